From an optimization exercise on the open Yosys and OpenROAD flow, aimed at small area, a short achievable clock period and few clock cycles; shortcuts taken in it are not production practice.
Function was checked by simulation only, so behaviour that the tests miss may differ from the original.
The runs stand in the order in which they began. Some may have run side by side, so a run need not build on the results above it, and the first need not be the original design.
Not every run is shown, and edits may drop behaviour that the tests do not exercise.

**design/flow/constraint.sdc**
```tcl
create_clock -name core_clock -period 11.0 [get_ports {clk}]
set_input_delay 2.2000 -clock core_clock [delete_from_list [all_inputs] [get_ports {clk}]]
set_output_delay 2.2000 -clock core_clock [all_outputs]
set_load 0.01 [all_outputs]
```
**design/flow/design.v**
```verilog
`default_nettype none
package cnn_pkg;
    typedef logic [8-1:0] sample_t;
    typedef logic signed [8-1:0] weight_t;
    typedef logic signed [20-1:0] acc_t;
    typedef logic [8-1:0] feature_t;
    typedef logic [8*8-1:0] feature_vec_t;
    typedef logic [8*3*8-1:0] weights_flat_t;
    typedef logic [8*8-1:0] biases_flat_t;
    typedef logic [$clog2(4+1)-1:0] credit_cnt_t;
endpackage
`default_nettype wire
`timescale 1ns/1ps
`default_nettype none
module credit_fifo
#(
    parameter int WIDTH = 9
) (
    input  wire logic             clk,
    input  wire logic             rst_n,
    input  wire logic             i_wr_valid,
    input  wire logic [WIDTH-1:0] i_wr_data,
    input  wire logic             i_rd_pop,
    output logic                  o_rd_valid,
    output logic [WIDTH-1:0]      o_rd_data,
    output logic                  o_credit
);
    localparam int DEPTH    = 4;
    localparam int PTR_BITS = (DEPTH > 1) ? $clog2(DEPTH) : 1;
    typedef logic [PTR_BITS-1:0] ptr_t;
    logic [WIDTH-1:0] mem [DEPTH];
    ptr_t             wr_ptr;
    ptr_t             rd_ptr;
    cnn_pkg::credit_cnt_t      count;
    logic             do_pop;
    function automatic ptr_t next_ptr(input ptr_t ptr);
        if (ptr == ptr_t'(DEPTH - 1)) begin
            next_ptr = '0;
        end else begin
            next_ptr = ptr + 1'b1;
        end
    endfunction
    assign do_pop     = i_rd_pop && (count != '0);
    assign o_rd_valid = (count != '0);
    assign o_rd_data  = mem[rd_ptr];
    always_ff @(posedge clk) begin
        if (i_wr_valid) begin
            mem[wr_ptr] <= i_wr_data;
        end
    end
    always_ff @(posedge clk or negedge rst_n) begin
        if (!rst_n) begin
            wr_ptr   <= '0;
            rd_ptr   <= '0;
            count    <= '0;
            o_credit <= 1'b0;
        end else begin
            if (i_wr_valid) begin
                wr_ptr <= next_ptr(wr_ptr);
            end
            if (do_pop) begin
                rd_ptr <= next_ptr(rd_ptr);
            end
            case ({i_wr_valid, do_pop})
                2'b10:   count <= count + 1'b1;
                2'b01:   count <= count - 1'b1;
                default: count <= count;
            endcase
            o_credit <= do_pop;
        end
    end
endmodule
`default_nettype wire
`timescale 1ns/1ps
`default_nettype none
module kernel_store
(
    input  wire logic          clk,
    input  wire logic          rst_n,
    input  wire logic          i_load_weights,
    input  wire cnn_pkg::weights_flat_t i_weights,
    input  wire logic          i_load_biases,
    input  wire cnn_pkg::biases_flat_t  i_biases,
    output cnn_pkg::weights_flat_t      o_weights,
    output cnn_pkg::biases_flat_t       o_biases
);
    always_ff @(posedge clk or negedge rst_n) begin
        if (!rst_n) begin
            o_weights <= '0;
        end else if (i_load_weights) begin
            o_weights <= i_weights;
        end
    end
    always_ff @(posedge clk or negedge rst_n) begin
        if (!rst_n) begin
            o_biases <= '0;
        end else if (i_load_biases) begin
            o_biases <= i_biases;
        end
    end
endmodule
`default_nettype wire
`timescale 1ns/1ps
`default_nettype none
module conv1d_relu
(
    input  wire logic          clk,
    input  wire logic          rst_n,
    input  wire logic          i_in_valid,
    input  wire cnn_pkg::sample_t       i_in_sample,
    input  wire logic          i_in_last,
    output logic               o_in_pop,
    input  wire cnn_pkg::weights_flat_t i_weights,
    input  wire cnn_pkg::biases_flat_t  i_biases,
    output logic               o_feat_valid,
    output cnn_pkg::feature_vec_t       o_feat_data,
    output logic               o_feat_last,
    input  wire logic          i_feat_credit
);
    localparam int ACT  = 8;
    localparam int NF   = 8;
    localparam int TAPS = 3;
    localparam int ACC  = 20;
    typedef enum logic [1:0] {
        IDLE,
        RUN,
        FLUSH
    } conv_state_e;
    conv_state_e  state;
    cnn_pkg::sample_t      win_left;
    cnn_pkg::sample_t      win_cur;
    logic         win_in_seq;
    cnn_pkg::credit_cnt_t  credits;
    logic         has_credit;
    logic         pop;
    logic         emit;
    cnn_pkg::sample_t      taps [TAPS];
    logic signed [ACC-1:0] acc [NF];
    cnn_pkg::feature_vec_t feat_next;
    function automatic logic signed [ACC-1:0] tap_term(input logic [ACT-1:0] w,
                                                       input logic [ACT-1:0] x);
        logic [ACC-1:0] ws;
        logic [ACC-1:0] xs;
        ws = {{(ACC-ACT){w[ACT-1]}}, w};
        xs = {{(ACC-ACT){1'b0}}, x};
        tap_term = $signed(ws) * $signed(xs);
    endfunction
    function automatic logic [ACT-1:0] relu_sat(input logic signed [ACC-1:0] sum);
        if (sum[ACC-1]) begin
            relu_sat = '0;
        end else if (|sum[ACC-2:ACT]) begin
            relu_sat = '1;
        end else begin
            relu_sat = sum[ACT-1:0];
        end
    endfunction
    assign has_credit = (credits != '0);
    assign pop        = (state != FLUSH) && i_in_valid && has_credit;
    assign emit       = ((state == RUN) && pop) || ((state == FLUSH) && has_credit);
    assign o_in_pop   = pop;
    always_comb begin
        taps[0] = win_in_seq ? win_left : '0;
        taps[1] = win_cur;
        taps[2] = (state == FLUSH) ? '0 : i_in_sample;
    end
    always_comb begin
        for (int f = 0; f < NF; f++) begin
            acc[f] = {{(ACC-ACT){i_biases[f*ACT+ACT-1]}}, i_biases[f*ACT +: ACT]};
            for (int t = 0; t < TAPS; t++) begin
                acc[f] = acc[f] + tap_term(i_weights[(f*TAPS+t)*ACT +: ACT],
                                           taps[t]);
            end
            feat_next[f*ACT +: ACT] = relu_sat(acc[f]);
        end
    end
    always_ff @(posedge clk or negedge rst_n) begin
        if (!rst_n) begin
            state <= IDLE;
        end else begin
            case (state)
                IDLE: begin
                    if (pop) begin
                        state <= i_in_last ? FLUSH : RUN;
                    end
                end
                RUN: begin
                    if (pop && i_in_last) begin
                        state <= FLUSH;
                    end
                end
                FLUSH: begin
                    if (has_credit) begin
                        state <= IDLE;
                    end
                end
                default: state <= IDLE;
            endcase
        end
    end
    always_ff @(posedge clk) begin
        if (pop) begin
            win_left <= win_cur;
            win_cur  <= i_in_sample;
        end
    end
    always_ff @(posedge clk or negedge rst_n) begin
        if (!rst_n) begin
            win_in_seq <= 1'b0;
        end else if (pop) begin
            win_in_seq <= (state == RUN);
        end
    end
    always_ff @(posedge clk or negedge rst_n) begin
        if (!rst_n) begin
            credits <= cnn_pkg::credit_cnt_t'(4);
        end else begin
            case ({emit, i_feat_credit})
                2'b10:   credits <= credits - 1'b1;
                2'b01:   credits <= credits + 1'b1;
                default: credits <= credits;
            endcase
        end
    end
    always_ff @(posedge clk or negedge rst_n) begin
        if (!rst_n) begin
            o_feat_valid <= 1'b0;
            o_feat_last  <= 1'b0;
        end else begin
            o_feat_valid <= emit;
            if (emit) begin
                o_feat_last <= (state == FLUSH);
            end
        end
    end
    always_ff @(posedge clk) begin
        if (emit) begin
            o_feat_data <= feat_next;
        end
    end
endmodule
`default_nettype wire
`timescale 1ns/1ps
`default_nettype none
module max_pool_pair
(
    input  wire logic         clk,
    input  wire logic         rst_n,
    input  wire logic         i_in_valid,
    input  wire cnn_pkg::feature_vec_t i_in_data,
    input  wire logic         i_in_last,
    output logic              o_in_pop,
    input  wire logic         i_out_credit,
    output logic              o_out_valid,
    output cnn_pkg::feature_vec_t      o_out_data,
    output logic              o_out_last
);
    localparam int ACT = 8;
    localparam int NF  = 8;
    cnn_pkg::feature_vec_t held;
    logic         held_valid;
    cnn_pkg::feature_vec_t pair_max;
    cnn_pkg::credit_cnt_t  credits;
    logic         has_credit;
    logic         pop;
    logic         emit;
    function automatic cnn_pkg::feature_t feat_max(input cnn_pkg::feature_t a, input cnn_pkg::feature_t b);
        feat_max = (a > b) ? a : b;
    endfunction
    assign has_credit = (credits != '0);
    assign pop        = i_in_valid && has_credit;
    assign emit       = pop && (held_valid || i_in_last);
    assign o_in_pop   = pop;
    always_comb begin
        for (int f = 0; f < NF; f++) begin
            pair_max[f*ACT +: ACT] = feat_max(held[f*ACT +: ACT], i_in_data[f*ACT +: ACT]);
        end
    end
    always_ff @(posedge clk or negedge rst_n) begin
        if (!rst_n) begin
            held_valid <= 1'b0;
        end else if (pop) begin
            held_valid <= !held_valid && !i_in_last;
        end
    end
    always_ff @(posedge clk) begin
        if (pop && !held_valid) begin
            held <= i_in_data;
        end
    end
    always_ff @(posedge clk or negedge rst_n) begin
        if (!rst_n) begin
            credits <= cnn_pkg::credit_cnt_t'(4);
        end else begin
            case ({emit, i_out_credit})
                2'b10:   credits <= credits - 1'b1;
                2'b01:   credits <= credits + 1'b1;
                default: credits <= credits;
            endcase
        end
    end
    always_ff @(posedge clk or negedge rst_n) begin
        if (!rst_n) begin
            o_out_valid <= 1'b0;
            o_out_last  <= 1'b0;
        end else begin
            o_out_valid <= emit;
            if (emit) begin
                o_out_last <= i_in_last;
            end
        end
    end
    always_ff @(posedge clk) begin
        if (emit) begin
            o_out_data <= held_valid ? pair_max : i_in_data;
        end
    end
endmodule
`default_nettype wire
`timescale 1ns/1ps
`default_nettype none
module cnn_layer_top
(
    input  wire logic          clk,
    input  wire logic          rst_n,
    input  wire logic          i_sample_valid,
    input  wire cnn_pkg::sample_t       i_sample,
    input  wire logic          i_sample_last,
    output logic               o_sample_credit,
    input  wire logic          i_load_weights,
    input  wire cnn_pkg::weights_flat_t i_weights,
    input  wire logic          i_load_biases,
    input  wire cnn_pkg::biases_flat_t  i_biases,
    output logic               o_feat_valid,
    output cnn_pkg::feature_vec_t       o_feat,
    output logic               o_feat_last,
    input  wire logic          i_feat_credit
);
    localparam int SMP_W  = 8;
    localparam int FEAT_W = 8 * 8;
    logic              smp_rd_valid;
    logic [SMP_W:0]    smp_rd_data;
    logic              smp_pop;
    cnn_pkg::weights_flat_t     weights;
    cnn_pkg::biases_flat_t      biases;
    logic              feat_rd_valid;
    logic [FEAT_W:0]   feat_rd_data;
    logic              feat_pop;
    logic              link_valid;
    cnn_pkg::feature_vec_t      link_data;
    logic              link_last;
    logic              link_credit;
    credit_fifo #(
        .WIDTH(SMP_W + 1)
    ) u_sample_fifo (
        .clk        (clk),
        .rst_n      (rst_n),
        .i_wr_valid (i_sample_valid),
        .i_wr_data  ({i_sample_last, i_sample}),
        .i_rd_pop   (smp_pop),
        .o_rd_valid (smp_rd_valid),
        .o_rd_data  (smp_rd_data),
        .o_credit   (o_sample_credit)
    );
    kernel_store u_kernel_store (
        .clk            (clk),
        .rst_n          (rst_n),
        .i_load_weights (i_load_weights),
        .i_weights      (i_weights),
        .i_load_biases  (i_load_biases),
        .i_biases       (i_biases),
        .o_weights      (weights),
        .o_biases       (biases)
    );
    conv1d_relu u_conv (
        .clk         (clk),
        .rst_n       (rst_n),
        .i_in_valid  (smp_rd_valid),
        .i_in_sample (smp_rd_data[SMP_W-1:0]),
        .i_in_last   (smp_rd_data[SMP_W]),
        .o_in_pop    (smp_pop),
        .i_weights   (weights),
        .i_biases    (biases),
        .o_feat_valid  (link_valid),
        .o_feat_data   (link_data),
        .o_feat_last   (link_last),
        .i_feat_credit (link_credit)
    );
    credit_fifo #(
        .WIDTH(FEAT_W + 1)
    ) u_feat_fifo (
        .clk        (clk),
        .rst_n      (rst_n),
        .i_wr_valid (link_valid),
        .i_wr_data  ({link_last, link_data}),
        .i_rd_pop   (feat_pop),
        .o_rd_valid (feat_rd_valid),
        .o_rd_data  (feat_rd_data),
        .o_credit   (link_credit)
    );
    max_pool_pair u_pool (
        .clk          (clk),
        .rst_n        (rst_n),
        .i_in_valid   (feat_rd_valid),
        .i_in_data    (feat_rd_data[FEAT_W-1:0]),
        .i_in_last    (feat_rd_data[FEAT_W]),
        .o_in_pop     (feat_pop),
        .i_out_credit (i_feat_credit),
        .o_out_valid  (o_feat_valid),
        .o_out_data   (o_feat),
        .o_out_last   (o_feat_last)
    );
endmodule
`default_nettype wire
```
**design/flow/run.sh**
```bash
#!/bin/bash
# synth_recipe.tcl (not shown) runs the flow's synth.tcl, then flattens the netlist and writes it again
# the make line also repeats each setting of config.mk as NAME=value (left out here)
make -C /OpenROAD-flow-scripts/flow DESIGN_CONFIG=/design/flow/config.mk WORK_HOME=/design/flow/orfs CLKGATE_MAP_FILE= SYNTH_SCRIPT=/design/flow/synth_recipe.tcl finish
```
**design/flow/config.mk**
```make
export PLATFORM = sky130hd
export DESIGN_NAME = cnn_layer_top
export DESIGN_NICKNAME = cnn_layer_top
export VERILOG_FILES = /design/flow/design.v
export SDC_FILE = /design/flow/constraint.sdc
export NUM_CORES = 4
export LEC_CHECK = 0
export CAP_MARGIN = 20
export CORE_MARGIN = 2
export CORE_UTILIZATION = 40
export SLEW_MARGIN = 20
```
==> results by group, run 1 <==
Drt
  – Routed Wire Length: 278000 µm
  – DR pass1 iterations: 6
  – Via count: 69300
  – Via density: 5.28
  – DRC violations left: 0
  – Post-DRT Antenna Nets: 0
  – Iteration-0 DRC Markers: 4844
  – WL per Instance: 21.2 µm

Clock network
  – CTS Buf Count: 94
  – CTS clk-pin slew, worst paths: 0.06 ns
  – Sink Count: 790
  – CTS tree: built
  – CTS resizes: 0
  – Worst-Skew Late Latency: 0.77 ns
  – Bufs on Longest Clock Path: 3
  – H-Tree Depth: 3
  – Postcts setup bufs: 0
  – Post-CTS Hold Fix Bufs: 0
  – Root Buffer: clkbuf_16

Final layout
  – Area Overhead vs Synth: 10.4%
  – Final net count: 12600
  – Most common cell after layout, fill and taps aside: inv_1
  – Fraction of layout cells with a size suffix above 1: 0.0578
  – Fillers: 22700
  – Final Non-Filler Cells: 13100
  – Most frequent cells in the layout: inv_1, ha_1, fa_1
  – Post-layout util: 0.443

Synth
  – Gate Count Post-Synth: 9668
  – Sequential share of the synthesized area: 0.231
  – Post-Syn Nets: 12400
  – Cell area after synthesis: 96500 µm²
  – Post-synth cell types: 83
  – Fraction of registers with async set or reset after synthesis: 0.362
  – Post-synth EDFFs: 504
  – Mean Syn Cell Area: 9.98 µm²
  – Yosys warns: 7
  – Number of synthesized register bits: 790
  – Main synth FF type: edfxtp_1

Global routing
  – First-pass GRT wire length: 431000 µm
  – GR Overflow Total: 0
  – Largest net degree at the start of global routing: 201
  – Initial antenna violation count: 19
  – Vias in the first global route: 72000
  – Overall Global Routing Usage: 0.230

Min path
  – Hold path startpoint: u_feat_fifo.count[2]
  – Hold Path Stages: 1
  – Hold crit path type: flip-flop to flip-flop
  – Worst Hold End: u_feat_fifo.count[2]

Worst setup path
  – Crit Path Max Fanout: 29
  – CP arrival: 10.28 ns
  – Worst Setup End Kind: flip-flop
  – R2r worst-path depth: 32
  – Startpoint Class: flip-flop
  – Crit path from: u_conv.win_in_seq
  – Reg-to-Reg End: u_conv.o_feat_data[2]
  – Setup CP Type: flip-flop to flip-flop
  – Worst EP required: 11.47 ns
  – Reg-to-reg startpoint: u_conv.win_in_seq
  – Slowest cell on crit path: a2111oi_2
  – CP peak stage delay: 0.88 ns
  – Flop-to-flop setup slack: 1.19 ns

STA
  – Slew margin rel.: 0.289
  – RSZ-0062 raised after global routing: false
  – Final period util: 0.891
  – Final Critical Period: 9.81 ns
  – Final setup viols: 0
  – Peak Freq: 0.102 GHz
  – Max Slew Vio Count: 0
  – Clock Skew: 0.0566 ns
  – Least-Margin Pin Slew: 1.06 ns
  – Final Hold Vio Count: 0
  – Setup_tns: 0 ns

Floorplanning
  – Top-level port count: 338
  – Rows: 180
  – Die height: 495 µm
  – Die W: 495 µm
  – Initial Utilization: 0.402
  – CORE AREA: 240000 µm²
  – Die ar.: 245000 µm²

Flow run
  – Max Cap Viol: 0

Placement
  – PortBufs: 337
  – Final HPWL DP: 221000 µm
  – Dpl cells: 12900
  – Routability cong.: 0.927

Outcome
  – Status: no timing/DRC/antenna violations
## critical path: cells and delay by family (launching register included)
kind	cells	cell delay [ns]
flip-flops	1	0.61
AO/OA/AOI/OAI	11	2.80
buffers and inverters	5	0.71
adder cells (fa/ha/maj)	9	3.51
XOR/XNOR	1	0.40
AND/OR/NAND/NOR	6	1.42
## synthesized netlist by cell type, drive strengths merged, types with 39 or more instances
library cell | instances | area [µm²]
clkbuf | 299 | 1130
edfxtp | 504 | 15100
a21o | 116 | 872
ha | 1286 | 16100
mux2 | 192 | 2160
inv | 1901 | 7140
fa | 1164 | 23300
and2 | 303 | 1900
o21a | 82 | 616
xnor2 | 207 | 1810
nand2b | 120 | 753
nor2b | 73 | 457
a21oi | 278 | 1400
nand3 | 55 | 275
xor2 | 145 | 1270
mux4 | 74 | 1670
nand2 | 825 | 3100
nor3 | 86 | 430
or2 | 40 | 250
buf | 39 | 155
and3 | 588 | 3680
dfrtp | 284 | 7110
o21ai | 313 | 1570
nor2 | 310 | 1160
## per-layer routing
| metal | global-route usage | up-vias | routed length (µm) |
|---|---|---|---|
| met5 | 0 | - | 115 |
| met3 | 0.0443 | 348 | 21800 |
| met1 | 0.347 | 34900 | 134000 |
| met4 | 0.0603 | 20 | 7440 |
| li1 | - | 31900 | - |
| met2 | 0.335 | 2126 | 115000 |
## flip-flops by register name, summed over array words and instances (netlist names), 8 cells and up
signal / flops
u_conv.win_left: 8
u_sample_fifo.mem: 36
u_conv.o_feat_data: 64
u_pool.o_out_data: 64
u_kernel_store.o_weights: 192
u_feat_fifo.mem: 260
u_kernel_store.o_biases: 64
u_pool.held: 64
u_conv.win_cur: 8
## cells by family (layout without fill, tap and decap cells)
| group | Yosys count | count (layout) | share of synthesized area |
|---|---|---|---|
| XOR/XNOR | 352 | 352 | 0.0320 |
| buffers and inverters | 2247 | 2503 | 0.0876 |
| adder cells (fa/ha/maj) | 2450 | 2450 | 0.408 |
| AND/OR/NAND/NOR | 2495 | 2495 | 0.131 |
| other | 0 | 3 | 0 |
| flip-flops | 790 | 790 | 0.231 |
| AO/OA/AOI/OAI | 1057 | 1057 | 0.0693 |
| multiplexers | 277 | 277 | 0.0408 |
## final cells by class
cell class / instances / area (µm²) / area share
tap: 3185 / 3990 / 0.0374
sequential: 790 / 22300 / 0.209
timing repair buffer: 418 / 4090 / 0.0384
clock inverter: 66 / 761 / 0.00714
inverter: 1909 / 7170 / 0.0672
multi-input combinational: 6631 / 65800 / 0.617
antenna: 3 / 7.51 / 0.0000705
clock buffer: 110 / 2460 / 0.0231
## worst max-delay path by stage
stage                                  end  slack [ns]  cells after the start
global placement    u_conv.o_feat_data[11]        1.49                     29
floorplan           u_conv.o_feat_data[11]        1.80                     34
CTS                  u_conv.o_feat_data[2]        1.33                     32
finish               u_conv.o_feat_data[2]        1.19                     32
global route         u_conv.o_feat_data[6]        0.61                     31
detailed placement   u_conv.o_feat_data[2]        1.38                     32
## metrics by stage
| stage | instance area [µm²] | setup slack [ns] | hold WS [ns] |
|---|---|---|---|
| 6_report | 107000 | 1.19 | 0.488 |
| 5_1_grt | 107000 | 0.612 | 0.498 |
| 4_1_cts | 107000 | 1.33 | 0.486 |
| 3_5_place_dp | 103000 | 1.38 | 0.475 |
| 3_3_place_gp | 103000 | 1.49 | 0.456 |
| 2_1_floorplan | 96500 | 1.80 | 0.424 |
Testbench counts, summed over its fixed seeds: cycles 8,137.
Power of run 1 is not shown: the default activity estimate is doubtful for this run.
==> inputs of run 2 (changes only) <==
==> design/flow/design.v (replaced) <==
`default_nettype none
package cnn_pkg;
    typedef logic [8-1:0] sample_t;
    typedef logic signed [8-1:0] weight_t;
    typedef logic signed [20-1:0] acc_t;
    typedef logic [8-1:0] feature_t;
    typedef logic [8*8-1:0] feature_vec_t;
    typedef logic [8*3*8-1:0] weights_flat_t;
    typedef logic [8*8-1:0] biases_flat_t;
    typedef logic [$clog2(4+1)-1:0] credit_cnt_t;
endpackage
`default_nettype wire
`timescale 1ns/1ps
`default_nettype none
module credit_fifo
#(
    parameter int WIDTH = 9
) (
    input  wire logic             clk,
    input  wire logic             rst_n,
    input  wire logic             i_wr_valid,
    input  wire logic [WIDTH-1:0] i_wr_data,
    input  wire logic             i_rd_pop,
    output logic                  o_rd_valid,
    output logic [WIDTH-1:0]      o_rd_data,
    output logic                  o_credit
);
    localparam int DEPTH = 4;
    logic [WIDTH-1:0] mem [DEPTH];
    logic [1:0]       wr_ptr;
    logic [1:0]       rd_ptr;
    logic [DEPTH-1:0] full;
    assign o_rd_valid = full[rd_ptr];
    assign o_rd_data  = mem[rd_ptr];
    always_ff @(posedge clk) begin
        if (i_wr_valid) begin
            mem[wr_ptr] <= i_wr_data;
        end
    end
    always_ff @(posedge clk or negedge rst_n) begin
        if (!rst_n) begin
            wr_ptr   <= '0;
            rd_ptr   <= '0;
            full     <= '0;
            o_credit <= 1'b0;
        end else begin
            if (i_wr_valid) begin
                wr_ptr <= wr_ptr + 1'b1;
            end
            if (i_rd_pop) begin
                rd_ptr <= rd_ptr + 1'b1;
            end
            for (int i = 0; i < DEPTH; i++) begin
                if (i_wr_valid && wr_ptr == 2'(i)) begin
                    full[i] <= 1'b1;
                end else if (i_rd_pop && rd_ptr == 2'(i)) begin
                    full[i] <= 1'b0;
                end
            end
            o_credit <= i_rd_pop;
        end
    end
endmodule
`default_nettype wire
`timescale 1ns/1ps
`default_nettype none
module kernel_store
(
    input  wire logic          clk,
    input  wire logic          rst_n,
    input  wire logic          i_load_weights,
    input  wire cnn_pkg::weights_flat_t i_weights,
    input  wire logic          i_load_biases,
    input  wire cnn_pkg::biases_flat_t  i_biases,
    output cnn_pkg::weights_flat_t      o_weights,
    output logic               o_w_valid,
    output cnn_pkg::biases_flat_t       o_biases
);
    localparam int ACT  = 8;
    localparam int NF   = 8;
    localparam int TAPS = 3;
    cnn_pkg::weights_flat_t w_mask;
    cnn_pkg::biases_flat_t  b_mask;
    always_comb begin
        for (int f = 0; f < NF; f++) begin
            for (int t = 0; t < TAPS; t++) begin
                w_mask[(f*TAPS+t)*ACT +: ACT] = (f < NF/2) ? 8'h7f : 8'h80;
            end
            b_mask[f*ACT +: ACT] = (f < NF/2) ? 8'h80 : 8'h7f;
        end
    end
    always_ff @(posedge clk) begin
        if (i_load_weights) begin
            o_weights <= i_weights ^ w_mask;
        end
    end
    always_ff @(posedge clk or negedge rst_n) begin
        if (!rst_n) begin
            o_w_valid <= 1'b0;
        end else if (i_load_weights) begin
            o_w_valid <= 1'b1;
        end
    end
    always_ff @(posedge clk or negedge rst_n) begin
        if (!rst_n) begin
            o_biases <= b_mask;
        end else if (i_load_biases) begin
            o_biases <= i_biases ^ b_mask;
        end
    end
endmodule
`default_nettype wire
`timescale 1ns/1ps
`default_nettype none
module conv1d_relu
(
    input  wire logic          clk,
    input  wire logic          rst_n,
    input  wire logic          i_in_valid,
    input  wire cnn_pkg::sample_t       i_in_sample,
    input  wire logic          i_in_last,
    output logic               o_in_pop,
    input  wire cnn_pkg::weights_flat_t i_weights,
    input  wire logic          i_w_valid,
    input  wire cnn_pkg::biases_flat_t  i_biases,
    input  wire logic          i_feat_credit,
    output logic               o_y_valid,
    output logic               o_y_odd,
    output logic               o_y_last,
    output cnn_pkg::feature_vec_t       o_y
);
    localparam int ACT  = 8;
    localparam int NF   = 8;
    localparam int TAPS = 3;
    localparam int DS   = 2 + 1;
    cnn_pkg::sample_t  win_left;
    cnn_pkg::sample_t  win_cur;
    logic              cur_valid;
    logic              cur_last;
    logic              left_in_seq;
    logic              cur_odd;
    cnn_pkg::credit_cnt_t credits;
    logic              credit_r;
    logic              has_credit;
    logic              need_credit;
    logic              fire;
    logic              pop;
    assign has_credit  = (credits != '0);
    assign need_credit = cur_odd || cur_last;
    assign fire = cur_valid && (cur_last || i_in_valid) && (has_credit || !need_credit);
    assign pop  = i_in_valid && (!cur_valid || fire);
    assign o_in_pop = pop;
    cnn_pkg::sample_t  x0, x1, x2;
    cnn_pkg::sample_t  xn0, xn1, xn2;
    cnn_pkg::sample_t  t0, t1, t2;
    assign t0 = (left_in_seq && i_w_valid) ? win_left : '0;
    assign t1 = i_w_valid ? win_cur : '0;
    assign t2 = (!cur_last && i_w_valid) ? i_in_sample : '0;
    always_ff @(posedge clk) begin
        x0  <= t0;
        x1  <= t1;
        x2  <= t2;
        xn0 <= ~t0;
        xn1 <= ~t1;
        xn2 <= ~t2;
    end
    always_ff @(posedge clk) begin
        if (pop) begin
            win_cur <= i_in_sample;
        end
        if (fire) begin
            win_left <= win_cur;
        end
    end
    always_ff @(posedge clk or negedge rst_n) begin
        if (!rst_n) begin
            cur_valid   <= 1'b0;
            cur_last    <= 1'b0;
            left_in_seq <= 1'b0;
            cur_odd     <= 1'b0;
        end else begin
            if (pop || fire) begin
                cur_valid <= pop;
            end
            if (pop) begin
                cur_last <= i_in_last;
            end
            if (pop || fire) begin
                left_in_seq <= fire && !cur_last;
                cur_odd     <= fire && !cur_last && !cur_odd;
            end
        end
    end
    always_ff @(posedge clk or negedge rst_n) begin
        if (!rst_n) begin
            credit_r <= 1'b0;
            credits  <= cnn_pkg::credit_cnt_t'(4);
        end else begin
            credit_r <= i_feat_credit;
            case ({fire && need_credit, credit_r})
                2'b10:   credits <= credits - 1'b1;
                2'b01:   credits <= credits + 1'b1;
                default: credits <= credits;
            endcase
        end
    end
    logic [DS:0] v_pipe, odd_pipe, last_pipe;
    assign v_pipe[0]    = fire;
    assign odd_pipe[0]  = cur_odd;
    assign last_pipe[0] = cur_last;
    for (genvar s = 1; s <= DS; s++) begin : g_flags
        always_ff @(posedge clk or negedge rst_n) begin
            if (!rst_n) begin
                v_pipe[s] <= 1'b0;
            end else begin
                v_pipe[s] <= v_pipe[s-1];
            end
        end
        always_ff @(posedge clk) begin
            odd_pipe[s]  <= odd_pipe[s-1];
            last_pipe[s] <= last_pipe[s-1];
        end
    end
    assign o_y_valid = v_pipe[DS];
    assign o_y_odd   = odd_pipe[DS];
    assign o_y_last  = last_pipe[DS];
    for (genvar f = 0; f < NF; f++) begin : g_filter
        if (f < NF/2) begin : g_p
            cnn_dot3p u_dot (
                .clk (clk),
                .x0  (x0),
                .xn0 (xn0),
                .x1  (x1),
                .xn1 (xn1),
                .x2  (x2),
                .xn2 (xn2),
                .wq0 (i_weights[(f*TAPS+0)*ACT +: ACT]),
                .wq1 (i_weights[(f*TAPS+1)*ACT +: ACT]),
                .wq2 (i_weights[(f*TAPS+2)*ACT +: ACT]),
                .bq  (i_biases[f*ACT +: ACT]),
                .y   (o_y[f*ACT +: ACT])
            );
        end else begin : g_n
            cnn_dot3n u_dot (
                .clk (clk),
                .x0  (x0),
                .xn0 (xn0),
                .x1  (x1),
                .xn1 (xn1),
                .x2  (x2),
                .xn2 (xn2),
                .wq0 (i_weights[(f*TAPS+0)*ACT +: ACT]),
                .wq1 (i_weights[(f*TAPS+1)*ACT +: ACT]),
                .wq2 (i_weights[(f*TAPS+2)*ACT +: ACT]),
                .bq  (i_biases[f*ACT +: ACT]),
                .y   (o_y[f*ACT +: ACT])
            );
        end
    end
endmodule
module cnn_dot3p (
    input  wire logic       clk,
    input  wire logic [7:0] x0,
    input  wire logic [7:0] xn0,
    input  wire logic [7:0] x1,
    input  wire logic [7:0] xn1,
    input  wire logic [7:0] x2,
    input  wire logic [7:0] xn2,
    input  wire logic [7:0] wq0,
    input  wire logic [7:0] wq1,
    input  wire logic [7:0] wq2,
    input  wire logic [7:0] bq,
    output logic      [7:0] y
);
    logic p1;
    logic p2;
    logic p3;
    logic p4;
    logic p5;
    logic p6;
    logic p7;
    logic p8;
    logic p9;
    logic p10;
    logic p11;
    logic p12;
    logic p13;
    logic p14;
    logic p15;
    logic p16;
    logic p17;
    logic p18;
    logic p19;
    logic p20;
    logic p21;
    logic p22;
    logic p23;
    logic p24;
    logic p25;
    logic p26;
    logic p27;
    logic p28;
    logic p29;
    logic p30;
    logic p31;
    logic p32;
    logic p33;
    logic p34;
    logic p35;
    logic p36;
    logic p37;
    logic p38;
    logic p39;
    logic p40;
    logic p41;
    logic p42;
    logic p43;
    logic p44;
    logic p45;
    logic p46;
    logic p47;
    logic p48;
    logic p49;
    logic p50;
    logic p51;
    logic p52;
    logic p53;
    logic p54;
    logic p55;
    logic p56;
    logic p57;
    logic p58;
    logic p59;
    logic p60;
    logic p61;
    logic p62;
    logic p63;
    logic p64;
    logic p65;
    logic p66;
    logic p67;
    logic p68;
    logic p69;
    logic p70;
    logic p71;
    logic p72;
    logic p73;
    logic p74;
    logic p75;
    logic p76;
    logic p77;
    logic p78;
    logic p79;
    logic p80;
    logic p81;
    logic p82;
    logic p83;
    logic p84;
    logic p85;
    logic p86;
    logic p87;
    logic p88;
    logic p89;
    logic p90;
    logic p91;
    logic p92;
    logic p93;
    logic p94;
    logic p95;
    logic p96;
    logic p97;
    logic p98;
    logic p99;
    logic p100;
    logic p101;
    logic p102;
    logic p103;
    logic p104;
    logic p105;
    logic p106;
    logic p107;
    logic p108;
    logic p109;
    logic p110;
    logic p111;
    logic p112;
    logic p113;
    logic p114;
    logic p115;
    logic p116;
    logic p117;
    logic p118;
    logic p119;
    logic p120;
    logic p121;
    logic p122;
    logic p123;
    logic p124;
    logic p125;
    logic p126;
    logic p127;
    logic p128;
    logic p129;
    logic p130;
    logic p131;
    logic p132;
    logic p133;
    logic p134;
    logic p135;
    logic p136;
    logic p137;
    logic p138;
    logic p139;
    logic p140;
    logic p141;
    logic p142;
    logic p143;
    logic p144;
    logic p145;
    logic p146;
    logic p147;
    logic p148;
    logic p149;
    logic p150;
    logic p151;
    logic p152;
    logic p153;
    logic p154;
    logic p155;
    logic p156;
    logic p157;
    logic p158;
    logic p159;
    logic p160;
    logic p161;
    logic p162;
    logic p163;
    logic p164;
    logic p165;
    logic p166;
    logic p167;
    logic p168;
    logic p169;
    logic p170;
    logic p171;
    logic p172;
    logic p173;
    logic p174;
    logic p175;
    logic p176;
    logic p177;
    logic p178;
    logic p179;
    logic p180;
    logic p181;
    logic p182;
    logic p183;
    logic p184;
    logic p185;
    logic p186;
    logic p187;
    logic p188;
    logic p189;
    logic p190;
    logic p191;
    logic p192;
    logic p193;
    logic p194;
    logic p195;
    logic p196;
    logic p197;
    logic p198;
    logic p199;
    logic p200;
    logic s201, c202;
    logic s203, c204;
    logic s205, c206;
    logic s207, c208;
    logic s209, c210;
    logic s211, c212;
    logic s213, c214;
    logic s215, c216;
    logic s217, c218;
    logic s219, c220;
    logic s221, c222;
    logic s223, c224;
    logic s225, c226;
    logic s227, c228;
    logic s229, c230;
    logic s231, c232;
    logic s233, c234;
    logic s235, c236;
    logic s237, c238;
    logic s239, c240;
    logic s241, c242;
    logic s243, c244;
    logic s245, c246;
    logic s247, c248;
    logic s249, c250;
    logic s251, c252;
    logic s253, c254;
    logic s255, c256;
    logic s257, c258;
    logic s259, c260;
    logic s261, c262;
    logic s263, c264;
    logic s265, c266;
    logic s267, c268;
    logic s269, c270;
    logic s271, c272;
    logic s273, c274;
    logic s275, c276;
    logic s277, c278;
    logic s279, c280;
    logic s281, c282;
    logic s283, c284;
    logic s285, c286;
    logic s287, c288;
    logic s289, c290;
    logic s291, c292;
    logic s293, c294;
    logic s295, c296;
    logic s297, c298;
    logic s299, c300;
    logic s301, c302;
    logic s303, c304;
    logic s305, c306;
    logic s307, c308;
    logic s309, c310;
    logic s311, c312;
    logic s313, c314;
    logic s315, c316;
    logic s317, c318;
    logic s319, c320;
    logic s321, c322;
    logic s323, c324;
    logic s325, c326;
    logic s327, c328;
    logic s329, c330;
    logic s331, c332;
    logic s333, c334;
    logic s335, c336;
    logic s337, c338;
    logic s339, c340;
    logic s341, c342;
    logic s343, c344;
    logic s345, c346;
    logic s347, c348;
    logic s349, c350;
    logic s351, c352;
    logic s353, c354;
    logic s355, c356;
    logic s357, c358;
    logic s359, c360;
    logic s361, c362;
    logic s363, c364;
    logic s365, c366;
    logic s367, c368;
    logic s369, c370;
    logic s371, c372;
    logic s373, c374;
    logic s375, c376;
    logic s377, c378;
    logic s379, c380;
    logic s381, c382;
    logic s383, c384;
    logic s385, c386;
    logic s387, c388;
    logic s389, c390;
    logic s391, c392;
    logic s393, c394;
    logic s395, c396;
    logic s397, c398;
    logic s399, c400;
    logic s401, c402;
    logic s403, c404;
    logic s405, c406;
    logic s407, c408;
    logic s409, c410;
    logic s411, c412;
    logic s413, c414;
    logic s415, c416;
    logic s417, c418;
    logic s419, c420;
    logic s421, c422;
    logic s423, c424;
    logic s425, c426;
    logic s427, c428;
    logic s429, c430;
    logic s431, c432;
    logic s433, c434;
    logic s435, c436;
    logic s437, c438;
    logic s439, c440;
    logic s441, c442;
    logic s443, c444;
    logic s445, c446;
    logic s447, c448;
    logic s449, c450;
    logic s451, c452;
    logic s453, c454;
    logic s455, c456;
    logic s457, c458;
    logic s459, c460;
    logic s461, c462;
    logic s463, c464;
    logic s465, c466;
    logic s467, c468;
    logic s469, c470;
    logic s471, c472;
    logic s473, c474;
    logic s475, c476;
    logic s477, c478;
    logic s479, c480;
    logic s481, c482;
    logic s483, c484;
    logic s485, c486;
    logic s487, c488;
    logic s489, c490;
    logic s491, c492;
    logic s493, c494;
    logic s495, c496;
    logic s497, c498;
    logic s499, c500;
    logic r1_p1;
    logic r1_p2;
    logic r1_p3;
    logic r1_p4;
    logic r1_p10;
    logic r1_p11;
    logic r1_s375;
    logic r1_s447;
    logic r1_s379;
    logic r1_c448;
    logic r1_s449;
    logic r1_s451;
    logic r1_c450;
    logic r1_c452;
    logic r1_s453;
    logic r1_s455;
    logic r1_c454;
    logic r1_c456;
    logic r1_s457;
    logic r1_s459;
    logic r1_c458;
    logic r1_c460;
    logic r1_s461;
    logic r1_s463;
    logic r1_c462;
    logic r1_c464;
    logic r1_s465;
    logic r1_s467;
    logic r1_c466;
    logic r1_c468;
    logic r1_s469;
    logic r1_s471;
    logic r1_c470;
    logic r1_c472;
    logic r1_s473;
    logic r1_s475;
    logic r1_c474;
    logic r1_c476;
    logic r1_s477;
    logic r1_s479;
    logic r1_c478;
    logic r1_c480;
    logic r1_s481;
    logic r1_s483;
    logic r1_c482;
    logic r1_c484;
    logic r1_s485;
    logic r1_s487;
    logic r1_c486;
    logic r1_c488;
    logic r1_s489;
    logic r1_s491;
    logic r1_c490;
    logic r1_c492;
    logic r1_s493;
    logic r1_s495;
    logic r1_c494;
    logic r1_c496;
    logic r1_s497;
    logic r1_s499;
    logic r1_c498;
    logic r1_c500;
    logic s501, c502;
    logic s503, c504;
    logic s505, c506;
    logic s507, c508;
    logic s509, c510;
    logic s511, c512;
    logic s513, c514;
    logic s515, c516;
    logic s517, c518;
    logic s519, c520;
    logic s521, c522;
    logic s523, c524;
    logic s525, c526;
    logic s527, c528;
    logic s529, c530;
    logic s531, c532;
    logic s533, c534;
    logic s535, c536;
    logic s537, c538;
    logic s539, c540;
    logic s541, c542;
    logic s543, c544;
    logic s545, c546;
    logic s547, c548;
    logic s549, c550;
    logic s551, c552;
    logic s553, c554;
    logic s555, c556;
    logic s557, c558;
    logic s559, c560;
    logic s561, c562;
    logic s563, c564;
    logic [17:0] row_a, row_b, sum;
    logic [7:0] y_c;
    assign p1 = ~(wq0[0] | xn0[0]);
    assign p2 = ~(wq1[0] | xn1[0]);
    assign p3 = ~(wq2[0] | xn2[0]);
    assign p4 = bq[0];
    assign p5 = ~(wq0[1] | xn0[0]);
    assign p6 = ~(wq0[0] | xn0[1]);
    assign p7 = ~(wq1[1] | xn1[0]);
    assign p8 = ~(wq1[0] | xn1[1]);
    assign p9 = ~(wq2[1] | xn2[0]);
    assign p10 = ~(wq2[0] | xn2[1]);
    assign p11 = bq[1];
    assign p12 = ~(wq0[2] | xn0[0]);
    assign p13 = ~(wq0[1] | xn0[1]);
    assign p14 = ~(wq0[0] | xn0[2]);
    assign p15 = ~(wq1[2] | xn1[0]);
    assign p16 = ~(wq1[1] | xn1[1]);
    assign p17 = ~(wq1[0] | xn1[2]);
    assign p18 = ~(wq2[2] | xn2[0]);
    assign p19 = ~(wq2[1] | xn2[1]);
    assign p20 = ~(wq2[0] | xn2[2]);
    assign p21 = bq[2];
    assign p22 = ~(wq0[3] | xn0[0]);
    assign p23 = ~(wq0[2] | xn0[1]);
    assign p24 = ~(wq0[1] | xn0[2]);
    assign p25 = ~(wq0[0] | xn0[3]);
    assign p26 = ~(wq1[3] | xn1[0]);
    assign p27 = ~(wq1[2] | xn1[1]);
    assign p28 = ~(wq1[1] | xn1[2]);
    assign p29 = ~(wq1[0] | xn1[3]);
    assign p30 = ~(wq2[3] | xn2[0]);
    assign p31 = ~(wq2[2] | xn2[1]);
    assign p32 = ~(wq2[1] | xn2[2]);
    assign p33 = ~(wq2[0] | xn2[3]);
    assign p34 = bq[3];
    assign p35 = ~(wq0[4] | xn0[0]);
    assign p36 = ~(wq0[3] | xn0[1]);
    assign p37 = ~(wq0[2] | xn0[2]);
    assign p38 = ~(wq0[1] | xn0[3]);
    assign p39 = ~(wq0[0] | xn0[4]);
    assign p40 = ~(wq1[4] | xn1[0]);
    assign p41 = ~(wq1[3] | xn1[1]);
    assign p42 = ~(wq1[2] | xn1[2]);
    assign p43 = ~(wq1[1] | xn1[3]);
    assign p44 = ~(wq1[0] | xn1[4]);
    assign p45 = ~(wq2[4] | xn2[0]);
    assign p46 = ~(wq2[3] | xn2[1]);
    assign p47 = ~(wq2[2] | xn2[2]);
    assign p48 = ~(wq2[1] | xn2[3]);
    assign p49 = ~(wq2[0] | xn2[4]);
    assign p50 = bq[4];
    assign p51 = ~(wq0[5] | xn0[0]);
    assign p52 = ~(wq0[4] | xn0[1]);
    assign p53 = ~(wq0[3] | xn0[2]);
    assign p54 = ~(wq0[2] | xn0[3]);
    assign p55 = ~(wq0[1] | xn0[4]);
    assign p56 = ~(wq0[0] | xn0[5]);
    assign p57 = ~(wq1[5] | xn1[0]);
    assign p58 = ~(wq1[4] | xn1[1]);
    assign p59 = ~(wq1[3] | xn1[2]);
    assign p60 = ~(wq1[2] | xn1[3]);
    assign p61 = ~(wq1[1] | xn1[4]);
    assign p62 = ~(wq1[0] | xn1[5]);
    assign p63 = ~(wq2[5] | xn2[0]);
    assign p64 = ~(wq2[4] | xn2[1]);
    assign p65 = ~(wq2[3] | xn2[2]);
    assign p66 = ~(wq2[2] | xn2[3]);
    assign p67 = ~(wq2[1] | xn2[4]);
    assign p68 = ~(wq2[0] | xn2[5]);
    assign p69 = bq[5];
    assign p70 = ~(wq0[6] | xn0[0]);
    assign p71 = ~(wq0[5] | xn0[1]);
    assign p72 = ~(wq0[4] | xn0[2]);
    assign p73 = ~(wq0[3] | xn0[3]);
    assign p74 = ~(wq0[2] | xn0[4]);
    assign p75 = ~(wq0[1] | xn0[5]);
    assign p76 = ~(wq0[0] | xn0[6]);
    assign p77 = ~(wq1[6] | xn1[0]);
    assign p78 = ~(wq1[5] | xn1[1]);
    assign p79 = ~(wq1[4] | xn1[2]);
    assign p80 = ~(wq1[3] | xn1[3]);
    assign p81 = ~(wq1[2] | xn1[4]);
    assign p82 = ~(wq1[1] | xn1[5]);
    assign p83 = ~(wq1[0] | xn1[6]);
    assign p84 = ~(wq2[6] | xn2[0]);
    assign p85 = ~(wq2[5] | xn2[1]);
    assign p86 = ~(wq2[4] | xn2[2]);
    assign p87 = ~(wq2[3] | xn2[3]);
    assign p88 = ~(wq2[2] | xn2[4]);
    assign p89 = ~(wq2[1] | xn2[5]);
    assign p90 = ~(wq2[0] | xn2[6]);
    assign p91 = bq[6];
    assign p92 = ~(wq0[7] & x0[0]);
    assign p93 = ~(wq0[6] | xn0[1]);
    assign p94 = ~(wq0[5] | xn0[2]);
    assign p95 = ~(wq0[4] | xn0[3]);
    assign p96 = ~(wq0[3] | xn0[4]);
    assign p97 = ~(wq0[2] | xn0[5]);
    assign p98 = ~(wq0[1] | xn0[6]);
    assign p99 = ~(wq0[0] | xn0[7]);
    assign p100 = ~(wq1[7] & x1[0]);
    assign p101 = ~(wq1[6] | xn1[1]);
    assign p102 = ~(wq1[5] | xn1[2]);
    assign p103 = ~(wq1[4] | xn1[3]);
    assign p104 = ~(wq1[3] | xn1[4]);
    assign p105 = ~(wq1[2] | xn1[5]);
    assign p106 = ~(wq1[1] | xn1[6]);
    assign p107 = ~(wq1[0] | xn1[7]);
    assign p108 = ~(wq2[7] & x2[0]);
    assign p109 = ~(wq2[6] | xn2[1]);
    assign p110 = ~(wq2[5] | xn2[2]);
    assign p111 = ~(wq2[4] | xn2[3]);
    assign p112 = ~(wq2[3] | xn2[4]);
    assign p113 = ~(wq2[2] | xn2[5]);
    assign p114 = ~(wq2[1] | xn2[6]);
    assign p115 = ~(wq2[0] | xn2[7]);
    assign p116 = bq[7];
    assign p117 = ~(wq0[7] & x0[1]);
    assign p118 = ~(wq0[6] | xn0[2]);
    assign p119 = ~(wq0[5] | xn0[3]);
    assign p120 = ~(wq0[4] | xn0[4]);
    assign p121 = ~(wq0[3] | xn0[5]);
    assign p122 = ~(wq0[2] | xn0[6]);
    assign p123 = ~(wq0[1] | xn0[7]);
    assign p124 = ~(wq1[7] & x1[1]);
    assign p125 = ~(wq1[6] | xn1[2]);
    assign p126 = ~(wq1[5] | xn1[3]);
    assign p127 = ~(wq1[4] | xn1[4]);
    assign p128 = ~(wq1[3] | xn1[5]);
    assign p129 = ~(wq1[2] | xn1[6]);
    assign p130 = ~(wq1[1] | xn1[7]);
    assign p131 = ~(wq2[7] & x2[1]);
    assign p132 = ~(wq2[6] | xn2[2]);
    assign p133 = ~(wq2[5] | xn2[3]);
    assign p134 = ~(wq2[4] | xn2[4]);
    assign p135 = ~(wq2[3] | xn2[5]);
    assign p136 = ~(wq2[2] | xn2[6]);
    assign p137 = ~(wq2[1] | xn2[7]);
    assign p138 = ~(wq0[7] & x0[2]);
    assign p139 = ~(wq0[6] | xn0[3]);
    assign p140 = ~(wq0[5] | xn0[4]);
    assign p141 = ~(wq0[4] | xn0[5]);
    assign p142 = ~(wq0[3] | xn0[6]);
    assign p143 = ~(wq0[2] | xn0[7]);
    assign p144 = ~(wq1[7] & x1[2]);
    assign p145 = ~(wq1[6] | xn1[3]);
    assign p146 = ~(wq1[5] | xn1[4]);
    assign p147 = ~(wq1[4] | xn1[5]);
    assign p148 = ~(wq1[3] | xn1[6]);
    assign p149 = ~(wq1[2] | xn1[7]);
    assign p150 = ~(wq2[7] & x2[2]);
    assign p151 = ~(wq2[6] | xn2[3]);
    assign p152 = ~(wq2[5] | xn2[4]);
    assign p153 = ~(wq2[4] | xn2[5]);
    assign p154 = ~(wq2[3] | xn2[6]);
    assign p155 = ~(wq2[2] | xn2[7]);
    assign p156 = ~(wq0[7] & x0[3]);
    assign p157 = ~(wq0[6] | xn0[4]);
    assign p158 = ~(wq0[5] | xn0[5]);
    assign p159 = ~(wq0[4] | xn0[6]);
    assign p160 = ~(wq0[3] | xn0[7]);
    assign p161 = ~(wq1[7] & x1[3]);
    assign p162 = ~(wq1[6] | xn1[4]);
    assign p163 = ~(wq1[5] | xn1[5]);
    assign p164 = ~(wq1[4] | xn1[6]);
    assign p165 = ~(wq1[3] | xn1[7]);
    assign p166 = ~(wq2[7] & x2[3]);
    assign p167 = ~(wq2[6] | xn2[4]);
    assign p168 = ~(wq2[5] | xn2[5]);
    assign p169 = ~(wq2[4] | xn2[6]);
    assign p170 = ~(wq2[3] | xn2[7]);
    assign p171 = ~(wq0[7] & x0[4]);
    assign p172 = ~(wq0[6] | xn0[5]);
    assign p173 = ~(wq0[5] | xn0[6]);
    assign p174 = ~(wq0[4] | xn0[7]);
    assign p175 = ~(wq1[7] & x1[4]);
    assign p176 = ~(wq1[6] | xn1[5]);
    assign p177 = ~(wq1[5] | xn1[6]);
    assign p178 = ~(wq1[4] | xn1[7]);
    assign p179 = ~(wq2[7] & x2[4]);
    assign p180 = ~(wq2[6] | xn2[5]);
    assign p181 = ~(wq2[5] | xn2[6]);
    assign p182 = ~(wq2[4] | xn2[7]);
    assign p183 = ~(wq0[7] & x0[5]);
    assign p184 = ~(wq0[6] | xn0[6]);
    assign p185 = ~(wq0[5] | xn0[7]);
    assign p186 = ~(wq1[7] & x1[5]);
    assign p187 = ~(wq1[6] | xn1[6]);
    assign p188 = ~(wq1[5] | xn1[7]);
    assign p189 = ~(wq2[7] & x2[5]);
    assign p190 = ~(wq2[6] | xn2[6]);
    assign p191 = ~(wq2[5] | xn2[7]);
    assign p192 = ~(wq0[7] & x0[6]);
    assign p193 = ~(wq0[6] | xn0[7]);
    assign p194 = ~(wq1[7] & x1[6]);
    assign p195 = ~(wq1[6] | xn1[7]);
    assign p196 = ~(wq2[7] & x2[6]);
    assign p197 = ~(wq2[6] | xn2[7]);
    assign p198 = ~(wq0[7] & x0[7]);
    assign p199 = ~(wq1[7] & x1[7]);
    assign p200 = ~(wq2[7] & x2[7]);
    cnn_fa u_s201 (.a(p70), .b(p71), .c(p72), .s(s201), .co(c202));
    cnn_ha u_s203 (.a(p73), .b(p74), .s(s203), .co(c204));
    cnn_fa u_s205 (.a(p92), .b(p93), .c(p94), .s(s205), .co(c206));
    cnn_fa u_s207 (.a(p95), .b(p96), .c(p97), .s(s207), .co(c208));
    cnn_fa u_s209 (.a(p98), .b(p99), .c(p100), .s(s209), .co(c210));
    cnn_fa u_s211 (.a(p101), .b(p102), .c(p103), .s(s211), .co(c212));
    assign s213 = ~(p117 ^ p118);
    assign c214 = p117 | p118;
    cnn_fa u_s215 (.a(p119), .b(p120), .c(p121), .s(s215), .co(c216));
    cnn_fa u_s217 (.a(p122), .b(p123), .c(p124), .s(s217), .co(c218));
    cnn_ha u_s219 (.a(p125), .b(p126), .s(s219), .co(c220));
    cnn_fa u_s221 (.a(p138), .b(p139), .c(p140), .s(s221), .co(c222));
    cnn_ha u_s223 (.a(p141), .b(p142), .s(s223), .co(c224));
    cnn_fa u_s225 (.a(p35), .b(p36), .c(p37), .s(s225), .co(c226));
    cnn_ha u_s227 (.a(p38), .b(p39), .s(s227), .co(c228));
    cnn_fa u_s229 (.a(p51), .b(p52), .c(p53), .s(s229), .co(c230));
    cnn_fa u_s231 (.a(p54), .b(p55), .c(p56), .s(s231), .co(c232));
    cnn_fa u_s233 (.a(p57), .b(p58), .c(p59), .s(s233), .co(c234));
    cnn_fa u_s235 (.a(p60), .b(p61), .c(p62), .s(s235), .co(c236));
    cnn_fa u_s237 (.a(p75), .b(p76), .c(p77), .s(s237), .co(c238));
    cnn_fa u_s239 (.a(p78), .b(p79), .c(p80), .s(s239), .co(c240));
    cnn_fa u_s241 (.a(p81), .b(p82), .c(p83), .s(s241), .co(c242));
    cnn_fa u_s243 (.a(p84), .b(p85), .c(p86), .s(s243), .co(c244));
    cnn_fa u_s245 (.a(p87), .b(p88), .c(p89), .s(s245), .co(c246));
    cnn_fa u_s247 (.a(p104), .b(p105), .c(p106), .s(s247), .co(c248));
    cnn_fa u_s249 (.a(p107), .b(p108), .c(p109), .s(s249), .co(c250));
    cnn_fa u_s251 (.a(p110), .b(p111), .c(p112), .s(s251), .co(c252));
    cnn_fa u_s253 (.a(p113), .b(p114), .c(p115), .s(s253), .co(c254));
    cnn_fa u_s255 (.a(p116), .b(c202), .c(c204), .s(s255), .co(c256));
    cnn_ha u_s257 (.a(s205), .b(s207), .s(s257), .co(c258));
    cnn_fa u_s259 (.a(p127), .b(p128), .c(p129), .s(s259), .co(c260));
    cnn_fa u_s261 (.a(p130), .b(p131), .c(p132), .s(s261), .co(c262));
    cnn_fa u_s263 (.a(p133), .b(p134), .c(p135), .s(s263), .co(c264));
    cnn_fa u_s265 (.a(p136), .b(p137), .c(c206), .s(s265), .co(c266));
    cnn_fa u_s267 (.a(c208), .b(c210), .c(c212), .s(s267), .co(c268));
    cnn_fa u_s269 (.a(s213), .b(s215), .c(s217), .s(s269), .co(c270));
    cnn_fa u_s271 (.a(p143), .b(p144), .c(p145), .s(s271), .co(c272));
    cnn_fa u_s273 (.a(p146), .b(p147), .c(p148), .s(s273), .co(c274));
    cnn_fa u_s275 (.a(p149), .b(p150), .c(p151), .s(s275), .co(c276));
    cnn_fa u_s277 (.a(p152), .b(p153), .c(p154), .s(s277), .co(c278));
    cnn_fa u_s279 (.a(p155), .b(c214), .c(c216), .s(s279), .co(c280));
    cnn_fa u_s281 (.a(c218), .b(c220), .c(s221), .s(s281), .co(c282));
    cnn_fa u_s283 (.a(p156), .b(p157), .c(p158), .s(s283), .co(c284));
    cnn_fa u_s285 (.a(p159), .b(p160), .c(p161), .s(s285), .co(c286));
    cnn_fa u_s287 (.a(p162), .b(p163), .c(p164), .s(s287), .co(c288));
    cnn_fa u_s289 (.a(p165), .b(p166), .c(p167), .s(s289), .co(c290));
    cnn_fa u_s291 (.a(p168), .b(p169), .c(p170), .s(s291), .co(c292));
    cnn_fa u_s293 (.a(p171), .b(p172), .c(p173), .s(s293), .co(c294));
    cnn_fa u_s295 (.a(p174), .b(p175), .c(p176), .s(s295), .co(c296));
    cnn_ha u_s297 (.a(p12), .b(p13), .s(s297), .co(c298));
    cnn_fa u_s299 (.a(p22), .b(p23), .c(p24), .s(s299), .co(c300));
    cnn_fa u_s301 (.a(p25), .b(p26), .c(p27), .s(s301), .co(c302));
    cnn_ha u_s303 (.a(p28), .b(p29), .s(s303), .co(c304));
    cnn_fa u_s305 (.a(p40), .b(p41), .c(p42), .s(s305), .co(c306));
    cnn_fa u_s307 (.a(p43), .b(p44), .c(p45), .s(s307), .co(c308));
    cnn_fa u_s309 (.a(p46), .b(p47), .c(p48), .s(s309), .co(c310));
    cnn_ha u_s311 (.a(p49), .b(p50), .s(s311), .co(c312));
    cnn_fa u_s313 (.a(p63), .b(p64), .c(p65), .s(s313), .co(c314));
    cnn_fa u_s315 (.a(p66), .b(p67), .c(p68), .s(s315), .co(c316));
    cnn_fa u_s317 (.a(p69), .b(c226), .c(c228), .s(s317), .co(c318));
    cnn_fa u_s319 (.a(s229), .b(s231), .c(s233), .s(s319), .co(c320));
    cnn_fa u_s321 (.a(p90), .b(p91), .c(s201), .s(s321), .co(c322));
    cnn_fa u_s323 (.a(s203), .b(c230), .c(c232), .s(s323), .co(c324));
    cnn_fa u_s325 (.a(c234), .b(c236), .c(s237), .s(s325), .co(c326));
    cnn_fa u_s327 (.a(s239), .b(s241), .c(s243), .s(s327), .co(c328));
    cnn_fa u_s329 (.a(s209), .b(s211), .c(c238), .s(s329), .co(c330));
    cnn_fa u_s331 (.a(c240), .b(c242), .c(c244), .s(s331), .co(c332));
    cnn_fa u_s333 (.a(c246), .b(s247), .c(s249), .s(s333), .co(c334));
    cnn_fa u_s335 (.a(s251), .b(s253), .c(s255), .s(s335), .co(c336));
    cnn_fa u_s337 (.a(s219), .b(c248), .c(c250), .s(s337), .co(c338));
    cnn_fa u_s339 (.a(c252), .b(c254), .c(c256), .s(s339), .co(c340));
    cnn_fa u_s341 (.a(c258), .b(s259), .c(s261), .s(s341), .co(c342));
    cnn_fa u_s343 (.a(s263), .b(s265), .c(s267), .s(s343), .co(c344));
    cnn_fa u_s345 (.a(s223), .b(c260), .c(c262), .s(s345), .co(c346));
    cnn_fa u_s347 (.a(c264), .b(c266), .c(c268), .s(s347), .co(c348));
    cnn_fa u_s349 (.a(c270), .b(s271), .c(s273), .s(s349), .co(c350));
    cnn_fa u_s351 (.a(s275), .b(s277), .c(s279), .s(s351), .co(c352));
    cnn_fa u_s353 (.a(c222), .b(c224), .c(c272), .s(s353), .co(c354));
    cnn_fa u_s355 (.a(c274), .b(c276), .c(c278), .s(s355), .co(c356));
    cnn_fa u_s357 (.a(c280), .b(c282), .c(s283), .s(s357), .co(c358));
    cnn_fa u_s359 (.a(s285), .b(s287), .c(s289), .s(s359), .co(c360));
    cnn_fa u_s361 (.a(p177), .b(p178), .c(p179), .s(s361), .co(c362));
    cnn_fa u_s363 (.a(p180), .b(p181), .c(p182), .s(s363), .co(c364));
    cnn_fa u_s365 (.a(c284), .b(c286), .c(c288), .s(s365), .co(c366));
    cnn_fa u_s367 (.a(c290), .b(c292), .c(s293), .s(s367), .co(c368));
    cnn_fa u_s369 (.a(p183), .b(p184), .c(p185), .s(s369), .co(c370));
    cnn_fa u_s371 (.a(p186), .b(p187), .c(p188), .s(s371), .co(c372));
    cnn_fa u_s373 (.a(p189), .b(p190), .c(p191), .s(s373), .co(c374));
    cnn_ha u_s375 (.a(p5), .b(p6), .s(s375), .co(c376));
    cnn_fa u_s377 (.a(p14), .b(p15), .c(p16), .s(s377), .co(c378));
    cnn_fa u_s379 (.a(p17), .b(p18), .c(p19), .s(s379), .co(c380));
    cnn_fa u_s381 (.a(p30), .b(p31), .c(p32), .s(s381), .co(c382));
    cnn_fa u_s383 (.a(p33), .b(p34), .c(c298), .s(s383), .co(c384));
    cnn_ha u_s385 (.a(s299), .b(s301), .s(s385), .co(c386));
    cnn_fa u_s387 (.a(s225), .b(s227), .c(c300), .s(s387), .co(c388));
    cnn_fa u_s389 (.a(c302), .b(c304), .c(s305), .s(s389), .co(c390));
    cnn_fa u_s391 (.a(s307), .b(s309), .c(s311), .s(s391), .co(c392));
    cnn_fa u_s393 (.a(s235), .b(c306), .c(c308), .s(s393), .co(c394));
    cnn_fa u_s395 (.a(c310), .b(c312), .c(s313), .s(s395), .co(c396));
    cnn_fa u_s397 (.a(s315), .b(s317), .c(s319), .s(s397), .co(c398));
    cnn_fa u_s399 (.a(s245), .b(c314), .c(c316), .s(s399), .co(c400));
    cnn_fa u_s401 (.a(c318), .b(c320), .c(s321), .s(s401), .co(c402));
    cnn_fa u_s403 (.a(s323), .b(s325), .c(s327), .s(s403), .co(c404));
    cnn_fa u_s405 (.a(s257), .b(c322), .c(c324), .s(s405), .co(c406));
    cnn_fa u_s407 (.a(c326), .b(c328), .c(s329), .s(s407), .co(c408));
    cnn_fa u_s409 (.a(s331), .b(s333), .c(s335), .s(s409), .co(c410));
    cnn_fa u_s411 (.a(s269), .b(c330), .c(c332), .s(s411), .co(c412));
    cnn_fa u_s413 (.a(c334), .b(c336), .c(s337), .s(s413), .co(c414));
    cnn_fa u_s415 (.a(s339), .b(s341), .c(s343), .s(s415), .co(c416));
    cnn_fa u_s417 (.a(s281), .b(c338), .c(c340), .s(s417), .co(c418));
    cnn_fa u_s419 (.a(c342), .b(c344), .c(s345), .s(s419), .co(c420));
    cnn_fa u_s421 (.a(s347), .b(s349), .c(s351), .s(s421), .co(c422));
    cnn_fa u_s423 (.a(s291), .b(c346), .c(c348), .s(s423), .co(c424));
    cnn_fa u_s425 (.a(c350), .b(c352), .c(s353), .s(s425), .co(c426));
    cnn_fa u_s427 (.a(s355), .b(s357), .c(s359), .s(s427), .co(c428));
    cnn_fa u_s429 (.a(s295), .b(c354), .c(c356), .s(s429), .co(c430));
    cnn_fa u_s431 (.a(c358), .b(c360), .c(s361), .s(s431), .co(c432));
    cnn_fa u_s433 (.a(s363), .b(s365), .c(s367), .s(s433), .co(c434));
    cnn_fa u_s435 (.a(c294), .b(c296), .c(c362), .s(s435), .co(c436));
    cnn_fa u_s437 (.a(c364), .b(c366), .c(c368), .s(s437), .co(c438));
    cnn_fa u_s439 (.a(s369), .b(s371), .c(s373), .s(s439), .co(c440));
    cnn_fa u_s441 (.a(p192), .b(p193), .c(p194), .s(s441), .co(c442));
    cnn_fa u_s443 (.a(p195), .b(p196), .c(p197), .s(s443), .co(c444));
    cnn_fa u_s445 (.a(c370), .b(c372), .c(c374), .s(s445), .co(c446));
    cnn_fa u_s447 (.a(p7), .b(p8), .c(p9), .s(s447), .co(c448));
    cnn_fa u_s449 (.a(p20), .b(p21), .c(s297), .s(s449), .co(c450));
    cnn_ha u_s451 (.a(c376), .b(s377), .s(s451), .co(c452));
    cnn_fa u_s453 (.a(s303), .b(c378), .c(c380), .s(s453), .co(c454));
    cnn_fa u_s455 (.a(s381), .b(s383), .c(s385), .s(s455), .co(c456));
    cnn_fa u_s457 (.a(c382), .b(c384), .c(c386), .s(s457), .co(c458));
    cnn_fa u_s459 (.a(s387), .b(s389), .c(s391), .s(s459), .co(c460));
    cnn_fa u_s461 (.a(c388), .b(c390), .c(c392), .s(s461), .co(c462));
    cnn_fa u_s463 (.a(s393), .b(s395), .c(s397), .s(s463), .co(c464));
    cnn_fa u_s465 (.a(c394), .b(c396), .c(c398), .s(s465), .co(c466));
    cnn_fa u_s467 (.a(s399), .b(s401), .c(s403), .s(s467), .co(c468));
    cnn_fa u_s469 (.a(c400), .b(c402), .c(c404), .s(s469), .co(c470));
    cnn_fa u_s471 (.a(s405), .b(s407), .c(s409), .s(s471), .co(c472));
    cnn_fa u_s473 (.a(c406), .b(c408), .c(c410), .s(s473), .co(c474));
    cnn_fa u_s475 (.a(s411), .b(s413), .c(s415), .s(s475), .co(c476));
    cnn_fa u_s477 (.a(c412), .b(c414), .c(c416), .s(s477), .co(c478));
    cnn_fa u_s479 (.a(s417), .b(s419), .c(s421), .s(s479), .co(c480));
    cnn_fa u_s481 (.a(c418), .b(c420), .c(c422), .s(s481), .co(c482));
    cnn_fa u_s483 (.a(s423), .b(s425), .c(s427), .s(s483), .co(c484));
    cnn_fa u_s485 (.a(c424), .b(c426), .c(c428), .s(s485), .co(c486));
    cnn_fa u_s487 (.a(s429), .b(s431), .c(s433), .s(s487), .co(c488));
    cnn_fa u_s489 (.a(c430), .b(c432), .c(c434), .s(s489), .co(c490));
    cnn_fa u_s491 (.a(s435), .b(s437), .c(s439), .s(s491), .co(c492));
    cnn_fa u_s493 (.a(c436), .b(c438), .c(c440), .s(s493), .co(c494));
    cnn_fa u_s495 (.a(s441), .b(s443), .c(s445), .s(s495), .co(c496));
    cnn_fa u_s497 (.a(p198), .b(p199), .c(p200), .s(s497), .co(c498));
    cnn_fa u_s499 (.a(c442), .b(c444), .c(c446), .s(s499), .co(c500));
    cnn_ha u_s501 (.a(r1_p1), .b(r1_p2), .s(s501), .co(c502));
    cnn_fa u_s503 (.a(r1_p10), .b(r1_p11), .c(r1_s375), .s(s503), .co(c504));
    cnn_fa u_s505 (.a(r1_s379), .b(r1_c448), .c(r1_s449), .s(s505), .co(c506));
    cnn_fa u_s507 (.a(r1_c450), .b(r1_c452), .c(r1_s453), .s(s507), .co(c508));
    cnn_fa u_s509 (.a(r1_c454), .b(r1_c456), .c(r1_s457), .s(s509), .co(c510));
    cnn_fa u_s511 (.a(r1_c458), .b(r1_c460), .c(r1_s461), .s(s511), .co(c512));
    cnn_fa u_s513 (.a(r1_c462), .b(r1_c464), .c(r1_s465), .s(s513), .co(c514));
    cnn_fa u_s515 (.a(r1_c466), .b(r1_c468), .c(r1_s469), .s(s515), .co(c516));
    cnn_fa u_s517 (.a(r1_c470), .b(r1_c472), .c(r1_s473), .s(s517), .co(c518));
    cnn_fa u_s519 (.a(r1_c474), .b(r1_c476), .c(r1_s477), .s(s519), .co(c520));
    cnn_fa u_s521 (.a(r1_c478), .b(r1_c480), .c(r1_s481), .s(s521), .co(c522));
    cnn_fa u_s523 (.a(r1_c482), .b(r1_c484), .c(r1_s485), .s(s523), .co(c524));
    cnn_fa u_s525 (.a(r1_c486), .b(r1_c488), .c(r1_s489), .s(s525), .co(c526));
    cnn_fa u_s527 (.a(r1_c490), .b(r1_c492), .c(r1_s493), .s(s527), .co(c528));
    cnn_fa u_s529 (.a(r1_c494), .b(r1_c496), .c(r1_s497), .s(s529), .co(c530));
    assign s531 = ~r1_c498;
    assign c532 = r1_c498;
    cnn_ha u_s533 (.a(r1_p3), .b(r1_p4), .s(s533), .co(c534));
    cnn_fa u_s535 (.a(r1_s447), .b(c502), .c(s503), .s(s535), .co(c536));
    cnn_fa u_s537 (.a(r1_s451), .b(c504), .c(s505), .s(s537), .co(c538));
    cnn_fa u_s539 (.a(r1_s455), .b(c506), .c(s507), .s(s539), .co(c540));
    cnn_fa u_s541 (.a(r1_s459), .b(c508), .c(s509), .s(s541), .co(c542));
    cnn_fa u_s543 (.a(r1_s463), .b(c510), .c(s511), .s(s543), .co(c544));
    cnn_fa u_s545 (.a(r1_s467), .b(c512), .c(s513), .s(s545), .co(c546));
    cnn_fa u_s547 (.a(r1_s471), .b(c514), .c(s515), .s(s547), .co(c548));
    cnn_fa u_s549 (.a(r1_s475), .b(c516), .c(s517), .s(s549), .co(c550));
    cnn_fa u_s551 (.a(r1_s479), .b(c518), .c(s519), .s(s551), .co(c552));
    cnn_fa u_s553 (.a(r1_s483), .b(c520), .c(s521), .s(s553), .co(c554));
    cnn_fa u_s555 (.a(r1_s487), .b(c522), .c(s523), .s(s555), .co(c556));
    cnn_fa u_s557 (.a(r1_s491), .b(c524), .c(s525), .s(s557), .co(c558));
    cnn_fa u_s559 (.a(r1_s495), .b(c526), .c(s527), .s(s559), .co(c560));
    cnn_fa u_s561 (.a(r1_s499), .b(c528), .c(s529), .s(s561), .co(c562));
    cnn_fa u_s563 (.a(r1_c500), .b(c530), .c(s531), .s(s563), .co(c564));
    assign row_a = {1'b1, c532, c562, c560, c558, c556, c554, c552, c550, c548, c546, c544, c542, c540, c538, c536, c534, s501};
    assign row_b = {1'b0, c564, s563, s561, s559, s557, s555, s553, s551, s549, s547, s545, s543, s541, s539, s537, s535, s533};
    assign sum = row_a + row_b;
    assign y_c = sum[17] ? 8'd0 : (|sum[16:8]) ? 8'd255 : sum[7:0];
    always_ff @(posedge clk) begin
        r1_p1 <= p1;
        r1_p2 <= p2;
        r1_p3 <= p3;
        r1_p4 <= p4;
        r1_p10 <= p10;
        r1_p11 <= p11;
        r1_s375 <= s375;
        r1_s447 <= s447;
        r1_s379 <= s379;
        r1_c448 <= c448;
        r1_s449 <= s449;
        r1_s451 <= s451;
        r1_c450 <= c450;
        r1_c452 <= c452;
        r1_s453 <= s453;
        r1_s455 <= s455;
        r1_c454 <= c454;
        r1_c456 <= c456;
        r1_s457 <= s457;
        r1_s459 <= s459;
        r1_c458 <= c458;
        r1_c460 <= c460;
        r1_s461 <= s461;
        r1_s463 <= s463;
        r1_c462 <= c462;
        r1_c464 <= c464;
        r1_s465 <= s465;
        r1_s467 <= s467;
        r1_c466 <= c466;
        r1_c468 <= c468;
        r1_s469 <= s469;
        r1_s471 <= s471;
        r1_c470 <= c470;
        r1_c472 <= c472;
        r1_s473 <= s473;
        r1_s475 <= s475;
        r1_c474 <= c474;
        r1_c476 <= c476;
        r1_s477 <= s477;
        r1_s479 <= s479;
        r1_c478 <= c478;
        r1_c480 <= c480;
        r1_s481 <= s481;
        r1_s483 <= s483;
        r1_c482 <= c482;
        r1_c484 <= c484;
        r1_s485 <= s485;
        r1_s487 <= s487;
        r1_c486 <= c486;
        r1_c488 <= c488;
        r1_s489 <= s489;
        r1_s491 <= s491;
        r1_c490 <= c490;
        r1_c492 <= c492;
        r1_s493 <= s493;
        r1_s495 <= s495;
        r1_c494 <= c494;
        r1_c496 <= c496;
        r1_s497 <= s497;
        r1_s499 <= s499;
        r1_c498 <= c498;
        r1_c500 <= c500;
    end
    always_ff @(posedge clk) y <= y_c;
endmodule
module cnn_dot3n (
    input  wire logic       clk,
    input  wire logic [7:0] x0,
    input  wire logic [7:0] xn0,
    input  wire logic [7:0] x1,
    input  wire logic [7:0] xn1,
    input  wire logic [7:0] x2,
    input  wire logic [7:0] xn2,
    input  wire logic [7:0] wq0,
    input  wire logic [7:0] wq1,
    input  wire logic [7:0] wq2,
    input  wire logic [7:0] bq,
    output logic      [7:0] y
);
    logic p1;
    logic p2;
    logic p3;
    logic p4;
    logic p5;
    logic p6;
    logic p7;
    logic p8;
    logic p9;
    logic p10;
    logic p11;
    logic p12;
    logic p13;
    logic p14;
    logic p15;
    logic p16;
    logic p17;
    logic p18;
    logic p19;
    logic p20;
    logic p21;
    logic p22;
    logic p23;
    logic p24;
    logic p25;
    logic p26;
    logic p27;
    logic p28;
    logic p29;
    logic p30;
    logic p31;
    logic p32;
    logic p33;
    logic p34;
    logic p35;
    logic p36;
    logic p37;
    logic p38;
    logic p39;
    logic p40;
    logic p41;
    logic p42;
    logic p43;
    logic p44;
    logic p45;
    logic p46;
    logic p47;
    logic p48;
    logic p49;
    logic p50;
    logic p51;
    logic p52;
    logic p53;
    logic p54;
    logic p55;
    logic p56;
    logic p57;
    logic p58;
    logic p59;
    logic p60;
    logic p61;
    logic p62;
    logic p63;
    logic p64;
    logic p65;
    logic p66;
    logic p67;
    logic p68;
    logic p69;
    logic p70;
    logic p71;
    logic p72;
    logic p73;
    logic p74;
    logic p75;
    logic p76;
    logic p77;
    logic p78;
    logic p79;
    logic p80;
    logic p81;
    logic p82;
    logic p83;
    logic p84;
    logic p85;
    logic p86;
    logic p87;
    logic p88;
    logic p89;
    logic p90;
    logic p91;
    logic p92;
    logic p93;
    logic p94;
    logic p95;
    logic p96;
    logic p97;
    logic p98;
    logic p99;
    logic p100;
    logic p101;
    logic p102;
    logic p103;
    logic p104;
    logic p105;
    logic p106;
    logic p107;
    logic p108;
    logic p109;
    logic p110;
    logic p111;
    logic p112;
    logic p113;
    logic p114;
    logic p115;
    logic p116;
    logic p117;
    logic p118;
    logic p119;
    logic p120;
    logic p121;
    logic p122;
    logic p123;
    logic p124;
    logic p125;
    logic p126;
    logic p127;
    logic p128;
    logic p129;
    logic p130;
    logic p131;
    logic p132;
    logic p133;
    logic p134;
    logic p135;
    logic p136;
    logic p137;
    logic p138;
    logic p139;
    logic p140;
    logic p141;
    logic p142;
    logic p143;
    logic p144;
    logic p145;
    logic p146;
    logic p147;
    logic p148;
    logic p149;
    logic p150;
    logic p151;
    logic p152;
    logic p153;
    logic p154;
    logic p155;
    logic p156;
    logic p157;
    logic p158;
    logic p159;
    logic p160;
    logic p161;
    logic p162;
    logic p163;
    logic p164;
    logic p165;
    logic p166;
    logic p167;
    logic p168;
    logic p169;
    logic p170;
    logic p171;
    logic p172;
    logic p173;
    logic p174;
    logic p175;
    logic p176;
    logic p177;
    logic p178;
    logic p179;
    logic p180;
    logic p181;
    logic p182;
    logic p183;
    logic p184;
    logic p185;
    logic p186;
    logic p187;
    logic p188;
    logic p189;
    logic p190;
    logic p191;
    logic p192;
    logic p193;
    logic p194;
    logic p195;
    logic p196;
    logic p197;
    logic p198;
    logic p199;
    logic p200;
    logic s201, c202;
    logic s203, c204;
    logic s205, c206;
    logic s207, c208;
    logic s209, c210;
    logic s211, c212;
    logic s213, c214;
    logic s215, c216;
    logic s217, c218;
    logic s219, c220;
    logic s221, c222;
    logic s223, c224;
    logic s225, c226;
    logic s227, c228;
    logic s229, c230;
    logic s231, c232;
    logic s233, c234;
    logic s235, c236;
    logic s237, c238;
    logic s239, c240;
    logic s241, c242;
    logic s243, c244;
    logic s245, c246;
    logic s247, c248;
    logic s249, c250;
    logic s251, c252;
    logic s253, c254;
    logic s255, c256;
    logic s257, c258;
    logic s259, c260;
    logic s261, c262;
    logic s263, c264;
    logic s265, c266;
    logic s267, c268;
    logic s269, c270;
    logic s271, c272;
    logic s273, c274;
    logic s275, c276;
    logic s277, c278;
    logic s279, c280;
    logic s281, c282;
    logic s283, c284;
    logic s285, c286;
    logic s287, c288;
    logic s289, c290;
    logic s291, c292;
    logic s293, c294;
    logic s295, c296;
    logic s297, c298;
    logic s299, c300;
    logic s301, c302;
    logic s303, c304;
    logic s305, c306;
    logic s307, c308;
    logic s309, c310;
    logic s311, c312;
    logic s313, c314;
    logic s315, c316;
    logic s317, c318;
    logic s319, c320;
    logic s321, c322;
    logic s323, c324;
    logic s325, c326;
    logic s327, c328;
    logic s329, c330;
    logic s331, c332;
    logic s333, c334;
    logic s335, c336;
    logic s337, c338;
    logic s339, c340;
    logic s341, c342;
    logic s343, c344;
    logic s345, c346;
    logic s347, c348;
    logic s349, c350;
    logic s351, c352;
    logic s353, c354;
    logic s355, c356;
    logic s357, c358;
    logic s359, c360;
    logic s361, c362;
    logic s363, c364;
    logic s365, c366;
    logic s367, c368;
    logic s369, c370;
    logic s371, c372;
    logic s373, c374;
    logic s375, c376;
    logic s377, c378;
    logic s379, c380;
    logic s381, c382;
    logic s383, c384;
    logic s385, c386;
    logic s387, c388;
    logic s389, c390;
    logic s391, c392;
    logic s393, c394;
    logic s395, c396;
    logic s397, c398;
    logic s399, c400;
    logic s401, c402;
    logic s403, c404;
    logic s405, c406;
    logic s407, c408;
    logic s409, c410;
    logic s411, c412;
    logic s413, c414;
    logic s415, c416;
    logic s417, c418;
    logic s419, c420;
    logic s421, c422;
    logic s423, c424;
    logic s425, c426;
    logic s427, c428;
    logic s429, c430;
    logic s431, c432;
    logic s433, c434;
    logic s435, c436;
    logic s437, c438;
    logic s439, c440;
    logic s441, c442;
    logic s443, c444;
    logic s445, c446;
    logic s447, c448;
    logic s449, c450;
    logic s451, c452;
    logic s453, c454;
    logic s455, c456;
    logic s457, c458;
    logic s459, c460;
    logic s461, c462;
    logic s463, c464;
    logic s465, c466;
    logic s467, c468;
    logic s469, c470;
    logic s471, c472;
    logic s473, c474;
    logic s475, c476;
    logic s477, c478;
    logic s479, c480;
    logic s481, c482;
    logic s483, c484;
    logic s485, c486;
    logic s487, c488;
    logic s489, c490;
    logic s491, c492;
    logic s493, c494;
    logic s495, c496;
    logic s497, c498;
    logic s499, c500;
    logic s501, c502;
    logic s503, c504;
    logic s505, c506;
    logic s507, c508;
    logic s509, c510;
    logic s511, c512;
    logic s513, c514;
    logic s515, c516;
    logic s517, c518;
    logic r1_p2;
    logic r1_p3;
    logic r1_p4;
    logic r1_s461;
    logic r1_s389;
    logic r1_c462;
    logic r1_s463;
    logic r1_s465;
    logic r1_c464;
    logic r1_c466;
    logic r1_s467;
    logic r1_s469;
    logic r1_c468;
    logic r1_c470;
    logic r1_s471;
    logic r1_s473;
    logic r1_c472;
    logic r1_c474;
    logic r1_s475;
    logic r1_s477;
    logic r1_c476;
    logic r1_c478;
    logic r1_s479;
    logic r1_s481;
    logic r1_c480;
    logic r1_c482;
    logic r1_s483;
    logic r1_s485;
    logic r1_c484;
    logic r1_c486;
    logic r1_s487;
    logic r1_s489;
    logic r1_c488;
    logic r1_c490;
    logic r1_s491;
    logic r1_s493;
    logic r1_c492;
    logic r1_c494;
    logic r1_s495;
    logic r1_s497;
    logic r1_c496;
    logic r1_c498;
    logic r1_s499;
    logic r1_s501;
    logic r1_c500;
    logic r1_c502;
    logic r1_s503;
    logic r1_s505;
    logic r1_c504;
    logic r1_c506;
    logic r1_s507;
    logic r1_s509;
    logic r1_c508;
    logic r1_c510;
    logic r1_s511;
    logic r1_s513;
    logic r1_c512;
    logic r1_c514;
    logic r1_s515;
    logic r1_s517;
    logic r1_c516;
    logic r1_c518;
    logic s519, c520;
    logic s521, c522;
    logic s523, c524;
    logic s525, c526;
    logic s527, c528;
    logic s529, c530;
    logic s531, c532;
    logic s533, c534;
    logic s535, c536;
    logic s537, c538;
    logic s539, c540;
    logic s541, c542;
    logic s543, c544;
    logic s545, c546;
    logic s547, c548;
    logic s549, c550;
    logic s551, c552;
    logic s553, c554;
    logic s555, c556;
    logic s557, c558;
    logic s559, c560;
    logic s561, c562;
    logic s563, c564;
    logic s565, c566;
    logic s567, c568;
    logic s569, c570;
    logic s571, c572;
    logic s573, c574;
    logic s575, c576;
    logic s577, c578;
    logic s579, c580;
    logic s581, c582;
    logic [17:0] row_a, row_b, sum;
    logic [7:0] y_c;
    assign p1 = ~(wq0[0] & x0[0]);
    assign p2 = ~(wq1[0] & x1[0]);
    assign p3 = ~(wq2[0] & x2[0]);
    assign p4 = bq[0];
    assign p5 = ~(wq0[1] & x0[0]);
    assign p6 = ~(wq0[0] & x0[1]);
    assign p7 = ~(wq1[1] & x1[0]);
    assign p8 = ~(wq1[0] & x1[1]);
    assign p9 = ~(wq2[1] & x2[0]);
    assign p10 = ~(wq2[0] & x2[1]);
    assign p11 = bq[1];
    assign p12 = ~(wq0[2] & x0[0]);
    assign p13 = ~(wq0[1] & x0[1]);
    assign p14 = ~(wq0[0] & x0[2]);
    assign p15 = ~(wq1[2] & x1[0]);
    assign p16 = ~(wq1[1] & x1[1]);
    assign p17 = ~(wq1[0] & x1[2]);
    assign p18 = ~(wq2[2] & x2[0]);
    assign p19 = ~(wq2[1] & x2[1]);
    assign p20 = ~(wq2[0] & x2[2]);
    assign p21 = bq[2];
    assign p22 = ~(wq0[3] & x0[0]);
    assign p23 = ~(wq0[2] & x0[1]);
    assign p24 = ~(wq0[1] & x0[2]);
    assign p25 = ~(wq0[0] & x0[3]);
    assign p26 = ~(wq1[3] & x1[0]);
    assign p27 = ~(wq1[2] & x1[1]);
    assign p28 = ~(wq1[1] & x1[2]);
    assign p29 = ~(wq1[0] & x1[3]);
    assign p30 = ~(wq2[3] & x2[0]);
    assign p31 = ~(wq2[2] & x2[1]);
    assign p32 = ~(wq2[1] & x2[2]);
    assign p33 = ~(wq2[0] & x2[3]);
    assign p34 = bq[3];
    assign p35 = ~(wq0[4] & x0[0]);
    assign p36 = ~(wq0[3] & x0[1]);
    assign p37 = ~(wq0[2] & x0[2]);
    assign p38 = ~(wq0[1] & x0[3]);
    assign p39 = ~(wq0[0] & x0[4]);
    assign p40 = ~(wq1[4] & x1[0]);
    assign p41 = ~(wq1[3] & x1[1]);
    assign p42 = ~(wq1[2] & x1[2]);
    assign p43 = ~(wq1[1] & x1[3]);
    assign p44 = ~(wq1[0] & x1[4]);
    assign p45 = ~(wq2[4] & x2[0]);
    assign p46 = ~(wq2[3] & x2[1]);
    assign p47 = ~(wq2[2] & x2[2]);
    assign p48 = ~(wq2[1] & x2[3]);
    assign p49 = ~(wq2[0] & x2[4]);
    assign p50 = bq[4];
    assign p51 = ~(wq0[5] & x0[0]);
    assign p52 = ~(wq0[4] & x0[1]);
    assign p53 = ~(wq0[3] & x0[2]);
    assign p54 = ~(wq0[2] & x0[3]);
    assign p55 = ~(wq0[1] & x0[4]);
    assign p56 = ~(wq0[0] & x0[5]);
    assign p57 = ~(wq1[5] & x1[0]);
    assign p58 = ~(wq1[4] & x1[1]);
    assign p59 = ~(wq1[3] & x1[2]);
    assign p60 = ~(wq1[2] & x1[3]);
    assign p61 = ~(wq1[1] & x1[4]);
    assign p62 = ~(wq1[0] & x1[5]);
    assign p63 = ~(wq2[5] & x2[0]);
    assign p64 = ~(wq2[4] & x2[1]);
    assign p65 = ~(wq2[3] & x2[2]);
    assign p66 = ~(wq2[2] & x2[3]);
    assign p67 = ~(wq2[1] & x2[4]);
    assign p68 = ~(wq2[0] & x2[5]);
    assign p69 = bq[5];
    assign p70 = ~(wq0[6] & x0[0]);
    assign p71 = ~(wq0[5] & x0[1]);
    assign p72 = ~(wq0[4] & x0[2]);
    assign p73 = ~(wq0[3] & x0[3]);
    assign p74 = ~(wq0[2] & x0[4]);
    assign p75 = ~(wq0[1] & x0[5]);
    assign p76 = ~(wq0[0] & x0[6]);
    assign p77 = ~(wq1[6] & x1[0]);
    assign p78 = ~(wq1[5] & x1[1]);
    assign p79 = ~(wq1[4] & x1[2]);
    assign p80 = ~(wq1[3] & x1[3]);
    assign p81 = ~(wq1[2] & x1[4]);
    assign p82 = ~(wq1[1] & x1[5]);
    assign p83 = ~(wq1[0] & x1[6]);
    assign p84 = ~(wq2[6] & x2[0]);
    assign p85 = ~(wq2[5] & x2[1]);
    assign p86 = ~(wq2[4] & x2[2]);
    assign p87 = ~(wq2[3] & x2[3]);
    assign p88 = ~(wq2[2] & x2[4]);
    assign p89 = ~(wq2[1] & x2[5]);
    assign p90 = ~(wq2[0] & x2[6]);
    assign p91 = bq[6];
    assign p92 = ~(wq0[7] | xn0[0]);
    assign p93 = ~(wq0[6] & x0[1]);
    assign p94 = ~(wq0[5] & x0[2]);
    assign p95 = ~(wq0[4] & x0[3]);
    assign p96 = ~(wq0[3] & x0[4]);
    assign p97 = ~(wq0[2] & x0[5]);
    assign p98 = ~(wq0[1] & x0[6]);
    assign p99 = ~(wq0[0] & x0[7]);
    assign p100 = ~(wq1[7] | xn1[0]);
    assign p101 = ~(wq1[6] & x1[1]);
    assign p102 = ~(wq1[5] & x1[2]);
    assign p103 = ~(wq1[4] & x1[3]);
    assign p104 = ~(wq1[3] & x1[4]);
    assign p105 = ~(wq1[2] & x1[5]);
    assign p106 = ~(wq1[1] & x1[6]);
    assign p107 = ~(wq1[0] & x1[7]);
    assign p108 = ~(wq2[7] | xn2[0]);
    assign p109 = ~(wq2[6] & x2[1]);
    assign p110 = ~(wq2[5] & x2[2]);
    assign p111 = ~(wq2[4] & x2[3]);
    assign p112 = ~(wq2[3] & x2[4]);
    assign p113 = ~(wq2[2] & x2[5]);
    assign p114 = ~(wq2[1] & x2[6]);
    assign p115 = ~(wq2[0] & x2[7]);
    assign p116 = bq[7];
    assign p117 = ~(wq0[7] | xn0[1]);
    assign p118 = ~(wq0[6] & x0[2]);
    assign p119 = ~(wq0[5] & x0[3]);
    assign p120 = ~(wq0[4] & x0[4]);
    assign p121 = ~(wq0[3] & x0[5]);
    assign p122 = ~(wq0[2] & x0[6]);
    assign p123 = ~(wq0[1] & x0[7]);
    assign p124 = ~(wq1[7] | xn1[1]);
    assign p125 = ~(wq1[6] & x1[2]);
    assign p126 = ~(wq1[5] & x1[3]);
    assign p127 = ~(wq1[4] & x1[4]);
    assign p128 = ~(wq1[3] & x1[5]);
    assign p129 = ~(wq1[2] & x1[6]);
    assign p130 = ~(wq1[1] & x1[7]);
    assign p131 = ~(wq2[7] | xn2[1]);
    assign p132 = ~(wq2[6] & x2[2]);
    assign p133 = ~(wq2[5] & x2[3]);
    assign p134 = ~(wq2[4] & x2[4]);
    assign p135 = ~(wq2[3] & x2[5]);
    assign p136 = ~(wq2[2] & x2[6]);
    assign p137 = ~(wq2[1] & x2[7]);
    assign p138 = ~(wq0[7] | xn0[2]);
    assign p139 = ~(wq0[6] & x0[3]);
    assign p140 = ~(wq0[5] & x0[4]);
    assign p141 = ~(wq0[4] & x0[5]);
    assign p142 = ~(wq0[3] & x0[6]);
    assign p143 = ~(wq0[2] & x0[7]);
    assign p144 = ~(wq1[7] | xn1[2]);
    assign p145 = ~(wq1[6] & x1[3]);
    assign p146 = ~(wq1[5] & x1[4]);
    assign p147 = ~(wq1[4] & x1[5]);
    assign p148 = ~(wq1[3] & x1[6]);
    assign p149 = ~(wq1[2] & x1[7]);
    assign p150 = ~(wq2[7] | xn2[2]);
    assign p151 = ~(wq2[6] & x2[3]);
    assign p152 = ~(wq2[5] & x2[4]);
    assign p153 = ~(wq2[4] & x2[5]);
    assign p154 = ~(wq2[3] & x2[6]);
    assign p155 = ~(wq2[2] & x2[7]);
    assign p156 = ~(wq0[7] | xn0[3]);
    assign p157 = ~(wq0[6] & x0[4]);
    assign p158 = ~(wq0[5] & x0[5]);
    assign p159 = ~(wq0[4] & x0[6]);
    assign p160 = ~(wq0[3] & x0[7]);
    assign p161 = ~(wq1[7] | xn1[3]);
    assign p162 = ~(wq1[6] & x1[4]);
    assign p163 = ~(wq1[5] & x1[5]);
    assign p164 = ~(wq1[4] & x1[6]);
    assign p165 = ~(wq1[3] & x1[7]);
    assign p166 = ~(wq2[7] | xn2[3]);
    assign p167 = ~(wq2[6] & x2[4]);
    assign p168 = ~(wq2[5] & x2[5]);
    assign p169 = ~(wq2[4] & x2[6]);
    assign p170 = ~(wq2[3] & x2[7]);
    assign p171 = ~(wq0[7] | xn0[4]);
    assign p172 = ~(wq0[6] & x0[5]);
    assign p173 = ~(wq0[5] & x0[6]);
    assign p174 = ~(wq0[4] & x0[7]);
    assign p175 = ~(wq1[7] | xn1[4]);
    assign p176 = ~(wq1[6] & x1[5]);
    assign p177 = ~(wq1[5] & x1[6]);
    assign p178 = ~(wq1[4] & x1[7]);
    assign p179 = ~(wq2[7] | xn2[4]);
    assign p180 = ~(wq2[6] & x2[5]);
    assign p181 = ~(wq2[5] & x2[6]);
    assign p182 = ~(wq2[4] & x2[7]);
    assign p183 = ~(wq0[7] | xn0[5]);
    assign p184 = ~(wq0[6] & x0[6]);
    assign p185 = ~(wq0[5] & x0[7]);
    assign p186 = ~(wq1[7] | xn1[5]);
    assign p187 = ~(wq1[6] & x1[6]);
    assign p188 = ~(wq1[5] & x1[7]);
    assign p189 = ~(wq2[7] | xn2[5]);
    assign p190 = ~(wq2[6] & x2[6]);
    assign p191 = ~(wq2[5] & x2[7]);
    assign p192 = ~(wq0[7] | xn0[6]);
    assign p193 = ~(wq0[6] & x0[7]);
    assign p194 = ~(wq1[7] | xn1[6]);
    assign p195 = ~(wq1[6] & x1[7]);
    assign p196 = ~(wq2[7] | xn2[6]);
    assign p197 = ~(wq2[6] & x2[7]);
    assign p198 = ~(wq0[7] | xn0[7]);
    assign p199 = ~(wq1[7] | xn1[7]);
    assign p200 = ~(wq2[7] | xn2[7]);
    assign s201 = ~p51;
    assign c202 = p51;
    assign s203 = ~(p70 ^ p71);
    assign c204 = p70 | p71;
    cnn_fa u_s205 (.a(p72), .b(p73), .c(p74), .s(s205), .co(c206));
    cnn_ha u_s207 (.a(p75), .b(p76), .s(s207), .co(c208));
    assign s209 = ~(p92 ^ p93);
    assign c210 = p92 | p93;
    cnn_fa u_s211 (.a(p94), .b(p95), .c(p96), .s(s211), .co(c212));
    cnn_fa u_s213 (.a(p97), .b(p98), .c(p99), .s(s213), .co(c214));
    cnn_fa u_s215 (.a(p100), .b(p101), .c(p102), .s(s215), .co(c216));
    cnn_fa u_s217 (.a(p103), .b(p104), .c(p105), .s(s217), .co(c218));
    assign s219 = ~(p117 ^ p118);
    assign c220 = p117 | p118;
    cnn_fa u_s221 (.a(p119), .b(p120), .c(p121), .s(s221), .co(c222));
    cnn_fa u_s223 (.a(p122), .b(p123), .c(p124), .s(s223), .co(c224));
    cnn_fa u_s225 (.a(p125), .b(p126), .c(p127), .s(s225), .co(c226));
    assign s227 = ~(p138 ^ p139);
    assign c228 = p138 | p139;
    cnn_fa u_s229 (.a(p140), .b(p141), .c(p142), .s(s229), .co(c230));
    assign s231 = ~p22;
    assign c232 = p22;
    assign s233 = ~(p35 ^ p36);
    assign c234 = p35 | p36;
    cnn_fa u_s235 (.a(p37), .b(p38), .c(p39), .s(s235), .co(c236));
    cnn_ha u_s237 (.a(p40), .b(p41), .s(s237), .co(c238));
    cnn_fa u_s239 (.a(p52), .b(p53), .c(p54), .s(s239), .co(c240));
    cnn_fa u_s241 (.a(p55), .b(p56), .c(p57), .s(s241), .co(c242));
    cnn_fa u_s243 (.a(p58), .b(p59), .c(p60), .s(s243), .co(c244));
    cnn_fa u_s245 (.a(p61), .b(p62), .c(p63), .s(s245), .co(c246));
    cnn_ha u_s247 (.a(p64), .b(p65), .s(s247), .co(c248));
    cnn_fa u_s249 (.a(p77), .b(p78), .c(p79), .s(s249), .co(c250));
    cnn_fa u_s251 (.a(p80), .b(p81), .c(p82), .s(s251), .co(c252));
    cnn_fa u_s253 (.a(p83), .b(p84), .c(p85), .s(s253), .co(c254));
    cnn_fa u_s255 (.a(p86), .b(p87), .c(p88), .s(s255), .co(c256));
    cnn_fa u_s257 (.a(p89), .b(p90), .c(p91), .s(s257), .co(c258));
    cnn_ha u_s259 (.a(c202), .b(s203), .s(s259), .co(c260));
    cnn_fa u_s261 (.a(p106), .b(p107), .c(p108), .s(s261), .co(c262));
    cnn_fa u_s263 (.a(p109), .b(p110), .c(p111), .s(s263), .co(c264));
    cnn_fa u_s265 (.a(p112), .b(p113), .c(p114), .s(s265), .co(c266));
    cnn_fa u_s267 (.a(p115), .b(p116), .c(c204), .s(s267), .co(c268));
    cnn_fa u_s269 (.a(c206), .b(c208), .c(s209), .s(s269), .co(c270));
    cnn_fa u_s271 (.a(s211), .b(s213), .c(s215), .s(s271), .co(c272));
    cnn_fa u_s273 (.a(p128), .b(p129), .c(p130), .s(s273), .co(c274));
    cnn_fa u_s275 (.a(p131), .b(p132), .c(p133), .s(s275), .co(c276));
    cnn_fa u_s277 (.a(p134), .b(p135), .c(p136), .s(s277), .co(c278));
    cnn_fa u_s279 (.a(p137), .b(c210), .c(c212), .s(s279), .co(c280));
    cnn_fa u_s281 (.a(c214), .b(c216), .c(c218), .s(s281), .co(c282));
    cnn_fa u_s283 (.a(s219), .b(s221), .c(s223), .s(s283), .co(c284));
    cnn_fa u_s285 (.a(p143), .b(p144), .c(p145), .s(s285), .co(c286));
    cnn_fa u_s287 (.a(p146), .b(p147), .c(p148), .s(s287), .co(c288));
    cnn_fa u_s289 (.a(p149), .b(p150), .c(p151), .s(s289), .co(c290));
    cnn_fa u_s291 (.a(p152), .b(p153), .c(p154), .s(s291), .co(c292));
    cnn_fa u_s293 (.a(p155), .b(c220), .c(c222), .s(s293), .co(c294));
    cnn_fa u_s295 (.a(c224), .b(c226), .c(s227), .s(s295), .co(c296));
    cnn_fa u_s297 (.a(p156), .b(p157), .c(p158), .s(s297), .co(c298));
    cnn_fa u_s299 (.a(p159), .b(p160), .c(p161), .s(s299), .co(c300));
    cnn_fa u_s301 (.a(p162), .b(p163), .c(p164), .s(s301), .co(c302));
    cnn_fa u_s303 (.a(p165), .b(p166), .c(p167), .s(s303), .co(c304));
    cnn_fa u_s305 (.a(p168), .b(p169), .c(p170), .s(s305), .co(c306));
    cnn_fa u_s307 (.a(p171), .b(p172), .c(p173), .s(s307), .co(c308));
    cnn_fa u_s309 (.a(p174), .b(p175), .c(p176), .s(s309), .co(c310));
    assign s311 = ~(p12 ^ p13);
    assign c312 = p12 | p13;
    cnn_fa u_s313 (.a(p23), .b(p24), .c(p25), .s(s313), .co(c314));
    cnn_fa u_s315 (.a(p26), .b(p27), .c(p28), .s(s315), .co(c316));
    cnn_ha u_s317 (.a(p29), .b(p30), .s(s317), .co(c318));
    cnn_fa u_s319 (.a(p42), .b(p43), .c(p44), .s(s319), .co(c320));
    cnn_fa u_s321 (.a(p45), .b(p46), .c(p47), .s(s321), .co(c322));
    cnn_fa u_s323 (.a(p48), .b(p49), .c(p50), .s(s323), .co(c324));
    cnn_ha u_s325 (.a(c232), .b(s233), .s(s325), .co(c326));
    cnn_fa u_s327 (.a(p66), .b(p67), .c(p68), .s(s327), .co(c328));
    cnn_fa u_s329 (.a(p69), .b(s201), .c(c234), .s(s329), .co(c330));
    cnn_fa u_s331 (.a(c236), .b(c238), .c(s239), .s(s331), .co(c332));
    cnn_fa u_s333 (.a(s241), .b(s243), .c(s245), .s(s333), .co(c334));
    cnn_fa u_s335 (.a(s205), .b(s207), .c(c240), .s(s335), .co(c336));
    cnn_fa u_s337 (.a(c242), .b(c244), .c(c246), .s(s337), .co(c338));
    cnn_fa u_s339 (.a(c248), .b(s249), .c(s251), .s(s339), .co(c340));
    cnn_fa u_s341 (.a(s253), .b(s255), .c(s257), .s(s341), .co(c342));
    cnn_fa u_s343 (.a(s217), .b(c250), .c(c252), .s(s343), .co(c344));
    cnn_fa u_s345 (.a(c254), .b(c256), .c(c258), .s(s345), .co(c346));
    cnn_fa u_s347 (.a(c260), .b(s261), .c(s263), .s(s347), .co(c348));
    cnn_fa u_s349 (.a(s265), .b(s267), .c(s269), .s(s349), .co(c350));
    cnn_fa u_s351 (.a(s225), .b(c262), .c(c264), .s(s351), .co(c352));
    cnn_fa u_s353 (.a(c266), .b(c268), .c(c270), .s(s353), .co(c354));
    cnn_fa u_s355 (.a(c272), .b(s273), .c(s275), .s(s355), .co(c356));
    cnn_fa u_s357 (.a(s277), .b(s279), .c(s281), .s(s357), .co(c358));
    cnn_fa u_s359 (.a(s229), .b(c274), .c(c276), .s(s359), .co(c360));
    cnn_fa u_s361 (.a(c278), .b(c280), .c(c282), .s(s361), .co(c362));
    cnn_fa u_s363 (.a(c284), .b(s285), .c(s287), .s(s363), .co(c364));
    cnn_fa u_s365 (.a(s289), .b(s291), .c(s293), .s(s365), .co(c366));
    cnn_fa u_s367 (.a(c228), .b(c230), .c(c286), .s(s367), .co(c368));
    cnn_fa u_s369 (.a(c288), .b(c290), .c(c292), .s(s369), .co(c370));
    cnn_fa u_s371 (.a(c294), .b(c296), .c(s297), .s(s371), .co(c372));
    cnn_fa u_s373 (.a(s299), .b(s301), .c(s303), .s(s373), .co(c374));
    cnn_fa u_s375 (.a(p177), .b(p178), .c(p179), .s(s375), .co(c376));
    cnn_fa u_s377 (.a(p180), .b(p181), .c(p182), .s(s377), .co(c378));
    cnn_fa u_s379 (.a(c298), .b(c300), .c(c302), .s(s379), .co(c380));
    cnn_fa u_s381 (.a(c304), .b(c306), .c(s307), .s(s381), .co(c382));
    cnn_fa u_s383 (.a(p183), .b(p184), .c(p185), .s(s383), .co(c384));
    cnn_fa u_s385 (.a(p186), .b(p187), .c(p188), .s(s385), .co(c386));
    cnn_fa u_s387 (.a(p189), .b(p190), .c(p191), .s(s387), .co(c388));
    cnn_ha u_s389 (.a(p5), .b(p6), .s(s389), .co(c390));
    cnn_fa u_s391 (.a(p14), .b(p15), .c(p16), .s(s391), .co(c392));
    cnn_fa u_s393 (.a(p17), .b(p18), .c(p19), .s(s393), .co(c394));
    cnn_fa u_s395 (.a(p31), .b(p32), .c(p33), .s(s395), .co(c396));
    cnn_fa u_s397 (.a(p34), .b(s231), .c(c312), .s(s397), .co(c398));
    cnn_ha u_s399 (.a(s313), .b(s315), .s(s399), .co(c400));
    cnn_fa u_s401 (.a(s235), .b(s237), .c(c314), .s(s401), .co(c402));
    cnn_fa u_s403 (.a(c316), .b(c318), .c(s319), .s(s403), .co(c404));
    cnn_fa u_s405 (.a(s321), .b(s323), .c(s325), .s(s405), .co(c406));
    cnn_fa u_s407 (.a(s247), .b(c320), .c(c322), .s(s407), .co(c408));
    cnn_fa u_s409 (.a(c324), .b(c326), .c(s327), .s(s409), .co(c410));
    cnn_fa u_s411 (.a(s329), .b(s331), .c(s333), .s(s411), .co(c412));
    cnn_fa u_s413 (.a(s259), .b(c328), .c(c330), .s(s413), .co(c414));
    cnn_fa u_s415 (.a(c332), .b(c334), .c(s335), .s(s415), .co(c416));
    cnn_fa u_s417 (.a(s337), .b(s339), .c(s341), .s(s417), .co(c418));
    cnn_fa u_s419 (.a(s271), .b(c336), .c(c338), .s(s419), .co(c420));
    cnn_fa u_s421 (.a(c340), .b(c342), .c(s343), .s(s421), .co(c422));
    cnn_fa u_s423 (.a(s345), .b(s347), .c(s349), .s(s423), .co(c424));
    cnn_fa u_s425 (.a(s283), .b(c344), .c(c346), .s(s425), .co(c426));
    cnn_fa u_s427 (.a(c348), .b(c350), .c(s351), .s(s427), .co(c428));
    cnn_fa u_s429 (.a(s353), .b(s355), .c(s357), .s(s429), .co(c430));
    cnn_fa u_s431 (.a(s295), .b(c352), .c(c354), .s(s431), .co(c432));
    cnn_fa u_s433 (.a(c356), .b(c358), .c(s359), .s(s433), .co(c434));
    cnn_fa u_s435 (.a(s361), .b(s363), .c(s365), .s(s435), .co(c436));
    cnn_fa u_s437 (.a(s305), .b(c360), .c(c362), .s(s437), .co(c438));
    cnn_fa u_s439 (.a(c364), .b(c366), .c(s367), .s(s439), .co(c440));
    cnn_fa u_s441 (.a(s369), .b(s371), .c(s373), .s(s441), .co(c442));
    cnn_fa u_s443 (.a(s309), .b(c368), .c(c370), .s(s443), .co(c444));
    cnn_fa u_s445 (.a(c372), .b(c374), .c(s375), .s(s445), .co(c446));
    cnn_fa u_s447 (.a(s377), .b(s379), .c(s381), .s(s447), .co(c448));
    cnn_fa u_s449 (.a(c308), .b(c310), .c(c376), .s(s449), .co(c450));
    cnn_fa u_s451 (.a(c378), .b(c380), .c(c382), .s(s451), .co(c452));
    cnn_fa u_s453 (.a(s383), .b(s385), .c(s387), .s(s453), .co(c454));
    cnn_fa u_s455 (.a(p192), .b(p193), .c(p194), .s(s455), .co(c456));
    cnn_fa u_s457 (.a(p195), .b(p196), .c(p197), .s(s457), .co(c458));
    cnn_fa u_s459 (.a(c384), .b(c386), .c(c388), .s(s459), .co(c460));
    assign s461 = ~p1;
    assign c462 = p1;
    cnn_fa u_s463 (.a(p7), .b(p8), .c(p9), .s(s463), .co(c464));
    cnn_ha u_s465 (.a(p10), .b(p11), .s(s465), .co(c466));
    cnn_fa u_s467 (.a(p20), .b(p21), .c(s311), .s(s467), .co(c468));
    cnn_fa u_s469 (.a(c390), .b(s391), .c(s393), .s(s469), .co(c470));
    cnn_fa u_s471 (.a(s317), .b(c392), .c(c394), .s(s471), .co(c472));
    cnn_fa u_s473 (.a(s395), .b(s397), .c(s399), .s(s473), .co(c474));
    cnn_fa u_s475 (.a(c396), .b(c398), .c(c400), .s(s475), .co(c476));
    cnn_fa u_s477 (.a(s401), .b(s403), .c(s405), .s(s477), .co(c478));
    cnn_fa u_s479 (.a(c402), .b(c404), .c(c406), .s(s479), .co(c480));
    cnn_fa u_s481 (.a(s407), .b(s409), .c(s411), .s(s481), .co(c482));
    cnn_fa u_s483 (.a(c408), .b(c410), .c(c412), .s(s483), .co(c484));
    cnn_fa u_s485 (.a(s413), .b(s415), .c(s417), .s(s485), .co(c486));
    cnn_fa u_s487 (.a(c414), .b(c416), .c(c418), .s(s487), .co(c488));
    cnn_fa u_s489 (.a(s419), .b(s421), .c(s423), .s(s489), .co(c490));
    cnn_fa u_s491 (.a(c420), .b(c422), .c(c424), .s(s491), .co(c492));
    cnn_fa u_s493 (.a(s425), .b(s427), .c(s429), .s(s493), .co(c494));
    cnn_fa u_s495 (.a(c426), .b(c428), .c(c430), .s(s495), .co(c496));
    cnn_fa u_s497 (.a(s431), .b(s433), .c(s435), .s(s497), .co(c498));
    cnn_fa u_s499 (.a(c432), .b(c434), .c(c436), .s(s499), .co(c500));
    cnn_fa u_s501 (.a(s437), .b(s439), .c(s441), .s(s501), .co(c502));
    cnn_fa u_s503 (.a(c438), .b(c440), .c(c442), .s(s503), .co(c504));
    cnn_fa u_s505 (.a(s443), .b(s445), .c(s447), .s(s505), .co(c506));
    cnn_fa u_s507 (.a(c444), .b(c446), .c(c448), .s(s507), .co(c508));
    cnn_fa u_s509 (.a(s449), .b(s451), .c(s453), .s(s509), .co(c510));
    cnn_fa u_s511 (.a(c450), .b(c452), .c(c454), .s(s511), .co(c512));
    cnn_fa u_s513 (.a(s455), .b(s457), .c(s459), .s(s513), .co(c514));
    cnn_fa u_s515 (.a(p198), .b(p199), .c(p200), .s(s515), .co(c516));
    cnn_fa u_s517 (.a(c456), .b(c458), .c(c460), .s(s517), .co(c518));
    cnn_ha u_s519 (.a(r1_p2), .b(r1_p3), .s(s519), .co(c520));
    cnn_fa u_s521 (.a(r1_s389), .b(r1_c462), .c(r1_s463), .s(s521), .co(c522));
    cnn_fa u_s523 (.a(r1_c464), .b(r1_c466), .c(r1_s467), .s(s523), .co(c524));
    cnn_fa u_s525 (.a(r1_c468), .b(r1_c470), .c(r1_s471), .s(s525), .co(c526));
    cnn_fa u_s527 (.a(r1_c472), .b(r1_c474), .c(r1_s475), .s(s527), .co(c528));
    cnn_fa u_s529 (.a(r1_c476), .b(r1_c478), .c(r1_s479), .s(s529), .co(c530));
    cnn_fa u_s531 (.a(r1_c480), .b(r1_c482), .c(r1_s483), .s(s531), .co(c532));
    cnn_fa u_s533 (.a(r1_c484), .b(r1_c486), .c(r1_s487), .s(s533), .co(c534));
    cnn_fa u_s535 (.a(r1_c488), .b(r1_c490), .c(r1_s491), .s(s535), .co(c536));
    cnn_fa u_s537 (.a(r1_c492), .b(r1_c494), .c(r1_s495), .s(s537), .co(c538));
    cnn_fa u_s539 (.a(r1_c496), .b(r1_c498), .c(r1_s499), .s(s539), .co(c540));
    cnn_fa u_s541 (.a(r1_c500), .b(r1_c502), .c(r1_s503), .s(s541), .co(c542));
    cnn_fa u_s543 (.a(r1_c504), .b(r1_c506), .c(r1_s507), .s(s543), .co(c544));
    cnn_fa u_s545 (.a(r1_c508), .b(r1_c510), .c(r1_s511), .s(s545), .co(c546));
    cnn_fa u_s547 (.a(r1_c512), .b(r1_c514), .c(r1_s515), .s(s547), .co(c548));
    assign s549 = ~r1_c516;
    assign c550 = r1_c516;
    cnn_ha u_s551 (.a(r1_p4), .b(r1_s461), .s(s551), .co(c552));
    cnn_fa u_s553 (.a(r1_s465), .b(c520), .c(s521), .s(s553), .co(c554));
    cnn_fa u_s555 (.a(r1_s469), .b(c522), .c(s523), .s(s555), .co(c556));
    cnn_fa u_s557 (.a(r1_s473), .b(c524), .c(s525), .s(s557), .co(c558));
    cnn_fa u_s559 (.a(r1_s477), .b(c526), .c(s527), .s(s559), .co(c560));
    cnn_fa u_s561 (.a(r1_s481), .b(c528), .c(s529), .s(s561), .co(c562));
    cnn_fa u_s563 (.a(r1_s485), .b(c530), .c(s531), .s(s563), .co(c564));
    cnn_fa u_s565 (.a(r1_s489), .b(c532), .c(s533), .s(s565), .co(c566));
    cnn_fa u_s567 (.a(r1_s493), .b(c534), .c(s535), .s(s567), .co(c568));
    cnn_fa u_s569 (.a(r1_s497), .b(c536), .c(s537), .s(s569), .co(c570));
    cnn_fa u_s571 (.a(r1_s501), .b(c538), .c(s539), .s(s571), .co(c572));
    cnn_fa u_s573 (.a(r1_s505), .b(c540), .c(s541), .s(s573), .co(c574));
    cnn_fa u_s575 (.a(r1_s509), .b(c542), .c(s543), .s(s575), .co(c576));
    cnn_fa u_s577 (.a(r1_s513), .b(c544), .c(s545), .s(s577), .co(c578));
    cnn_fa u_s579 (.a(r1_s517), .b(c546), .c(s547), .s(s579), .co(c580));
    cnn_fa u_s581 (.a(r1_c518), .b(c548), .c(s549), .s(s581), .co(c582));
    assign row_a = {1'b1, c550, c580, c578, c576, c574, c572, c570, c568, c566, c564, c562, c560, c558, c556, c554, c552, s519};
    assign row_b = {1'b0, c582, s581, s579, s577, s575, s573, s571, s569, s567, s565, s563, s561, s559, s557, s555, s553, s551};
    assign sum = row_a + row_b;
    assign y_c = !sum[17] ? 8'd0 : (~&sum[16:8]) ? 8'd255 : ~sum[7:0];
    always_ff @(posedge clk) begin
        r1_p2 <= p2;
        r1_p3 <= p3;
        r1_p4 <= p4;
        r1_s461 <= s461;
        r1_s389 <= s389;
        r1_c462 <= c462;
        r1_s463 <= s463;
        r1_s465 <= s465;
        r1_c464 <= c464;
        r1_c466 <= c466;
        r1_s467 <= s467;
        r1_s469 <= s469;
        r1_c468 <= c468;
        r1_c470 <= c470;
        r1_s471 <= s471;
        r1_s473 <= s473;
        r1_c472 <= c472;
        r1_c474 <= c474;
        r1_s475 <= s475;
        r1_s477 <= s477;
        r1_c476 <= c476;
        r1_c478 <= c478;
        r1_s479 <= s479;
        r1_s481 <= s481;
        r1_c480 <= c480;
        r1_c482 <= c482;
        r1_s483 <= s483;
        r1_s485 <= s485;
        r1_c484 <= c484;
        r1_c486 <= c486;
        r1_s487 <= s487;
        r1_s489 <= s489;
        r1_c488 <= c488;
        r1_c490 <= c490;
        r1_s491 <= s491;
        r1_s493 <= s493;
        r1_c492 <= c492;
        r1_c494 <= c494;
        r1_s495 <= s495;
        r1_s497 <= s497;
        r1_c496 <= c496;
        r1_c498 <= c498;
        r1_s499 <= s499;
        r1_s501 <= s501;
        r1_c500 <= c500;
        r1_c502 <= c502;
        r1_s503 <= s503;
        r1_s505 <= s505;
        r1_c504 <= c504;
        r1_c506 <= c506;
        r1_s507 <= s507;
        r1_s509 <= s509;
        r1_c508 <= c508;
        r1_c510 <= c510;
        r1_s511 <= s511;
        r1_s513 <= s513;
        r1_c512 <= c512;
        r1_c514 <= c514;
        r1_s515 <= s515;
        r1_s517 <= s517;
        r1_c516 <= c516;
        r1_c518 <= c518;
    end
    always_ff @(posedge clk) y <= y_c;
endmodule
module cnn_fa (
    input  wire logic a,
    input  wire logic b,
    input  wire logic c,
    output logic      s,
    output logic      co
);
    assign s  = a ^ b ^ c;
    assign co = (a & b) | (a & c) | (b & c);
endmodule
module cnn_ha (
    input  wire logic a,
    input  wire logic b,
    output logic      s,
    output logic      co
);
    assign s  = a ^ b;
    assign co = a & b;
endmodule
`default_nettype wire
`timescale 1ns/1ps
`default_nettype none
module max_pool_pair
(
    input  wire logic         clk,
    input  wire logic         rst_n,
    input  wire logic         i_in_valid,
    input  wire logic         i_in_odd,
    input  wire logic         i_in_last,
    input  wire cnn_pkg::feature_vec_t i_in_data,
    output logic              o_out_valid,
    output cnn_pkg::feature_vec_t      o_out_data,
    output logic              o_out_last
);
    localparam int ACT = 8;
    localparam int NF  = 8;
    always_ff @(posedge clk) begin
        for (int f = 0; f < NF; f++) begin
            if (i_in_valid && (!i_in_odd || (i_in_data[f*ACT +: ACT] > o_out_data[f*ACT +: ACT]))) begin
                o_out_data[f*ACT +: ACT] <= i_in_data[f*ACT +: ACT];
            end
        end
        o_out_last <= i_in_last;
    end
    always_ff @(posedge clk or negedge rst_n) begin
        if (!rst_n) begin
            o_out_valid <= 1'b0;
        end else begin
            o_out_valid <= i_in_valid && (i_in_odd || i_in_last);
        end
    end
endmodule
`default_nettype wire
`timescale 1ns/1ps
`default_nettype none
module cnn_layer_top
(
    input  wire logic          clk,
    input  wire logic          rst_n,
    input  wire logic          i_sample_valid,
    input  wire cnn_pkg::sample_t       i_sample,
    input  wire logic          i_sample_last,
    output logic               o_sample_credit,
    input  wire logic          i_load_weights,
    input  wire cnn_pkg::weights_flat_t i_weights,
    input  wire logic          i_load_biases,
    input  wire cnn_pkg::biases_flat_t  i_biases,
    output logic               o_feat_valid,
    output cnn_pkg::feature_vec_t       o_feat,
    output logic               o_feat_last,
    input  wire logic          i_feat_credit
);
    localparam int SMP_W = 8;
    logic              smp_rd_valid;
    logic [SMP_W:0]    smp_rd_data;
    logic              smp_pop;
    cnn_pkg::weights_flat_t     weights;
    logic              w_valid;
    cnn_pkg::biases_flat_t      biases;
    logic              y_valid;
    logic              y_odd;
    logic              y_last;
    cnn_pkg::feature_vec_t      y;
    credit_fifo #(
        .WIDTH(SMP_W + 1)
    ) u_sample_fifo (
        .clk        (clk),
        .rst_n      (rst_n),
        .i_wr_valid (i_sample_valid),
        .i_wr_data  ({i_sample_last, i_sample}),
        .i_rd_pop   (smp_pop),
        .o_rd_valid (smp_rd_valid),
        .o_rd_data  (smp_rd_data),
        .o_credit   (o_sample_credit)
    );
    kernel_store u_kernel_store (
        .clk            (clk),
        .rst_n          (rst_n),
        .i_load_weights (i_load_weights),
        .i_weights      (i_weights),
        .i_load_biases  (i_load_biases),
        .i_biases       (i_biases),
        .o_weights      (weights),
        .o_w_valid      (w_valid),
        .o_biases       (biases)
    );
    conv1d_relu u_conv (
        .clk           (clk),
        .rst_n         (rst_n),
        .i_in_valid    (smp_rd_valid),
        .i_in_sample   (smp_rd_data[SMP_W-1:0]),
        .i_in_last     (smp_rd_data[SMP_W]),
        .o_in_pop      (smp_pop),
        .i_weights     (weights),
        .i_w_valid     (w_valid),
        .i_biases      (biases),
        .i_feat_credit (i_feat_credit),
        .o_y_valid     (y_valid),
        .o_y_odd       (y_odd),
        .o_y_last      (y_last),
        .o_y           (y)
    );
    max_pool_pair u_pool (
        .clk         (clk),
        .rst_n       (rst_n),
        .i_in_valid  (y_valid),
        .i_in_odd    (y_odd),
        .i_in_last   (y_last),
        .i_in_data   (y),
        .o_out_valid (o_feat_valid),
        .o_out_data  (o_feat),
        .o_out_last  (o_feat_last)
    );
endmodule
`default_nettype wire
--- a/design/flow/config.mk
+++ b/design/flow/config.mk
@@ -8,4 +8,8 @@
 export CAP_MARGIN = 20
 export CORE_MARGIN = 2
 export CORE_UTILIZATION = 40
+export CTS_BUF_LIST = sky130_fd_sc_hd__clkbuf_4 sky130_fd_sc_hd__clkbuf_8
+export CTS_CLUSTER_SIZE = 20
 export SLEW_MARGIN = 20
+export SYNTH_HIERARCHICAL = 1
+export SYNTH_MINIMUM_KEEP_SIZE = 0
==> results by group, run 2 <==
Outcome
  – Status: no timing/DRC/antenna violations

Synth
  – Post-synth EDFFs: 308
  – Number of synthesized register bits: 1009
  – Fraction of registers with async set or reset after synthesis: 0.0852
  – Count leader, synth: fa_1
  – Top-area cell type share of the netlist area: 0.381
  – Area contributors post-synth: fa_1, dfxtp_1, edfxtp_1
  – Cell area after synthesis: 71300 µm²
  – Post-Syn Nets: 7876
  – Gate Count Post-Synth: 5915
  – Post-synth cell types: 80
  – Sequential share of the synthesized area: 0.333
  – Post-synth top area cell: fa_1
  – Yosys warns: 12
  – Mean Syn Cell Area: 12.0 µm²
  – Commonest cells post-synth: fa_1, nand2_1, nor2_1
  – Main synth FF type: dfxtp_1

Floorplanning
  – Die W: 426 µm
  – Die ar.: 182000 µm²
  – CORE AREA: 176000 µm²
  – Top-level port count: 338
  – Initial Utilization: 0.404
  – Die height: 426 µm
  – Rows: 154

Global routing
  – GR Overflow Total: 0
  – Vias in the first global route: 53500
  – Initial antenna violation count: 9
  – First-pass GRT wire length: 319000 µm
  – Overall Global Routing Usage: 0.236
  – Largest net degree at the start of global routing: 116

Final layout
  – Final net count: 8223
  – Reg with most FFs: u_kernel_store.o_weights
  – Max FFs per register: 192
  – Storage cell area: 23800 µm²
  – Most frequent cells in the layout: fa_1, nand2_1, nor2_1
  – Fillers: 16000
  – Most common cell after layout, fill and taps aside: fa_1
  – Area Overhead vs Synth: 13.7%
  – Top Registers: u_kernel_store.o_weights: 192 flops, u_kernel_store.o_biases: 64 flops, u_pool.o_out_data: 64 flops
  – Area occupied by multi-input gates: 45200 µm²
  – Fraction of layout cells with a size suffix above 1: 0.0953

Min path
  – Hold crit path type: flip-flop to flip-flop
  – Hold Path Stages: 0

Drt
  – Routed Wire Length: 209000 µm
  – Iteration-0 DRC Markers: 3211
  – DRC violations left: 0
  – Via density: 5.32
  – Post-DRT Antenna Nets: 0
  – WL per Instance: 23.8 µm
  – DR pass1 iterations: 6
  – Via count: 46600

Worst setup path
  – Slowest cell on crit path: clkdlybuf4s50_1
  – Buf/Inv on CP: 1
  – CP arrival: 1.87 ns
  – Worst EP required: 8.80 ns
  – Top delay family on crit path: buffers and inverters
  – CP Cell Sequence: clkdlybuf4s50_1
  – R2r worst-path depth: 12
  – Logic depth of the worst path, buffers included: 1
  – Setup CP Type: flip-flop to output pin
  – Startpoint Class: flip-flop
  – Crit Path Max Fanout: 2
  – CP peak stage delay: 0.55 ns
  – Worst Setup End Kind: output pin

Clock network
  – H-Tree Depth: 4
  – CTS tree: built
  – Worst-Skew Late Latency: 0.94 ns
  – Postcts setup bufs: 0
  – CTS Buf Count: 179
  – CTS resizes: 0
  – Sink Count: 1009
  – Post-CTS Hold Fix Bufs: 0
  – Root Buffer: clkbuf_8
  – CTS clk-pin slew, worst paths: 0.06 ns
  – Bufs on Longest Clock Path: 3

STA
  – Final Critical Period: 4.07 ns
  – Final period util: 0.370
  – Final Hold Vio Count: 0
  – RSZ-0062 raised after global routing: false
  – Setup_tns: 0 ns
  – Max Slew Vio Count: 0
  – Clock Skew: 0.0430 ns
  – Final setup viols: 0
  – Slew margin rel.: 0.216
  – Peak Freq: 0.246 GHz
  – Least-Margin Pin Slew: 1.18 ns

Placement
  – Routability cong.: 0.895
  – PortBufs: 337
  – Final HPWL DP: 152000 µm

Flow run
  – Max Cap Viol: 0
## run 2: cell count changes after synthesis, moves of 186 or more
cell	delta
edfxtp_1	-196
mux2_2	-186
dfxtp_1	+615
inv_1	-1562
and3_1	-576
ha_1	-953
fa_1	+193
nor2_1	+525
and2_1	-254
dfrtp_1	-231
o21ai_0	-263
## run 2: path summary, 6_finish.rpt
kind                                                           from  slack [ns]                                end
worst min-delay path                             u_conv.odd_pipe[2]        0.33                 u_conv.odd_pipe[3]
worst max-delay path                          u_pool.o_out_data[63]        6.93                         o_feat[63]
min in group asynchronous                                     rst_n        1.41            u_sample_fifo.wr_ptr[1]
worst min register to register                   u_conv.odd_pipe[2]        0.33                 u_conv.odd_pipe[3]
max in group asynchronous                                     rst_n        8.36        u_kernel_store.o_biases[48]
worst max register to register  u_conv.g_filter[1].g_p.u_dot.r1_p10        7.04  u_conv.g_filter[1].g_p.u_dot.y[6]
## run 2: per-layer routing
metal  GRT usage  vias to the layer above  wire length, µm  share of wire
met5           0                        -               43        0.00021
met4       0.125                        6            12000          0.057
met3      0.0501                      640            13700          0.066
met2       0.401                     2001           103000           0.49
met1       0.280                    24100            79600           0.38
li1            -                    19800                -              -
## run 2: final cells by class
cell class	count	share of cell area
diodes	8	0.000247
clock buffers	258	0.0400
clock inverters	71	0.00900
inverters	339	0.0157
multi-input cells	4344	0.558
flip-flops and latches	1009	0.294
well taps	2340	0.0361
repair buffers	389	0.0466
## run 2: logic make-up after synthesis
logic type	Yosys count	share of synthesized area
simple gates	2010	0.120
fa+ha+maj	1690	0.440
flops	1009	0.333
buf+inv	562	0.0318
compound gates	483	0.0500
mux	84	0.0157
xor+xnor	77	0.00946
## run 2: modules after synthesis (local to each module, per instance), a selection
module	cells	cell area, µm²	copies in the design
kernel_store	457	8770	1
max_pool_pair	305	3710	1
cnn_dot3n	445	3400	4
cnn_dot3p	419	3240	4
conv1d_relu	166	2280	1
cnn_fa	1	20.0	1348
cnn_ha	1	12.5	96
## run 2: metrics by stage
stage | util | std cells | setup slack [ns] | cell area, µm² | hold slack, ns
2_1_floorplan | - | 5915 | 7.35 | 71300 | 0.310
3_3_place_gp | 0.436 | 8421 | 6.89 | 77000 | 0.311
3_5_place_dp | 0.436 | 8421 | 6.85 | 77000 | 0.313
4_1_cts | 0.459 | 8750 | 6.79 | 81000 | 0.329
5_1_grt | 0.459 | 8752 | 6.79 | 81000 | 0.337
6_report | 0.459 | 8758 | 6.93 | 81000 | 0.329
Testbench counts for the RTL of run 2, summed over its fixed seeds: cycles 8,009.
Power of run 2 is left out: the tool's default activity adds up to more than one toggle a clock period on the data nets, which glitch-free logic cannot reach.
==> inputs of run 3 (changes only) <==
--- a/design/flow/config.mk
+++ b/design/flow/config.mk
@@ -8,8 +8,6 @@
 export CAP_MARGIN = 20
 export CORE_MARGIN = 2
 export CORE_UTILIZATION = 40
-export CTS_BUF_LIST = sky130_fd_sc_hd__clkbuf_4 sky130_fd_sc_hd__clkbuf_8
-export CTS_CLUSTER_SIZE = 20
 export SLEW_MARGIN = 20
 export SYNTH_HIERARCHICAL = 1
 export SYNTH_MINIMUM_KEEP_SIZE = 0
==> results by group, run 3 <==
Outcome
  – Status: no timing/DRC/antenna violations

STA
  – Max Slew Vio Count: 0
  – Final Critical Period: 3.95 ns
  – Final period util: 0.359
  – Slew margin rel.: 0.231
  – Least-Margin Pin Slew: 1.15 ns
  – Clock Skew: 0.0368 ns
  – Final setup viols: 0
  – RSZ-0062 raised after global routing: false
  – Setup_tns: 0 ns
  – Peak Freq: 0.253 GHz
  – Final Hold Vio Count: 0

Global routing
  – Vias in the first global route: 52900
  – GR Overflow Total: 0
  – Overall Global Routing Usage: 0.234
  – Met1 GRT Util: 0.280
  – Met2 Track Usage GR: 0.401
  – M3 GR Usage: 0.0441
  – Global routing's busiest layer: met2
  – First-pass GRT wire length: 318000 µm
  – Largest net degree at the start of global routing: 116
  – Initial antenna violation count: 9

Drt
  – DR pass1 iterations: 7
  – Via count: 46200
  – Via density: 5.34
  – Routed Wire Length: 208000 µm
  – WL per Instance: 24.0 µm
  – DRC violations left: 0
  – Iteration-0 DRC Markers: 3216
  – Post-DRT Antenna Nets: 0

Synth
  – Cell area after synthesis: 71300 µm²
  – Yosys warns: 12
  – Number of synthesized register bits: 1009
  – Main synth FF type: dfxtp_1
  – Area contributors post-synth: fa_1, dfxtp_1, edfxtp_1
  – Post-Syn Nets: 7876
  – Top-area cell type share of the netlist area: 0.381
  – Commonest cells post-synth: fa_1, nand2_1, nor2_1
  – Fraction of registers with async set or reset after synthesis: 0.0852
  – Sequential share of the synthesized area: 0.333
  – Post-synth top area cell: fa_1
  – Mean Syn Cell Area: 12.0 µm²
  – Gate Count Post-Synth: 5915
  – Post-synth EDFFs: 308
  – Post-synth cell types: 80
  – Count leader, synth: fa_1

Floorplanning
  – Rows: 154
  – Initial Utilization: 0.404
  – Die ar.: 182000 µm²
  – Top-level port count: 338
  – Die W: 426 µm
  – Die height: 426 µm
  – CORE AREA: 176000 µm²

Clock network
  – Post-CTS Hold Fix Bufs: 0
  – Sink Count: 1009
  – Postcts setup bufs: 0
  – Bufs on Longest Clock Path: 3
  – CTS clk-pin slew, worst paths: 0.06 ns
  – Worst-Skew Late Latency: 0.77 ns
  – CTS tree: built
  – H-Tree Depth: 3
  – CTS resizes: 0
  – CTS Buf Count: 113
  – Root Buffer: clkbuf_16

Placement
  – PortBufs: 337
  – Routability cong.: 0.895
  – Final HPWL DP: 152000 µm

Flow run
  – Max Cap Viol: 0

Worst setup path
  – Startpoint Class: flip-flop
  – Buf/Inv on CP: 1
  – CP arrival: 4.60 ns
  – Critical path's most frequent cell: fa_1
  – Worst Setup End Kind: flip-flop
  – Setup CP Type: flip-flop to flip-flop
  – Crit Path Max Fanout: 8
  – CP Cell Sequence: fa_1 -> fa_1 -> inv_1 -> fa_1 -> nand2b_1 -> a21oi_2 -> o21bai_1 -> mux2i_1 -> or4b_4 -> a2111oi_4 -> nand4b_4 -> o21a_1
  – Slowest cell on crit path: or4b_4
  – Top delay family on crit path: adder cells
  – CP peak stage delay: 0.54 ns
  – Worst EP required: 11.65 ns

Min path
  – Hold crit path type: flip-flop to flip-flop

Final layout
  – Area Overhead vs Synth: 13.7%
  – Fraction of layout cells with a size suffix above 1: 0.0764
  – Reg with most FFs: u_kernel_store.o_weights
  – Most frequent cells in the layout: fa_1, nand2_1, nor2_1
  – Max FFs per register: 192
  – Top Registers: u_kernel_store.o_weights: 192 flops, u_kernel_store.o_biases: 64 flops, u_pool.o_out_data: 64 flops
  – Final net count: 8157
  – Most common cell after layout, fill and taps aside: fa_1
==> run 3: Yosys stat by module, one instance, submodules excluded, a selection <==
module,cells inside,flip-flops and latches
cnn_dot3n,445,70
max_pool_pair,305,66
cnn_fa,1,0
cnn_ha,1,0
conv1d_relu,166,81
kernel_store,457,257
cnn_dot3p,419,70
==> run 3: final cells by class <==
class	instances	area (µm²)
clock inverter	68	816
timing repair buffer	389	3780
multi-input combinational	4344	45200
antenna	8	20.0
tap	2340	2930
sequential	1009	23800
fill	16000	95500
inverter	339	1270
clock buffer	147	3140
==> run 3: metal layers <==
| layer | vias up | part of all wire |
|---|---|---|
| met5 | - | 0.00033 |
| met4 | 10 | 0.055 |
| met3 | 611 | 0.064 |
| met2 | 1915 | 0.50 |
| met1 | 24000 | 0.38 |
| li1 | 19600 | - |
==> run 3: cell families (layout without fill, tap and decap cells) <==
group                      count (synthesis)  in the layout  synth area share
muxes                                     84             84            0.0157
and+or+nand+nor                         2010           2010             0.120
buffers and inverters                    562            943            0.0318
AOI/OAI and AO/OA                        483            483            0.0500
adders and majority gates               1690           1690             0.440
other                                      0              8                 0
DFF                                     1009           1009             0.333
xor gates and xnor gates                  77             77           0.00946
==> run 3: path summary, 6_finish.rpt <==
kind	from	end	slack (ns)	cells past startpoint
min reg2reg	u_conv.odd_pipe[2]	u_conv.odd_pipe[3]	0.33	0
max reg2reg	u_conv.g_filter[1].g_p.u_dot.r1_p10	u_conv.g_filter[1].g_p.u_dot.y[6]	7.05	12
min	u_conv.odd_pipe[2]	u_conv.odd_pipe[3]	0.33	0
max in group asynchronous	rst_n	u_kernel_store.o_biases[63]	8.17	2
min in group asynchronous	rst_n	u_sample_fifo.wr_ptr[1]	1.58	1
max	u_conv.g_filter[1].g_p.u_dot.r1_p10	u_conv.g_filter[1].g_p.u_dot.y[6]	7.05	12
==> run 3: stage by stage <==
stage | util | setup slack, ns | hold WS [ns] | instances | cell area [µm²]
6_report | 0.459 | 7.05 | 0.328 | 8644 | 81000
2_1_floorplan | - | 7.35 | 0.310 | 5915 | 71300
4_1_cts | 0.459 | 7.01 | 0.329 | 8636 | 81000
3_5_place_dp | 0.436 | 6.85 | 0.313 | 8421 | 77000
3_3_place_gp | 0.436 | 6.89 | 0.311 | 8421 | 77000
5_1_grt | 0.459 | 6.83 | 0.338 | 8636 | 81000
Power of run 3 is left out for the same reason.
==> inputs of run 4 (changes only) <==
==> design/flow/flow/run.sh (new file) <==
#!/bin/bash
# The standard layout, with plain buffers (buf_2) on the ports instead of the
# delay buffers buffer_ports picks by default. Everything else, synthesis
# included, is the standard flow (standard.sh).
set -euo pipefail
export BUFFER_PORTS_ARGS="-buffer_cell sky130_fd_sc_hd__buf_2"
bash standard.sh > standard.log 2>&1
==> design/flow/standard.sh (new file) <==
#!/bin/bash
# synth_recipe.tcl (not shown) runs the flow's synth.tcl, then flattens the netlist and writes it again
# the make line also repeats each setting of config.mk as NAME=value (left out here)
make -C /OpenROAD-flow-scripts/flow DESIGN_CONFIG=/design/flow/config.mk WORK_HOME=/design/flow/orfs CLKGATE_MAP_FILE= SYNTH_SCRIPT=/design/flow/synth_recipe.tcl "${@:-finish}"
removed: design/flow/run.sh
==> results by group, run 4 <==
Final layout
  – Fillers: 16300
  – Storage cell area: 23800 µm²
  – Max FFs per register: 192
  – Top Registers: u_kernel_store.o_weights: 192 flops, u_kernel_store.o_biases: 64 flops, u_pool.o_out_data: 64 flops
  – Fraction of layout cells with a size suffix above 1: 0.131
  – Most common cell after layout, fill and taps aside: fa_1
  – Reg with most FFs: u_kernel_store.o_weights
  – Final net count: 8157
  – Area occupied by multi-input gates: 45200 µm²
  – Final Non-Filler Cells: 8639
  – Most frequent cells in the layout: fa_1, nand2_1, nor2_1
  – Area Overhead vs Synth: 11.2%

Synth
  – Largest family of logic cells by synthesized area: adder cells
  – Cell area after synthesis: 71300 µm²
  – XOR/XNOR share of the synthesized area: 0.00946
  – Fraction of registers with async set or reset after synthesis: 0.0852
  – Count leader, synth: fa_1
  – Gate Count Post-Synth: 5915
  – Yosys warns: 12
  – Multiplexer share of the synthesized area: 0.0157
  – Number of synthesized register bits: 1009
  – Mean Syn Cell Area: 12.0 µm²
  – Post-Syn Nets: 7876
  – Area contributors post-synth: fa_1, dfxtp_1, edfxtp_1
  – Top-area cell type share of the netlist area: 0.381
  – Simple-Gate Fraction of Synth Area: 0.120
  – Post-synth EDFFs: 308
  – Main synth FF type: dfxtp_1
  – Adder-Cell Fraction of Synth Area: 0.440
  – Sequential share of the synthesized area: 0.333
  – Commonest cells post-synth: fa_1, nand2_1, nor2_1
  – Post-synth top area cell: fa_1
  – Post-synth cell types: 80
  – Compound-Gate Fraction of Synth Area: 0.0500

Global routing
  – GR Overflow Total: 0
  – Initial antenna violation count: 17
  – M3 GR Usage: 0.0415
  – First-pass GRT wire length: 315000 µm
  – Global routing's busiest layer: met2
  – Largest net degree at the start of global routing: 87
  – Met2 Track Usage GR: 0.393
  – Vias in the first global route: 52600
  – Overall Global Routing Usage: 0.232
  – Met1 GRT Util: 0.280

Clock network
  – H-Tree Depth: 3
  – Postcts setup bufs: 0
  – Bufs on Longest Clock Path: 3
  – CTS tree: built
  – Root Buffer: clkbuf_16
  – Post-CTS Hold Fix Bufs: 0
  – CTS Buf Count: 112
  – Worst-Skew Late Latency: 0.77 ns
  – Sink Count: 1009
  – CTS clk-pin slew, worst paths: 0.06 ns
  – CTS resizes: 0

Drt
  – Via count: 46300
  – DR pass1 iterations: 6
  – Post-DRT Antenna Nets: 0
  – Routed Wire Length: 206000 µm
  – WL per Instance: 23.9 µm
  – Via density: 5.36
  – Iteration-0 DRC Markers: 3225
  – DRC violations left: 0

Floorplanning
  – Initial Utilization: 0.404
  – Die ar.: 182000 µm²
  – CORE AREA: 176000 µm²
  – Die W: 426 µm
  – Die height: 426 µm
  – Top-level port count: 338
  – Rows: 154

Flow run
  – Max Cap Viol: 0

Worst setup path
  – Crit Path Max Fanout: 8
  – CP arrival: 4.62 ns
  – Worst EP required: 11.63 ns
  – Setup CP Type: flip-flop to flip-flop
  – Worst Setup End Kind: flip-flop
  – Startpoint Class: flip-flop

Min path
  – Hold crit path type: flip-flop to flip-flop

STA
  – Clock Skew: 0.0487 ns
  – Peak Freq: 0.251 GHz
  – Final Critical Period: 3.99 ns
  – Post-route setup slack: 7.01 ns
  – Slew margin rel.: 0.182
  – Final setup viols: 0
  – Least-Margin Pin Slew: 1.23 ns
  – Setup_tns: 0 ns
  – Final period util: 0.363
  – Max Slew Vio Count: 0
  – RSZ-0062 raised after global routing: false
  – Final Hold Vio Count: 0

Placement
  – Dpl cells: 8422
  – PortBufs: 337
  – Final HPWL DP: 153000 µm
  – Place WS: 6.23 ns
  – Routability cong.: 0.901

Outcome
  – Status: no timing/DRC/antenna violations
-- run 4: cell counts after synthesis --
Identical to the previous run, type by type.
-- run 4: critical path, cell delays in order, from the launching register on --
cell and delay [ns]:
dfxtp_1 0.32, fa_1 0.49, fa_1 0.52, inv_1 0.06, fa_1 0.42, nand2b_1 0.20
a21oi_2 0.24, o21bai_1 0.13, mux2i_1 0.15, or4b_4 0.54, a2111oi_4 0.33, nand4b_4 0.24
o21a_1 0.24
-- run 4: per-module statistics from Yosys (local to each module, per instance), excerpt --
module         copies in the design  cell area [µm²]  flops+latches  cells inside
max_pool_pair                     1             3710             66           305
conv1d_relu                       1             2280             81           166
cnn_dot3n                         4             3400             70           445
kernel_store                      1             8770            257           457
cnn_dot3p                         4             3240             70           419
cnn_fa                         1348             20.0              0             1
cnn_ha                           96             12.5              0             1
-- run 4: layout make-up --
cell class                      instances  area share
Antenna cell                            3   0.0000947
Clock buffer                          155      0.0421
Clock inverter                         59     0.00732
Inverter                              339      0.0161
Multi-Input combinational cell       4344       0.571
Sequential cell                      1009       0.300
Tap cell                             2340      0.0369
Timing Repair Buffer                  390      0.0265
-- run 4: stage by stage --
stage	hold WS [ns]	cell area, µm²	utilization
2_1_floorplan	0.310	71300	-
3_3_place_gp	0.311	75300	0.427
3_5_place_dp	0.319	75300	0.427
4_1_cts	0.332	79300	0.449
5_1_grt	0.338	79300	0.449
6_report	0.328	79300	0.449
-- run 4: worst paths after layout --
path                                                      from                                 to  slack (ns)  depth (start not counted)
min in group asynchronous                                rst_n             u_sample_fifo.o_credit        1.59                          1
setup reg to reg           u_conv.g_filter[1].g_p.u_dot.r1_p10  u_conv.g_filter[1].g_p.u_dot.y[0]        7.01                         12
hold reg to reg                            u_conv.last_pipe[1]                u_conv.last_pipe[2]        0.33                          0
hold / removal                             u_conv.last_pipe[1]                u_conv.last_pipe[2]        0.33                          0
setup / recovery           u_conv.g_filter[1].g_p.u_dot.r1_p10  u_conv.g_filter[1].g_p.u_dot.y[0]        7.01                         12
max in group asynchronous                                rst_n        u_kernel_store.o_biases[55]        8.20                          2
-- run 4: routing by layer --
layer,share of wire,vias up
li1,-,19600
met1,0.38,24100
met2,0.49,1919
met3,0.066,656
met4,0.063,12
met5,0.00028,-
-- run 4: logic make-up (layout without fill, tap and decap cells) --
group | Yosys count | count (layout)
other cells | 0 | 3
mux | 84 | 84
simple gates | 2010 | 2010
flops | 1009 | 1009
buf+inv | 562 | 943
compound gates | 483 | 483
fa+ha+maj | 1690 | 1690
xor+xnor | 77 | 77
Power of run 4 is left out for the same reason.
==> inputs of run 5 (changes only) <==
==> design/flow/flow/run.sh (replaced) <==
#!/bin/bash
set -euo pipefail
export BUFFER_PORTS_ARGS="-buffer_cell sky130_fd_sc_hd__buf_2"
export SETUP_SLACK_MARGIN=7.3
bash standard.sh > standard.log 2>&1
==> results by group, run 5 <==
Global routing
  – Met1 GRT Util: 0.280
  – Vias in the first global route: 52700
  – Global routing's busiest layer: met2
  – GR Overflow Total: 0
  – Largest net degree at the start of global routing: 87
  – First-pass GRT wire length: 316000 µm
  – Overall Global Routing Usage: 0.233
  – Met2 Track Usage GR: 0.394
  – Initial antenna violation count: 20
  – M3 GR Usage: 0.0413

Placement
  – PortBufs: 337
  – Routability cong.: 0.901
  – Final HPWL DP: 153000 µm
  – Dpl cells: 8422

Clock network
  – CTS clk-pin slew, worst paths: 0.06 ns
  – CTS tree: built
  – Worst-Skew Late Latency: 0.77 ns
  – Post-CTS Hold Fix Bufs: 0
  – Bufs on Longest Clock Path: 3
  – CTS Buf Count: 112
  – Root Buffer: clkbuf_16
  – Sink Count: 1009
  – H-Tree Depth: 3

Outcome
  – Status: no timing/DRC/antenna violations

STA
  – Setup_tns: 0 ns
  – Max Slew Vio Count: 0
  – Clock Skew: 0.0489 ns
  – Slew margin rel.: 0.186
  – Peak Freq: 0.268 GHz
  – Least-Margin Pin Slew: 1.22 ns
  – Final Critical Period: 3.74 ns
  – Final Hold Vio Count: 0
  – Final period util: 0.340
  – RSZ-0062 raised after global routing: true
  – Final setup viols: 0
  – WHS: 0.329 ns

Synth
  – Fraction of registers with async set or reset after synthesis: 0.0852
  – Post-synth top area cell: fa_1
  – Cell area after synthesis: 71300 µm²
  – Area contributors post-synth: fa_1, dfxtp_1, edfxtp_1
  – Count leader, synth: fa_1
  – Number of synthesized register bits: 1009
  – Yosys warns: 12
  – Main synth FF type: dfxtp_1
  – Mean Syn Cell Area: 12.0 µm²
  – Commonest cells post-synth: fa_1, nand2_1, nor2_1
  – Top-area cell type share of the netlist area: 0.381
  – Sequential share of the synthesized area: 0.333
  – Post-Syn Nets: 7876
  – Post-synth EDFFs: 308
  – Gate Count Post-Synth: 5915
  – Post-synth cell types: 80

Drt
  – Via density: 5.35
  – Routed Wire Length: 207000 µm
  – DR pass1 iterations: 7
  – WL per Instance: 23.9 µm
  – Iteration-0 DRC Markers: 3089
  – DRC violations left: 0
  – Post-DRT Antenna Nets: 0
  – Via count: 46300

Worst setup path
  – Crit Path Max Fanout: 8
  – Setup CP Type: flip-flop to flip-flop
  – Worst EP required: 11.63 ns
  – Flop-to-flop setup slack: 7.26 ns
  – Startpoint Class: flip-flop
  – Worst Setup End Kind: flip-flop
  – CP arrival: 4.37 ns

Flow run
  – Max Cap Viol: 0

Final layout
  – Final net count: 8170
  – Most frequent cells in the layout: fa_1, nand2_1, nor2_1
  – Fraction of layout cells with a size suffix above 1: 0.139
  – Max FFs per register: 192
  – Area Overhead vs Synth: 11.8%
  – Reg with most FFs: u_kernel_store.o_weights
  – Post-layout util: 0.452
  – Final Non-Filler Cells: 8652
  – Most common cell after layout, fill and taps aside: fa_1
  – Top Registers: u_kernel_store.o_weights: 192 flops, u_kernel_store.o_biases: 64 flops, u_pool.o_out_data: 64 flops

Floorplanning
  – CORE AREA: 176000 µm²
  – Die height: 426 µm
  – Die ar.: 182000 µm²
  – Initial Utilization: 0.404
  – Top-level port count: 338
  – Rows: 154
  – Die W: 426 µm

Min path
  – Hold crit path type: flip-flop to flip-flop
-- run 5: modules after synthesis (local to each module, per instance), excerpt --
module | flip-flops and latches | cells inside | times used | cell area, µm²
cnn_fa | 0 | 1 | 1348 | 20.0
cnn_dot3p | 70 | 419 | 4 | 3240
max_pool_pair | 66 | 305 | 1 | 3710
cnn_ha | 0 | 1 | 96 | 12.5
kernel_store | 257 | 457 | 1 | 8770
cnn_dot3n | 70 | 445 | 4 | 3400
-- run 5: final timing paths --
| check | end | depth (start not counted) | startpoint |
|---|---|---|---|
| setup / recovery | u_conv.g_filter[1].g_p.u_dot.y[0] | 12 | u_conv.g_filter[1].g_p.u_dot.r1_s375 |
| hold / removal | u_conv.last_pipe[2] | 0 | u_conv.last_pipe[1] |
| setup reg to reg | u_conv.g_filter[1].g_p.u_dot.y[0] | 12 | u_conv.g_filter[1].g_p.u_dot.r1_s375 |
| hold reg to reg | u_conv.last_pipe[2] | 0 | u_conv.last_pipe[1] |
| max in group asynchronous | u_kernel_store.o_biases[47] | 2 | rst_n |
| min in group asynchronous | u_conv.v_pipe[2] | 1 | rst_n |
-- run 5: stage by stage --
stage	area (µm²)	setup WS, ns
6_report	79700	7.26
5_1_grt	79700	7.16
4_1_cts	79500	7.25
3_5_place_dp	75300	6.23
3_3_place_gp	75300	6.30
2_1_floorplan	71300	7.35
-- run 5: area by class of cell --
type | instances | area (µm²)
flip-flops and latches | 1009 | 23800
fillers | 16200 | 96800
diodes | 3 | 7.51
repair buffers | 403 | 2300
clock buffers | 155 | 3340
multi-input cells | 4344 | 45500
well taps | 2340 | 2930
inverters | 339 | 1270
clock inverters | 59 | 581
-- run 5: logic make-up (layout without fill, tap and decap cells) --
group	count (synthesis)	after routing	synth area share
adder cells (fa/ha/maj)	1690	1690	0.440
multiplexers	84	84	0.0157
flip-flops	1009	1009	0.333
AO/OA/AOI/OAI	483	483	0.0500
buffers and inverters	562	956	0.0318
other	0	3	0
XOR/XNOR	77	77	0.00946
AND/OR/NAND/NOR	2010	2010	0.120
-- run 5: per-layer routing --
layer | vias to the layer above | wire length [µm]
met4 | 16 | 13100
met3 | 653 | 13500
met1 | 24100 | 79300
met2 | 1896 | 101000
li1 | 19600 | -
met5 | - | 92
-- run 5: timing repair --
action                     in CTS  in global routing
hold endpoints to repair        0                  0
gates resized for setup        29                 47
setup buffers                   6                  7
setup endpoints to repair     139                140
pin swaps                      54                 15
gates cloned                    0                  0
-- run 5: critical path, stage by stage, from the launching register on --
cell,delay [ns]
dfxtp_2,0.32
fa_1,0.49
fa_1,0.56
inv_2,0.05
fa_2,0.34
nand2b_4,0.17
a21oi_4,0.20
o21bai_1,0.10
mux2i_1,0.14
or4b_4,0.51
a2111oi_4,0.25
nand4b_4,0.24
o21a_1,0.26
Power of run 5 is left out for the same reason.
==> inputs of run 6 (changes only) <==
--- a/design/flow/design.v
+++ b/design/flow/design.v
@@ -718,6 +718,10 @@
     logic s563, c564;
     logic [17:0] row_a, row_b, sum;
     logic [7:0] y_c;
+    logic [8:0] lo;
+    logic [9:0] hi0, hi1, hi;
+    logic neg_c, big_c, neg, big;
+    logic [7:0] low_c, low;
     assign p1 = ~(wq0[0] | xn0[0]);
     assign p2 = ~(wq1[0] | xn1[0]);
     assign p3 = ~(wq2[0] | xn2[0]);
@@ -1104,8 +1108,13 @@
     cnn_fa u_s563 (.a(r1_c500), .b(c530), .c(s531), .s(s563), .co(c564));
     assign row_a = {1'b1, c532, c562, c560, c558, c556, c554, c552, c550, c548, c546, c544, c542, c540, c538, c536, c534, s501};
     assign row_b = {1'b0, c564, s563, s561, s559, s557, s555, s553, s551, s549, s547, s545, s543, s541, s539, s537, s535, s533};
-    assign sum = row_a + row_b;
-    assign y_c = sum[17] ? 8'd0 : (|sum[16:8]) ? 8'd255 : sum[7:0];
+    assign lo  = {1'b0, row_a[7:0]} + {1'b0, row_b[7:0]};
+    assign hi0 = row_a[17:8] + row_b[17:8];
+    assign hi1 = row_a[17:8] + row_b[17:8] + 1'b1;
+    assign hi  = lo[8] ? hi1 : hi0;
+    assign neg_c = hi[9];
+    assign big_c = |hi[8:0];
+    assign low_c = lo[7:0];
     always_ff @(posedge clk) begin
         r1_p1 <= p1;
         r1_p2 <= p2;
@@ -1170,7 +1179,12 @@
         r1_c498 <= c498;
         r1_c500 <= c500;
     end
-    always_ff @(posedge clk) y <= y_c;
+    always_ff @(posedge clk) begin
+        low <= low_c;
+        neg <= neg_c;
+        big <= big_c;
+    end
+    assign y = neg ? 8'd0 : big ? 8'd255 : low;
 endmodule
 module cnn_dot3n (
     input  wire logic       clk,
@@ -1641,6 +1655,10 @@
     logic s581, c582;
     logic [17:0] row_a, row_b, sum;
     logic [7:0] y_c;
+    logic [8:0] lo;
+    logic [9:0] hi0, hi1, hi;
+    logic neg_c, big_c, neg, big;
+    logic [7:0] low_c, low;
     assign p1 = ~(wq0[0] & x0[0]);
     assign p2 = ~(wq1[0] & x1[0]);
     assign p3 = ~(wq2[0] & x2[0]);
@@ -2044,8 +2062,13 @@
     cnn_fa u_s581 (.a(r1_c518), .b(c548), .c(s549), .s(s581), .co(c582));
     assign row_a = {1'b1, c550, c580, c578, c576, c574, c572, c570, c568, c566, c564, c562, c560, c558, c556, c554, c552, s519};
     assign row_b = {1'b0, c582, s581, s579, s577, s575, s573, s571, s569, s567, s565, s563, s561, s559, s557, s555, s553, s551};
-    assign sum = row_a + row_b;
-    assign y_c = !sum[17] ? 8'd0 : (~&sum[16:8]) ? 8'd255 : ~sum[7:0];
+    assign lo  = {1'b0, row_a[7:0]} + {1'b0, row_b[7:0]};
+    assign hi0 = row_a[17:8] + row_b[17:8];
+    assign hi1 = row_a[17:8] + row_b[17:8] + 1'b1;
+    assign hi  = lo[8] ? hi1 : hi0;
+    assign neg_c = !hi[9];
+    assign big_c = ~&hi[8:0];
+    assign low_c = ~lo[7:0];
     always_ff @(posedge clk) begin
         r1_p2 <= p2;
         r1_p3 <= p3;
@@ -2110,7 +2133,12 @@
         r1_c516 <= c516;
         r1_c518 <= c518;
     end
-    always_ff @(posedge clk) y <= y_c;
+    always_ff @(posedge clk) begin
+        low <= low_c;
+        neg <= neg_c;
+        big <= big_c;
+    end
+    assign y = neg ? 8'd0 : big ? 8'd255 : low;
 endmodule
 module cnn_fa (
     input  wire logic a,
==> design/flow/flow/run.sh (replaced) <==
#!/bin/bash
# The standard layout, with plain buffers (buf_2) on the ports instead of the
# delay buffers buffer_ports picks by default. Everything else, synthesis
# included, is the standard flow (standard.sh).
set -euo pipefail
export BUFFER_PORTS_ARGS="-buffer_cell sky130_fd_sc_hd__buf_2"
bash standard.sh > standard.log 2>&1
==> results by group, run 6 <==
Clock network
  – Postcts setup bufs: 0
  – Worst-Skew Late Latency: 0.80 ns
  – CTS resizes: 0
  – CTS clk-pin slew, worst paths: 0.06 ns
  – Sink Count: 1025
  – Bufs on Longest Clock Path: 3
  – H-Tree Depth: 3
  – Post-CTS Hold Fix Bufs: 0
  – Root Buffer: clkbuf_16
  – CTS Buf Count: 116
  – CTS tree: built

Worst setup path
  – CP Cell Sequence: buf_8 -> buf_4 -> buf_4
  – CP arrival: 4.41 ns
  – Worst EP required: 11.41 ns
  – Crit Path Max Fanout: 98
  – Top delay family on crit path: buffers and inverters
  – Critical path's most frequent cell: buf_4
  – Buf/Inv on CP: 3
  – Setup CP Type: input pin to flip-flop
  – Slowest cell on crit path: buf_4
  – Worst Setup End Kind: flip-flop
  – Flop-to-flop setup slack: 7.05 ns
  – Startpoint Class: input pin
  – CP peak stage delay: 0.66 ns

Synth
  – Count leader, synth: fa_1
  – Sequential share of the synthesized area: 0.338
  – Main synth FF type: dfxtp_1
  – Fraction of registers with async set or reset after synthesis: 0.0839
  – Yosys warns: 12
  – Top-area cell type share of the netlist area: 0.384
  – Mean Syn Cell Area: 12.1 µm²
  – Cell area after synthesis: 71200 µm²
  – Post-synth cell types: 79
  – Post-Syn Nets: 7848
  – Commonest cells post-synth: fa_1, nor2_1, nand2_1
  – Number of synthesized register bits: 1025
  – Gate Count Post-Synth: 5871
  – Post-synth EDFFs: 308
  – Post-synth top area cell: fa_1
  – Area contributors post-synth: fa_1, dfxtp_1, edfxtp_1

Drt
  – Via count: 45600
  – WL per Instance: 24.0 µm
  – Post-DRT Antenna Nets: 0
  – DR pass1 iterations: 5
  – Via density: 5.28
  – Routed Wire Length: 207000 µm
  – Iteration-0 DRC Markers: 3455
  – DRC violations left: 0

Floorplanning
  – Rows: 154
  – Initial Utilization: 0.403
  – Top-level port count: 338
  – Die height: 426 µm
  – Die ar.: 181000 µm²
  – Die W: 426 µm
  – CORE AREA: 176000 µm²

Outcome
  – Status: no timing/DRC/antenna violations

Min path
  – Hold crit path type: flip-flop to flip-flop

STA
  – Slew margin rel.: 0.246
  – Clock Skew: 0.0727 ns
  – Max Slew Vio Count: 0
  – Final Critical Period: 4.00 ns
  – Final setup viols: 0
  – Final Hold Vio Count: 0
  – RSZ-0062 raised after global routing: false
  – Setup_tns: 0 ns
  – Least-Margin Pin Slew: 1.13 ns
  – Final period util: 0.363
  – Peak Freq: 0.250 GHz

Final layout
  – Most common cell after layout, fill and taps aside: fa_1
  – Most frequent cells in the layout: fa_1, nor2_1, nand2_1
  – Reg with most FFs: u_kernel_store.o_weights
  – Top Registers: u_kernel_store.o_weights: 192 flops, u_kernel_store.o_biases: 64 flops, u_pool.o_out_data: 64 flops
  – Fraction of layout cells with a size suffix above 1: 0.133
  – Area Overhead vs Synth: 11.8%
  – Final net count: 8161
  – Max FFs per register: 192

Placement
  – Routability cong.: 0.884
  – Final HPWL DP: 151000 µm
  – PortBufs: 337

Global routing
  – Initial antenna violation count: 16
  – GR Overflow Total: 0
  – First-pass GRT wire length: 315000 µm
  – Largest net degree at the start of global routing: 99
  – Vias in the first global route: 51100
  – Overall Global Routing Usage: 0.233

Flow run
  – Max Cap Viol: 0
[run 6: final timing paths]
check                                     from                                    to  cells after the start
setup / recovery                i_load_weights          u_kernel_store.o_weights[64]                      3
hold / removal             u_conv.last_pipe[2]                   u_conv.last_pipe[3]                      0
setup reg to reg                 u_conv.xn0[3]  u_conv.g_filter[2].g_p.u_dot.r1_s475                      6
hold reg to reg            u_conv.last_pipe[2]                   u_conv.last_pipe[3]                      0
max in group asynchronous                rst_n           u_kernel_store.o_biases[20]                      2
min in group asynchronous                rst_n                u_sample_fifo.o_credit                      1
[run 6: cell families (layout without fill, tap and decap cells)]
| family | count (synthesis) | count (layout) | synth area share |
|---|---|---|---|
| AOI/OAI and AO/OA | 351 | 351 | 0.0364 |
| xor gates and xnor gates | 113 | 113 | 0.0143 |
| adders and majority gates | 1706 | 1706 | 0.444 |
| buffers and inverters | 566 | 983 | 0.0314 |
| DFF | 1025 | 1025 | 0.338 |
| muxes | 80 | 80 | 0.0152 |
| other | 0 | 5 | 0 |
| and+or+nand+nor | 2030 | 2030 | 0.121 |
[run 6: modules after synthesis, one instance, submodules excluded, a selection]
module | flops+latches | area, µm²
kernel_store | 257 | 8770
cnn_dot3n | 72 | 3310
max_pool_pair | 66 | 3710
cnn_fa | 0 | 20.0
cnn_ha | 0 | 12.5
conv1d_relu | 81 | 2280
cnn_dot3p | 72 | 3300
[run 6: routing by layer]
layer,track usage,part of all wire,up-vias
met1,0.294,0.39,23600
met2,0.381,0.47,2062
met4,0.115,0.053,16
li1,-,-,19300
met3,0.0490,0.078,580
met5,0,0.00039,-
[run 6: final cells by class]
class                           instances  area [µm²]
Clock inverter                         76         932
Antenna cell                            5        12.5
Clock buffer                          146        3230
Multi-Input combinational cell       4280       44900
Timing Repair Buffer                  390        2100
Sequential cell                      1025       24100
Tap cell                             2340        2930
Inverter                              371        1390
Fill cell                           16100       96900
[run 6: metrics by stage]
stage | area [µm²] | worst slack, ns | hold slack, ns | util | instances
after floorplan | 71200 | 7.56 | 0.310 | - | 5871
after global placement | 75400 | 6.30 | 0.313 | 0.427 | 8406
after detailed placement | 75400 | 6.29 | 0.312 | 0.427 | 8406
after CTS | 79600 | 7.08 | 0.327 | 0.451 | 8628
after global routing | 79600 | 6.92 | 0.332 | 0.451 | 8631
final | 79600 | 7.00 | 0.327 | 0.451 | 8633
Testbench counts for the RTL of run 6, summed over its fixed seeds: cycles 8,009.
Power of run 6 is left out for the same reason.
==> inputs of run 7 (changes only) <==
==> design/flow/flow/run.sh (replaced) <==
#!/bin/bash
set -euo pipefail
export BUFFER_PORTS_ARGS="-buffer_cell sky130_fd_sc_hd__buf_2"
export SETUP_SLACK_MARGIN=7.6
bash standard.sh > standard.log 2>&1
--- a/design/flow/config.mk
+++ b/design/flow/config.mk
@@ -8,6 +8,8 @@
 export CAP_MARGIN = 20
 export CORE_MARGIN = 2
 export CORE_UTILIZATION = 40
+export CTS_CLUSTER_DIAMETER = 120
+export CTS_CLUSTER_SIZE = 30
 export SLEW_MARGIN = 20
 export SYNTH_HIERARCHICAL = 1
 export SYNTH_MINIMUM_KEEP_SIZE = 0
==> results by group, run 7 <==
Outcome
  – Status: no timing/DRC/antenna violations

Worst setup path
  – Worst Setup End Kind: output pin
  – Worst EP required: 8.80 ns
  – R2r worst-path depth: 12
  – Reg-to-Reg End: u_conv.g_filter[3].g_p.u_dot.neg
  – Setup CP Type: flip-flop to output pin
  – Startpoint Class: flip-flop
  – Crit path from: u_pool.o_out_data[47]
  – CP Cell Sequence: buf_2
  – Top delay family on crit path: flip-flops
  – CP arrival: 1.33 ns
  – Buf/Inv on CP: 1
  – Crit Path Max Fanout: 2
  – Reg-to-reg startpoint: u_conv.g_filter[3].g_p.u_dot.r1_s473
  – CP peak stage delay: 0.43 ns
  – Slowest cell on crit path: edfxtp_1
  – Crit path capture: o_feat[47]
  – Flop-to-flop setup slack: 7.59 ns
  – Logic depth of the worst path, buffers included: 1

Final layout
  – Top Registers: u_kernel_store.o_weights: 192 flops, u_kernel_store.o_biases: 64 flops, u_pool.o_out_data: 64 flops
  – Final net count: 8279
  – Reg with most FFs: u_kernel_store.o_weights
  – Post-layout util: 0.451
  – Final Non-Filler Cells: 8685
  – Most common cell after layout, fill and taps aside: fa_1
  – Area Overhead vs Synth: 11.9%
  – Most frequent cells in the layout: fa_1, nor2_1, nand2_1
  – Max FFs per register: 192
  – Fraction of layout cells with a size suffix above 1: 0.154
  – Fillers: 16300

Clock network
  – Bufs on Longest Clock Path: 3
  – Sink Count: 1025
  – CTS Buf Count: 44
  – CTS tree: built
  – Post-CTS Hold Fix Bufs: 0
  – Root Buffer: clkbuf_16
  – H-Tree Depth: 2
  – Worst-Skew Late Latency: 0.74 ns
  – CTS clk-pin slew, worst paths: 0.12 ns

Global routing
  – Largest net degree at the start of global routing: 89
  – Met2 Track Usage GR: 0.380
  – First-pass GRT wire length: 315000 µm
  – Initial antenna violation count: 17
  – GR Overflow Total: 0
  – Overall Global Routing Usage: 0.234
  – Global routing's busiest layer: met2
  – M3 GR Usage: 0.0436
  – Vias in the first global route: 49900
  – Met1 GRT Util: 0.303

Synth
  – Sequential share of the synthesized area: 0.338
  – Post-synth cell types: 79
  – Number of synthesized register bits: 1025
  – Post-synth EDFFs: 308
  – Post-synth top area cell: fa_1
  – Mean Syn Cell Area: 12.1 µm²
  – Area contributors post-synth: fa_1, dfxtp_1, edfxtp_1
  – Count leader, synth: fa_1
  – Yosys warns: 12
  – Cell area after synthesis: 71200 µm²
  – Top-area cell type share of the netlist area: 0.384
  – Main synth FF type: dfxtp_1
  – Fraction of registers with async set or reset after synthesis: 0.0839
  – Commonest cells post-synth: fa_1, nor2_1, nand2_1
  – Post-Syn Nets: 7848
  – Gate Count Post-Synth: 5871

Drt
  – Via density: 5.29
  – Routed Wire Length: 213000 µm
  – DRC violations left: 0
  – Iteration-0 DRC Markers: 3718
  – DR pass1 iterations: 6
  – Post-DRT Antenna Nets: 0
  – WL per Instance: 24.5 µm
  – Via count: 46000

Placement
  – Routability cong.: 0.900
  – Dpl cells: 8407
  – Final HPWL DP: 153000 µm
  – PortBufs: 337

STA
  – Setup_tns: 0 ns
  – RSZ-0062 raised after global routing: true
  – Final setup viols: 0
  – Final Critical Period: 3.53 ns
  – Max Slew Vio Count: 0
  – Least-Margin Pin Slew: 1.02 ns
  – Peak Freq: 0.283 GHz
  – Slew margin rel.: 0.318
  – Final Hold Vio Count: 0
  – Clock Skew: 0.0636 ns
  – Final period util: 0.321

Floorplanning
  – Die height: 426 µm
  – CORE AREA: 176000 µm²
  – Die W: 426 µm
  – Rows: 154
  – Initial Utilization: 0.403
  – Top-level port count: 338
  – Die ar.: 181000 µm²

Min path
  – Hold crit path type: flip-flop to flip-flop

Flow run
  – Max Cap Viol: 0
## run 7: cell counts after synthesis
Identical to the previous run, type by type.
## run 7: per-module statistics from Yosys (local to each module, per instance), excerpt
module / cell area, µm² / flops+latches / copies in the design / cells inside
kernel_store: 8770 / 257 / 1 / 457
max_pool_pair: 3710 / 66 / 1 / 305
cnn_dot3n: 3310 / 72 / 4 / 424
cnn_dot3p: 3300 / 72 / 4 / 429
conv1d_relu: 2280 / 81 / 1 / 166
cnn_fa: 20.0 / 0 / 1348 / 1
cnn_ha: 12.5 / 0 / 96 / 1
## run 7: logic make-up (layout without fill, tap and decap cells)
| group | after synthesis | in the layout | share of synthesized area |
|---|---|---|---|
| fa+ha+maj | 1706 | 1706 | 0.444 |
| xor+xnor | 113 | 113 | 0.0143 |
| mux | 80 | 80 | 0.0152 |
| flops | 1025 | 1025 | 0.338 |
| buf+inv | 566 | 1033 | 0.0314 |
| compound gates | 351 | 351 | 0.0364 |
| simple gates | 2030 | 2030 | 0.121 |
| other cells | 0 | 7 | 0 |
## run 7: how the worst min path moves through the flow
stage / depth (start not counted) / start / end / slack (ns)
finish: 0 / u_conv.odd_pipe[1] / u_conv.odd_pipe[2] / 0.32
global route: 0 / u_conv.odd_pipe[1] / u_conv.odd_pipe[2] / 0.34
CTS: 0 / u_conv.odd_pipe[1] / u_conv.odd_pipe[2] / 0.33
detailed placement: 0 / u_conv.odd_pipe[1] / u_conv.odd_pipe[2] / 0.31
global placement: 0 / u_conv.odd_pipe[1] / u_conv.odd_pipe[2] / 0.31
floorplan: 0 / u_conv.last_pipe[1] / u_conv.last_pipe[2] / 0.31
## run 7: final cells by class
class	instances	area, µm²	share of cell area
flip-flops and latches	1025	24200	0.304
multi-input cells	4280	45400	0.570
clock inverters	19	260	0.00327
well taps	2340	2930	0.0368
inverters	371	1390	0.0175
diodes	7	17.5	0.000220
clock buffers	63	1180	0.0148
repair buffers	580	4260	0.0536
## run 7: stage by stage
stage	cell area (µm²)	hold slack, ns	setup WS [ns]
after floorplan	71200	0.310	7.60
after global placement	75400	0.310	6.29
after detailed placement	75400	0.312	6.23
after CTS	78200	0.326	7.42
after global routing	79600	0.339	7.42
final	79600	0.320	7.47
## run 7: routing by layer
| layer | vias up | wire length [µm] |
|---|---|---|
| li1 | 19500 | - |
| met3 | 582 | 16900 |
| met1 | 23800 | 83000 |
| met2 | 2101 | 101000 |
| met5 | - | 110 |
| met4 | 18 | 12400 |
## run 7: what timing repair did
| action | 4_1_cts | 5_1_grt |
|---|---|---|
| pin swaps | 20 | 46 |
| setup buffers | 76 | 103 |
| gates cloned | 3 | 7 |
| gates resized for setup | 145 | 105 |
| setup endpoints to repair | 356 | 159 |
Power of run 7 is left out for the same reason.
==> inputs of run 8 (changes only) <==
--- a/design/flow/config.mk
+++ b/design/flow/config.mk
@@ -8,8 +8,6 @@
 export CAP_MARGIN = 20
 export CORE_MARGIN = 2
 export CORE_UTILIZATION = 40
-export CTS_CLUSTER_DIAMETER = 120
-export CTS_CLUSTER_SIZE = 30
 export SLEW_MARGIN = 20
 export SYNTH_HIERARCHICAL = 1
 export SYNTH_MINIMUM_KEEP_SIZE = 0
==> results by group, run 8 <==
Synth
  – Cell area after synthesis: 71200 µm²
  – Area contributors post-synth: fa_1, dfxtp_1, edfxtp_1
  – Commonest cells post-synth: fa_1, nor2_1, nand2_1
  – Mean Syn Cell Area: 12.1 µm²
  – Post-synth EDFFs: 308
  – Yosys warns: 12
  – Top-area cell type share of the netlist area: 0.384
  – Post-Syn Nets: 7848
  – Sequential share of the synthesized area: 0.338
  – Gate Count Post-Synth: 5871
  – Post-synth cell types: 79
  – Main synth FF type: dfxtp_1
  – Number of synthesized register bits: 1025
  – Post-synth top area cell: fa_1
  – Count leader, synth: fa_1
  – Fraction of registers with async set or reset after synthesis: 0.0839

Drt
  – WL per Instance: 24.5 µm
  – DR pass1 iterations: 7
  – Via count: 46500
  – Via density: 5.27
  – Iteration-0 DRC Markers: 3735
  – DRC violations left: 0
  – Post-DRT Antenna Nets: 0
  – Routed Wire Length: 216000 µm

Worst setup path
  – Startpoint Class: flip-flop
  – Top delay family on crit path: flip-flops
  – CP arrival: 1.37 ns
  – Worst EP required: 8.80 ns
  – CP peak stage delay: 0.42 ns
  – Setup CP Type: flip-flop to output pin
  – Crit Path Max Fanout: 2
  – Slowest cell on crit path: edfxtp_1
  – Worst Setup End Kind: output pin
  – CP Cell Sequence: buf_2
  – Flop-to-flop setup slack: 7.61 ns
  – Buf/Inv on CP: 1

Final layout
  – Reg with most FFs: u_kernel_store.o_weights
  – Most common cell after layout, fill and taps aside: fa_1
  – Top Registers: u_kernel_store.o_weights: 192 flops, u_kernel_store.o_biases: 64 flops, u_pool.o_out_data: 64 flops
  – Post-route cell area: 82200 µm²
  – Area Overhead vs Synth: 15.4%
  – Most frequent cells in the layout: fa_1, nor2_1, nand2_1
  – Fillers: 16000
  – Fraction of layout cells with a size suffix above 1: 0.169
  – Max FFs per register: 192
  – Final net count: 8348

Global routing
  – Overall Global Routing Usage: 0.238
  – Vias in the first global route: 50700
  – First-pass GRT wire length: 319000 µm
  – Largest net degree at the start of global routing: 89
  – GR Overflow Total: 0
  – Initial antenna violation count: 18

Placement
  – Final HPWL DP: 153000 µm
  – PortBufs: 337
  – Routability cong.: 0.900
  – DP Area: 75400 µm²

Clock network
  – Worst-Skew Late Latency: 0.80 ns
  – Root Buffer: clkbuf_16
  – Post-CTS Hold Fix Bufs: 0
  – Sink Count: 1025
  – CTS clk-pin slew, worst paths: 0.06 ns
  – Bufs on Longest Clock Path: 3
  – H-Tree Depth: 3
  – CTS Buf Count: 117
  – CTS tree: built

STA
  – Max Slew Vio Count: 0
  – Final Critical Period: 3.57 ns
  – Clock Skew: 0.0666 ns
  – Least-Margin Pin Slew: 1.00 ns
  – Peak Freq: 0.280 GHz
  – Setup_tns: 0 ns
  – Slew margin rel.: 0.330
  – Final setup viols: 0
  – Final period util: 0.325
  – RSZ-0062 raised after global routing: true
  – Final Hold Vio Count: 0

Floorplanning
  – Rows: 154
  – Die height: 426 µm
  – Top-level port count: 338
  – Die W: 426 µm
  – CORE AREA: 176000 µm²
  – Die ar.: 181000 µm²
  – Initial Utilization: 0.403

Outcome
  – Status: no timing/DRC/antenna violations

Flow run
  – Max Cap Viol: 0

Min path
  – Hold crit path type: flip-flop to flip-flop
==> run 8: cell count changes in the layout (fill, tap and decap cells not counted), moves of 8 or more <==
cell / before / now
bufinv_16: 0 / 8
clkbuf_8: 1 / 9
clkinvlp_4: 0 / 10
clkinv_2: 1 / 15
buf_4: 187 / 179
clkbuf_16: 51 / 128
==> run 8: cell families (layout without fill, tap and decap cells) <==
logic type | Yosys count | after routing | synth area share
compound gates | 351 | 351 | 0.0364
xor+xnor | 113 | 113 | 0.0143
fa+ha+maj | 1706 | 1706 | 0.444
buf+inv | 566 | 1169 | 0.0314
flops | 1025 | 1025 | 0.338
mux | 80 | 80 | 0.0152
other cells | 0 | 7 | 0
simple gates | 2030 | 2030 | 0.121
==> run 8: timing repair <==
item,CTS,global route
resized for setup,138,96
setup endpoints to repair,340,152
pin swaps,18,35
setup buffers,81,92
gates cloned,5,7
==> run 8: cell type report <==
type	instances	area, µm²	area share
tap	2340	2930	0.0356
inverter	371	1390	0.0170
multi-input combinational	4280	45400	0.552
clock inverter	67	746	0.00908
antenna	7	17.5	0.000213
clock buffer	155	3250	0.0395
sequential	1025	24200	0.294
timing repair buffer	576	4280	0.0521
==> run 8: layer usage <==
metal | wire (µm) | share of wire | track usage | vias up
met3 | 17900 | 0.083 | 0.0466 | 591
li1 | - | - | - | 19700
met2 | 102000 | 0.47 | 0.383 | 2226
met5 | 89 | 0.00041 | 0 | -
met1 | 84100 | 0.39 | 0.305 | 24000
met4 | 12400 | 0.057 | 0.124 | 14
==> run 8: path summary, 6_finish.rpt <==
| check | start | to | cells after the start |
|---|---|---|---|
| worst max register to register | u_conv.g_filter[5].g_n.u_dot.r1_s389 | u_conv.g_filter[5].g_n.u_dot.big | 11 |
| max in group asynchronous | rst_n | u_kernel_store.o_biases[16] | 2 |
| worst min register to register | u_conv.odd_pipe[1] | u_conv.odd_pipe[2] | 0 |
| min in group asynchronous | rst_n | u_conv.credit_r | 1 |
| worst min-delay path | u_conv.odd_pipe[1] | u_conv.odd_pipe[2] | 0 |
| worst max-delay path | u_pool.o_out_data[47] | o_feat[47] | 1 |
==> run 8: per-module statistics from Yosys, one instance, submodules excluded, excerpt <==
module | copies in the design | cells inside | cell area [µm²]
cnn_dot3n | 4 | 424 | 3310
cnn_dot3p | 4 | 429 | 3300
cnn_fa | 1348 | 1 | 20.0
cnn_ha | 96 | 1 | 12.5
conv1d_relu | 1 | 166 | 2280
kernel_store | 1 | 457 | 8770
max_pool_pair | 1 | 305 | 3710
==> run 8: per-stage QoR <==
step	hold WS, ns	setup WS [ns]	util	cells
floorplan	0.310	7.60	-	5871
global placement	0.310	6.29	0.427	8407
detailed placement	0.312	6.23	0.427	8407
CTS	0.326	7.37	0.458	8715
global route	0.337	7.39	0.465	8814
finish	0.323	7.43	0.465	8821
Power of run 8 is left out for the same reason.
==> inputs of run 9 (changes only) <==
==> design/flow/flow/run.sh (replaced) <==
#!/bin/bash
set -euo pipefail
export BUFFER_PORTS_ARGS="-buffer_cell sky130_fd_sc_hd__buf_2"
export SETUP_SLACK_MARGIN=7.5
bash standard.sh > standard.log 2>&1
--- a/design/flow/config.mk
+++ b/design/flow/config.mk
@@ -7,7 +7,9 @@
 export LEC_CHECK = 0
 export CAP_MARGIN = 20
 export CORE_MARGIN = 2
-export CORE_UTILIZATION = 40
+export CORE_UTILIZATION = 55
+export CTS_CLUSTER_DIAMETER = 100
+export CTS_CLUSTER_SIZE = 22
 export SLEW_MARGIN = 20
 export SYNTH_HIERARCHICAL = 1
 export SYNTH_MINIMUM_KEEP_SIZE = 0
==> results by group, run 9 <==
Global routing
  – First-pass GRT wire length: 301000 µm
  – Vias in the first global route: 49900
  – GR Overflow Total: 0
  – Overall Global Routing Usage: 0.308
  – Initial antenna violation count: 10
  – Largest net degree at the start of global routing: 69

Worst setup path
  – Reg-to-reg startpoint: u_conv.xn0[0]
  – CP Cell Sequence: buf_2
  – Setup CP Type: flip-flop to output pin
  – Buf/Inv on CP: 1
  – Crit Path Max Fanout: 3
  – Reg-to-Reg End: u_conv.g_filter[3].g_p.u_dot.r1_s475
  – Worst Setup End Kind: output pin
  – CP arrival: 1.50 ns
  – Top delay family on crit path: flip-flops
  – Worst EP required: 8.80 ns
  – Startpoint Class: flip-flop
  – Flop-to-flop setup slack: 7.53 ns
  – CP peak stage delay: 0.55 ns
  – R2r worst-path depth: 7
  – Slowest cell on crit path: edfxtp_1

Synth
  – Mean Syn Cell Area: 12.1 µm²
  – Gate Count Post-Synth: 5871
  – Post-synth EDFFs: 308
  – Number of synthesized register bits: 1025
  – Post-Syn Nets: 7848
  – Top-area cell type share of the netlist area: 0.384
  – Post-synth top area cell: fa_1
  – Area contributors post-synth: fa_1, dfxtp_1, edfxtp_1
  – Fraction of registers with async set or reset after synthesis: 0.0839
  – Post-synth cell types: 79
  – Main synth FF type: dfxtp_1
  – Cell area after synthesis: 71200 µm²
  – Sequential share of the synthesized area: 0.338
  – Yosys warns: 12
  – Count leader, synth: fa_1
  – Commonest cells post-synth: fa_1, nor2_1, nand2_1

Clock network
  – Post-CTS Hold Fix Bufs: 0
  – H-Tree Depth: 2
  – Sink Count: 1025
  – CTS clk-pin slew, worst paths: 0.09 ns
  – Root Buffer: clkbuf_16
  – CTS Buf Count: 57
  – Worst-Skew Late Latency: 0.74 ns
  – Bufs on Longest Clock Path: 3
  – CTS tree: built

Floorplanning
  – Die ar.: 132000 µm²
  – Rows: 131
  – CORE AREA: 128000 µm²
  – Die W: 364 µm
  – Initial Utilization: 0.556
  – Die height: 364 µm
  – Top-level port count: 338

Min path
  – Hold Path Stages: 0
  – Hold crit path type: flip-flop to flip-flop
  – Hold path startpoint: u_conv.odd_pipe[2]
  – Worst Hold End: u_conv.odd_pipe[3]

Drt
  – Iteration-0 DRC Markers: 3592
  – WL per Instance: 24.8 µm
  – DR pass1 iterations: 5
  – Via density: 5.66
  – Via count: 45200
  – Routed Wire Length: 198000 µm
  – DRC violations left: 0
  – Post-DRT Antenna Nets: 0

STA
  – Clock Skew: 0.0501 ns
  – Peak Freq: 0.270 GHz
  – Final Hold Vio Count: 0
  – Least-Margin Pin Slew: 1.02 ns
  – Final setup viols: 0
  – Final period util: 0.336
  – WHS: 0.333 ns
  – Slew margin rel.: 0.317
  – Setup_tns: 0 ns
  – RSZ-0062 raised after global routing: true
  – Max Slew Vio Count: 0
  – Final Critical Period: 3.70 ns

Final layout
  – Most common cell after layout, fill and taps aside: fa_1
  – Final Non-Filler Cells: 7984
  – Reg with most FFs: u_kernel_store.o_weights
  – Most frequent cells in the layout: fa_1, nor2_1, nand2_1
  – Top Registers: u_kernel_store.o_weights: 192 flops, u_kernel_store.o_biases: 64 flops, u_pool.o_out_data: 64 flops
  – Area Overhead vs Synth: 9.07%
  – Max FFs per register: 192
  – Final net count: 8173
  – Fraction of layout cells with a size suffix above 1: 0.131

Flow run
  – Max Cap Viol: 0

Placement
  – Final HPWL DP: 144000 µm
  – PortBufs: 337
  – Dpl cells: 7791
  – Routability cong.: 0.902

Outcome
  – Status: no timing/DRC/antenna violations
[run 9: cell types whose count changed in the layout (fill, tap and decap cells not counted), moves of 10 or more]
cell / before / now
fa_1: 1344 / 1357
clkinv_2: 15 / 3
buf_4: 179 / 91
clkinvlp_4: 10 / 0
clkbuf_16: 128 / 60
clkinv_1: 10 / 0
buf_2: 320 / 331
buf_6: 32 / 10
fa_2: 21 / 8
[run 9: worst max-delay path by stage]
stage	start	end	slack (ns)	depth (start not counted)
floorplan	u_conv.x0[2]	u_conv.g_filter[4].g_n.u_dot.r1_s493	7.56	6
global placement	i_load_weights	u_kernel_store.o_weights[50]	6.15	3
detailed placement	i_load_weights	u_kernel_store.o_weights[49]	6.11	3
CTS	u_pool.o_out_data[25]	o_feat[25]	7.28	1
global route	u_pool.o_out_data[25]	o_feat[25]	7.28	1
finish	u_pool.o_out_data[24]	o_feat[24]	7.30	1
[run 9: area by class of cell]
cell class	count	area (µm²)
well taps	1729	2160
clock buffers	92	1590
diodes	10	25.0
repair buffers	461	3030
inverters	371	1390
flip-flops and latches	1025	24200
fillers	10500	50400
clock inverters	16	180
multi-input cells	4280	45100
[run 9: kinds of logic after synthesis]
| group | Yosys count | share of synthesized area |
|---|---|---|
| flip-flops | 1025 | 0.338 |
| AO/OA/AOI/OAI | 351 | 0.0364 |
| AND/OR/NAND/NOR | 2030 | 0.121 |
| buffers and inverters | 566 | 0.0314 |
| multiplexers | 80 | 0.0152 |
| XOR/XNOR | 113 | 0.0143 |
| adder cells (fa/ha/maj) | 1706 | 0.444 |
[run 9: stage by stage]
stage / setup slack [ns] / cell area [µm²] / utilization
final: 7.30 / 77600 / 0.606
after global routing: 7.28 / 77600 / 0.606
after CTS: 7.28 / 76900 / 0.601
after detailed placement: 6.11 / 74600 / 0.583
after global placement: 6.15 / 74600 / 0.583
after floorplan: 7.56 / 71200 / -
[run 9: layer usage]
metal / global-route usage / share of wire
met1: 0.415 / 0.40
met2: 0.492 / 0.47
met3: 0.0712 / 0.088
met4: 0.110 / 0.041
met5: 0 / 0.00029
[run 9: Yosys stat by module, one instance, submodules excluded, excerpt]
module         times used  cell area, µm²
cnn_dot3n               4            3310
kernel_store            1            8770
cnn_dot3p               4            3300
conv1d_relu             1            2280
cnn_ha                 96            12.5
max_pool_pair           1            3710
cnn_fa               1348            20.0
[run 9: what timing repair did]
action | 4_1_cts | 5_1_grt
setup buffers | 29 | 43
pin swaps | 3 | 10
gates cloned | 1 | 2
setup endpoints to repair | 299 | 188
resized for setup | 56 | 62
endpoints found under the hold margin | 0 | 0
[run 9: worst reg2reg max path: cells and delay by family, from the launching register on]
family	cells	cell delay, ns
AND/OR/NAND/NOR	1	0.17
buffers and inverters	1	0.39
adder cells (fa/ha/maj)	5	2.41
flip-flops	1	0.34
Power of run 9 is left out for the same reason.
==> inputs of run 10 (changes only) <==
--- a/design/flow/config.mk
+++ b/design/flow/config.mk
@@ -10,6 +10,7 @@
 export CORE_UTILIZATION = 55
 export CTS_CLUSTER_DIAMETER = 100
 export CTS_CLUSTER_SIZE = 22
+export GPL_TIMING_DRIVEN = 1
 export SLEW_MARGIN = 20
 export SYNTH_HIERARCHICAL = 1
 export SYNTH_MINIMUM_KEEP_SIZE = 0
==> results by group, run 10 <==
Floorplanning
  – Die height: 364 µm
  – Rows: 131
  – Top-level port count: 338
  – Initial Utilization: 0.556
  – Die W: 364 µm
  – CORE AREA: 128000 µm²
  – Die ar.: 132000 µm²

Worst setup path
  – Worst EP required: 8.80 ns
  – Buf/Inv on CP: 1
  – CP peak stage delay: 0.55 ns
  – Slowest cell on crit path: edfxtp_1
  – Crit Path Max Fanout: 3
  – Top delay family on crit path: flip-flops
  – Setup CP Type: flip-flop to output pin
  – Flop-to-flop setup slack: 7.53 ns
  – CP arrival: 1.50 ns
  – Reg-to-reg startpoint: u_conv.xn0[0]
  – Startpoint Class: flip-flop
  – Worst Setup End Kind: output pin
  – CP Cell Sequence: buf_2
  – Crit path from: u_pool.o_out_data[24]

STA
  – RSZ-0062 raised after global routing: true
  – Slew margin rel.: 0.317
  – Final Hold Vio Count: 0
  – Peak Freq: 0.270 GHz
  – Setup_tns: 0 ns
  – Clock Skew: 0.0501 ns
  – Least-Margin Pin Slew: 1.02 ns
  – Max Slew Vio Count: 0
  – Final setup viols: 0
  – Final period util: 0.336
  – Final Critical Period: 3.70 ns

Drt
  – DR pass1 iterations: 5
  – DRC violations left: 0
  – Via count: 45200
  – Routed Wire Length: 198000 µm
  – Post-DRT Antenna Nets: 0
  – Via density: 5.66
  – WL per Instance: 24.8 µm
  – Iteration-0 DRC Markers: 3592

Synth
  – Main synth FF type: dfxtp_1
  – Yosys warns: 12
  – Cell area after synthesis: 71200 µm²
  – Simple-Gate Fraction of Synth Area: 0.121
  – Gate Count Post-Synth: 5871
  – Compound-Gate Fraction of Synth Area: 0.0364
  – Post-synth EDFFs: 308
  – XOR/XNOR share of the synthesized area: 0.0143
  – Adder-Cell Fraction of Synth Area: 0.444
  – Sequential share of the synthesized area: 0.338
  – Top-area cell type share of the netlist area: 0.384
  – Count leader, synth: fa_1
  – Area contributors post-synth: fa_1, dfxtp_1, edfxtp_1
  – Commonest cells post-synth: fa_1, nor2_1, nand2_1
  – Largest family of logic cells by synthesized area: adder cells
  – Mean Syn Cell Area: 12.1 µm²
  – Number of synthesized register bits: 1025
  – Post-synth cell types: 79
  – Fraction of registers with async set or reset after synthesis: 0.0839
  – Multiplexer share of the synthesized area: 0.0152
  – Post-synth top area cell: fa_1
  – Post-Syn Nets: 7848

Final layout
  – Most common cell after layout, fill and taps aside: fa_1
  – Most frequent cells in the layout: fa_1, nor2_1, nand2_1
  – Fillers: 10500
  – Top Registers: u_kernel_store.o_weights: 192 flops, u_kernel_store.o_biases: 64 flops, u_pool.o_out_data: 64 flops
  – Max FFs per register: 192
  – Area Overhead vs Synth: 9.07%
  – Reg with most FFs: u_kernel_store.o_weights
  – Final net count: 8173
  – Fraction of layout cells with a size suffix above 1: 0.131

Clock network
  – CTS Buf Count: 57
  – Worst-Skew Late Latency: 0.74 ns
  – Root Buffer: clkbuf_16
  – H-Tree Depth: 2
  – Bufs on Longest Clock Path: 3
  – Sink Count: 1025
  – CTS clk-pin slew, worst paths: 0.09 ns
  – CTS tree: built
  – Post-CTS Hold Fix Bufs: 0

Global routing
  – First-pass GRT wire length: 301000 µm
  – GR Overflow Total: 0
  – Largest net degree at the start of global routing: 69
  – Vias in the first global route: 49900
  – Initial antenna violation count: 10
  – Overall Global Routing Usage: 0.308

Placement
  – Final HPWL DP: 144000 µm
  – PortBufs: 337
  – Routability cong.: 0.902

Outcome
  – Status: no timing/DRC/antenna violations

Min path
  – Hold path startpoint: u_conv.odd_pipe[2]
  – Hold crit path type: flip-flop to flip-flop

Flow run
  – Max Cap Viol: 0
==> run 10: logic make-up after synthesis <==
| group | count (synthesis) |
|---|---|
| AO/OA/AOI/OAI | 351 |
| XOR/XNOR | 113 |
| adder cells (fa/ha/maj) | 1706 |
| buffers and inverters | 566 |
| flip-flops | 1025 |
| multiplexers | 80 |
| AND/OR/NAND/NOR | 2030 |
==> run 10: through the flow <==
step	utilization	setup WS [ns]	hold WS, ns	cells	area [µm²]
after global placement	0.583	6.15	0.313	7791	74600
after CTS	0.601	7.28	0.331	7929	76900
after floorplan	-	7.56	0.310	5871	71200
final	0.606	7.30	0.333	7984	77600
after detailed placement	0.583	6.11	0.312	7791	74600
after global routing	0.606	7.28	0.330	7975	77600
==> run 10: Yosys stat by module (local to each module, per instance), a selection <==
| module | flip-flops and latches | cells inside |
|---|---|---|
| kernel_store | 257 | 457 |
| max_pool_pair | 66 | 305 |
| cnn_dot3n | 72 | 424 |
| cnn_dot3p | 72 | 429 |
| conv1d_relu | 81 | 166 |
| cnn_fa | 0 | 1 |
| cnn_ha | 0 | 1 |
==> run 10: final cells by class <==
cell class / instances / area [µm²] / share of cell area
Antenna cell: 10 / 25.0 / 0.000322
Timing Repair Buffer: 461 / 3030 / 0.0390
Multi-Input combinational cell: 4280 / 45100 / 0.581
Tap cell: 1729 / 2160 / 0.0279
Sequential cell: 1025 / 24200 / 0.311
Inverter: 371 / 1390 / 0.0179
Clock inverter: 16 / 180 / 0.00232
Clock buffer: 92 / 1590 / 0.0205
==> run 10: worst reg2reg max path: cells and delay by family (launching register included) <==
kind,cells,cell delay [ns]
buffers and inverters,1,0.39
adder cells (fa/ha/maj),5,2.41
flip-flops,1,0.34
AND/OR/NAND/NOR,1,0.17
==> run 10: what timing repair did <==
action	4_1_cts	5_1_grt
gates resized for setup	56	62
gates cloned	1	2
setup buffers	29	43
pin swaps	3	10
endpoints found under the setup margin	299	188
==> run 10: worst paths after layout <==
kind / to / cells after the start
worst min register to register: u_conv.odd_pipe[3] / 0
worst max register to register: u_conv.g_filter[3].g_p.u_dot.r1_s475 / 7
worst max-delay path: o_feat[24] / 1
max in group asynchronous: u_kernel_store.o_biases[0] / 2
worst min-delay path: u_conv.odd_pipe[3] / 0
min in group asynchronous: u_pool.o_out_valid / 1
==> run 10: layer usage <==
| layer | track usage | vias up | part of all wire |
|---|---|---|---|
| met5 | 0 | - | 0.00029 |
| met4 | 0.110 | 10 | 0.041 |
| met3 | 0.0712 | 438 | 0.088 |
| met2 | 0.492 | 1979 | 0.47 |
| met1 | 0.415 | 23500 | 0.40 |
| li1 | - | 19300 | - |
Power of run 10 is left out for the same reason.
==> inputs of run 11 (changes only) <==
--- a/design/flow/design.v
+++ b/design/flow/design.v
@@ -30,10 +30,14 @@
     logic [1:0]       wr_ptr;
     logic [1:0]       rd_ptr;
     logic [DEPTH-1:0] full;
-    assign o_rd_valid = full[rd_ptr];
-    assign o_rd_data  = mem[rd_ptr];
+    logic             head_full;
+    logic             store;
+    assign head_full  = full[rd_ptr];
+    assign o_rd_valid = head_full || i_wr_valid;
+    assign o_rd_data  = head_full ? mem[rd_ptr] : i_wr_data;
+    assign store      = i_wr_valid && (head_full || !i_rd_pop);
     always_ff @(posedge clk) begin
-        if (i_wr_valid) begin
+        if (store) begin
             mem[wr_ptr] <= i_wr_data;
         end
     end
@@ -44,16 +48,16 @@
             full     <= '0;
             o_credit <= 1'b0;
         end else begin
-            if (i_wr_valid) begin
+            if (store) begin
                 wr_ptr <= wr_ptr + 1'b1;
             end
-            if (i_rd_pop) begin
+            if (i_rd_pop && head_full) begin
                 rd_ptr <= rd_ptr + 1'b1;
             end
             for (int i = 0; i < DEPTH; i++) begin
-                if (i_wr_valid && wr_ptr == 2'(i)) begin
+                if (store && wr_ptr == 2'(i)) begin
                     full[i] <= 1'b1;
-                end else if (i_rd_pop && rd_ptr == 2'(i)) begin
+                end else if (i_rd_pop && head_full && rd_ptr == 2'(i)) begin
                     full[i] <= 1'b0;
                 end
             end
--- a/design/flow/config.mk
+++ b/design/flow/config.mk
@@ -10,7 +10,6 @@
 export CORE_UTILIZATION = 55
 export CTS_CLUSTER_DIAMETER = 100
 export CTS_CLUSTER_SIZE = 22
-export GPL_TIMING_DRIVEN = 1
 export SLEW_MARGIN = 20
 export SYNTH_HIERARCHICAL = 1
 export SYNTH_MINIMUM_KEEP_SIZE = 0
==> results by group, run 11 <==
Final layout
  – Most common cell after layout, fill and taps aside: fa_1
  – Fraction of layout cells with a size suffix above 1: 0.134
  – Top Registers: u_kernel_store.o_weights: 192 flops, u_kernel_store.o_biases: 64 flops, u_pool.o_out_data: 64 flops
  – Fillers: 10700
  – Most frequent cells in the layout: fa_1, nor2_1, nand2_1
  – Area Overhead vs Synth: 8.81%
  – Final Non-Filler Cells: 8004
  – Final net count: 8189
  – Max FFs per register: 192
  – Post-layout util: 0.601
  – Reg with most FFs: u_kernel_store.o_weights

STA
  – Least-Margin Pin Slew: 1.03 ns
  – Final Hold Vio Count: 0
  – Clock Skew: 0.0272 ns
  – Max Slew Vio Count: 0
  – Setup_tns: 0 ns
  – Slew margin rel.: 0.312
  – WHS: 0.336 ns
  – Final Critical Period: 3.68 ns
  – RSZ-0062 raised after global routing: true
  – Final setup viols: 0
  – Final period util: 0.335
  – Peak Freq: 0.272 GHz

Global routing
  – Largest net degree at the start of global routing: 68
  – GR Overflow Total: 0
  – First-pass GRT wire length: 302000 µm
  – Overall Global Routing Usage: 0.308
  – Vias in the first global route: 50100
  – Initial antenna violation count: 8

Drt
  – WL per Instance: 24.8 µm
  – Post-DRT Antenna Nets: 0
  – Iteration-0 DRC Markers: 4004
  – Routed Wire Length: 198000 µm
  – Via density: 5.67
  – Via count: 45400
  – DRC violations left: 0
  – DR pass1 iterations: 6

Floorplanning
  – Rows: 132
  – CORE AREA: 129000 µm²
  – Top-level port count: 338
  – Die ar.: 133000 µm²
  – Initial Utilization: 0.553
  – Die W: 364 µm
  – Die height: 364 µm

Worst setup path
  – Slowest cell on crit path: edfxtp_1
  – CP arrival: 1.48 ns
  – Setup CP Type: flip-flop to output pin
  – Worst EP required: 8.80 ns
  – CP Cell Sequence: buf_2
  – CP peak stage delay: 0.56 ns
  – Worst Setup End Kind: output pin
  – Buf/Inv on CP: 1
  – Top delay family on crit path: flip-flops
  – Crit Path Max Fanout: 2
  – Startpoint Class: flip-flop
  – Flop-to-flop setup slack: 7.51 ns

Synth
  – Yosys warns: 12
  – Fraction of registers with async set or reset after synthesis: 0.0839
  – Post-synth top area cell: fa_1
  – Cell area after synthesis: 71400 µm²
  – Gate Count Post-Synth: 5897
  – Main synth FF type: dfxtp_1
  – Commonest cells post-synth: fa_1, nor2_1, nand2_1
  – Area contributors post-synth: fa_1, dfxtp_1, edfxtp_1
  – Top-area cell type share of the netlist area: 0.383
  – Number of synthesized register bits: 1025
  – Count leader, synth: fa_1
  – Sequential share of the synthesized area: 0.337
  – Mean Syn Cell Area: 12.1 µm²
  – Post-Syn Nets: 7874
  – Post-synth EDFFs: 308
  – Post-synth cell types: 82

Placement
  – Routability cong.: 0.901
  – Final HPWL DP: 143000 µm
  – Dpl cells: 7831
  – PortBufs: 337

Clock network
  – Post-CTS Hold Fix Bufs: 0
  – CTS clk-pin slew, worst paths: 0.09 ns
  – CTS tree: built
  – Bufs on Longest Clock Path: 3
  – Worst-Skew Late Latency: 0.71 ns
  – Sink Count: 1025
  – CTS Buf Count: 55
  – H-Tree Depth: 2
  – Root Buffer: clkbuf_16

Min path
  – Hold crit path type: flip-flop to flip-flop

Flow run
  – Max Cap Viol: 0

Outcome
  – Status: no timing/DRC/antenna violations
==> run 11: cell count changes after synthesis, moves of 4 or more <==
cell | previous run | this run
a21o_1 | 24 | 20
and2_1 | 57 | 53
mux2_4 | 28 | 34
nor2_1 | 963 | 968
nor3_1 | 36 | 42
==> run 11: worst paths after layout <==
| check | from | endpoint | depth (start not counted) |
|---|---|---|---|
| worst max-delay path | u_pool.o_out_data[26] | o_feat[26] | 1 |
| max in group asynchronous | rst_n | u_kernel_store.o_biases[63] | 2 |
| min in group asynchronous | rst_n | u_kernel_store.o_biases[27] | 1 |
| worst min-delay path | u_conv.odd_pipe[2] | u_conv.odd_pipe[3] | 0 |
| worst max register to register | u_conv.xn2[2] | u_conv.g_filter[0].g_p.u_dot.r1_s475 | 6 |
| worst min register to register | u_conv.odd_pipe[2] | u_conv.odd_pipe[3] | 0 |
==> run 11: repair_timing <==
action	4_1_cts	5_1_grt
pin swaps	0	14
setup buffers	26	36
setup endpoints to repair	198	142
gates resized for setup	42	90
gates cloned	0	4
==> run 11: per-module statistics from Yosys (local to each module, per instance), a selection <==
| module | cell area, µm² | cells | copies in the design | flip-flops and latches |
|---|---|---|---|---|
| cnn_dot3n | 3310 | 424 | 4 | 72 |
| cnn_dot3p | 3300 | 429 | 4 | 72 |
| kernel_store | 8770 | 457 | 1 | 257 |
| conv1d_relu | 2280 | 166 | 1 | 81 |
| cnn_fa | 20.0 | 1 | 1348 | 0 |
| max_pool_pair | 3710 | 305 | 1 | 66 |
| cnn_ha | 12.5 | 1 | 96 | 0 |
==> run 11: cell families after synthesis <==
family / Yosys count / synth area share
and+or+nand+nor: 2040 / 0.121
adders and majority gates: 1706 / 0.443
DFF: 1025 / 0.337
buffers and inverters: 571 / 0.0317
AOI/OAI and AO/OA: 351 / 0.0362
xor gates and xnor gates: 113 / 0.0143
muxes: 91 / 0.0171
==> run 11: area by class of cell <==
| class | count | area [µm²] | area share |
|---|---|---|---|
| clock buffers | 90 | 1530 | 0.0197 |
| repair buffers | 456 | 2950 | 0.0380 |
| inverters | 373 | 1400 | 0.0180 |
| multi-input cells | 4301 | 45300 | 0.583 |
| diodes | 4 | 10.0 | 0.000129 |
| flip-flops and latches | 1025 | 24200 | 0.311 |
| clock inverters | 13 | 118 | 0.00151 |
| well taps | 1742 | 2180 | 0.0281 |
==> run 11: metrics by stage <==
stage / setup slack [ns] / cell area, µm²
after floorplan: 7.05 / 71400
after global placement: 6.82 / 74900
after detailed placement: 6.76 / 74900
after CTS: 7.27 / 76900
after global routing: 7.28 / 77700
final: 7.32 / 77700
==> run 11: per-layer routing <==
layer,up-vias,GRT usage,wire [µm]
li1,19400,-,-
met5,-,0,52
met1,23500,0.427,79900
met2,2194,0.481,90600
met3,363,0.0740,20300
met4,6,0.105,7500
Testbench counts for the RTL of run 11, summed over its fixed seeds: cycles 7,977.
Power of run 11 is left out for the same reason.
==> inputs of run 12 (changes only) <==
--- a/design/flow/design.v
+++ b/design/flow/design.v
@@ -2180,9 +2180,17 @@
 );
     localparam int ACT = 8;
     localparam int NF  = 8;
+    cnn_pkg::feature_vec_t held;
+    always_ff @(posedge clk) begin
+        if (i_in_valid && !i_in_odd) begin
+            held <= i_in_data;
+        end
+    end
     always_ff @(posedge clk) begin
         for (int f = 0; f < NF; f++) begin
-            if (i_in_valid && (!i_in_odd || (i_in_data[f*ACT +: ACT] > o_out_data[f*ACT +: ACT]))) begin
+            if (i_in_odd && (held[f*ACT +: ACT] > i_in_data[f*ACT +: ACT])) begin
+                o_out_data[f*ACT +: ACT] <= held[f*ACT +: ACT];
+            end else begin
                 o_out_data[f*ACT +: ACT] <= i_in_data[f*ACT +: ACT];
             end
         end
==> results by group, run 12 <==
Outcome
  – Status: no timing/DRC/antenna violations

Synth
  – Count leader, synth: fa_1
  – Sequential share of the synthesized area: 0.345
  – Number of synthesized register bits: 1089
  – Cell area after synthesis: 73500 µm²
  – Post-synth EDFFs: 308
  – Post-synth top area cell: fa_1
  – Gate Count Post-Synth: 6017
  – Commonest cells post-synth: fa_1, nor2_1, nand2_1
  – Post-Syn Nets: 7994
  – Yosys warns: 12
  – Top-area cell type share of the netlist area: 0.372
  – Fraction of registers with async set or reset after synthesis: 0.0790
  – Post-synth cell types: 83
  – Main synth FF type: dfxtp_1
  – Mean Syn Cell Area: 12.2 µm²
  – Area contributors post-synth: fa_1, dfxtp_1, edfxtp_1

Floorplanning
  – CORE AREA: 133000 µm²
  – Rows: 134
  – Initial Utilization: 0.553
  – Die W: 369 µm
  – Top-level port count: 338
  – Die height: 369 µm
  – Die ar.: 137000 µm²

Drt
  – Metal3 WL: 19000 µm
  – Met2 routed WL: 91900 µm
  – DRC violations left: 0
  – DR top layer: met4
  – Via count: 45900
  – M1 wire length: 79600 µm
  – Routed Wire Length: 198000 µm
  – Post-DRT Antenna Nets: 0
  – DR pass1 iterations: 6
  – Iteration-0 DRC Markers: 3665
  – Via density: 5.66
  – WL per Instance: 24.4 µm

Worst setup path
  – Startpoint Class: flip-flop
  – R2r worst-path depth: 12
  – Worst Setup End Kind: flip-flop
  – Setup CP Type: flip-flop to flip-flop
  – Crit Path Max Fanout: 3
  – Reg-to-Reg End: u_conv.g_filter[7].g_n.u_dot.big
  – Reg-to-reg startpoint: u_conv.g_filter[7].g_n.u_dot.r1_c488
  – CP arrival: 4.01 ns
  – Flop-to-flop setup slack: 7.54 ns
  – Worst EP required: 11.54 ns

Placement
  – Dpl cells: 7974
  – Place WS: 6.81 ns
  – Final HPWL DP: 144000 µm
  – Routability cong.: 0.889
  – PortBufs: 337

STA
  – Least-Margin Pin Slew: 0.984 ns
  – Final Critical Period: 3.46 ns
  – Final period util: 0.315
  – Setup_tns: 0 ns
  – Max Slew Vio Count: 0
  – Final setup viols: 0
  – Post-route setup slack: 7.54 ns
  – Clock Skew: 0.0368 ns
  – RSZ-0062 raised after global routing: true
  – Slew margin rel.: 0.344
  – Peak Freq: 0.289 GHz
  – Final Hold Vio Count: 0

Global routing
  – GR Overflow Total: 0
  – Largest net degree at the start of global routing: 72
  – Overall Global Routing Usage: 0.299
  – First-pass GRT wire length: 304000 µm
  – Vias in the first global route: 50800
  – Initial antenna violation count: 12

Clock network
  – CTS Buf Count: 58
  – Worst-Skew Late Latency: 0.72 ns
  – CTS tree: built
  – Root Buffer: clkbuf_16
  – Bufs on Longest Clock Path: 3
  – H-Tree Depth: 2
  – CTS clk-pin slew, worst paths: 0.10 ns
  – Sink Count: 1089

Min path
  – Hold path startpoint: u_conv.odd_pipe[2]
  – Hold Path Stages: 0
  – Hold crit path type: flip-flop to flip-flop
  – Worst Hold End: u_conv.odd_pipe[3]

Final layout
  – Most common cell after layout, fill and taps aside: fa_1
  – Final net count: 8271
  – Reg with most FFs: u_kernel_store.o_weights
  – Max FFs per register: 192
  – Area Overhead vs Synth: 8.35%
  – Most frequent cells in the layout: fa_1, nor2_1, nand2_1
  – Final Non-Filler Cells: 8113
  – Fraction of layout cells with a size suffix above 1: 0.139

Flow run
  – Max Cap Viol: 0
-- run 12: Yosys stat by module, one instance, submodules excluded, a selection --
| module | times used | flops+latches | cell area (µm²) |
|---|---|---|---|
| max_pool_pair | 1 | 130 | 5790 |
| kernel_store | 1 | 257 | 8770 |
| cnn_ha | 96 | 0 | 12.5 |
| cnn_dot3n | 4 | 72 | 3310 |
| cnn_dot3p | 4 | 72 | 3300 |
| conv1d_relu | 1 | 81 | 2280 |
| cnn_fa | 1348 | 0 | 20.0 |
-- run 12: per-layer routing --
layer	vias up	GRT usage
li1	19700	-
met1	23600	0.406
met3	460	0.0728
met4	0	0.101
met2	2137	0.474
met5	-	0
-- run 12: how the worst max path moves through the flow --
stage	startpoint	to	cells after the start
final	u_conv.g_filter[7].g_n.u_dot.r1_c488	u_conv.g_filter[7].g_n.u_dot.big	12
after floorplan	i_sample_valid	u_conv.credits[1]	9
after global routing	u_conv.g_filter[3].g_p.u_dot.r1_c470	u_conv.g_filter[3].g_p.u_dot.neg	13
after detailed placement	i_sample_valid	u_conv.credits[1]	8
after global placement	i_sample_valid	u_conv.credits[1]	8
after CTS	u_sample_fifo.o_credit	o_sample_credit	1
-- run 12: final cells by class --
type,instances,area (µm²)
sequential,1089,25500
fill,10900,53400
clock inverter,8,115
timing repair buffer,414,2570
multi-input combinational,4362,46200
tap,1768,2210
inverter,369,1390
clock buffer,99,1670
antenna,4,10.0
-- run 12: cells by family after synthesis --
family | synth area share
compound gates | 0.0369
xor+xnor | 0.0139
fa+ha+maj | 0.430
buf+inv | 0.0305
flops | 0.345
mux | 0.0266
simple gates | 0.117
-- run 12: critical path, stage by stage (launching register included) --
cell and delay [ns]:
dfxtp_1 0.33, fa_1 0.49, fa_1 0.50, ha_2 0.18
inv_1 0.07, fa_2 0.36, nand2b_4 0.17, a21oi_4 0.17
xnor2_2 0.09, nand2b_4 0.17, nor4_4 0.29, xor2_1 0.21
o2111ai_2 0.24
-- run 12: timing repair --
item	CTS	global route
pin swaps	9	21
endpoints found under the setup margin	179	73
hold buffers	0	0
resized for setup	50	72
setup buffers	5	23
-- run 12: metrics by stage --
| stage | hold slack (ns) | utilization | cell area (µm²) |
|---|---|---|---|
| finish | 0.333 | 0.599 | 79600 |
| global route | 0.344 | 0.599 | 79600 |
| global placement | 0.311 | 0.579 | 77000 |
| detailed placement | 0.314 | 0.579 | 77000 |
| CTS | 0.335 | 0.594 | 79000 |
| floorplan | 0.310 | - | 73500 |
Testbench counts for the RTL of run 12, summed over its fixed seeds: cycles 7,977.
Power of run 12 is left out for the same reason.
==> inputs of run 13 (changes only) <==
==> design/flow/flow/run.sh (replaced) <==
#!/bin/bash
set -euo pipefail
export BUFFER_PORTS_ARGS="-buffer_cell sky130_fd_sc_hd__buf_2"
export SETUP_SLACK_MARGIN=7.6
bash standard.sh > standard.log 2>&1
--- a/design/flow/config.mk
+++ b/design/flow/config.mk
@@ -7,7 +7,7 @@
 export LEC_CHECK = 0
 export CAP_MARGIN = 20
 export CORE_MARGIN = 2
-export CORE_UTILIZATION = 55
+export CORE_UTILIZATION = 65
 export CTS_CLUSTER_DIAMETER = 100
 export CTS_CLUSTER_SIZE = 22
 export SLEW_MARGIN = 20
==> results by group, run 13 <==
Worst setup path
  – Worst EP required: 11.59 ns
  – Crit Path Max Fanout: 10
  – CP arrival: 4.02 ns
  – Worst Setup End Kind: flip-flop
  – Setup CP Type: flip-flop to flip-flop
  – Startpoint Class: flip-flop

Synth
  – Post-synth top area cell: fa_1
  – Cell area after synthesis: 73500 µm²
  – Post-synth EDFFs: 308
  – Post-synth cell types: 83
  – Mean Syn Cell Area: 12.2 µm²
  – Fraction of registers with async set or reset after synthesis: 0.0790
  – Count leader, synth: fa_1
  – Gate Count Post-Synth: 6017
  – Top-area cell type share of the netlist area: 0.372
  – Area contributors post-synth: fa_1, dfxtp_1, edfxtp_1
  – Sequential share of the synthesized area: 0.345
  – Yosys warns: 12
  – Commonest cells post-synth: fa_1, nor2_1, nand2_1
  – Post-Syn Nets: 7994
  – Main synth FF type: dfxtp_1
  – Number of synthesized register bits: 1089

Placement
  – PortBufs: 337
  – Final HPWL DP: 142000 µm
  – Routability cong.: 0.918

Drt
  – Via count: 47000
  – Routed Wire Length: 202000 µm
  – Iteration-0 DRC Markers: 4326
  – DRC violations left: 0
  – Via density: 5.95
  – Post-DRT Antenna Nets: 0
  – DR pass1 iterations: 6
  – WL per Instance: 25.5 µm

Global routing
  – First-pass GRT wire length: 301000 µm
  – Global routing's busiest layer: met2
  – M3 GR Usage: 0.107
  – Vias in the first global route: 50800
  – GR Overflow Total: 0
  – Met1 GRT Util: 0.479
  – Largest net degree at the start of global routing: 67
  – Met2 Track Usage GR: 0.530
  – Initial antenna violation count: 7
  – Overall Global Routing Usage: 0.350

Floorplanning
  – Die ar.: 116000 µm²
  – CORE AREA: 112000 µm²
  – Die height: 340 µm
  – Top-level port count: 338
  – Initial Utilization: 0.654
  – Rows: 123
  – Die W: 340 µm

STA
  – Peak Freq: 0.291 GHz
  – Slew margin rel.: 0.332
  – Clock Skew: 0.0330 ns
  – RSZ-0062 raised after global routing: true
  – Final period util: 0.312
  – Final Hold Vio Count: 0
  – Final Critical Period: 3.44 ns
  – Max Slew Vio Count: 0
  – Setup_tns: 0 ns
  – Least-Margin Pin Slew: 1.00 ns
  – Final setup viols: 0

Clock network
  – Bufs on Longest Clock Path: 3
  – H-Tree Depth: 2
  – Root Buffer: clkbuf_16
  – CTS tree: built
  – Sink Count: 1089
  – CTS clk-pin slew, worst paths: 0.10 ns
  – Worst-Skew Late Latency: 0.73 ns
  – CTS Buf Count: 57

Final layout
  – Fraction of layout cells with a size suffix above 1: 0.151
  – Most common cell after layout, fill and taps aside: fa_1
  – Max FFs per register: 192
  – Final net count: 8330
  – Reg with most FFs: u_kernel_store.o_weights
  – Area Overhead vs Synth: 9.07%
  – Post-layout util: 0.713
  – Most frequent cells in the layout: fa_1, nor2_1, nand2_1

Outcome
  – Status: no timing/DRC/antenna violations

Flow run
  – Max Cap Viol: 0

Min path
  – Hold crit path type: flip-flop to flip-flop
[run 13: timing repair]
action,CTS,global route
hold buffers,0,0
setup endpoints to repair,238,105
resized for setup,81,101
setup buffers,11,65
cloned,0,10
pin swaps,0,30
[run 13: kinds of logic (layout without fill, tap and decap cells)]
group,after synthesis,count (layout),share of synthesized area
multiplexers,155,155,0.0266
AND/OR/NAND/NOR,2037,2037,0.117
AO/OA/AOI/OAI,351,351,0.0369
flip-flops,1089,1089,0.345
buffers and inverters,566,950,0.0305
other,0,5,0
XOR/XNOR,113,113,0.0139
adder cells (fa/ha/maj),1706,1706,0.430
[run 13: critical path, stage by stage, from the launching register on]
cell,delay [ns]
dfxtp_4,0.37
buf_12,0.17
buf_12,0.14
or2_2,0.30
ha_4,0.27
inv_2,0.03
fa_1,0.56
fa_1,0.48
fa_1,0.54
fa_1,0.42
[run 13: path summary, 6_finish.rpt]
| kind | startpoint | end | slack, ns | cells past startpoint |
|---|---|---|---|---|
| worst min-delay path | u_conv.odd_pipe[1] | u_conv.odd_pipe[2] | 0.33 | 0 |
| worst max register to register | u_conv.xn0[0] | u_conv.g_filter[7].g_n.u_dot.r1_s489 | 7.56 | 9 |
| worst max-delay path | u_conv.xn0[0] | u_conv.g_filter[7].g_n.u_dot.r1_s489 | 7.56 | 9 |
| max in group asynchronous | rst_n | u_kernel_store.o_biases[39] | 8.11 | 2 |
| worst min register to register | u_conv.odd_pipe[1] | u_conv.odd_pipe[2] | 0.33 | 0 |
| min in group asynchronous | rst_n | u_kernel_store.o_biases[1] | 1.45 | 1 |
[run 13: area by class of cell]
| class | instances | area (µm²) |
|---|---|---|
| Antenna cell | 5 | 12.5 |
| Fill cell | 7977 | 32200 |
| Inverter | 369 | 1390 |
| Sequential cell | 1089 | 25500 |
| Clock inverter | 7 | 62.6 |
| Clock buffer | 100 | 1690 |
| Multi-Input combinational cell | 4362 | 46200 |
| Tap cell | 1500 | 1880 |
| Timing Repair Buffer | 474 | 3350 |
[run 13: stage by stage]
stage               cells  area (µm²)  hold slack (ns)  setup WS [ns]
finish               7906       80100            0.333           7.56
global route         7902       80100            0.344           7.49
CTS                  7826       78900            0.335           7.56
detailed placement   7708       76700            0.315           6.80
global placement     7708       76700            0.310           6.84
floorplan            6017       73600            0.310           7.05
[run 13: Yosys stat by module, one instance, submodules excluded, a selection]
module	copies in the design	flip-flops and latches	cells inside
cnn_dot3n	4	72	424
cnn_dot3p	4	72	429
cnn_fa	1348	0	1
cnn_ha	96	0	1
conv1d_relu	1	81	166
kernel_store	1	257	457
max_pool_pair	1	130	425
[run 13: routing by layer]
| layer | wire length [µm] | share of wire | vias up |
|---|---|---|---|
| li1 | - | - | 19800 |
| met1 | 76900 | 0.38 | 23800 |
| met2 | 89800 | 0.45 | 2736 |
| met3 | 24500 | 0.12 | 613 |
| met4 | 10300 | 0.051 | 6 |
| met5 | 46 | 0.00023 | - |
Power of run 13 is left out for the same reason.
==> inputs of run 14 (changes only) <==
==> design/flow/flow/run.sh (replaced) <==
#!/bin/bash
set -euo pipefail
export BUFFER_PORTS_ARGS="-buffer_cell sky130_fd_sc_hd__buf_2"
export SETUP_SLACK_MARGIN=7.5
bash standard.sh > standard.log 2>&1
--- a/design/flow/config.mk
+++ b/design/flow/config.mk
@@ -5,9 +5,10 @@
 export SDC_FILE = /design/flow/constraint.sdc
 export NUM_CORES = 4
 export LEC_CHECK = 0
+export ABC_AREA = 1
 export CAP_MARGIN = 20
 export CORE_MARGIN = 2
-export CORE_UTILIZATION = 65
+export CORE_UTILIZATION = 55
 export CTS_CLUSTER_DIAMETER = 100
 export CTS_CLUSTER_SIZE = 22
 export SLEW_MARGIN = 20
==> results by group, run 14 <==
Drt
  – Routed Wire Length: 211000 µm
  – Via count: 50700
  – DR pass1 iterations: 8
  – Via density: 5.53
  – Post-DRT Antenna Nets: 0
  – Iteration-0 DRC Markers: 3807
  – WL per Instance: 23.0 µm
  – DRC violations left: 0

Floorplanning
  – Die W: 374 µm
  – CORE AREA: 136000 µm²
  – Die ar.: 140000 µm²
  – Rows: 135
  – Die height: 374 µm
  – Top-level port count: 338
  – Initial Utilization: 0.554

Final layout
  – Post-layout util: 0.600
  – Reg with most FFs: u_kernel_store.o_weights
  – Fraction of layout cells with a size suffix above 1: 0.110
  – Most frequent cells in the layout: nand2_1, fa_1, nor2_1
  – Post-route cell area: 81300 µm²
  – Max FFs per register: 192
  – Final net count: 9302
  – Most common cell after layout, fill and taps aside: nand2_1
  – Area Overhead vs Synth: 8.17%

Clock network
  – Worst-Skew Late Latency: 0.74 ns
  – Bufs on Longest Clock Path: 3
  – CTS Buf Count: 59
  – Sink Count: 1089
  – Post-CTS Hold Fix Bufs: 0
  – CTS tree: built
  – CTS clk-pin slew, worst paths: 0.09 ns
  – Root Buffer: clkbuf_16
  – H-Tree Depth: 2

Synth
  – Post-synth cell types: 45
  – Post-synth EDFFs: 308
  – Main synth FF type: dfxtp_1
  – Count leader, synth: nand2_1
  – Sequential share of the synthesized area: 0.337
  – Commonest cells post-synth: nand2_1, fa_1, nor2_1
  – Number of synthesized register bits: 1089
  – Gate Count Post-Synth: 7068
  – Post-synth top area cell: fa_1
  – Post-Syn Nets: 9045
  – Fraction of registers with async set or reset after synthesis: 0.0790
  – Yosys warns: 12
  – Area contributors post-synth: fa_1, dfxtp_1, edfxtp_1
  – Mean Syn Cell Area: 10.6 µm²
  – Top-area cell type share of the netlist area: 0.363
  – Cell area after synthesis: 75200 µm²

STA
  – Least-Margin Pin Slew: 1.16 ns
  – Post-route setup slack: 7.47 ns
  – Setup_tns: 0 ns
  – RSZ-0062 raised after global routing: true
  – Peak Freq: 0.284 GHz
  – Final Critical Period: 3.53 ns
  – Slew margin rel.: 0.225
  – Clock Skew: 0.0464 ns
  – Max Slew Vio Count: 0
  – Final setup viols: 0
  – Final Hold Vio Count: 0
  – Final period util: 0.321

Global routing
  – Overall Global Routing Usage: 0.305
  – GR Overflow Total: 0
  – Vias in the first global route: 54300
  – Initial antenna violation count: 7
  – First-pass GRT wire length: 321000 µm
  – Largest net degree at the start of global routing: 65

Flow run
  – Max Cap Viol: 0

Placement
  – Final HPWL DP: 154000 µm
  – Place WS: 6.68 ns
  – PortBufs: 337
  – Routability cong.: 0.904
  – DP Area: 78700 µm²

Worst setup path
  – Top delay family on crit path: flip-flops
  – Startpoint Class: flip-flop
  – Worst EP required: 8.80 ns
  – CP arrival: 1.33 ns
  – CP peak stage delay: 0.44 ns
  – Worst Setup End Kind: output pin
  – Crit Path Max Fanout: 1
  – Slowest cell on crit path: dfrtp_1
  – Setup CP Type: flip-flop to output pin
  – Buf/Inv on CP: 1
  – CP Cell Sequence: buf_2

Outcome
  – Status: no timing/DRC/antenna violations

Min path
  – Hold crit path type: flip-flop to flip-flop
[run 14: kinds of logic (layout without fill, tap and decap cells)]
group,after synthesis,after routing,share of synthesized area
AND/OR/NAND/NOR,3122,3122,0.173
adder cells (fa/ha/maj),1706,1706,0.420
flip-flops,1089,1089,0.337
buffers and inverters,862,1169,0.0440
AO/OA/AOI/OAI,230,230,0.0188
XOR/XNOR,58,58,0.00676
multiplexers,1,1,0.000150
other,0,6,0
[run 14: final cells by class]
type / count / area [µm²]
Inverter: 636 / 2400
Timing Repair Buffer: 422 / 2740
Clock inverter: 15 / 208
Antenna cell: 6 / 15.0
Tap cell: 1781 / 2230
Clock buffer: 96 / 1690
Fill cell: 11400 / 54300
Multi-Input combinational cell: 5117 / 46600
Sequential cell: 1089 / 25400
[run 14: path summary, 6_finish.rpt]
check	start	end	slack, ns	cells after the start
setup / recovery	u_sample_fifo.o_credit	o_sample_credit	7.47	1
hold / removal	u_conv.last_pipe[1]	u_conv.last_pipe[2]	0.32	0
setup reg to reg	u_kernel_store.o_weights[148]	u_conv.g_filter[6].g_n.u_dot.r1_s497	7.54	6
hold reg to reg	u_conv.last_pipe[1]	u_conv.last_pipe[2]	0.32	0
max in group asynchronous	rst_n	u_kernel_store.o_biases[25]	7.95	2
min in group asynchronous	rst_n	u_conv.credit_r	1.58	1
[run 14: through the flow]
| step | hold slack [ns] | instances |
|---|---|---|
| 3_3_place_gp | 0.312 | 9014 |
| 3_5_place_dp | 0.313 | 9014 |
| 6_report | 0.319 | 9162 |
| 4_1_cts | 0.334 | 9135 |
| 5_1_grt | 0.341 | 9157 |
| 2_1_floorplan | 0.310 | 7068 |
[run 14: timing repair]
action | 4_1_cts | 5_1_grt
gates cloned | 0 | 5
endpoints found under the setup margin | 229 | 69
pin swaps | 0 | 2
setup buffers | 10 | 16
resized for setup | 45 | 41
[run 14: modules after synthesis (local to each module, per instance), excerpt]
| module | times used | cells |
|---|---|---|
| cnn_dot3n | 4 | 520 |
| cnn_dot3p | 4 | 492 |
| cnn_fa | 1348 | 1 |
| cnn_ha | 96 | 1 |
| conv1d_relu | 1 | 168 |
| kernel_store | 1 | 592 |
| max_pool_pair | 1 | 635 |
[run 14: layer usage]
layer / GRT usage / routed length (µm) / up-vias
li1: - / - / 22300
met1: 0.417 / 86200 / 25700
met2: 0.482 / 96400 / 2315
met3: 0.0802 / 21200 / 421
met4: 0.0899 / 6980 / 6
met5: 0 / 40 / -
Power of run 14 is left out for the same reason.
==> inputs of run 15 (changes only) <==
==> design/flow/config.mk (replaced) <==
export PLATFORM = sky130hd
export DESIGN_NAME = cnn_layer_top
export DESIGN_NICKNAME = cnn_layer_top
export VERILOG_FILES = /design/flow/design.v
export SDC_FILE = /design/flow/constraint.sdc
export NUM_CORES = 4
export LEC_CHECK = 0
export CAP_MARGIN = 20
export CORE_MARGIN = 2
export CORE_UTILIZATION = 55
export CTS_CLUSTER_DIAMETER = 110
export CTS_CLUSTER_SIZE = 26
export SLEW_MARGIN = 20
export SYNTH_HIERARCHICAL = 1
export SYNTH_MINIMUM_KEEP_SIZE = 0
==> results by group, run 15 <==
Synth
  – Number of synthesized register bits: 1089
  – Fraction of registers with async set or reset after synthesis: 0.0790
  – Commonest cells post-synth: fa_1, nor2_1, nand2_1
  – Area contributors post-synth: fa_1, dfxtp_1, edfxtp_1
  – Post-synth cell types: 83
  – Main synth FF type: dfxtp_1
  – Cell area after synthesis: 73500 µm²
  – Yosys warns: 12
  – Post-Syn Nets: 7994
  – Count leader, synth: fa_1
  – Sequential share of the synthesized area: 0.345
  – Mean Syn Cell Area: 12.2 µm²
  – Top-area cell type share of the netlist area: 0.372
  – Gate Count Post-Synth: 6017
  – Post-synth EDFFs: 308
  – Post-synth top area cell: fa_1

Placement
  – PortBufs: 337
  – Routability cong.: 0.889
  – Place WS: 6.81 ns
  – DP Area: 77000 µm²
  – Final HPWL DP: 144000 µm

STA
  – Least-Margin Pin Slew: 0.985 ns
  – Setup_tns: 0 ns
  – Post-route setup slack: 7.50 ns
  – Peak Freq: 0.286 GHz
  – Final period util: 0.318
  – Max Slew Vio Count: 0
  – RSZ-0062 raised after global routing: true
  – Final Hold Vio Count: 0
  – WHS: 0.336 ns
  – Final Critical Period: 3.50 ns
  – Final setup viols: 0
  – Clock Skew: 0.0346 ns
  – Slew margin rel.: 0.343

Worst setup path
  – Crit path from: u_conv.g_filter[5].g_n.u_dot.r1_s491
  – Setup CP Type: flip-flop to flip-flop
  – Crit Path Max Fanout: 3
  – Reg-to-reg startpoint: u_conv.g_filter[5].g_n.u_dot.r1_s491
  – CP arrival: 4.01 ns
  – Worst Setup End Kind: flip-flop
  – Startpoint Class: flip-flop
  – Worst EP required: 11.51 ns

Drt
  – WL per Instance: 24.5 µm
  – Post-DRT Antenna Nets: 0
  – Routed Wire Length: 199000 µm
  – Iteration-0 DRC Markers: 3550
  – DR pass1 iterations: 5
  – Via density: 5.68
  – DRC violations left: 0
  – Via count: 46000

Clock network
  – CTS clk-pin slew, worst paths: 0.11 ns
  – CTS Buf Count: 50
  – Sink Count: 1089
  – CTS tree: built
  – Root Buffer: clkbuf_16
  – Bufs on Longest Clock Path: 3
  – Worst-Skew Late Latency: 0.72 ns
  – H-Tree Depth: 2

Final layout
  – Area Overhead vs Synth: 8.20%
  – Final net count: 8271
  – Most common cell after layout, fill and taps aside: fa_1
  – Post-route cell area: 79500 µm²
  – Reg with most FFs: u_kernel_store.o_weights
  – Most frequent cells in the layout: fa_1, nor2_1, nand2_1
  – Max FFs per register: 192
  – Fraction of layout cells with a size suffix above 1: 0.139

Floorplanning
  – Die height: 369 µm
  – Initial Utilization: 0.553
  – CORE AREA: 133000 µm²
  – Rows: 134
  – Top-level port count: 338
  – Die W: 369 µm
  – Die ar.: 137000 µm²

Global routing
  – Vias in the first global route: 50600
  – GR Overflow Total: 0
  – First-pass GRT wire length: 304000 µm
  – Initial antenna violation count: 12
  – Overall Global Routing Usage: 0.298
  – Largest net degree at the start of global routing: 72

Min path
  – Hold path startpoint: u_conv.odd_pipe[2]
  – Hold crit path type: flip-flop to flip-flop

Flow run
  – Max Cap Viol: 0

Outcome
  – Status: no timing/DRC/antenna violations
==> run 15: kinds of logic (layout without fill, tap and decap cells) <==
group / Yosys count / after routing / share of synthesized area
flops: 1089 / 1089 / 0.345
xor+xnor: 113 / 113 / 0.0139
compound gates: 351 / 351 / 0.0369
mux: 155 / 156 / 0.0266
buf+inv: 566 / 882 / 0.0305
simple gates: 2037 / 2037 / 0.117
fa+ha+maj: 1706 / 1706 / 0.430
other cells: 0 / 6 / 0
==> run 15: area by class of cell <==
class | instances | area [µm²]
Inverter | 369 | 1390
Clock inverter | 11 | 126
Sequential cell | 1089 | 25500
Clock buffer | 81 | 1400
Fill cell | 10900 | 53500
Timing Repair Buffer | 421 | 2680
Antenna cell | 6 | 15.0
Tap cell | 1768 | 2210
Multi-Input combinational cell | 4363 | 46200
==> run 15: what timing repair did <==
action,CTS,global route
setup endpoints to repair,181,95
resized for setup,44,84
hold buffers,0,0
pin swaps,9,21
gates cloned,0,3
setup buffers,7,26
hold endpoints to repair,0,0
==> run 15: path summary, 6_finish.rpt <==
check / endpoint / slack, ns / cells past startpoint
max: u_conv.g_filter[5].g_n.u_dot.big / 7.50 / 13
min: u_conv.odd_pipe[3] / 0.34 / 0
max reg2reg: u_conv.g_filter[5].g_n.u_dot.big / 7.50 / 13
min reg2reg: u_conv.odd_pipe[3] / 0.34 / 0
max in group asynchronous: u_kernel_store.o_biases[39] / 8.05 / 2
min in group asynchronous: u_kernel_store.o_biases[6] / 1.48 / 1
==> run 15: worst max-delay path, cell delays in order (launching register included) <==
cell	delay, ns
dfxtp_2	0.34
fa_1	0.51
fa_1	0.51
ha_2	0.18
inv_1	0.05
fa_2	0.38
nand2b_4	0.17
a21oi_2	0.13
xnor2_1	0.11
buf_4	0.16
nor3_4	0.15
a31oi_1	0.08
o32ai_2	0.26
o2111ai_2	0.27
==> run 15: per-stage QoR <==
| step | utilization | cells |
|---|---|---|
| after floorplan | - | 6017 |
| after global placement | 0.579 | 7974 |
| after detailed placement | 0.579 | 7974 |
| after CTS | 0.592 | 8073 |
| after global routing | 0.598 | 8102 |
| final | 0.598 | 8108 |
==> run 15: per-layer routing <==
| metal | vias up | share of wire | GRT usage |
|---|---|---|---|
| li1 | 19700 | - | - |
| met5 | - | 0.00018 | 0 |
| met4 | 6 | 0.037 | 0.0980 |
| met1 | 23800 | 0.41 | 0.405 |
| met3 | 448 | 0.092 | 0.0752 |
| met2 | 2061 | 0.47 | 0.473 |
==> run 15: modules after synthesis, one instance, submodules excluded, a selection <==
module	copies in the design	area [µm²]	flip-flops and latches
kernel_store	1	8770	257
max_pool_pair	1	5790	130
cnn_dot3n	4	3310	72
cnn_dot3p	4	3300	72
conv1d_relu	1	2280	81
cnn_fa	1348	20.0	0
cnn_ha	96	12.5	0
Power of run 15 is left out for the same reason.

re-timing with driven ports:
In the flow no input, the clock included, has a driving cell. The finished layouts below were timed again as built, in two steps. Step 1 (the two cells are an assumption about what drives the block):
set clk [get_ports {clk}]
set_driving_cell -lib_cell sky130_fd_sc_hd__clkbuf_16 $clk
set_driving_cell -lib_cell sky130_fd_sc_hd__buf_2 [delete_from_list [all_inputs] $clk]
Step 2 times the ports against the registers' clock, not the clock port: input delays grow and output delays shrink by t, the midpoint of the rising clock arrivals with the driver on. a / b / c = no drivers / after step 1 / after step 2; a / b = the first two.
run	t, ns	setup slack, ns	latest minus earliest clock arrival (ns)	pins driven straight from the clock port
run 1	0.830	1.194 / 1.194 / 1.194	0.066 / 0.066	1
run 2	0.998	6.929 / 6.853 / 6.895	0.055 / 0.054	1
run 3	0.841	7.049 / 6.995 / 6.900	0.038 / 0.039	1
run 4	0.829	7.008 / 7.008 / 6.262	0.054 / 0.054	1
run 5	0.832	7.264 / 7.264 / 6.768	0.055 / 0.055	1
run 6	0.845	7.002 / 7.035 / 6.190	0.075 / 0.076	1
run 7	0.792	7.469 / 7.388 / 6.964	0.066 / 0.067	1
run 8	0.851	7.426 / 7.343 / 6.968	0.067 / 0.067	1
run 9	0.799	7.301 / 7.220 / 6.835	0.050 / 0.050	1
run 10	0.799	7.301 / 7.220 / 6.835	0.050 / 0.050	1
run 11	0.776	7.318 / 7.238 / 6.909	0.030 / 0.030	1
run 12	0.782	7.536 / 7.482 / 6.921	0.037 / 0.037	1
run 13	0.797	7.564 / 7.500 / 6.939	0.034 / 0.034	1
run 14	0.807	7.474 / 7.386 / 6.860	0.048 / 0.049	1
run 15	0.780	7.504 / 7.501 / 6.907	0.039 / 0.039	1
After both steps every run listed still meets setup and hold. For run 6, which loses most, drivers alone change the setup slack by +0.033 ns; drivers and shift together by -0.812 ns.
